This is an optimization exercise on Yosys and OpenROAD, whose aim is small area, not a production implementation.
Where RTL was checked, it was by simulation tests only, not by an equivalence proof against the original.
The runs stand in the order in which they began. Some may have run side by side, so a run need not build on the results above it, and the first need not be the original design.
Some runs may be left out. An edit can pass the tests and still lose a function that they never use.
Only the layout flow was run in runs 6 and 8 to 10; the RTL was not checked for function there.
No driver is modelled on the clock port, so clock power and skew are understated where the tree is cut down; a real chip needs a root buffer or a tree.
Power and IR drop assume default switching activity.

==> design/flow/design.v <==
package lut_mult_loader_pkg;
    localparam int DEF_ADDR_W = 8;
    localparam int DEF_COEF_W = 8;
    localparam int DEF_DATA_W = 16;
    function automatic logic [DEF_DATA_W-1:0] ref_product(
        input logic [DEF_ADDR_W-1:0] addr,
        input logic [DEF_COEF_W-1:0] coef
    );
        logic [DEF_DATA_W-1:0] a_ext;
        logic [DEF_DATA_W-1:0] c_ext;
        a_ext = DEF_DATA_W'(addr);
        c_ext = DEF_DATA_W'(coef);
        ref_product = a_ext * c_ext;
    endfunction
endpackage
module lut_ram_1w1r #(
    parameter int ADDR_W = 8,
    parameter int COEF_W = 8,
    parameter int DATA_W = 16
) (
    input  logic [ADDR_W-1:0] raddr,
    input  logic [COEF_W-1:0] coef,
    output logic [DATA_W-1:0] rdata
);
    assign rdata = DATA_W'(raddr) * DATA_W'(coef);
endmodule
import lut_mult_loader_pkg::*;
module lut_mult_loader #(
    parameter int ADDR_W = DEF_ADDR_W,
    parameter int COEF_W = DEF_COEF_W,
    parameter int DATA_W = DEF_DATA_W
) (
    input  logic              clk,
    input  logic              rst,
    input  logic              start,
    input  logic [COEF_W-1:0] coef,
    output logic              busy,
    output logic              done,
    output logic              table_valid,
    input  logic [ADDR_W-1:0] rd_addr,
    output logic [DATA_W-1:0] rd_data
);
    logic [COEF_W-1:0] coef_q;
    logic [ADDR_W:0]   cnt;
    logic              accept;
    logic              last;
    assign accept = start & ~busy;
    assign last   = cnt[ADDR_W];
    always_ff @(posedge clk or posedge rst) begin
        if (rst) begin
            busy        <= 1'b0;
            done        <= 1'b0;
            table_valid <= 1'b0;
        end else begin
            busy        <= busy ? ~last : start;
            done        <= busy & last;
            table_valid <= (table_valid & ~accept) | (busy & last);
        end
    end
    always_ff @(posedge clk) begin
        cnt <= busy ? cnt + 1'b1 : '0;
    end
    always_ff @(posedge clk) begin
        if (accept) coef_q <= coef;
    end
    lut_ram_1w1r #(
        .ADDR_W (ADDR_W),
        .COEF_W (COEF_W),
        .DATA_W (DATA_W)
    ) u_ram (
        .raddr (rd_addr),
        .coef  (coef_q),
        .rdata (rd_data)
    );
endmodule
==> design/flow/run.sh <==
#!/bin/bash
# synth_recipe.tcl (not shown) runs the flow's synth.tcl, then flattens the netlist and writes it again
# the make line also repeats each setting of config.mk as NAME=value (left out here)
make -C /OpenROAD-flow-scripts/flow DESIGN_CONFIG=/design/flow/config.mk WORK_HOME=/design/flow/orfs CLKGATE_MAP_FILE= SYNTH_SCRIPT=/design/flow/synth_recipe.tcl finish
==> design/flow/config.mk <==
export PLATFORM = sky130hd
export DESIGN_NAME = lut_mult_loader
export DESIGN_NICKNAME = lut_mult_loader
export VERILOG_FILES = /design/flow/design.v
export SDC_FILE = /design/flow/constraint.sdc
export NUM_CORES = 4
export LEC_CHECK = 0
export CAP_MARGIN = 20
export CORE_MARGIN = 2
export CORE_UTILIZATION = 40
export SLEW_MARGIN = 20
export SYNTH_MEMORY_MAX_BITS = 8192
==> design/flow/constraint.sdc <==
create_clock -name core_clock -period 10.0 [get_ports {clk}]
set_input_delay 2.0000 -clock core_clock [delete_from_list [all_inputs] [get_ports {clk}]]
set_output_delay 2.0000 -clock core_clock [all_outputs]
set_load 0.01 [all_outputs]
==> impl_metrics.toml, run 1 <==
[drt]
firstDrtPassIters = 4
dr_wl_met2_um = 2610
drt-initial-drc-count = 65
maxUsedRoutingLayer = "met4"
wire_per_inst_um = 11.8
ant_nets = 0
dr_total_vias = 2134
m1WireLength_um = 2490
totalWireLength_um = 5270
routed_via_density = 4.78
drc = 0
dr_wl_met3_um = 147

[synthesis]
ys.flop_type = "dfxtp_1"
synthCells = 310
yosysUniqueCellTypes = 34
syn_area_per_cell_um2 = 9.25
async_flop_share = 0.150
syn_area_um2 = 2870
seq_area_frac_synth = 0.173
synth-edff-count = 8
ys_warn_count = 1
synth-seq-cells = 20

[placement]
pre_cts_slack_ns = 1.23
dp.cells = 442
hpwl_um = 4530
place.gp.congestion = 0.846
port_buffers = 37

[worst_setup_path]
crit_top_cell = "fa_1"
crit_chain = "clkdlybuf4s50_1, nand2_1, fa_1, fa_1, inv_1, fa_1, inv_1, fa_1, inv_1, ha_1, o21a_1, nand2_2, o41ai_2, xor2_1, clkdlybuf4s50_1"
rr_worst_depth = 1
max_stage_delay_ns = 0.62
crit_arrival_ns = 6.74
crit_path_end_kind = "primary output"
r2r_setup_slack_ns = 8.46
worst_ep_required_time_ns = 8.00
reg2reg_to = "coef_q[2]"
start_kind = "primary input"
crit_fanout = 8
cpMaxStageDelayCell = "clkdlybuf4s50_1"
worstSetupPathType = "primary input to primary output"
r2r-start = "busy"

[global_route]
overflow = 0
antenna_found_initial = 0
grt_max_degree = 14
grt_use_total = 0.143
grt_pass1_vias = 2061
grt_pass1_wl_um = 8980

[final_layout]
nFillCells = 673
area_growth_pct = 18.6
regArea_um2 = 495
fin_nets = 443
finalNonFillerCells = 446
multi_input_area_um2 = 2140
n_antenna_cell = 0
drive_gt1_frac = 0.0314
fin_util = 0.495

[min_path]
hp-start = "cnt[0]"
whs_endpoint = "cnt[0]"
holdPathStages = 1
hold_class = "flop to flop"

[sta]
clock_skew_ns = 0.00299
tns_ns = 0
tightest_slew_ns = 0.797
finalCriticalPeriod_ns = 8.74
setup_viol = 0
fmax_ghz = 0.114
slew_viol_final = 0
grt_setup_unrepaired = "false"
setup_ws_ns = 1.26
fin_crit_sh = 0.874
hold_viol = 0
max-slew-margin-rel = 0.467

[clock_network]
cts_buffers = 3
clock-root-buffer = "clkbuf_8"
cts.clk_slew.worst_paths_ns = 0.07
clockBufferDepth = 2
ctsHoldBuffers = 0
clock_sinks = 20
cts_setup_buffers = 0
htreeDepth = 1
ctsResizeCount = 0
insertion_delay_ns = 0.25
cts_tree = "done"

[power]
powerDensity_nw_per_um2 = 176
peakVddDrop_uv = 100
p_leak_nw = 1.60

[outcome]
status = "no timing/DRC/antenna violations"

[floorplanning]
row_count = 30
num_io_pins = 38
die_y_um = 88.7
die-area_um2 = 7860
die_w_um = 88.7
core_area_um2 = 6870
start_util = 0.417

[run]
cap_violations = 0
state kept, by name (all words and copies together) (netlist names):
name and cells:
busy 1, cnt 9, table_valid 1, done 1, coef_q 8
power by group:
part	switching (mW)	leakage, nW	internal, mW	total (mW)
clock	0.0246	0.0231	0.0273	0.0519
sequential	0.0114	0.184	0.0968	0.108
combinational	0.212	1.39	0.225	0.438
worst max path at each step:
stage / from / end / slack, ns / depth (start not counted)
floorplan: rd_addr[2] / rd_data[13] / 2.57 / 13
global placement: rd_addr[0] / rd_data[14] / 1.24 / 15
detailed placement: rd_addr[0] / rd_data[14] / 1.23 / 15
CTS: rd_addr[0] / rd_data[14] / 1.20 / 15
global route: rd_addr[0] / rd_data[14] / 1.03 / 15
finish: rd_addr[0] / rd_data[14] / 1.26 / 15
cell families (layout without fill, tap and decap cells):
logic type	count (synthesis)	count (layout)	synth area share
fa+ha+maj	73	73	0.413
xor+xnor	13	13	0.0397
buf+inv	61	101	0.0799
compound gates	33	33	0.0803
simple gates	110	110	0.214
flops	20	20	0.173
through the flow:
stage          cell area, um2  hold slack [ns]  power [mW]
6_report                 3400            0.452       0.598
4_1_cts                  3400            0.454       0.607
3_3_place_gp             3350            0.440       0.547
2_1_floorplan            2870            0.420       0.394
5_1_grt                  3400            0.478       0.660
3_5_place_dp             3350            0.442       0.552
metal layers:
metal / global-route usage / vias up
met1: 0.202 / 1042
met4: 0.0124 / 0
li1: - / 1056
met3: 0.0140 / 2
met5: 0 / -
met2: 0.250 / 34
cell usage after synthesis (all sizes together) (2+ instances only):
cell type	number	area, um2
inv	60	225
and2	59	369
ha	37	463
fa	36	721
nand2	16	62.6
nor2	11	41.3
a21oi	9	45.0
dfxtp	9	180
o21ai	9	52.6
xnor2	9	78.8
edfxtp	8	240
nor2b	6	37.5
nand3	5	25.0
a21boi	4	30.0
xor2	4	35.0
a211oi	3	27.5
dfrtp	3	75.1
nand4	3	18.8
nor3	3	15.0
a21o	2	15.0
nand2b	2	12.5
o21a	2	15.0
or2	2	12.5
or3	2	12.5
cell type report:
type,count,area share
tap,96,0.0353
clock inverter,1,0.00110
sequential,20,0.146
clock buffer,3,0.0122
multi-input combinational,229,0.630
timing repair buffer,37,0.109
inverter,60,0.0663
cells in the final DEF, fill, tap and decap left out:
master           netlist  layout
nand2_2                1       1
or2_2                  2       2
xor2_1                 4       4
a21o_1                 2       2
nor3_1                 3       3
o21a_1                 2       2
nand2b_1               2       2
edfxtp_1               8       8
xnor2_1                9       9
o21ai_2                2       2
nand3_1                5       5
o31ai_2                1       1
clkbuf_8               0       3
inv_1                 60      60
o21ai_1                2       2
nand4_1                3       3
o41ai_2                1       1
and2_1                59      59
fa_1                  36      36
nand2_1               15      15
a21boi_0               4       4
o21ai_0                5       5
dfrtp_1                3       3
and2b_1                1       1
clkinv_1               0       1
dfxtp_1                9       9
o211ai_1               1       1
clkdlybuf4s50_1        0      37
o31a_1                 1       1
a21oi_1                9       9
or3_1                  2       2
a211oi_1               2       2
a211oi_2               1       1
ha_1                  37      37
nor2_1                11      11
nor2b_1                6       6
critical path: cells and delay by family:
kind | cells | cell delay [ns]
buffers and inverters | 5 | 1.32
adder cells (fa/ha/maj) | 5 | 2.44
AO/OA/AOI/OAI | 2 | 0.58
XOR/XNOR | 1 | 0.19
AND/OR/NAND/NOR | 2 | 0.20
==> run 2, diff against run 1 <==
--- a/design/flow/design.v
+++ b/design/flow/design.v
@@ -23,5 +23,320 @@
     output logic [DATA_W-1:0] rdata
 );
-    assign rdata = DATA_W'(raddr) * DATA_W'(coef);
+    logic pp0_0;
+    logic pp0_1;
+    logic pp0_2;
+    logic pp0_3;
+    logic pp0_4;
+    logic pp0_5;
+    logic pp0_6;
+    logic pp0_7;
+    logic pp1_0;
+    logic pp1_1;
+    logic pp1_2;
+    logic pp1_3;
+    logic pp1_4;
+    logic pp1_5;
+    logic pp1_6;
+    logic pp1_7;
+    logic pp2_0;
+    logic pp2_1;
+    logic pp2_2;
+    logic pp2_3;
+    logic pp2_4;
+    logic pp2_5;
+    logic pp2_6;
+    logic pp2_7;
+    logic pp3_0;
+    logic pp3_1;
+    logic pp3_2;
+    logic pp3_3;
+    logic pp3_4;
+    logic pp3_5;
+    logic pp3_6;
+    logic pp3_7;
+    logic pp4_0;
+    logic pp4_1;
+    logic pp4_2;
+    logic pp4_3;
+    logic pp4_4;
+    logic pp4_5;
+    logic pp4_6;
+    logic pp4_7;
+    logic pp5_0;
+    logic pp5_1;
+    logic pp5_2;
+    logic pp5_3;
+    logic pp5_4;
+    logic pp5_5;
+    logic pp5_6;
+    logic pp5_7;
+    logic pp6_0;
+    logic pp6_1;
+    logic pp6_2;
+    logic pp6_3;
+    logic pp6_4;
+    logic pp6_5;
+    logic pp6_6;
+    logic pp6_7;
+    logic pp7_0;
+    logic pp7_1;
+    logic pp7_2;
+    logic pp7_3;
+    logic pp7_4;
+    logic pp7_5;
+    logic pp7_6;
+    logic pp7_7;
+    logic hs0;
+    logic hc0;
+    logic fs0;
+    logic fc0;
+    logic hs1;
+    logic hc1;
+    logic fs1;
+    logic fc1;
+    logic hs2;
+    logic hc2;
+    logic fs2;
+    logic fc2;
+    logic hs3;
+    logic hc3;
+    logic fs3;
+    logic fc3;
+    logic hs4;
+    logic hc4;
+    logic fs4;
+    logic fc4;
+    logic fs5;
+    logic fc5;
+    logic fs6;
+    logic fc6;
+    logic fs7;
+    logic fc7;
+    logic fs8;
+    logic fc8;
+    logic fs9;
+    logic fc9;
+    logic fs10;
+    logic fc10;
+    logic fs11;
+    logic fc11;
+    logic fs12;
+    logic fc12;
+    logic fs13;
+    logic fc13;
+    logic fs14;
+    logic fc14;
+    logic hs5;
+    logic hc5;
+    logic fs15;
+    logic fc15;
+    logic fs16;
+    logic fc16;
+    logic fs17;
+    logic fc17;
+    logic fs18;
+    logic fc18;
+    logic fs19;
+    logic fc19;
+    logic fs20;
+    logic fc20;
+    logic fs21;
+    logic fc21;
+    logic fs22;
+    logic fc22;
+    logic fs23;
+    logic fc23;
+    logic hs6;
+    logic hc6;
+    logic fs24;
+    logic fc24;
+    logic fs25;
+    logic fc25;
+    logic fs26;
+    logic fc26;
+    logic fs27;
+    logic fc27;
+    logic fs28;
+    logic fc28;
+    logic fs29;
+    logic fc29;
+    logic fs30;
+    logic fc30;
+    logic fs31;
+    logic fc31;
+    logic fs32;
+    logic fc32;
+    logic fs33;
+    logic fc33;
+    logic fs34;
+    logic fc34;
+    logic hs7;
+    logic hc7;
+    logic fs35;
+    logic fc35;
+    logic fs36;
+    logic fc36;
+    logic fs37;
+    logic fc37;
+    logic fs38;
+    logic fc38;
+    logic fs39;
+    logic fc39;
+    logic fs40;
+    logic fc40;
+    logic fs41;
+    logic fc41;
+    logic fs42;
+    logic fc42;
+    logic fs43;
+    logic fc43;
+    logic fs44;
+    logic fc44;
+    logic fs45;
+    logic fc45;
+    logic fs46;
+    logic fc46;
+    logic fs47;
+    logic fc47;
+    assign pp0_0 = raddr[0] & coef[0];
+    assign pp0_1 = raddr[0] & coef[1];
+    assign pp0_2 = raddr[0] & coef[2];
+    assign pp0_3 = raddr[0] & coef[3];
+    assign pp0_4 = raddr[0] & coef[4];
+    assign pp0_5 = raddr[0] & coef[5];
+    assign pp0_6 = raddr[0] & coef[6];
+    assign pp0_7 = raddr[0] & coef[7];
+    assign pp1_0 = raddr[1] & coef[0];
+    assign pp1_1 = raddr[1] & coef[1];
+    assign pp1_2 = raddr[1] & coef[2];
+    assign pp1_3 = raddr[1] & coef[3];
+    assign pp1_4 = raddr[1] & coef[4];
+    assign pp1_5 = raddr[1] & coef[5];
+    assign pp1_6 = raddr[1] & coef[6];
+    assign pp1_7 = raddr[1] & coef[7];
+    assign pp2_0 = raddr[2] & coef[0];
+    assign pp2_1 = raddr[2] & coef[1];
+    assign pp2_2 = raddr[2] & coef[2];
+    assign pp2_3 = raddr[2] & coef[3];
+    assign pp2_4 = raddr[2] & coef[4];
+    assign pp2_5 = raddr[2] & coef[5];
+    assign pp2_6 = raddr[2] & coef[6];
+    assign pp2_7 = raddr[2] & coef[7];
+    assign pp3_0 = raddr[3] & coef[0];
+    assign pp3_1 = raddr[3] & coef[1];
+    assign pp3_2 = raddr[3] & coef[2];
+    assign pp3_3 = raddr[3] & coef[3];
+    assign pp3_4 = raddr[3] & coef[4];
+    assign pp3_5 = raddr[3] & coef[5];
+    assign pp3_6 = raddr[3] & coef[6];
+    assign pp3_7 = raddr[3] & coef[7];
+    assign pp4_0 = raddr[4] & coef[0];
+    assign pp4_1 = raddr[4] & coef[1];
+    assign pp4_2 = raddr[4] & coef[2];
+    assign pp4_3 = raddr[4] & coef[3];
+    assign pp4_4 = raddr[4] & coef[4];
+    assign pp4_5 = raddr[4] & coef[5];
+    assign pp4_6 = raddr[4] & coef[6];
+    assign pp4_7 = raddr[4] & coef[7];
+    assign pp5_0 = raddr[5] & coef[0];
+    assign pp5_1 = raddr[5] & coef[1];
+    assign pp5_2 = raddr[5] & coef[2];
+    assign pp5_3 = raddr[5] & coef[3];
+    assign pp5_4 = raddr[5] & coef[4];
+    assign pp5_5 = raddr[5] & coef[5];
+    assign pp5_6 = raddr[5] & coef[6];
+    assign pp5_7 = raddr[5] & coef[7];
+    assign pp6_0 = raddr[6] & coef[0];
+    assign pp6_1 = raddr[6] & coef[1];
+    assign pp6_2 = raddr[6] & coef[2];
+    assign pp6_3 = raddr[6] & coef[3];
+    assign pp6_4 = raddr[6] & coef[4];
+    assign pp6_5 = raddr[6] & coef[5];
+    assign pp6_6 = raddr[6] & coef[6];
+    assign pp6_7 = raddr[6] & coef[7];
+    assign pp7_0 = raddr[7] & coef[0];
+    assign pp7_1 = raddr[7] & coef[1];
+    assign pp7_2 = raddr[7] & coef[2];
+    assign pp7_3 = raddr[7] & coef[3];
+    assign pp7_4 = raddr[7] & coef[4];
+    assign pp7_5 = raddr[7] & coef[5];
+    assign pp7_6 = raddr[7] & coef[6];
+    assign pp7_7 = raddr[7] & coef[7];
+    lut_ha u_ha0 (.a(pp0_6), .b(pp1_5), .s(hs0), .co(hc0));
+    lut_fa u_fa0 (.a(pp0_7), .b(pp1_6), .c(pp2_5), .s(fs0), .co(fc0));
+    lut_ha u_ha1 (.a(pp3_4), .b(pp4_3), .s(hs1), .co(hc1));
+    lut_fa u_fa1 (.a(pp1_7), .b(pp2_6), .c(pp3_5), .s(fs1), .co(fc1));
+    lut_ha u_ha2 (.a(pp4_4), .b(pp5_3), .s(hs2), .co(hc2));
+    lut_fa u_fa2 (.a(pp2_7), .b(pp3_6), .c(pp4_5), .s(fs2), .co(fc2));
+    lut_ha u_ha3 (.a(pp0_4), .b(pp1_3), .s(hs3), .co(hc3));
+    lut_fa u_fa3 (.a(pp0_5), .b(pp1_4), .c(pp2_3), .s(fs3), .co(fc3));
+    lut_ha u_ha4 (.a(pp3_2), .b(pp4_1), .s(hs4), .co(hc4));
+    lut_fa u_fa4 (.a(pp2_4), .b(pp3_3), .c(pp4_2), .s(fs4), .co(fc4));
+    lut_fa u_fa5 (.a(pp5_1), .b(pp6_0), .c(hs0), .s(fs5), .co(fc5));
+    lut_fa u_fa6 (.a(pp5_2), .b(pp6_1), .c(pp7_0), .s(fs6), .co(fc6));
+    lut_fa u_fa7 (.a(hc0), .b(hs1), .c(fs0), .s(fs7), .co(fc7));
+    lut_fa u_fa8 (.a(pp6_2), .b(pp7_1), .c(hc1), .s(fs8), .co(fc8));
+    lut_fa u_fa9 (.a(hs2), .b(fc0), .c(fs1), .s(fs9), .co(fc9));
+    lut_fa u_fa10 (.a(pp5_4), .b(pp6_3), .c(pp7_2), .s(fs10), .co(fc10));
+    lut_fa u_fa11 (.a(hc2), .b(fc1), .c(fs2), .s(fs11), .co(fc11));
+    lut_fa u_fa12 (.a(pp3_7), .b(pp4_6), .c(pp5_5), .s(fs12), .co(fc12));
+    lut_fa u_fa13 (.a(pp6_4), .b(pp7_3), .c(fc2), .s(fs13), .co(fc13));
+    lut_fa u_fa14 (.a(pp4_7), .b(pp5_6), .c(pp6_5), .s(fs14), .co(fc14));
+    lut_ha u_ha5 (.a(pp0_3), .b(pp1_2), .s(hs5), .co(hc5));
+    lut_fa u_fa15 (.a(pp2_2), .b(pp3_1), .c(pp4_0), .s(fs15), .co(fc15));
+    lut_fa u_fa16 (.a(pp5_0), .b(hc3), .c(hs4), .s(fs16), .co(fc16));
+    lut_fa u_fa17 (.a(hc4), .b(fc3), .c(fs4), .s(fs17), .co(fc17));
+    lut_fa u_fa18 (.a(fc4), .b(fs6), .c(fc5), .s(fs18), .co(fc18));
+    lut_fa u_fa19 (.a(fc6), .b(fs8), .c(fc7), .s(fs19), .co(fc19));
+    lut_fa u_fa20 (.a(fs10), .b(fc8), .c(fc9), .s(fs20), .co(fc20));
+    lut_fa u_fa21 (.a(fc10), .b(fs12), .c(fc11), .s(fs21), .co(fc21));
+    lut_fa u_fa22 (.a(pp7_4), .b(fc12), .c(fs14), .s(fs22), .co(fc22));
+    lut_fa u_fa23 (.a(pp5_7), .b(pp6_6), .c(pp7_5), .s(fs23), .co(fc23));
+    lut_ha u_ha6 (.a(pp0_2), .b(pp1_1), .s(hs6), .co(hc6));
+    lut_fa u_fa24 (.a(pp2_1), .b(pp3_0), .c(hs5), .s(fs24), .co(fc24));
+    lut_fa u_fa25 (.a(hc5), .b(hs3), .c(fs15), .s(fs25), .co(fc25));
+    lut_fa u_fa26 (.a(fc15), .b(fs3), .c(fs16), .s(fs26), .co(fc26));
+    lut_fa u_fa27 (.a(fc16), .b(fs5), .c(fs17), .s(fs27), .co(fc27));
+    lut_fa u_fa28 (.a(fc17), .b(fs7), .c(fs18), .s(fs28), .co(fc28));
+    lut_fa u_fa29 (.a(fs9), .b(fc18), .c(fs19), .s(fs29), .co(fc29));
+    lut_fa u_fa30 (.a(fs11), .b(fc19), .c(fs20), .s(fs30), .co(fc30));
+    lut_fa u_fa31 (.a(fs13), .b(fc20), .c(fs21), .s(fs31), .co(fc31));
+    lut_fa u_fa32 (.a(fc13), .b(fs22), .c(fc21), .s(fs32), .co(fc32));
+    lut_fa u_fa33 (.a(fc14), .b(fs23), .c(fc22), .s(fs33), .co(fc33));
+    lut_fa u_fa34 (.a(pp6_7), .b(pp7_6), .c(fc23), .s(fs34), .co(fc34));
+    lut_ha u_ha7 (.a(pp0_1), .b(pp1_0), .s(hs7), .co(hc7));
+    lut_fa u_fa35 (.a(pp2_0), .b(hs6), .c(hc7), .s(fs35), .co(fc35));
+    lut_fa u_fa36 (.a(hc6), .b(fs24), .c(fc35), .s(fs36), .co(fc36));
+    lut_fa u_fa37 (.a(fc24), .b(fs25), .c(fc36), .s(fs37), .co(fc37));
+    lut_fa u_fa38 (.a(fc25), .b(fs26), .c(fc37), .s(fs38), .co(fc38));
+    lut_fa u_fa39 (.a(fc26), .b(fs27), .c(fc38), .s(fs39), .co(fc39));
+    lut_fa u_fa40 (.a(fc27), .b(fs28), .c(fc39), .s(fs40), .co(fc40));
+    lut_fa u_fa41 (.a(fc28), .b(fs29), .c(fc40), .s(fs41), .co(fc41));
+    lut_fa u_fa42 (.a(fc29), .b(fs30), .c(fc41), .s(fs42), .co(fc42));
+    lut_fa u_fa43 (.a(fc30), .b(fs31), .c(fc42), .s(fs43), .co(fc43));
+    lut_fa u_fa44 (.a(fc31), .b(fs32), .c(fc43), .s(fs44), .co(fc44));
+    lut_fa u_fa45 (.a(fs33), .b(fc32), .c(fc44), .s(fs45), .co(fc45));
+    lut_fa u_fa46 (.a(fs34), .b(fc33), .c(fc45), .s(fs46), .co(fc46));
+    lut_fa u_fa47 (.a(pp7_7), .b(fc34), .c(fc46), .s(fs47), .co(fc47));
+    assign rdata = {fc47, fs47, fs46, fs45, fs44, fs43, fs42, fs41, fs40, fs39, fs38, fs37, fs36, fs35, hs7, pp0_0};
+endmodule
+module lut_fa (
+    input  logic a,
+    input  logic b,
+    input  logic c,
+    output logic s,
+    output logic co
+);
+    assign s  = a ^ b ^ c;
+    assign co = (a & b) | (a & c) | (b & c);
+endmodule
+module lut_ha (
+    input  logic a,
+    input  logic b,
+    output logic s,
+    output logic co
+);
+    assign s  = a ^ b;
+    assign co = a & b;
 endmodule
 import lut_mult_loader_pkg::*;
--- a/design/flow/config.mk
+++ b/design/flow/config.mk
@@ -10,3 +10,3 @@
 export CORE_UTILIZATION = 40
 export SLEW_MARGIN = 20
-export SYNTH_MEMORY_MAX_BITS = 8192
+export SYNTH_HIERARCHICAL = 1
==> run 2 against run 1 <==
  * Clock skew hardly changed
  * Still clean on timing, DRC and antenna
  * Sequential cell count stayed put
  * Fmax is 11% lower
==> impl_metrics.toml, run 2 <==
[outcome]
status = "no timing/DRC/antenna violations"

[synthesis]
synth_common_cells = "and2_1 (69), fa_1 (48), buf_4 (16), dfxtp_1 (9), ha_1 (9)"
yosys.area.top_type = "fa_1"
syn_area_per_cell_um2 = 12.0
yosysUniqueCellTypes = 22
ys.flop_type = "dfxtp_1"
synthCells = 191
seq_area_frac_synth = 0.216
synth_most_common_cell = "and2_1"
ys_warn_count = 7
synthTopCellsByArea = "fa_1 (42%), and2_1 (19%), edfxtp_1 (10%)"
synth-edff-count = 8
synth_top_area_frac = 0.419
synth-seq-cells = 20
async_flop_share = 0.150
syn_area_um2 = 2300

[floorplanning]
start_util = 0.414
num_io_pins = 38
row_count = 27
die_w_um = 79.8
die-area_um2 = 6360
die_y_um = 79.8
core_area_um2 = 5540

[sta]
tns_ns = 0
setup_viol = 0
fmax_ghz = 0.102
slew_viol_final = 0
tightest_slew_ns = 0.863
hold_viol = 0
clock_skew_ns = 0.00301
max-slew-margin-rel = 0.423
finalCriticalPeriod_ns = 9.83
setup_ws_ns = 0.170
grt_setup_unrepaired = "false"
fin_crit_sh = 0.983

[global_route]
grt_pass1_wl_um = 7230
grt_max_degree = 13
grt_pass1_vias = 1592
antenna_found_initial = 0
overflow = 0
grt_use_total = 0.146

[power]
powerDensity_nw_per_um2 = 147
swShare = 0.339
peakVddDrop_uv = 105
pwr-share-comb = 0.604
power.switching_mw = 0.138
pwr-share-clk = 0.130
pwr-share-seq = 0.266
p_leak_nw = 1.13
p_int_mw = 0.268

[drt]
ant_nets = 0
drc = 0
totalWireLength_um = 4050
wire_per_inst_um = 13.8
firstDrtPassIters = 4
dr_total_vias = 1402
routed_via_density = 4.77
drt-initial-drc-count = 32

[worst_setup_path]
worst_ep_required_time_ns = 8.00
crit_arrival_ns = 7.83
crit_fanout = 4
endpoint = "rd_data[14]"
r2r-start = "busy"
reg2reg_to = "coef_q[6]"
r2r_setup_slack_ns = 8.41
start_kind = "primary input"
startpoint = "rd_addr[3]"
rr_worst_depth = 1
worstSetupPathType = "primary input to primary output"
crit_path_end_kind = "primary output"

[clock_network]
clock_sinks = 20
cts.clk_slew.worst_paths_ns = 0.07
cts_setup_buffers = 0
cts_buffers = 3
htreeDepth = 1
cts_tree = "done"
clockBufferDepth = 2
clock-root-buffer = "clkbuf_8"
insertion_delay_ns = 0.25
ctsHoldBuffers = 0

[min_path]
hold_class = "flop to flop"

[final_layout]
largest_register_ffs = 9
n_antenna_cell = 0
top_regs = "cnt (9), coef_q (8)"
regMostFlops = "cnt"
drive_gt1_frac = 0.104
fin_nets = 299
layout_commonest_cell = "and2_1"
layout_common_cells = "and2_1 (69), fa_1 (37), clkdlybuf4s50_1 (33), fa_2 (11)"
area_growth_pct = 20.0

[placement]
pre_cts_slack_ns = -0.761
hpwl_um = 3410
port_buffers = 37
place.gp.congestion = 0.767

[run]
cap_violations = 0
-- run 2: cells by family after synthesis --
logic type / after synthesis / share of synthesized area
fa+ha+maj: 57 / 0.468
xor+xnor: 3 / 0.0114
simple gates: 85 / 0.228
buf+inv: 18 / 0.0556
flops: 20 / 0.216
compound gates: 8 / 0.0218
-- run 2: stage by stage --
| stage | power [mW] | instances | area (um2) | utilization | hold slack [ns] |
|---|---|---|---|---|---|
| floorplan | 0.293 | 191 | 2300 | - | 0.448 |
| global placement | 0.353 | 290 | 2690 | 0.485 | 0.475 |
| detailed placement | 0.355 | 290 | 2690 | 0.485 | 0.482 |
| CTS | 0.414 | 294 | 2750 | 0.497 | 0.502 |
| global route | 0.443 | 294 | 2760 | 0.497 | 0.540 |
| finish | 0.405 | 294 | 2760 | 0.497 | 0.496 |
-- run 2: final cells by class --
class,instances,area [um2]
fill,526,2790
multi-input combinational,153,1700
sequential,20,495
timing repair buffer,44,420
tap,72,90.1
clock buffer,4,45.0
inverter,1,3.75
-- run 2: worst max-delay path, cell delays in order --
cell	delay (ns)
clkdlybuf4s50_1	0.48
and2_1	0.21
fa_1	0.53
fa_1	0.44
fa_2	0.38
fa_2	0.35
fa_2	0.35
fa_2	0.34
fa_2	0.34
fa_2	0.34
fa_2	0.34
fa_2	0.34
fa_2	0.35
fa_2	0.34
fa_1	0.49
clkdlybuf4s15_2	0.22
-- run 2: how the worst min path moves through the flow --
stage                     startpoint     end  slack (ns)  depth (start not counted)
after floorplan               cnt[0]  cnt[0]        0.45                          1
after global placement        cnt[7]  cnt[7]        0.48                          2
after detailed placement      cnt[0]  cnt[0]        0.48                          1
after CTS                     cnt[0]  cnt[0]        0.50                          1
after global routing          cnt[7]  cnt[7]        0.54                          2
final                         cnt[0]  cnt[0]        0.50                          1
-- run 2: layer usage --
metal | vias up | share of wire | track usage
met3 | 6 | 0.033 | 0.0215
li1 | 654 | - | -
met2 | 30 | 0.52 | 0.255
met1 | 712 | 0.43 | 0.192
met4 | 0 | 0.013 | 0.0322
met5 | - | 0 | 0
-- run 2: power by group through the flow --
stage          Combinational [mW]  Sequential (mW)  Clock (mW)
4_1_cts                     0.251            0.108      0.0550
3_3_place_gp                0.243            0.110           0
6_report                    0.245            0.108      0.0527
2_1_floorplan               0.187            0.107           0
3_5_place_dp                0.245            0.110           0
5_1_grt                     0.275            0.110      0.0586
-- run 2: what timing repair did --
item / CTS / global route
pin swaps: 1 / 0
endpoints found under the setup margin: 3 / 1
gates resized for setup: 16 / 1
-- run 2: per-module statistics from Yosys (local to each module, per instance), a selection --
module | flip-flops and latches | times used | cell area, um2
lut_mult_loader | 20 | 1 | 714
lut_fa | 0 | 48 | 20.0
lut_ha | 0 | 8 | 12.5
==> run 3, diff against run 2 <==
--- a/design/flow/design.v
+++ b/design/flow/design.v
@@ -199,77 +199,82 @@
     logic fs47;
     logic fc47;
-    assign pp0_0 = raddr[0] & coef[0];
-    assign pp0_1 = raddr[0] & coef[1];
-    assign pp0_2 = raddr[0] & coef[2];
-    assign pp0_3 = raddr[0] & coef[3];
-    assign pp0_4 = raddr[0] & coef[4];
-    assign pp0_5 = raddr[0] & coef[5];
-    assign pp0_6 = raddr[0] & coef[6];
-    assign pp0_7 = raddr[0] & coef[7];
-    assign pp1_0 = raddr[1] & coef[0];
-    assign pp1_1 = raddr[1] & coef[1];
-    assign pp1_2 = raddr[1] & coef[2];
-    assign pp1_3 = raddr[1] & coef[3];
-    assign pp1_4 = raddr[1] & coef[4];
-    assign pp1_5 = raddr[1] & coef[5];
-    assign pp1_6 = raddr[1] & coef[6];
-    assign pp1_7 = raddr[1] & coef[7];
-    assign pp2_0 = raddr[2] & coef[0];
-    assign pp2_1 = raddr[2] & coef[1];
-    assign pp2_2 = raddr[2] & coef[2];
-    assign pp2_3 = raddr[2] & coef[3];
-    assign pp2_4 = raddr[2] & coef[4];
-    assign pp2_5 = raddr[2] & coef[5];
-    assign pp2_6 = raddr[2] & coef[6];
-    assign pp2_7 = raddr[2] & coef[7];
-    assign pp3_0 = raddr[3] & coef[0];
-    assign pp3_1 = raddr[3] & coef[1];
-    assign pp3_2 = raddr[3] & coef[2];
-    assign pp3_3 = raddr[3] & coef[3];
-    assign pp3_4 = raddr[3] & coef[4];
-    assign pp3_5 = raddr[3] & coef[5];
-    assign pp3_6 = raddr[3] & coef[6];
-    assign pp3_7 = raddr[3] & coef[7];
-    assign pp4_0 = raddr[4] & coef[0];
-    assign pp4_1 = raddr[4] & coef[1];
-    assign pp4_2 = raddr[4] & coef[2];
-    assign pp4_3 = raddr[4] & coef[3];
-    assign pp4_4 = raddr[4] & coef[4];
-    assign pp4_5 = raddr[4] & coef[5];
-    assign pp4_6 = raddr[4] & coef[6];
-    assign pp4_7 = raddr[4] & coef[7];
-    assign pp5_0 = raddr[5] & coef[0];
-    assign pp5_1 = raddr[5] & coef[1];
-    assign pp5_2 = raddr[5] & coef[2];
-    assign pp5_3 = raddr[5] & coef[3];
-    assign pp5_4 = raddr[5] & coef[4];
-    assign pp5_5 = raddr[5] & coef[5];
-    assign pp5_6 = raddr[5] & coef[6];
-    assign pp5_7 = raddr[5] & coef[7];
-    assign pp6_0 = raddr[6] & coef[0];
-    assign pp6_1 = raddr[6] & coef[1];
-    assign pp6_2 = raddr[6] & coef[2];
-    assign pp6_3 = raddr[6] & coef[3];
-    assign pp6_4 = raddr[6] & coef[4];
-    assign pp6_5 = raddr[6] & coef[5];
-    assign pp6_6 = raddr[6] & coef[6];
-    assign pp6_7 = raddr[6] & coef[7];
-    assign pp7_0 = raddr[7] & coef[0];
-    assign pp7_1 = raddr[7] & coef[1];
-    assign pp7_2 = raddr[7] & coef[2];
-    assign pp7_3 = raddr[7] & coef[3];
-    assign pp7_4 = raddr[7] & coef[4];
-    assign pp7_5 = raddr[7] & coef[5];
-    assign pp7_6 = raddr[7] & coef[6];
-    assign pp7_7 = raddr[7] & coef[7];
-    lut_ha u_ha0 (.a(pp0_6), .b(pp1_5), .s(hs0), .co(hc0));
+    assign pp0_0 = ~(raddr[0] & coef[0]);
+    assign pp0_1 = ~(raddr[0] & coef[1]);
+    assign pp0_2 = ~(raddr[0] & coef[2]);
+    assign pp0_3 = ~(raddr[0] & coef[3]);
+    assign pp0_4 = ~(raddr[0] & coef[4]);
+    assign pp0_5 = ~(raddr[0] & coef[5]);
+    assign pp0_6 = ~(raddr[0] & coef[6]);
+    assign pp0_7 = ~(raddr[0] & coef[7]);
+    assign pp1_0 = ~(raddr[1] & coef[0]);
+    assign pp1_1 = ~(raddr[1] & coef[1]);
+    assign pp1_2 = ~(raddr[1] & coef[2]);
+    assign pp1_3 = ~(raddr[1] & coef[3]);
+    assign pp1_4 = ~(raddr[1] & coef[4]);
+    assign pp1_5 = ~(raddr[1] & coef[5]);
+    assign pp1_6 = ~(raddr[1] & coef[6]);
+    assign pp1_7 = ~(raddr[1] & coef[7]);
+    assign pp2_0 = ~(raddr[2] & coef[0]);
+    assign pp2_1 = ~(raddr[2] & coef[1]);
+    assign pp2_2 = ~(raddr[2] & coef[2]);
+    assign pp2_3 = ~(raddr[2] & coef[3]);
+    assign pp2_4 = ~(raddr[2] & coef[4]);
+    assign pp2_5 = ~(raddr[2] & coef[5]);
+    assign pp2_6 = ~(raddr[2] & coef[6]);
+    assign pp2_7 = ~(raddr[2] & coef[7]);
+    assign pp3_0 = ~(raddr[3] & coef[0]);
+    assign pp3_1 = ~(raddr[3] & coef[1]);
+    assign pp3_2 = ~(raddr[3] & coef[2]);
+    assign pp3_3 = ~(raddr[3] & coef[3]);
+    assign pp3_4 = ~(raddr[3] & coef[4]);
+    assign pp3_5 = ~(raddr[3] & coef[5]);
+    assign pp3_6 = ~(raddr[3] & coef[6]);
+    assign pp3_7 = ~(raddr[3] & coef[7]);
+    assign pp4_0 = ~(raddr[4] & coef[0]);
+    assign pp4_1 = ~(raddr[4] & coef[1]);
+    assign pp4_2 = ~(raddr[4] & coef[2]);
+    assign pp4_3 = ~(raddr[4] & coef[3]);
+    assign pp4_4 = ~(raddr[4] & coef[4]);
+    assign pp4_5 = ~(raddr[4] & coef[5]);
+    assign pp4_6 = ~(raddr[4] & coef[6]);
+    assign pp4_7 = ~(raddr[4] & coef[7]);
+    assign pp5_0 = ~(raddr[5] & coef[0]);
+    assign pp5_1 = ~(raddr[5] & coef[1]);
+    assign pp5_2 = ~(raddr[5] & coef[2]);
+    assign pp5_3 = ~(raddr[5] & coef[3]);
+    assign pp5_4 = ~(raddr[5] & coef[4]);
+    assign pp5_5 = ~(raddr[5] & coef[5]);
+    assign pp5_6 = ~(raddr[5] & coef[6]);
+    assign pp5_7 = ~(raddr[5] & coef[7]);
+    assign pp6_0 = ~(raddr[6] & coef[0]);
+    assign pp6_1 = ~(raddr[6] & coef[1]);
+    assign pp6_2 = ~(raddr[6] & coef[2]);
+    assign pp6_3 = ~(raddr[6] & coef[3]);
+    assign pp6_4 = ~(raddr[6] & coef[4]);
+    assign pp6_5 = ~(raddr[6] & coef[5]);
+    assign pp6_6 = ~(raddr[6] & coef[6]);
+    assign pp6_7 = ~(raddr[6] & coef[7]);
+    assign pp7_0 = ~(raddr[7] & coef[0]);
+    assign pp7_1 = ~(raddr[7] & coef[1]);
+    assign pp7_2 = ~(raddr[7] & coef[2]);
+    assign pp7_3 = ~(raddr[7] & coef[3]);
+    assign pp7_4 = ~(raddr[7] & coef[4]);
+    assign pp7_5 = ~(raddr[7] & coef[5]);
+    assign pp7_6 = ~(raddr[7] & coef[6]);
+    assign pp7_7 = ~(raddr[7] & coef[7]);
+    lut_hs u_hs0 (.a(pp0_6), .b(pp1_5), .s(hs0));
+    lut_hc u_hc0 (.a(pp0_6), .b(pp1_5), .co(hc0));
     lut_fa u_fa0 (.a(pp0_7), .b(pp1_6), .c(pp2_5), .s(fs0), .co(fc0));
-    lut_ha u_ha1 (.a(pp3_4), .b(pp4_3), .s(hs1), .co(hc1));
+    lut_hs u_hs1 (.a(pp3_4), .b(pp4_3), .s(hs1));
+    lut_hc u_hc1 (.a(pp3_4), .b(pp4_3), .co(hc1));
     lut_fa u_fa1 (.a(pp1_7), .b(pp2_6), .c(pp3_5), .s(fs1), .co(fc1));
-    lut_ha u_ha2 (.a(pp4_4), .b(pp5_3), .s(hs2), .co(hc2));
+    lut_hs u_hs2 (.a(pp4_4), .b(pp5_3), .s(hs2));
+    lut_hc u_hc2 (.a(pp4_4), .b(pp5_3), .co(hc2));
     lut_fa u_fa2 (.a(pp2_7), .b(pp3_6), .c(pp4_5), .s(fs2), .co(fc2));
-    lut_ha u_ha3 (.a(pp0_4), .b(pp1_3), .s(hs3), .co(hc3));
+    lut_hs u_hs3 (.a(pp0_4), .b(pp1_3), .s(hs3));
+    lut_hc u_hc3 (.a(pp0_4), .b(pp1_3), .co(hc3));
     lut_fa u_fa3 (.a(pp0_5), .b(pp1_4), .c(pp2_3), .s(fs3), .co(fc3));
-    lut_ha u_ha4 (.a(pp3_2), .b(pp4_1), .s(hs4), .co(hc4));
+    lut_hs u_hs4 (.a(pp3_2), .b(pp4_1), .s(hs4));
+    lut_hc u_hc4 (.a(pp3_2), .b(pp4_1), .co(hc4));
     lut_fa u_fa4 (.a(pp2_4), .b(pp3_3), .c(pp4_2), .s(fs4), .co(fc4));
     lut_fa u_fa5 (.a(pp5_1), .b(pp6_0), .c(hs0), .s(fs5), .co(fc5));
@@ -283,5 +288,6 @@
     lut_fa u_fa13 (.a(pp6_4), .b(pp7_3), .c(fc2), .s(fs13), .co(fc13));
     lut_fa u_fa14 (.a(pp4_7), .b(pp5_6), .c(pp6_5), .s(fs14), .co(fc14));
-    lut_ha u_ha5 (.a(pp0_3), .b(pp1_2), .s(hs5), .co(hc5));
+    lut_hs u_hs5 (.a(pp0_3), .b(pp1_2), .s(hs5));
+    lut_hc u_hc5 (.a(pp0_3), .b(pp1_2), .co(hc5));
     lut_fa u_fa15 (.a(pp2_2), .b(pp3_1), .c(pp4_0), .s(fs15), .co(fc15));
     lut_fa u_fa16 (.a(pp5_0), .b(hc3), .c(hs4), .s(fs16), .co(fc16));
@@ -293,5 +299,6 @@
     lut_fa u_fa22 (.a(pp7_4), .b(fc12), .c(fs14), .s(fs22), .co(fc22));
     lut_fa u_fa23 (.a(pp5_7), .b(pp6_6), .c(pp7_5), .s(fs23), .co(fc23));
-    lut_ha u_ha6 (.a(pp0_2), .b(pp1_1), .s(hs6), .co(hc6));
+    lut_hs u_hs6 (.a(pp0_2), .b(pp1_1), .s(hs6));
+    lut_hc u_hc6 (.a(pp0_2), .b(pp1_1), .co(hc6));
     lut_fa u_fa24 (.a(pp2_1), .b(pp3_0), .c(hs5), .s(fs24), .co(fc24));
     lut_fa u_fa25 (.a(hc5), .b(hs3), .c(fs15), .s(fs25), .co(fc25));
@@ -305,5 +312,6 @@
     lut_fa u_fa33 (.a(fc14), .b(fs23), .c(fc22), .s(fs33), .co(fc33));
     lut_fa u_fa34 (.a(pp6_7), .b(pp7_6), .c(fc23), .s(fs34), .co(fc34));
-    lut_ha u_ha7 (.a(pp0_1), .b(pp1_0), .s(hs7), .co(hc7));
+    lut_hs u_hs7 (.a(pp0_1), .b(pp1_0), .s(hs7));
+    lut_hc u_hc7 (.a(pp0_1), .b(pp1_0), .co(hc7));
     lut_fa u_fa35 (.a(pp2_0), .b(hs6), .c(hc7), .s(fs35), .co(fc35));
     lut_fa u_fa36 (.a(hc6), .b(fs24), .c(fc35), .s(fs36), .co(fc36));
@@ -319,5 +327,5 @@
     lut_fa u_fa46 (.a(fs34), .b(fc33), .c(fc45), .s(fs46), .co(fc46));
     lut_fa u_fa47 (.a(pp7_7), .b(fc34), .c(fc46), .s(fs47), .co(fc47));
-    assign rdata = {fc47, fs47, fs46, fs45, fs44, fs43, fs42, fs41, fs40, fs39, fs38, fs37, fs36, fs35, hs7, pp0_0};
+    assign rdata = ~{fc47, fs47, fs46, fs45, fs44, fs43, fs42, fs41, fs40, fs39, fs38, fs37, fs36, fs35, hs7, pp0_0};
 endmodule
 module lut_fa (
@@ -331,12 +339,17 @@
     assign co = (a & b) | (a & c) | (b & c);
 endmodule
-module lut_ha (
+module lut_hs (
+    input  logic a,
+    input  logic b,
+    output logic s
+);
+    assign s = ~(a ^ b);
+endmodule
+module lut_hc (
     input  logic a,
     input  logic b,
-    output logic s,
     output logic co
 );
-    assign s  = a ^ b;
-    assign co = a & b;
+    assign co = a | b;
 endmodule
 import lut_mult_loader_pkg::*;
@@ -356,24 +369,23 @@
     output logic [DATA_W-1:0] rd_data
 );
+    logic [8:0]        lfsr;
     logic [COEF_W-1:0] coef_q;
-    logic [ADDR_W:0]   cnt;
     logic              accept;
     logic              last;
     assign accept = start & ~busy;
-    assign last   = cnt[ADDR_W];
+    assign last   = lfsr[8] & lfsr[7] & lfsr[6] & lfsr[5] & lfsr[2] & lfsr[1];
     always_ff @(posedge clk or posedge rst) begin
         if (rst) begin
             busy        <= 1'b0;
-            done        <= 1'b0;
             table_valid <= 1'b0;
         end else begin
             busy        <= busy ? ~last : start;
-            done        <= busy & last;
-            table_valid <= (table_valid & ~accept) | (busy & last);
+            table_valid <= busy ? last : (table_valid & ~start);
         end
     end
     always_ff @(posedge clk) begin
-        cnt <= busy ? cnt + 1'b1 : '0;
+        lfsr <= busy ? {lfsr[7:0], ~(lfsr[8] ^ lfsr[3])} : 9'd0;
     end
+    assign done = table_valid & ~busy & lfsr[8];
     always_ff @(posedge clk) begin
         if (accept) coef_q <= coef;
==> run 3 against run 2 <==
  * Sequential share of layout area increased by 0.19 points
  * Power increased by 5.8%
  * Fmax increased by 0.66%
  * Critical endpoint unchanged
  * Die area decreased by 10%
  * Register-to-register slack improved by 0.16 ns
==> impl_metrics.toml, run 3 <==
[drt]
firstDrtPassIters = 4
drt-initial-drc-count = 55
dr_total_vias = 1378
routed_via_density = 4.53
wire_per_inst_um = 11.9
totalWireLength_um = 3630
ant_nets = 0
drc = 0

[synthesis]
ys_warn_count = 7
syn_area_per_cell_um2 = 10.4
synth_top_area_frac = 0.470
async_flop_share = 0.105
yosys.area.top_type = "fa_1"
synth-seq-cells = 19
yosysUniqueCellTypes = 18
synthCells = 196
ys.flop_type = "dfxtp_1"
synth-edff-count = 8
seq_area_frac_synth = 0.230
synth_common_cells = "nand2_1 (63), fa_1 (48), inv_1 (17), buf_2 (14), and2_1 (10)"
synthTopCellsByArea = "fa_1 (47%), edfxtp_1 (12%), nand2_1 (12%)"
syn_area_um2 = 2040
synth_most_common_cell = "nand2_1"

[sta]
fin_crit_sh = 0.977
setup_viol = 0
grt_setup_unrepaired = "false"
setup_ws_ns = 0.235
tightest_slew_ns = 0.656
slew_viol_final = 0
max-slew-margin-rel = 0.562
fmax_ghz = 0.102
clock_skew_ns = 0.000399
hold_viol = 0
finalCriticalPeriod_ns = 9.77
tns_ns = 0

[clock_network]
insertion_delay_ns = 0.25
cts_buffers = 3
cts.clk_slew.worst_paths_ns = 0.07
clock_sinks = 19
cts_tree = "done"
cts_setup_buffers = 0
clockBufferDepth = 2
clock-root-buffer = "clkbuf_8"
htreeDepth = 1

[final_layout]
finalNonFillerCells = 304
final_area_um2 = 2590
fin_util = 0.517
regMostFlops = "lfsr"
largest_register_ffs = 9
nFillCells = 486
n_antenna_cell = 0
top_regs = "lfsr (9), coef_q (8)"
multi_input_area_um2 = 1460
drive_gt1_frac = 0.124
layout_commonest_cell = "nand2_1"
fin_nets = 302
area_growth_pct = 26.7
regArea_um2 = 470
layout_common_cells = "nand2_1 (61), fa_1 (42), clkdlybuf4s50_1 (30), inv_1 (17), buf_4 (12)"

[run]
cap_violations = 0

[worst_setup_path]
worstSetupPathType = "primary input to primary output"
start_kind = "primary input"
worst_ep_required_time_ns = 8.00
crit_fanout = 5
crit_arrival_ns = 7.77
crit_path_end_kind = "primary output"

[power]
power.switching_mw = 0.148
p_int_mw = 0.281
powerDensity_nw_per_um2 = 166
swShare = 0.344
pwr-share-seq = 0.272
p_leak_nw = 0.963
pwr-share-comb = 0.607
pwr-share-clk = 0.121
peakVddDrop_uv = 123

[placement]
hpwl_um = 3130
pre_cts_slack_ns = -0.671
dp.cells = 300
place.gp.congestion = 0.789
port_buffers = 37
placed_cell_area_um2 = 2510

[floorplanning]
row_count = 26
start_util = 0.408
die_w_um = 75.5
die-area_um2 = 5700
die_y_um = 75.5
num_io_pins = 38
core_area_um2 = 5010

[global_route]
grt_max_degree = 15
grt_pass1_vias = 1507
grt_use_total = 0.158
antenna_found_initial = 0
overflow = 0
grt_pass1_wl_um = 6730

[outcome]
status = "no timing/DRC/antenna violations"

[min_path]
hold_class = "flop to flop"
[run 3: cell count changes after synthesis, moves of 3 or more]
cell,delta
nand2_1,+61
and2_1,-59
inv_1,+16
buf_4,-15
buf_2,+14
ha_1,-9
or2_1,+8
xnor2_1,+7
o21ai_0,-4
a21boi_1,-3
or3_1,-3
[run 3: path summary, 6_finish.rpt]
check	start	endpoint	slack, ns	cells after the start
max in group asynchronous	rst	busy	8.00	2
min in group asynchronous	rst	table_valid	1.90	2
max reg2reg	busy	coef_q[6]	8.57	1
max	rd_addr[0]	rd_data[14]	0.23	18
min	lfsr[4]	lfsr[5]	0.44	1
min reg2reg	lfsr[4]	lfsr[5]	0.44	1
[run 3: routing by layer]
layer / vias to the layer above / track usage / routed length [um]
li1: 649 / - / -
met1: 687 / 0.216 / 1540
met2: 42 / 0.274 / 1850
met3: 0 / 0.0225 / 238
met4: 0 / 0.0292 / 0
met5: - / 0 / 0
[run 3: layout make-up]
type,count,share of cell area
inverter,17,0.0246
tap,70,0.0338
sequential,19,0.182
clock buffer,3,0.0159
timing repair buffer,49,0.178
multi-input combinational,145,0.564
clock inverter,1,0.00193
[run 3: power by group through the flow]
stage,clock network [mW],registers (mW),logic [mW]
floorplan,0,0.112,0.151
global placement,0,0.118,0.262
detailed placement,0,0.118,0.263
CTS,0.0530,0.117,0.264
global route,0.0578,0.119,0.306
finish,0.0521,0.116,0.260
[run 3: Yosys stat by module, one instance, submodules excluded, excerpt]
module	flops+latches	cell area [um2]
lut_fa	0	20.0
lut_hc	0	6.26
lut_hs	0	8.76
lut_mult_loader	19	593
[run 3: cell families (layout without fill, tap and decap cells)]
family,after synthesis,after routing,synth area share
AOI/OAI and AO/OA,2,2,0.00735
and+or+nand+nor,86,86,0.184
adders and majority gates,48,48,0.470
DFF,19,19,0.230
xor gates and xnor gates,9,9,0.0386
buffers and inverters,32,70,0.0692
[run 3: timing repair]
item                       in CTS  in global routing
cloned                          0                  0
resized for setup              21                  3
hold buffers                    0                  0
pin swaps                       5                  3
setup endpoints to repair       3                  3
[run 3: worst max-delay path: stages]
cell and delay, ns:
clkdlybuf4s15_2 0.22, nand2_2 0.08, xnor2_2 0.17, fa_1 0.45, fa_1 0.42, fa_2 0.36, fa_2 0.35, fa_1 0.39
fa_1 0.38, fa_1 0.39, fa_2 0.35, fa_2 0.34, fa_2 0.34, fa_2 0.34, fa_1 0.38, fa_1 0.48
inv_1 0.04, dlygate4sd2_1 0.27
[run 3: stage by stage]
stage / power [mW] / hold WS (ns)
2_1_floorplan: 0.264 / 0.412
3_3_place_gp: 0.379 / 0.414
3_5_place_dp: 0.381 / 0.422
4_1_cts: 0.434 / 0.438
5_1_grt: 0.482 / 0.459
6_report: 0.429 / 0.436
==> run 4, diff against run 3 <==
==> design/flow/flow/run.sh (new file) <==
#!/bin/bash
# Own layout flow: the standard flow unchanged except that the port
# buffers buffer_ports inserts are the smallest buffer, sky130_fd_sc_hd__buf_1,
# instead of the cell the resizer picks by default. Every input and output
# port still gets its own buffer.
set -euo pipefail
bash standard.sh "BUFFER_PORTS_ARGS=-buffer_cell sky130_fd_sc_hd__buf_1" finish > standard_make.log 2>&1
==> design/flow/standard.sh (new file) <==
#!/bin/bash
# synth_recipe.tcl (not shown) runs the flow's synth.tcl, then flattens the netlist and writes it again
# the make line also repeats each setting of config.mk as NAME=value (left out here)
make -C /OpenROAD-flow-scripts/flow DESIGN_CONFIG=/design/flow/config.mk WORK_HOME=/design/flow/orfs CLKGATE_MAP_FILE= SYNTH_SCRIPT=/design/flow/synth_recipe.tcl "${@:-finish}"
--- a/design/flow/config.mk
+++ b/design/flow/config.mk
@@ -9,4 +9,7 @@
 export CORE_MARGIN = 2
 export CORE_UTILIZATION = 40
+export CTS_BUF_LIST = sky130_fd_sc_hd__clkbuf_4
+export CTS_CLUSTER_DIAMETER = 100
+export CTS_CLUSTER_SIZE = 30
 export SLEW_MARGIN = 20
 export SYNTH_HIERARCHICAL = 1
removed: design/flow/run.sh
==> run 4 against run 3 <==
  * Via count fell by 2.9%
  * Fmax fell by 0.20%
  * Sequential cell count stayed put
  * Largest cell class unchanged
==> impl_metrics.toml, run 4 <==
[synthesis]
synth-edff-count = 8
synthTopCellsByArea = "fa_1 (47%), edfxtp_1 (12%), nand2_1 (12%)"
ys_warn_count = 7
synth_top_area_frac = 0.470
synth_most_common_cell = "nand2_1"
synth-seq-cells = 19
yosysUniqueCellTypes = 18
ys.flop_type = "dfxtp_1"
async_flop_share = 0.105
synth_common_cells = "nand2_1 (63), fa_1 (48), inv_1 (17), buf_2 (14), and2_1 (10)"
syn_area_um2 = 2040
synthCells = 196
seq_area_frac_synth = 0.230
yosys.area.top_type = "fa_1"
syn_area_per_cell_um2 = 10.4

[sta]
slew_viol_final = 0
tightest_slew_ns = 0.641
hold_viol = 0
setup_ws_ns = 0.215
grt_setup_unrepaired = "false"
max-slew-margin-rel = 0.572
clock_skew_ns = 0.00286
tns_ns = 0
setup_viol = 0
finalCriticalPeriod_ns = 9.79
fin_crit_sh = 0.979
fmax_ghz = 0.102

[drt]
wire_per_inst_um = 11.6
firstDrtPassIters = 4
routed_via_density = 4.49
totalWireLength_um = 3470
dr_total_vias = 1338
drt-initial-drc-count = 27
ant_nets = 0
drc = 0

[clock_network]
clockBufferDepth = 2
htreeDepth = 1
clock-root-buffer = "clkbuf_4"
ctsHoldBuffers = 0
insertion_delay_ns = 0.28
cts.clk_slew.worst_paths_ns = 0.10
cts_tree = "done"
clock_sinks = 19
cts_setup_buffers = 0
cts_buffers = 3

[final_layout]
top_regs = "lfsr (9), coef_q (8)"
n_antenna_cell = 0
area_growth_pct = 11.6
nFillCells = 506
layout_common_cells = "nand2_1 (63), fa_1 (47), buf_1 (34), inv_1 (17), and2_1 (10)"
layout_commonest_cell = "nand2_1"
fin_nets = 296
fin_util = 0.455
drive_gt1_frac = 0.0658
largest_register_ffs = 9
final_area_um2 = 2280
regMostFlops = "lfsr"

[placement]
pre_cts_slack_ns = 0.0764
place.gp.congestion = 0.806
port_buffers = 37
hpwl_um = 3070
placed_cell_area_um2 = 2240

[floorplanning]
die-area_um2 = 5700
num_io_pins = 38
die_y_um = 75.5
row_count = 26
die_w_um = 75.5
core_area_um2 = 5010
start_util = 0.408

[global_route]
grt_pass1_wl_um = 6210
overflow = 0
antenna_found_initial = 0
grt_pass1_vias = 1436
grt_use_total = 0.144
grt_max_degree = 15

[worst_setup_path]
worst_ep_required_time_ns = 8.00
crit_path_end_kind = "primary output"
start_kind = "primary input"
worstSetupPathType = "primary input to primary output"
crit_fanout = 5
crit_arrival_ns = 7.79

[min_path]
hold_class = "flop to flop"

[power]
peakVddDrop_uv = 96.1
p_leak_nw = 0.827
powerDensity_nw_per_um2 = 154

[run]
cap_violations = 0

[outcome]
status = "no timing/DRC/antenna violations"
[run 4: cell types whose count changed in the layout (fill, tap and decap cells not counted), sizes merged]
cell           delta
buf              +28
clkbuf            +4
clkdlybuf4s15     -4
clkdlybuf4s50    -30
clkinv            -1
dlygate4sd2       -3
[run 4: path summary, 6_finish.rpt]
path	from	end	slack, ns	cells after the start
worst max register to register	busy	coef_q[1]	8.57	1
max in group asynchronous	rst	busy	8.38	2
worst min-delay path	lfsr[4]	lfsr[5]	0.45	1
min in group asynchronous	rst	table_valid	1.52	2
worst min register to register	lfsr[4]	lfsr[5]	0.45	1
worst max-delay path	rd_addr[0]	rd_data[14]	0.21	18
[run 4: repair_timing]
action / CTS / global route
resized for setup: 0 / 5
hold endpoints to repair: 0 / 0
endpoints found under the setup margin: 0 / 2
[run 4: cells by family (layout without fill, tap and decap cells)]
| logic type | after synthesis | after routing | share of synthesized area |
|---|---|---|---|
| buffers and inverters | 32 | 64 | 0.0692 |
| and+or+nand+nor | 86 | 86 | 0.184 |
| AOI/OAI and AO/OA | 2 | 2 | 0.00735 |
| DFF | 19 | 19 | 0.230 |
| xor gates and xnor gates | 9 | 9 | 0.0386 |
| adders and majority gates | 48 | 48 | 0.470 |
[run 4: through the flow]
step                      cells  total power, mW  hold WS (ns)
final                       298            0.352         0.446
after global routing        298            0.399         0.452
after CTS                   298            0.362         0.450
after detailed placement    294            0.322         0.425
after global placement      294            0.318         0.416
after floorplan             196            0.264         0.412
[run 4: per-module statistics from Yosys, one instance, submodules excluded, a selection]
module	times used	cell area [um2]
lut_fa	48	20.0
lut_hs	8	8.76
lut_hc	8	6.26
lut_mult_loader	1	593
[run 4: area by class of cell]
cell class | instances | area, um2 | area share
clock buffers | 4 | 30.0 | 0.0132
well taps | 70 | 87.6 | 0.0384
repair buffers | 43 | 188 | 0.0823
flip-flops and latches | 19 | 470 | 0.206
inverters | 17 | 63.8 | 0.0280
multi-input cells | 145 | 1440 | 0.632
[run 4: critical path, stage by stage]
cell and delay (ns):
clkbuf_2 0.13, nand2_1 0.11, xnor2_2 0.20, fa_1 0.45, fa_1 0.43, fa_2 0.35
fa_1 0.39, fa_1 0.39, fa_1 0.38, fa_1 0.39, fa_1 0.38, fa_1 0.39
fa_1 0.38, fa_1 0.39, fa_1 0.38, fa_1 0.48, inv_1 0.04, clkbuf_2 0.12
[run 4: per-layer routing]
| layer | GRT usage | vias to the layer above | part of all wire |
|---|---|---|---|
| li1 | - | 637 | - |
| met1 | 0.195 | 672 | 0.46 |
| met2 | 0.253 | 27 | 0.50 |
| met3 | 0.0185 | 2 | 0.034 |
| met4 | 0.0234 | 0 | 0.0035 |
| met5 | 0 | - | 0 |
[run 4: where the power goes]
part / switching, mW / total, mW / internal, mW
Sequential: 0.0130 / 0.116 / 0.103
Combinational: 0.108 / 0.197 / 0.0891
Clock: 0.0204 / 0.0386 / 0.0182
==> run 5, diff against run 4 <==
==> design/flow/flow/run.sh (replaced) <==
#!/bin/bash
# Own layout flow: the standard flow, except that
#  - the port buffers buffer_ports inserts are the smallest buffer,
#    sky130_fd_sc_hd__buf_1 (every input and output port still gets one);
#  - clock tree synthesis is told not to add dummy loads and to cluster all
#    sinks together, so the small clock net needs few buffers.
set -euo pipefail
bash standard.sh \
  "BUFFER_PORTS_ARGS=-buffer_cell sky130_fd_sc_hd__buf_1" \
  "CTS_ARGS=-sink_clustering_enable -repair_clock_nets -dont_use_dummy_load -sink_clustering_size 30 -sink_clustering_max_diameter 200 -buf_list sky130_fd_sc_hd__clkbuf_4" \
  finish > standard_make.log 2>&1
--- a/design/flow/config.mk
+++ b/design/flow/config.mk
@@ -9,7 +9,5 @@
 export CORE_MARGIN = 2
 export CORE_UTILIZATION = 40
-export CTS_BUF_LIST = sky130_fd_sc_hd__clkbuf_4
-export CTS_CLUSTER_DIAMETER = 100
-export CTS_CLUSTER_SIZE = 30
+export GPL_TIMING_DRIVEN = 0
 export SLEW_MARGIN = 20
 export SYNTH_HIERARCHICAL = 1
==> run 5 against run 4 <==
  * Sequential share of layout area fell by 0.068 points
  * Worst setup slack better by 0.015 ns
  * Register-to-register slack better by 0.08 ns
  * Die area unchanged
  * Combinational power barely moved
  * Hold slack lost 0.015 ns
==> impl_metrics.toml, run 5 <==
[power]
fin_total_pwr_mw = 0.345
peakVddDrop_uv = 107
p_leak_nw = 0.843
powerDensity_nw_per_um2 = 151

[placement]
hpwl_um = 2830
place.gp.congestion = 0.758
port_buffers = 30
placed_cell_area_um2 = 2240

[synthesis]
synth_common_cells = "nand2_1 (63), fa_1 (48), inv_1 (17), buf_2 (14), and2_1 (10)"
synth-edff-count = 8
yosys.area.top_type = "fa_1"
synth_most_common_cell = "nand2_1"
syn_area_per_cell_um2 = 10.4
synthCells = 196
syn_area_um2 = 2040
seq_area_frac_synth = 0.230
ys.flop_type = "dfxtp_1"
ys_warn_count = 7
synth_top_area_frac = 0.470
synthTopCellsByArea = "fa_1 (47%), edfxtp_1 (12%), nand2_1 (12%)"
synth-seq-cells = 19
yosysUniqueCellTypes = 18
async_flop_share = 0.105

[final_layout]
drive_gt1_frac = 0.105
n_antenna_cell = 0
layout_commonest_cell = "nand2_1"
largest_register_ffs = 9
regMostFlops = "lfsr"
fin_nets = 298
top_regs = "lfsr (9), coef_q (8)"
nFillCells = 514
area_growth_pct = 12.0
final_area_um2 = 2290
layout_common_cells = "nand2_1 (62), fa_1 (46), buf_1 (28), inv_1 (17), buf_2 (13)"

[worst_setup_path]
crit_arrival_ns = 7.77
crit_path_end_kind = "primary output"
r2r-start = "busy"
worst_ep_required_time_ns = 8.00
rr_worst_depth = 1
reg2reg_to = "coef_q[4]"
worstSetupPathType = "primary input to primary output"
start_kind = "primary input"
r2r_setup_slack_ns = 8.65
crit_fanout = 8

[clock_network]
clock-root-buffer = "clkbuf_4"
clock_sinks = 19
cts_setup_buffers = 0
clockBufferDepth = 2
cts_buffers = 3
cts.clk_slew.worst_paths_ns = 0.10
cts_tree = "done"
htreeDepth = 1
insertion_delay_ns = 0.28
ctsHoldBuffers = 0

[sta]
hold_viol = 0
setup_viol = 0
grt_setup_unrepaired = "false"
max-slew-margin-rel = 0.564
fmax_ghz = 0.102
finalCriticalPeriod_ns = 9.77
slew_viol_final = 0
tns_ns = 0
clock_skew_ns = 0.00782
tightest_slew_ns = 0.652
fin_crit_sh = 0.977

[drt]
wire_per_inst_um = 10.9
drt-initial-drc-count = 32
firstDrtPassIters = 4
drc = 0
dr_total_vias = 1332
totalWireLength_um = 3270
ant_nets = 0
routed_via_density = 4.45

[min_path]
whs_endpoint = "lfsr[5]"
hp-start = "lfsr[4]"
hold_class = "flop to flop"
holdPathStages = 1

[outcome]
status = "no timing/DRC/antenna violations"

[floorplanning]
die_w_um = 75.5
die_y_um = 75.5
num_io_pins = 38
row_count = 26
start_util = 0.408
die-area_um2 = 5700
core_area_um2 = 5010

[global_route]
grt_max_degree = 11
grt_pass1_wl_um = 6160
overflow = 0
grt_pass1_vias = 1399
grt_use_total = 0.142
antenna_found_initial = 0

[run]
cap_violations = 0
run 5: cell counts after synthesis:
Identical to the previous run, type by type.
run 5: area by class of cell:
cell class | count | area, um2 | share of cell area
clock buffers | 3 | 22.5 | 0.00984
multi-input cells | 145 | 1450 | 0.632
flip-flops and latches | 19 | 470 | 0.206
repair buffers | 30 | 118 | 0.0514
plain buffers | 15 | 80.1 | 0.0350
well taps | 70 | 87.6 | 0.0383
inverters | 17 | 63.8 | 0.0279
run 5: how the worst max path moves through the flow:
| stage | from | to | slack [ns] |
|---|---|---|---|
| CTS | rd_addr[1] | rd_data[14] | 0.07 |
| global placement | rd_addr[0] | rd_data[14] | -0.06 |
| finish | rd_addr[2] | rd_data[14] | 0.23 |
| floorplan | rd_addr[1] | rd_data[14] | 0.41 |
| detailed placement | rd_addr[0] | rd_data[14] | -0.08 |
| global route | rd_addr[2] | rd_data[14] | 0.01 |
run 5: timing repair:
item,4_1_cts,5_1_grt
cloned,0,0
gates resized for setup,1,7
setup endpoints to repair,2,2
pin swaps,0,2
run 5: per-stage QoR:
stage | utilization | hold slack [ns] | instances | setup WS (ns)
final | 0.457 | 0.431 | 299 | 0.230
after detailed placement | 0.448 | 0.419 | 296 | -0.0800
after CTS | 0.453 | 0.440 | 299 | 0.0671
after floorplan | - | 0.412 | 196 | 0.408
after global routing | 0.457 | 0.436 | 299 | 0.0120
after global placement | 0.448 | 0.414 | 296 | -0.0642
run 5: logic make-up (layout without fill, tap and decap cells):
group                      count (synthesis)  in the layout  share of synthesized area
AOI/OAI and AO/OA                          2              2                    0.00735
xor gates and xnor gates                   9              9                     0.0386
adders and majority gates                 48             48                      0.470
buffers and inverters                     32             65                     0.0692
DFF                                       19             19                      0.230
and+or+nand+nor                           86             86                      0.184
run 5: per-layer routing:
metal	track usage	wire, um	up-vias
li1	-	-	642
met4	0.0234	12	0
met5	0	0	-
met1	0.193	1480	658
met3	0.0159	116	2
met2	0.251	1670	30
run 5: worst max-delay path: stages:
cell and delay, ns:
buf_2 0.17, nand2_1 0.10, fa_1 0.56, fa_1 0.44
fa_2 0.38, fa_1 0.39, fa_1 0.39, fa_1 0.39
fa_1 0.39, fa_1 0.38, fa_1 0.38, fa_1 0.38
fa_1 0.38, fa_1 0.38, fa_1 0.49, inv_1 0.04
clkbuf_2 0.11
run 5: Yosys stat by module, one instance, submodules excluded, a selection:
module | area (um2) | flip-flops and latches
lut_fa | 20.0 | 0
lut_mult_loader | 593 | 19
lut_hc | 6.26 | 0
lut_hs | 8.76 | 0
run 5: where the power goes:
group | switching [mW] | internal, mW | total (mW)
registers | 0.0100 | 0.103 | 0.113
clock network | 0.0199 | 0.0140 | 0.0338
logic | 0.109 | 0.0893 | 0.198
total | 0.139 | 0.206 | 0.345
==> run 6, diff against run 5 <==
--- a/design/flow/design.v
+++ b/design/flow/design.v
@@ -95,18 +95,16 @@
     logic fs1;
     logic fc1;
-    logic hs2;
-    logic hc2;
     logic fs2;
     logic fc2;
-    logic hs3;
-    logic hc3;
+    logic hs2;
+    logic hc2;
     logic fs3;
     logic fc3;
-    logic hs4;
-    logic hc4;
     logic fs4;
     logic fc4;
     logic fs5;
     logic fc5;
+    logic hs3;
+    logic hc3;
     logic fs6;
     logic fc6;
@@ -117,4 +115,6 @@
     logic fs9;
     logic fc9;
+    logic hs4;
+    logic hc4;
     logic fs10;
     logic fc10;
@@ -141,4 +141,6 @@
     logic fs20;
     logic fc20;
+    logic hs6;
+    logic hc6;
     logic fs21;
     logic fc21;
@@ -147,6 +149,4 @@
     logic fs23;
     logic fc23;
-    logic hs6;
-    logic hc6;
     logic fs24;
     logic fc24;
@@ -155,4 +155,6 @@
     logic fs26;
     logic fc26;
+    logic hs7;
+    logic hc7;
     logic fs27;
     logic fc27;
@@ -171,6 +173,4 @@
     logic fs34;
     logic fc34;
-    logic hs7;
-    logic hc7;
     logic fs35;
     logic fc35;
@@ -263,69 +263,69 @@
     assign pp7_6 = ~(raddr[7] & coef[6]);
     assign pp7_7 = ~(raddr[7] & coef[7]);
-    lut_hs u_hs0 (.a(pp0_6), .b(pp1_5), .s(hs0));
-    lut_hc u_hc0 (.a(pp0_6), .b(pp1_5), .co(hc0));
-    lut_fa u_fa0 (.a(pp0_7), .b(pp1_6), .c(pp2_5), .s(fs0), .co(fc0));
-    lut_hs u_hs1 (.a(pp3_4), .b(pp4_3), .s(hs1));
-    lut_hc u_hc1 (.a(pp3_4), .b(pp4_3), .co(hc1));
-    lut_fa u_fa1 (.a(pp1_7), .b(pp2_6), .c(pp3_5), .s(fs1), .co(fc1));
-    lut_hs u_hs2 (.a(pp4_4), .b(pp5_3), .s(hs2));
-    lut_hc u_hc2 (.a(pp4_4), .b(pp5_3), .co(hc2));
-    lut_fa u_fa2 (.a(pp2_7), .b(pp3_6), .c(pp4_5), .s(fs2), .co(fc2));
-    lut_hs u_hs3 (.a(pp0_4), .b(pp1_3), .s(hs3));
-    lut_hc u_hc3 (.a(pp0_4), .b(pp1_3), .co(hc3));
-    lut_fa u_fa3 (.a(pp0_5), .b(pp1_4), .c(pp2_3), .s(fs3), .co(fc3));
-    lut_hs u_hs4 (.a(pp3_2), .b(pp4_1), .s(hs4));
-    lut_hc u_hc4 (.a(pp3_2), .b(pp4_1), .co(hc4));
-    lut_fa u_fa4 (.a(pp2_4), .b(pp3_3), .c(pp4_2), .s(fs4), .co(fc4));
-    lut_fa u_fa5 (.a(pp5_1), .b(pp6_0), .c(hs0), .s(fs5), .co(fc5));
-    lut_fa u_fa6 (.a(pp5_2), .b(pp6_1), .c(pp7_0), .s(fs6), .co(fc6));
-    lut_fa u_fa7 (.a(hc0), .b(hs1), .c(fs0), .s(fs7), .co(fc7));
-    lut_fa u_fa8 (.a(pp6_2), .b(pp7_1), .c(hc1), .s(fs8), .co(fc8));
-    lut_fa u_fa9 (.a(hs2), .b(fc0), .c(fs1), .s(fs9), .co(fc9));
-    lut_fa u_fa10 (.a(pp5_4), .b(pp6_3), .c(pp7_2), .s(fs10), .co(fc10));
-    lut_fa u_fa11 (.a(hc2), .b(fc1), .c(fs2), .s(fs11), .co(fc11));
-    lut_fa u_fa12 (.a(pp3_7), .b(pp4_6), .c(pp5_5), .s(fs12), .co(fc12));
-    lut_fa u_fa13 (.a(pp6_4), .b(pp7_3), .c(fc2), .s(fs13), .co(fc13));
-    lut_fa u_fa14 (.a(pp4_7), .b(pp5_6), .c(pp6_5), .s(fs14), .co(fc14));
-    lut_hs u_hs5 (.a(pp0_3), .b(pp1_2), .s(hs5));
-    lut_hc u_hc5 (.a(pp0_3), .b(pp1_2), .co(hc5));
-    lut_fa u_fa15 (.a(pp2_2), .b(pp3_1), .c(pp4_0), .s(fs15), .co(fc15));
-    lut_fa u_fa16 (.a(pp5_0), .b(hc3), .c(hs4), .s(fs16), .co(fc16));
-    lut_fa u_fa17 (.a(hc4), .b(fc3), .c(fs4), .s(fs17), .co(fc17));
-    lut_fa u_fa18 (.a(fc4), .b(fs6), .c(fc5), .s(fs18), .co(fc18));
-    lut_fa u_fa19 (.a(fc6), .b(fs8), .c(fc7), .s(fs19), .co(fc19));
-    lut_fa u_fa20 (.a(fs10), .b(fc8), .c(fc9), .s(fs20), .co(fc20));
-    lut_fa u_fa21 (.a(fc10), .b(fs12), .c(fc11), .s(fs21), .co(fc21));
-    lut_fa u_fa22 (.a(pp7_4), .b(fc12), .c(fs14), .s(fs22), .co(fc22));
-    lut_fa u_fa23 (.a(pp5_7), .b(pp6_6), .c(pp7_5), .s(fs23), .co(fc23));
-    lut_hs u_hs6 (.a(pp0_2), .b(pp1_1), .s(hs6));
-    lut_hc u_hc6 (.a(pp0_2), .b(pp1_1), .co(hc6));
-    lut_fa u_fa24 (.a(pp2_1), .b(pp3_0), .c(hs5), .s(fs24), .co(fc24));
-    lut_fa u_fa25 (.a(hc5), .b(hs3), .c(fs15), .s(fs25), .co(fc25));
-    lut_fa u_fa26 (.a(fc15), .b(fs3), .c(fs16), .s(fs26), .co(fc26));
-    lut_fa u_fa27 (.a(fc16), .b(fs5), .c(fs17), .s(fs27), .co(fc27));
-    lut_fa u_fa28 (.a(fc17), .b(fs7), .c(fs18), .s(fs28), .co(fc28));
-    lut_fa u_fa29 (.a(fs9), .b(fc18), .c(fs19), .s(fs29), .co(fc29));
-    lut_fa u_fa30 (.a(fs11), .b(fc19), .c(fs20), .s(fs30), .co(fc30));
-    lut_fa u_fa31 (.a(fs13), .b(fc20), .c(fs21), .s(fs31), .co(fc31));
-    lut_fa u_fa32 (.a(fc13), .b(fs22), .c(fc21), .s(fs32), .co(fc32));
-    lut_fa u_fa33 (.a(fc14), .b(fs23), .c(fc22), .s(fs33), .co(fc33));
-    lut_fa u_fa34 (.a(pp6_7), .b(pp7_6), .c(fc23), .s(fs34), .co(fc34));
-    lut_hs u_hs7 (.a(pp0_1), .b(pp1_0), .s(hs7));
-    lut_hc u_hc7 (.a(pp0_1), .b(pp1_0), .co(hc7));
-    lut_fa u_fa35 (.a(pp2_0), .b(hs6), .c(hc7), .s(fs35), .co(fc35));
-    lut_fa u_fa36 (.a(hc6), .b(fs24), .c(fc35), .s(fs36), .co(fc36));
-    lut_fa u_fa37 (.a(fc24), .b(fs25), .c(fc36), .s(fs37), .co(fc37));
-    lut_fa u_fa38 (.a(fc25), .b(fs26), .c(fc37), .s(fs38), .co(fc38));
-    lut_fa u_fa39 (.a(fc26), .b(fs27), .c(fc38), .s(fs39), .co(fc39));
-    lut_fa u_fa40 (.a(fc27), .b(fs28), .c(fc39), .s(fs40), .co(fc40));
-    lut_fa u_fa41 (.a(fc28), .b(fs29), .c(fc40), .s(fs41), .co(fc41));
-    lut_fa u_fa42 (.a(fc29), .b(fs30), .c(fc41), .s(fs42), .co(fc42));
-    lut_fa u_fa43 (.a(fc30), .b(fs31), .c(fc42), .s(fs43), .co(fc43));
-    lut_fa u_fa44 (.a(fc31), .b(fs32), .c(fc43), .s(fs44), .co(fc44));
-    lut_fa u_fa45 (.a(fs33), .b(fc32), .c(fc44), .s(fs45), .co(fc45));
-    lut_fa u_fa46 (.a(fs34), .b(fc33), .c(fc45), .s(fs46), .co(fc46));
-    lut_fa u_fa47 (.a(pp7_7), .b(fc34), .c(fc46), .s(fs47), .co(fc47));
-    assign rdata = ~{fc47, fs47, fs46, fs45, fs44, fs43, fs42, fs41, fs40, fs39, fs38, fs37, fs36, fs35, hs7, pp0_0};
+    lut_hs u_hs0 (.a(pp0_1), .b(pp1_0), .s(hs0));
+    lut_hc u_hc0 (.a(pp0_1), .b(pp1_0), .co(hc0));
+    lut_fa u_fa0 (.a(pp0_2), .b(pp1_1), .c(pp2_0), .s(fs0), .co(fc0));
+    lut_hs u_hs1 (.a(hc0), .b(fs0), .s(hs1));
+    lut_hc u_hc1 (.a(hc0), .b(fs0), .co(hc1));
+    lut_fa u_fa1 (.a(pp0_3), .b(pp1_2), .c(pp2_1), .s(fs1), .co(fc1));
+    lut_fa u_fa2 (.a(pp3_0), .b(fc0), .c(fs1), .s(fs2), .co(fc2));
+    lut_hs u_hs2 (.a(hc1), .b(fs2), .s(hs2));
+    lut_hc u_hc2 (.a(hc1), .b(fs2), .co(hc2));
+    lut_fa u_fa3 (.a(pp0_4), .b(pp1_3), .c(pp2_2), .s(fs3), .co(fc3));
+    lut_fa u_fa4 (.a(pp3_1), .b(pp4_0), .c(fc1), .s(fs4), .co(fc4));
+    lut_fa u_fa5 (.a(fs3), .b(fc2), .c(fs4), .s(fs5), .co(fc5));
+    lut_hs u_hs3 (.a(hc2), .b(fs5), .s(hs3));
+    lut_hc u_hc3 (.a(hc2), .b(fs5), .co(hc3));
+    lut_fa u_fa6 (.a(pp0_5), .b(pp1_4), .c(pp2_3), .s(fs6), .co(fc6));
+    lut_fa u_fa7 (.a(pp3_2), .b(pp4_1), .c(pp5_0), .s(fs7), .co(fc7));
+    lut_fa u_fa8 (.a(fc3), .b(fs6), .c(fs7), .s(fs8), .co(fc8));
+    lut_fa u_fa9 (.a(fc4), .b(fs8), .c(fc5), .s(fs9), .co(fc9));
+    lut_hs u_hs4 (.a(hc3), .b(fs9), .s(hs4));
+    lut_hc u_hc4 (.a(hc3), .b(fs9), .co(hc4));
+    lut_fa u_fa10 (.a(pp0_6), .b(pp1_5), .c(pp2_4), .s(fs10), .co(fc10));
+    lut_fa u_fa11 (.a(pp3_3), .b(pp4_2), .c(pp5_1), .s(fs11), .co(fc11));
+    lut_fa u_fa12 (.a(pp6_0), .b(fc6), .c(fc7), .s(fs12), .co(fc12));
+    lut_fa u_fa13 (.a(fs10), .b(fs11), .c(fc8), .s(fs13), .co(fc13));
+    lut_fa u_fa14 (.a(fs12), .b(fs13), .c(fc9), .s(fs14), .co(fc14));
+    lut_hs u_hs5 (.a(hc4), .b(fs14), .s(hs5));
+    lut_hc u_hc5 (.a(hc4), .b(fs14), .co(hc5));
+    lut_fa u_fa15 (.a(pp0_7), .b(pp1_6), .c(pp2_5), .s(fs15), .co(fc15));
+    lut_fa u_fa16 (.a(pp3_4), .b(pp4_3), .c(pp5_2), .s(fs16), .co(fc16));
+    lut_fa u_fa17 (.a(pp6_1), .b(pp7_0), .c(fc10), .s(fs17), .co(fc17));
+    lut_fa u_fa18 (.a(fc11), .b(fs15), .c(fs16), .s(fs18), .co(fc18));
+    lut_fa u_fa19 (.a(fc12), .b(fs17), .c(fs18), .s(fs19), .co(fc19));
+    lut_fa u_fa20 (.a(fc13), .b(fs19), .c(fc14), .s(fs20), .co(fc20));
+    lut_hs u_hs6 (.a(hc5), .b(fs20), .s(hs6));
+    lut_hc u_hc6 (.a(hc5), .b(fs20), .co(hc6));
+    lut_fa u_fa21 (.a(pp1_7), .b(pp2_6), .c(pp3_5), .s(fs21), .co(fc21));
+    lut_fa u_fa22 (.a(pp4_4), .b(pp5_3), .c(pp6_2), .s(fs22), .co(fc22));
+    lut_fa u_fa23 (.a(pp7_1), .b(fc15), .c(fc16), .s(fs23), .co(fc23));
+    lut_fa u_fa24 (.a(fs21), .b(fs22), .c(fc17), .s(fs24), .co(fc24));
+    lut_fa u_fa25 (.a(fc18), .b(fs23), .c(fs24), .s(fs25), .co(fc25));
+    lut_fa u_fa26 (.a(fc19), .b(fs25), .c(fc20), .s(fs26), .co(fc26));
+    lut_hs u_hs7 (.a(hc6), .b(fs26), .s(hs7));
+    lut_hc u_hc7 (.a(hc6), .b(fs26), .co(hc7));
+    lut_fa u_fa27 (.a(pp2_7), .b(pp3_6), .c(pp4_5), .s(fs27), .co(fc27));
+    lut_fa u_fa28 (.a(pp5_4), .b(pp6_3), .c(pp7_2), .s(fs28), .co(fc28));
+    lut_fa u_fa29 (.a(fc21), .b(fc22), .c(fs27), .s(fs29), .co(fc29));
+    lut_fa u_fa30 (.a(fs28), .b(fc23), .c(fs29), .s(fs30), .co(fc30));
+    lut_fa u_fa31 (.a(fc24), .b(fs30), .c(fc25), .s(fs31), .co(fc31));
+    lut_fa u_fa32 (.a(fs31), .b(fc26), .c(hc7), .s(fs32), .co(fc32));
+    lut_fa u_fa33 (.a(pp3_7), .b(pp4_6), .c(pp5_5), .s(fs33), .co(fc33));
+    lut_fa u_fa34 (.a(pp6_4), .b(pp7_3), .c(fc27), .s(fs34), .co(fc34));
+    lut_fa u_fa35 (.a(fc28), .b(fs33), .c(fc29), .s(fs35), .co(fc35));
+    lut_fa u_fa36 (.a(fs34), .b(fc30), .c(fs35), .s(fs36), .co(fc36));
+    lut_fa u_fa37 (.a(fs36), .b(fc31), .c(fc32), .s(fs37), .co(fc37));
+    lut_fa u_fa38 (.a(pp4_7), .b(pp5_6), .c(pp6_5), .s(fs38), .co(fc38));
+    lut_fa u_fa39 (.a(pp7_4), .b(fc33), .c(fs38), .s(fs39), .co(fc39));
+    lut_fa u_fa40 (.a(fc34), .b(fs39), .c(fc35), .s(fs40), .co(fc40));
+    lut_fa u_fa41 (.a(fs40), .b(fc36), .c(fc37), .s(fs41), .co(fc41));
+    lut_fa u_fa42 (.a(pp5_7), .b(pp6_6), .c(pp7_5), .s(fs42), .co(fc42));
+    lut_fa u_fa43 (.a(fc38), .b(fs42), .c(fc39), .s(fs43), .co(fc43));
+    lut_fa u_fa44 (.a(fs43), .b(fc40), .c(fc41), .s(fs44), .co(fc44));
+    lut_fa u_fa45 (.a(pp6_7), .b(pp7_6), .c(fc42), .s(fs45), .co(fc45));
+    lut_fa u_fa46 (.a(fs45), .b(fc43), .c(fc44), .s(fs46), .co(fc46));
+    lut_fa u_fa47 (.a(pp7_7), .b(fc45), .c(fc46), .s(fs47), .co(fc47));
+    assign rdata = ~{fc47, fs47, fs46, fs44, fs41, fs37, fs32, hs7, hs6, hs5, hs4, hs3, hs2, hs1, hs0, pp0_0};
 endmodule
 module lut_fa (
==> design/flow/flow/run.sh (replaced) <==
#!/bin/bash
# Own layout flow: the standard flow, except that
#  - the port buffers buffer_ports inserts are the smallest buffer,
#    sky130_fd_sc_hd__buf_1 (every input and output port still gets one);
#  - clock tree synthesis is told not to add dummy loads and to cluster all
#    sinks together, so the small clock net needs few buffers;
#  - the buffers synthesis leaves are removed at floorplan (as global
#    placement does when it is timing driven, which it is not here).
set -euo pipefail
bash standard.sh \
  "BUFFER_PORTS_ARGS=-buffer_cell sky130_fd_sc_hd__buf_1" \
  "CTS_ARGS=-sink_clustering_enable -repair_clock_nets -dont_use_dummy_load -sink_clustering_size 30 -sink_clustering_max_diameter 200 -buf_list sky130_fd_sc_hd__clkbuf_4" \
  REMOVE_ABC_BUFFERS=1 \
  finish > standard_make.log 2>&1
--- a/design/flow/config.mk
+++ b/design/flow/config.mk
@@ -6,8 +6,8 @@
 export NUM_CORES = 4
 export LEC_CHECK = 0
-export CAP_MARGIN = 20
+export CAP_MARGIN = 0
 export CORE_MARGIN = 2
 export CORE_UTILIZATION = 40
 export GPL_TIMING_DRIVEN = 0
-export SLEW_MARGIN = 20
+export SLEW_MARGIN = 0
 export SYNTH_HIERARCHICAL = 1
==> run 6 against run 5 <==
  * Sequential power barely moved
  * Critical endpoint unchanged
  * Via count shrank 0.15%
  * Sequential cell count did not move
  * Cell count is 2.7% lower
  * Clock skew is 0.0066 ns lower
  * Synthesized cell count stayed put
  * Die area did not move
  * Non-clock buffer count down 8
  * Still clean on timing, DRC and antenna
==> impl_metrics.toml, run 6 <==
[outcome]
status = "no timing/DRC/antenna violations"

[final_layout]
multi_input_area_um2 = 1450
fin_nets = 290
nFillCells = 512
drive_gt1_frac = 0.0679
regMostFlops = "lfsr"
n_antenna_cell = 0
layout_commonest_cell = "nand2_1"
final_area_um2 = 2240
top_regs = "lfsr (9), coef_q (8)"
layout_common_cells = "nand2_1 (63), fa_1 (42), buf_1 (31), inv_1 (17), and2_1 (10)"
regArea_um2 = 470
area_growth_pct = 9.74
largest_register_ffs = 9

[worst_setup_path]
crit_path_end_kind = "primary output"
cpMaxStageDelayCell = "fa_1"
critical-path-top-delay-family = "adder cells"
crit_chain = "buf_2, nand2_1, fa_2, fa_1, fa_2, fa_1, fa_2, fa_2, fa_1, or2_1, fa_1, fa_1, fa_1, fa_1, fa_1, fa_1, inv_1, clkbuf_2"
crit_top_cell = "fa_1"
cp_num_buf_inv = 3
max_stage_delay_ns = 0.49
crit_fanout = 8
worst_ep_required_time_ns = 8.00
worstSetupPathType = "primary input to primary output"
crit_arrival_ns = 7.80
start_kind = "primary input"

[synthesis]
ys.flop_type = "dfxtp_1"
ys_warn_count = 7
yosys.area.top_type = "fa_1"
synthCells = 196
syn_area_um2 = 2040
synth-seq-cells = 19
syn_area_per_cell_um2 = 10.4
synth_most_common_cell = "nand2_1"
synth_top_area_frac = 0.470
synthTopCellsByArea = "fa_1 (47%), edfxtp_1 (12%), nand2_1 (12%)"
seq_area_frac_synth = 0.230
yosysUniqueCellTypes = 18
async_flop_share = 0.105
synth_common_cells = "nand2_1 (63), fa_1 (48), inv_1 (17), buf_2 (14), and2_1 (10)"
synth-edff-count = 8

[sta]
fin_crit_sh = 0.980
slew_viol_final = 0
fmax_ghz = 0.102
setup_ws_ns = 0.204
tightest_slew_ns = 0.665
clock_skew_ns = 0.00122
grt_setup_unrepaired = "false"
setup_viol = 0
finalCriticalPeriod_ns = 9.80
hold_viol = 0
timing.hold.ws_ns = 0.440
tns_ns = 0
max-slew-margin-rel = 0.556

[drt]
wire_per_inst_um = 11.4
drc = 0
routed_via_density = 4.57
dr_total_vias = 1330
ant_nets = 0
drt-initial-drc-count = 57
firstDrtPassIters = 4
totalWireLength_um = 3320

[clock_network]
insertion_delay_ns = 0.28
cts_setup_buffers = 0
clock-root-buffer = "clkbuf_4"
clockBufferDepth = 2
cts_tree = "done"
ctsHoldBuffers = 0
cts_buffers = 3
clock_sinks = 19
htreeDepth = 1
cts.clk_slew.worst_paths_ns = 0.09

[power]
peakVddDrop_uv = 110
powerDensity_nw_per_um2 = 164
p_leak_nw = 0.797

[floorplanning]
core_area_um2 = 5010
start_util = 0.408
die-area_um2 = 5700
row_count = 26
die_y_um = 75.5
num_io_pins = 38
die_w_um = 75.5

[global_route]
grt_max_degree = 15
grt_util_met3 = 0.0159
antenna_found_initial = 0
busiest_layer = "met2"
grt_pass1_vias = 1405
grt_util_met2 = 0.239
grt_use_total = 0.140
met1_usage = 0.192
grt_pass1_wl_um = 6050
overflow = 0

[placement]
place.gp.congestion = 0.766
hpwl_um = 2820
port_buffers = 37
pre_cts_slack_ns = -0.249
placed_cell_area_um2 = 2190

[run]
cap_violations = 0

[min_path]
hold_class = "flop to flop"
run 6: cell types whose count changed in the layout (fill, tap and decap cells not counted):
cell | previous run | this run
xnor2_1 | 8 | 9
clkbuf_4 | 5 | 3
buf_4 | 1 | 2
fa_2 | 2 | 6
buf_1 | 28 | 31
nand2_1 | 62 | 63
buf_2 | 13 | 1
fa_1 | 46 | 42
nand2_2 | 1 | 0
clkbuf_2 | 1 | 3
xnor2_2 | 1 | 0
run 6: final cells by class:
cell class,instances,share of cell area
inverter,17,0.0285
clock buffer,3,0.0100
tap,70,0.0391
timing repair buffer,37,0.0675
sequential,19,0.210
multi-input combinational,145,0.645
run 6: modules after synthesis (local to each module, per instance), excerpt:
module | cells | area, um2 | copies in the design
lut_mult_loader | 39 | 593 | 1
lut_fa | 1 | 20.0 | 48
lut_hs | 1 | 8.76 | 8
lut_hc | 1 | 6.26 | 8
run 6: kinds of logic (layout without fill, tap and decap cells):
family                     count (synthesis)  in the layout  share of synthesized area
AOI/OAI and AO/OA                          2              2                    0.00735
xor gates and xnor gates                   9              9                     0.0386
adders and majority gates                 48             48                      0.470
buffers and inverters                     32             57                     0.0692
DFF                                       19             19                      0.230
and+or+nand+nor                           86             86                      0.184
run 6: repair_timing:
action | in CTS | in global routing
gates cloned | 0 | 0
resized for setup | 8 | 6
endpoints found under the hold margin | 0 | 0
setup endpoints to repair | 2 | 2
pin swaps | 0 | 0
run 6: power by group:
group          switching (mW)  internal (mW)  total [mW]
registers              0.0132          0.103       0.116
logic                   0.115          0.103       0.218
clock network          0.0202         0.0140      0.0342
total                   0.149          0.220       0.368
run 6: path summary, 6_finish.rpt:
check / from / to / slack (ns) / depth (start not counted)
worst min-delay path: lfsr[4] / lfsr[5] / 0.44 / 1
min in group asynchronous: rst / table_valid / 1.52 / 2
worst min register to register: lfsr[4] / lfsr[5] / 0.44 / 1
worst max-delay path: rd_addr[2] / rd_data[14] / 0.20 / 18
worst max register to register: busy / coef_q[1] / 8.55 / 1
max in group asynchronous: rst / busy / 8.38 / 2
run 6: per-layer routing:
| metal | share of wire | wire [um] |
|---|---|---|
| met3 | 0.042 | 141 |
| met5 | 0 | 0 |
| met4 | 0.017 | 56 |
| met1 | 0.43 | 1440 |
| met2 | 0.51 | 1680 |
run 6: metrics by stage:
| step | total power, mW | utilization | std cells |
|---|---|---|---|
| after global placement | 0.337 | 0.438 | 288 |
| after detailed placement | 0.340 | 0.438 | 288 |
| final | 0.368 | 0.448 | 291 |
| after floorplan | 0.279 | - | 181 |
| after global routing | 0.418 | 0.448 | 291 |
| after CTS | 0.376 | 0.445 | 291 |
==> run 7, diff against run 6 <==
==> design/flow/design.v: back to that of run 3 <==
==> run 7 against run 6 <==
  * Still clean on timing, DRC and antenna
  * Design area down 0.17%
  * Cell count stayed put
  * Non-clock buffer count is the same
  * Clock skew rose by 0.021 ns
  * First-iteration DRC count is 18% lower
  * Critical path depth stayed put
  * Sequential share of layout area is essentially flat
  * Die area unchanged
  * Hold slack gained 0.0036 ns
  * Synthesized cell count did not move
  * Power decreased by 6.3%
  * Sequential cell count unchanged
==> impl_metrics.toml, run 7 <==
[clock_network]
cts_tree = "done"
htreeDepth = 1
insertion_delay_ns = 0.29
clock-root-buffer = "clkbuf_4"
cts_buffers = 3
cts.clk_slew.worst_paths_ns = 0.11
clockBufferDepth = 2
clock_sinks = 19
cts_setup_buffers = 0

[sta]
tns_ns = 0
fin_crit_sh = 0.974
clock_skew_ns = 0.0222
max-slew-margin-rel = 0.542
setup_ws_ns = 0.258
setup_viol = 0
tightest_slew_ns = 0.685
slew_viol_final = 0
hold_viol = 0
fmax_ghz = 0.103
grt_setup_unrepaired = "false"
finalCriticalPeriod_ns = 9.74

[power]
fin_total_pwr_mw = 0.345
powerDensity_nw_per_um2 = 154
p_leak_nw = 0.800
peakVddDrop_uv = 103

[floorplanning]
num_io_pins = 38
die_y_um = 75.5
start_util = 0.408
die-area_um2 = 5700
row_count = 26
die_w_um = 75.5
core_area_um2 = 5010

[synthesis]
synth-seq-cells = 19
async_flop_share = 0.105
syn_area_per_cell_um2 = 10.4
syn_area_um2 = 2040
yosysUniqueCellTypes = 18
synth_most_common_cell = "nand2_1"
synth-edff-count = 8
ys_warn_count = 7
seq_area_frac_synth = 0.230
synthTopCellsByArea = "fa_1 (47%), edfxtp_1 (12%), nand2_1 (12%)"
synth_top_area_frac = 0.470
synthCells = 196
ys.flop_type = "dfxtp_1"
synth_common_cells = "nand2_1 (63), fa_1 (48), inv_1 (17), buf_2 (14), and2_1 (10)"
yosys.area.top_type = "fa_1"

[placement]
hpwl_um = 2820
port_buffers = 37
place.gp.congestion = 0.801
dp.cells = 288
pre_cts_slack_ns = -0.112

[worst_setup_path]
max_stage_delay_ns = 0.49
cpMaxStageDelayCell = "fa_1"
crit_arrival_ns = 7.74
crit_top_cell = "fa_1"
crit_fanout = 8
worstSetupPathType = "primary input to primary output"
worst_ep_required_time_ns = 8.00
crit_cells = 18
rr_worst_depth = 1
crit_path_end_kind = "primary output"
critical-path-top-delay-family = "adder cells"
r2r-start = "busy"
start_kind = "primary input"
startpoint = "rd_addr[1]"
cp_num_buf_inv = 3
crit_chain = "clkbuf_4, nand2_1, xnor2_2, fa_1, fa_1, fa_2, fa_2, fa_1, fa_1, fa_1, fa_1, fa_1, fa_1, fa_1, fa_1, fa_1, inv_1, buf_1"

[min_path]
holdPathStages = 1
hp-start = "lfsr[5]"
hold_class = "flop to flop"

[final_layout]
nFillCells = 491
area_growth_pct = 9.55
largest_register_ffs = 9
regMostFlops = "lfsr"
layout_commonest_cell = "nand2_1"
drive_gt1_frac = 0.0498
top_regs = "lfsr (9), coef_q (8)"
fin_nets = 290
layout_common_cells = "nand2_1 (63), fa_1 (46), buf_1 (32), inv_1 (17), and2_1 (10)"
n_antenna_cell = 0
finalNonFillerCells = 291

[drt]
dr_total_vias = 1329
firstDrtPassIters = 4
ant_nets = 0
wire_per_inst_um = 11.6
drt-initial-drc-count = 47
drc = 0
totalWireLength_um = 3380
routed_via_density = 4.57

[global_route]
grt_pass1_wl_um = 6030
antenna_found_initial = 0
grt_pass1_vias = 1372
overflow = 0
grt_max_degree = 15
grt_use_total = 0.139

[outcome]
status = "no timing/DRC/antenna violations"

[run]
cap_violations = 0
## run 7: changes by cell type in the layout (fill, tap and decap cells not counted)
cell,previous run,this run
fa_1,42,46
fa_2,6,2
buf_4,2,0
clkbuf_2,3,1
clkbuf_4,3,5
buf_1,31,32
buf_2,1,2
xnor2_1,9,8
xnor2_2,0,1
## run 7: power by group
group          internal [mW]  switching, mW
clock                 0.0140         0.0208
sequential             0.103         0.0132
combinational         0.0876          0.107
## run 7: repair_timing
action / 4_1_cts / 5_1_grt
setup endpoints to repair: 2 / 2
resized for setup: 4 / 6
pin swaps: 0 / 0
endpoints found under the hold margin: 0 / 0
hold buffers: 0 / 0
## run 7: path summary, 6_finish.rpt
kind | endpoint | slack (ns)
hold reg to reg | lfsr[6] | 0.44
setup / recovery | rd_data[14] | 0.26
hold / removal | lfsr[6] | 0.44
min in group asynchronous | busy | 1.51
setup reg to reg | coef_q[3] | 8.52
max in group asynchronous | table_valid | 8.38
## run 7: through the flow
step,utilization,cell area [um2],hold slack (ns)
after floorplan,-,1970,0.412
after global placement,0.438,2190,0.415
after detailed placement,0.438,2190,0.421
after CTS,0.443,2220,0.444
after global routing,0.447,2240,0.457
final,0.447,2240,0.443
## run 7: logic make-up (layout without fill, tap and decap cells)
| group | after synthesis | after routing | share of synthesized area |
|---|---|---|---|
| and+or+nand+nor | 86 | 86 | 0.184 |
| adders and majority gates | 48 | 48 | 0.470 |
| buffers and inverters | 32 | 57 | 0.0692 |
| DFF | 19 | 19 | 0.230 |
| xor gates and xnor gates | 9 | 9 | 0.0386 |
| AOI/OAI and AO/OA | 2 | 2 | 0.00735 |
## run 7: layout make-up
class                           instances  area (um2)  share of cell area
Clock buffer                            3        22.5              0.0101
Inverter                               17        63.8              0.0285
Multi-Input combinational cell        145        1440               0.645
Sequential cell                        19         470               0.210
Tap cell                               70        87.6              0.0391
Timing Repair Buffer                   37         150              0.0671
## run 7: Yosys stat by module, one instance, submodules excluded, a selection
module	flops+latches	cells
lut_mult_loader	19	39
lut_hs	0	1
lut_hc	0	1
lut_fa	0	1
## run 7: layer usage
layer / part of all wire / vias up / global-route usage / wire (um)
met5: 0 / - / 0 / 0
met4: 0 / 0 / 0.0214 / 0
met3: 0.045 / 0 / 0.0172 / 152
met2: 0.49 / 39 / 0.241 / 1670
met1: 0.46 / 664 / 0.192 / 1550
li1: - / 626 / - / -
==> run 8, diff against run 7 <==
--- a/design/flow/design.v
+++ b/design/flow/design.v
@@ -95,18 +95,16 @@
     logic fs1;
     logic fc1;
-    logic hs2;
-    logic hc2;
     logic fs2;
     logic fc2;
-    logic hs3;
-    logic hc3;
+    logic hs2;
+    logic hc2;
     logic fs3;
     logic fc3;
-    logic hs4;
-    logic hc4;
     logic fs4;
     logic fc4;
     logic fs5;
     logic fc5;
+    logic hs3;
+    logic hc3;
     logic fs6;
     logic fc6;
@@ -117,4 +115,6 @@
     logic fs9;
     logic fc9;
+    logic hs4;
+    logic hc4;
     logic fs10;
     logic fc10;
@@ -141,4 +141,6 @@
     logic fs20;
     logic fc20;
+    logic hs6;
+    logic hc6;
     logic fs21;
     logic fc21;
@@ -147,6 +149,4 @@
     logic fs23;
     logic fc23;
-    logic hs6;
-    logic hc6;
     logic fs24;
     logic fc24;
@@ -155,4 +155,6 @@
     logic fs26;
     logic fc26;
+    logic hs7;
+    logic hc7;
     logic fs27;
     logic fc27;
@@ -171,6 +173,4 @@
     logic fs34;
     logic fc34;
-    logic hs7;
-    logic hc7;
     logic fs35;
     logic fc35;
@@ -263,69 +263,69 @@
     assign pp7_6 = ~(raddr[7] & coef[6]);
     assign pp7_7 = ~(raddr[7] & coef[7]);
-    lut_hs u_hs0 (.a(pp0_6), .b(pp1_5), .s(hs0));
-    lut_hc u_hc0 (.a(pp0_6), .b(pp1_5), .co(hc0));
-    lut_fa u_fa0 (.a(pp0_7), .b(pp1_6), .c(pp2_5), .s(fs0), .co(fc0));
-    lut_hs u_hs1 (.a(pp3_4), .b(pp4_3), .s(hs1));
-    lut_hc u_hc1 (.a(pp3_4), .b(pp4_3), .co(hc1));
-    lut_fa u_fa1 (.a(pp1_7), .b(pp2_6), .c(pp3_5), .s(fs1), .co(fc1));
-    lut_hs u_hs2 (.a(pp4_4), .b(pp5_3), .s(hs2));
-    lut_hc u_hc2 (.a(pp4_4), .b(pp5_3), .co(hc2));
-    lut_fa u_fa2 (.a(pp2_7), .b(pp3_6), .c(pp4_5), .s(fs2), .co(fc2));
-    lut_hs u_hs3 (.a(pp0_4), .b(pp1_3), .s(hs3));
-    lut_hc u_hc3 (.a(pp0_4), .b(pp1_3), .co(hc3));
-    lut_fa u_fa3 (.a(pp0_5), .b(pp1_4), .c(pp2_3), .s(fs3), .co(fc3));
-    lut_hs u_hs4 (.a(pp3_2), .b(pp4_1), .s(hs4));
-    lut_hc u_hc4 (.a(pp3_2), .b(pp4_1), .co(hc4));
-    lut_fa u_fa4 (.a(pp2_4), .b(pp3_3), .c(pp4_2), .s(fs4), .co(fc4));
-    lut_fa u_fa5 (.a(pp5_1), .b(pp6_0), .c(hs0), .s(fs5), .co(fc5));
-    lut_fa u_fa6 (.a(pp5_2), .b(pp6_1), .c(pp7_0), .s(fs6), .co(fc6));
-    lut_fa u_fa7 (.a(hc0), .b(hs1), .c(fs0), .s(fs7), .co(fc7));
-    lut_fa u_fa8 (.a(pp6_2), .b(pp7_1), .c(hc1), .s(fs8), .co(fc8));
-    lut_fa u_fa9 (.a(hs2), .b(fc0), .c(fs1), .s(fs9), .co(fc9));
-    lut_fa u_fa10 (.a(pp5_4), .b(pp6_3), .c(pp7_2), .s(fs10), .co(fc10));
-    lut_fa u_fa11 (.a(hc2), .b(fc1), .c(fs2), .s(fs11), .co(fc11));
-    lut_fa u_fa12 (.a(pp3_7), .b(pp4_6), .c(pp5_5), .s(fs12), .co(fc12));
-    lut_fa u_fa13 (.a(pp6_4), .b(pp7_3), .c(fc2), .s(fs13), .co(fc13));
-    lut_fa u_fa14 (.a(pp4_7), .b(pp5_6), .c(pp6_5), .s(fs14), .co(fc14));
-    lut_hs u_hs5 (.a(pp0_3), .b(pp1_2), .s(hs5));
-    lut_hc u_hc5 (.a(pp0_3), .b(pp1_2), .co(hc5));
-    lut_fa u_fa15 (.a(pp2_2), .b(pp3_1), .c(pp4_0), .s(fs15), .co(fc15));
-    lut_fa u_fa16 (.a(pp5_0), .b(hc3), .c(hs4), .s(fs16), .co(fc16));
-    lut_fa u_fa17 (.a(hc4), .b(fc3), .c(fs4), .s(fs17), .co(fc17));
-    lut_fa u_fa18 (.a(fc4), .b(fs6), .c(fc5), .s(fs18), .co(fc18));
-    lut_fa u_fa19 (.a(fc6), .b(fs8), .c(fc7), .s(fs19), .co(fc19));
-    lut_fa u_fa20 (.a(fs10), .b(fc8), .c(fc9), .s(fs20), .co(fc20));
-    lut_fa u_fa21 (.a(fc10), .b(fs12), .c(fc11), .s(fs21), .co(fc21));
-    lut_fa u_fa22 (.a(pp7_4), .b(fc12), .c(fs14), .s(fs22), .co(fc22));
-    lut_fa u_fa23 (.a(pp5_7), .b(pp6_6), .c(pp7_5), .s(fs23), .co(fc23));
-    lut_hs u_hs6 (.a(pp0_2), .b(pp1_1), .s(hs6));
-    lut_hc u_hc6 (.a(pp0_2), .b(pp1_1), .co(hc6));
-    lut_fa u_fa24 (.a(pp2_1), .b(pp3_0), .c(hs5), .s(fs24), .co(fc24));
-    lut_fa u_fa25 (.a(hc5), .b(hs3), .c(fs15), .s(fs25), .co(fc25));
-    lut_fa u_fa26 (.a(fc15), .b(fs3), .c(fs16), .s(fs26), .co(fc26));
-    lut_fa u_fa27 (.a(fc16), .b(fs5), .c(fs17), .s(fs27), .co(fc27));
-    lut_fa u_fa28 (.a(fc17), .b(fs7), .c(fs18), .s(fs28), .co(fc28));
-    lut_fa u_fa29 (.a(fs9), .b(fc18), .c(fs19), .s(fs29), .co(fc29));
-    lut_fa u_fa30 (.a(fs11), .b(fc19), .c(fs20), .s(fs30), .co(fc30));
-    lut_fa u_fa31 (.a(fs13), .b(fc20), .c(fs21), .s(fs31), .co(fc31));
-    lut_fa u_fa32 (.a(fc13), .b(fs22), .c(fc21), .s(fs32), .co(fc32));
-    lut_fa u_fa33 (.a(fc14), .b(fs23), .c(fc22), .s(fs33), .co(fc33));
-    lut_fa u_fa34 (.a(pp6_7), .b(pp7_6), .c(fc23), .s(fs34), .co(fc34));
-    lut_hs u_hs7 (.a(pp0_1), .b(pp1_0), .s(hs7));
-    lut_hc u_hc7 (.a(pp0_1), .b(pp1_0), .co(hc7));
-    lut_fa u_fa35 (.a(pp2_0), .b(hs6), .c(hc7), .s(fs35), .co(fc35));
-    lut_fa u_fa36 (.a(hc6), .b(fs24), .c(fc35), .s(fs36), .co(fc36));
-    lut_fa u_fa37 (.a(fc24), .b(fs25), .c(fc36), .s(fs37), .co(fc37));
-    lut_fa u_fa38 (.a(fc25), .b(fs26), .c(fc37), .s(fs38), .co(fc38));
-    lut_fa u_fa39 (.a(fc26), .b(fs27), .c(fc38), .s(fs39), .co(fc39));
-    lut_fa u_fa40 (.a(fc27), .b(fs28), .c(fc39), .s(fs40), .co(fc40));
-    lut_fa u_fa41 (.a(fc28), .b(fs29), .c(fc40), .s(fs41), .co(fc41));
-    lut_fa u_fa42 (.a(fc29), .b(fs30), .c(fc41), .s(fs42), .co(fc42));
-    lut_fa u_fa43 (.a(fc30), .b(fs31), .c(fc42), .s(fs43), .co(fc43));
-    lut_fa u_fa44 (.a(fc31), .b(fs32), .c(fc43), .s(fs44), .co(fc44));
-    lut_fa u_fa45 (.a(fs33), .b(fc32), .c(fc44), .s(fs45), .co(fc45));
-    lut_fa u_fa46 (.a(fs34), .b(fc33), .c(fc45), .s(fs46), .co(fc46));
-    lut_fa u_fa47 (.a(pp7_7), .b(fc34), .c(fc46), .s(fs47), .co(fc47));
-    assign rdata = ~{fc47, fs47, fs46, fs45, fs44, fs43, fs42, fs41, fs40, fs39, fs38, fs37, fs36, fs35, hs7, pp0_0};
+    lut_hs u_hs0 (.a(pp0_1), .b(pp1_0), .s(hs0));
+    lut_hc u_hc0 (.a(pp0_1), .b(pp1_0), .co(hc0));
+    lut_fa u_fa0 (.a(pp0_2), .b(pp1_1), .c(pp2_0), .s(fs0), .co(fc0));
+    lut_hs u_hs1 (.a(hc0), .b(fs0), .s(hs1));
+    lut_hc u_hc1 (.a(hc0), .b(fs0), .co(hc1));
+    lut_fa u_fa1 (.a(pp0_3), .b(pp1_2), .c(pp2_1), .s(fs1), .co(fc1));
+    lut_fa u_fa2 (.a(pp3_0), .b(fc0), .c(fs1), .s(fs2), .co(fc2));
+    lut_hs u_hs2 (.a(hc1), .b(fs2), .s(hs2));
+    lut_hc u_hc2 (.a(hc1), .b(fs2), .co(hc2));
+    lut_fa u_fa3 (.a(pp0_4), .b(pp1_3), .c(pp2_2), .s(fs3), .co(fc3));
+    lut_fa u_fa4 (.a(pp3_1), .b(pp4_0), .c(fc1), .s(fs4), .co(fc4));
+    lut_fa u_fa5 (.a(fs3), .b(fc2), .c(fs4), .s(fs5), .co(fc5));
+    lut_hs u_hs3 (.a(hc2), .b(fs5), .s(hs3));
+    lut_hc u_hc3 (.a(hc2), .b(fs5), .co(hc3));
+    lut_fa u_fa6 (.a(pp0_5), .b(pp1_4), .c(pp2_3), .s(fs6), .co(fc6));
+    lut_fa u_fa7 (.a(pp3_2), .b(pp4_1), .c(pp5_0), .s(fs7), .co(fc7));
+    lut_fa u_fa8 (.a(fc3), .b(fs6), .c(fs7), .s(fs8), .co(fc8));
+    lut_fa u_fa9 (.a(fc4), .b(fs8), .c(fc5), .s(fs9), .co(fc9));
+    lut_hs u_hs4 (.a(hc3), .b(fs9), .s(hs4));
+    lut_hc u_hc4 (.a(hc3), .b(fs9), .co(hc4));
+    lut_fa u_fa10 (.a(pp0_6), .b(pp1_5), .c(pp2_4), .s(fs10), .co(fc10));
+    lut_fa u_fa11 (.a(pp3_3), .b(pp4_2), .c(pp5_1), .s(fs11), .co(fc11));
+    lut_fa u_fa12 (.a(pp6_0), .b(fc6), .c(fc7), .s(fs12), .co(fc12));
+    lut_fa u_fa13 (.a(fs10), .b(fs11), .c(fc8), .s(fs13), .co(fc13));
+    lut_fa u_fa14 (.a(fs12), .b(fs13), .c(fc9), .s(fs14), .co(fc14));
+    lut_hs u_hs5 (.a(hc4), .b(fs14), .s(hs5));
+    lut_hc u_hc5 (.a(hc4), .b(fs14), .co(hc5));
+    lut_fa u_fa15 (.a(pp0_7), .b(pp1_6), .c(pp2_5), .s(fs15), .co(fc15));
+    lut_fa u_fa16 (.a(pp3_4), .b(pp4_3), .c(pp5_2), .s(fs16), .co(fc16));
+    lut_fa u_fa17 (.a(pp6_1), .b(pp7_0), .c(fc10), .s(fs17), .co(fc17));
+    lut_fa u_fa18 (.a(fc11), .b(fs15), .c(fs16), .s(fs18), .co(fc18));
+    lut_fa u_fa19 (.a(fc12), .b(fs17), .c(fs18), .s(fs19), .co(fc19));
+    lut_fa u_fa20 (.a(fc13), .b(fs19), .c(fc14), .s(fs20), .co(fc20));
+    lut_hs u_hs6 (.a(hc5), .b(fs20), .s(hs6));
+    lut_hc u_hc6 (.a(hc5), .b(fs20), .co(hc6));
+    lut_fa u_fa21 (.a(pp1_7), .b(pp2_6), .c(pp3_5), .s(fs21), .co(fc21));
+    lut_fa u_fa22 (.a(pp4_4), .b(pp5_3), .c(pp6_2), .s(fs22), .co(fc22));
+    lut_fa u_fa23 (.a(pp7_1), .b(fc15), .c(fc16), .s(fs23), .co(fc23));
+    lut_fa u_fa24 (.a(fs21), .b(fs22), .c(fc17), .s(fs24), .co(fc24));
+    lut_fa u_fa25 (.a(fc18), .b(fs23), .c(fs24), .s(fs25), .co(fc25));
+    lut_fa u_fa26 (.a(fc19), .b(fs25), .c(fc20), .s(fs26), .co(fc26));
+    lut_hs u_hs7 (.a(hc6), .b(fs26), .s(hs7));
+    lut_hc u_hc7 (.a(hc6), .b(fs26), .co(hc7));
+    lut_fa u_fa27 (.a(pp2_7), .b(pp3_6), .c(pp4_5), .s(fs27), .co(fc27));
+    lut_fa u_fa28 (.a(pp5_4), .b(pp6_3), .c(pp7_2), .s(fs28), .co(fc28));
+    lut_fa u_fa29 (.a(fc21), .b(fc22), .c(fs27), .s(fs29), .co(fc29));
+    lut_fa u_fa30 (.a(fs28), .b(fc23), .c(fs29), .s(fs30), .co(fc30));
+    lut_fa u_fa31 (.a(fc24), .b(fs30), .c(fc25), .s(fs31), .co(fc31));
+    lut_fa u_fa32 (.a(fs31), .b(fc26), .c(hc7), .s(fs32), .co(fc32));
+    lut_fa u_fa33 (.a(pp3_7), .b(pp4_6), .c(pp5_5), .s(fs33), .co(fc33));
+    lut_fa u_fa34 (.a(pp6_4), .b(pp7_3), .c(fc27), .s(fs34), .co(fc34));
+    lut_fa u_fa35 (.a(fc28), .b(fs33), .c(fc29), .s(fs35), .co(fc35));
+    lut_fa u_fa36 (.a(fs34), .b(fc30), .c(fs35), .s(fs36), .co(fc36));
+    lut_fa u_fa37 (.a(fs36), .b(fc31), .c(fc32), .s(fs37), .co(fc37));
+    lut_fa u_fa38 (.a(pp4_7), .b(pp5_6), .c(pp6_5), .s(fs38), .co(fc38));
+    lut_fa u_fa39 (.a(pp7_4), .b(fc33), .c(fs38), .s(fs39), .co(fc39));
+    lut_fa u_fa40 (.a(fc34), .b(fs39), .c(fc35), .s(fs40), .co(fc40));
+    lut_fa u_fa41 (.a(fs40), .b(fc36), .c(fc37), .s(fs41), .co(fc41));
+    lut_fa u_fa42 (.a(pp5_7), .b(pp6_6), .c(pp7_5), .s(fs42), .co(fc42));
+    lut_fa u_fa43 (.a(fc38), .b(fs42), .c(fc39), .s(fs43), .co(fc43));
+    lut_fa u_fa44 (.a(fs43), .b(fc40), .c(fc41), .s(fs44), .co(fc44));
+    lut_fa u_fa45 (.a(pp6_7), .b(pp7_6), .c(fc42), .s(fs45), .co(fc45));
+    lut_fa u_fa46 (.a(fs45), .b(fc43), .c(fc44), .s(fs46), .co(fc46));
+    lut_fa u_fa47 (.a(pp7_7), .b(fc45), .c(fc46), .s(fs47), .co(fc47));
+    assign rdata = ~{fc47, fs47, fs46, fs44, fs41, fs37, fs32, hs7, hs6, hs5, hs4, hs3, hs2, hs1, hs0, pp0_0};
 endmodule
 module lut_fa (
@@ -369,10 +369,10 @@
     output logic [DATA_W-1:0] rd_data
 );
-    logic [8:0]        lfsr;
+    logic [8:0]        timer;
     logic [COEF_W-1:0] coef_q;
     logic              accept;
     logic              last;
     assign accept = start & ~busy;
-    assign last   = lfsr[8] & lfsr[7] & lfsr[6] & lfsr[5] & lfsr[2] & lfsr[1];
+    assign last   = timer[7] & timer[3] & timer[1] & ~timer[8] & ~timer[6] & ~timer[2];
     always_ff @(posedge clk or posedge rst) begin
         if (rst) begin
@@ -385,7 +385,7 @@
     end
     always_ff @(posedge clk) begin
-        lfsr <= busy ? {lfsr[7:0], ~(lfsr[8] ^ lfsr[3])} : 9'd0;
+        timer <= busy ? {~timer[7:0], timer[8] ^ timer[4]} : '1;
     end
-    assign done = table_valid & ~busy & lfsr[8];
+    assign done = table_valid & ~busy & ~timer[8];
     always_ff @(posedge clk) begin
         if (accept) coef_q <= coef;
==> run 8 against run 7 <==
  * Count of clock-buffer cells in the layout did not move
  * Synthesized cell count did not move
  * Largest power group unchanged
  * Hold slack got worse by 0.075 ns
  * Cell count fell by 1.0%
  * Sequential power rose by 4%
==> impl_metrics.toml, run 8 <==
[outcome]
status = "no timing/DRC/antenna violations"

[sta]
setup_viol = 0
slew_viol_final = 0
hold_viol = 0
finalCriticalPeriod_ns = 9.78
fin_crit_sh = 0.978
clock_skew_ns = 0.00276
fmax_ghz = 0.102
max-slew-margin-rel = 0.549
grt_setup_unrepaired = "false"
tightest_slew_ns = 0.675
tns_ns = 0

[final_layout]
layout_common_cells = "nand2_1 (72), fa_1 (41), buf_1 (30), inv_1 (16)"
nFillCells = 499
fin_nets = 290
layout_commonest_cell = "nand2_1"
area_growth_pct = 10.1
drive_gt1_frac = 0.0769
n_antenna_cell = 0
regArea_um2 = 470
fin_util = 0.463
largest_register_ffs = 9
multi_input_area_um2 = 1440
regMostFlops = "timer"
top_regs = "timer (9), coef_q (8)"

[drt]
firstDrtPassIters = 4
drc = 0
routed_via_density = 4.69
drt-initial-drc-count = 50
dr_total_vias = 1350
wire_per_inst_um = 11.9
totalWireLength_um = 3430
ant_nets = 0

[worst_setup_path]
crit_path_end_kind = "primary output"
crit_arrival_ns = 7.78
start_kind = "primary input"
worst_ep_required_time_ns = 8.00
worstSetupPathType = "primary input to primary output"
crit_fanout = 8

[floorplanning]
num_io_pins = 38
die-area_um2 = 5650
start_util = 0.421
core_area_um2 = 4820
die_y_um = 75.2
die_w_um = 75.2
row_count = 25

[synthesis]
async_flop_share = 0.105
synth-edff-count = 8
synth_top_area_frac = 0.474
ys_warn_count = 7
syn_area_um2 = 2030
synthCells = 196
seq_area_frac_synth = 0.232
yosys.area.top_type = "fa_1"
syn_area_per_cell_um2 = 10.3
synthTopCellsByArea = "fa_1 (47%), nand2_1 (13%), edfxtp_1 (12%)"
yosysUniqueCellTypes = 16
synth-seq-cells = 19
synth_most_common_cell = "nand2_1"
ys.flop_type = "dfxtp_1"
synth_common_cells = "nand2_1 (72), fa_1 (48), inv_1 (16), buf_2 (15)"

[clock_network]
cts_buffers = 3
clockBufferDepth = 2
insertion_delay_ns = 0.29
cts.clk_slew.worst_paths_ns = 0.10
ctsHoldBuffers = 0
cts_setup_buffers = 0
cts_tree = "done"
clock_sinks = 19
clock-root-buffer = "clkbuf_4"
htreeDepth = 1

[global_route]
grt_max_degree = 16
grt_use_total = 0.138
grt_pass1_wl_um = 5940
grt_pass1_vias = 1359
overflow = 0
antenna_found_initial = 0

[min_path]
hold_class = "flop to flop"

[placement]
port_buffers = 37
hpwl_um = 2880
place.gp.congestion = 0.793

[power]
p_leak_nw = 0.819
peakVddDrop_uv = 84.9
powerDensity_nw_per_um2 = 179

[run]
cap_violations = 0
-- run 8: cell type report --
class,instances,area share
clock buffers,3,0.0101
inverters,16,0.0269
repair buffers,37,0.0696
multi-input cells,146,0.645
flip-flops and latches,19,0.211
well taps,67,0.0376
-- run 8: report_power, final --
part,internal (mW),total (mW),switching [mW]
registers,0.104,0.121,0.0167
logic,0.110,0.241,0.131
clock network,0.0140,0.0359,0.0218
-- run 8: worst paths after layout --
check | startpoint | to | slack [ns] | cells past startpoint
max | rd_addr[0] | rd_data[14] | 0.22 | 18
min | timer[0] | timer[1] | 0.37 | 1
max reg2reg | busy | coef_q[4] | 8.49 | 1
min reg2reg | timer[0] | timer[1] | 0.37 | 1
max in group asynchronous | rst | busy | 8.39 | 2
min in group asynchronous | rst | table_valid | 1.51 | 2
-- run 8: critical path: stages --
cell     delay, ns
buf_4         0.13
nand2_1       0.08
fa_2          0.41
fa_1          0.45
fa_2          0.35
fa_1          0.39
fa_2          0.35
fa_2          0.35
fa_1          0.48
or2_1         0.26
fa_1          0.38
fa_2          0.35
fa_1          0.38
fa_1          0.38
fa_1          0.38
fa_1          0.49
inv_1         0.03
buf_2         0.13
-- run 8: Yosys stat by module, one instance, submodules excluded, excerpt --
| module | cells | flip-flops and latches | area, um2 |
|---|---|---|---|
| lut_fa | 1 | 0 | 20.0 |
| lut_mult_loader | 39 | 19 | 576 |
| lut_hc | 1 | 0 | 6.26 |
| lut_hs | 1 | 0 | 8.76 |
-- run 8: routing by layer --
metal | up-vias | part of all wire | track usage
met4 | 0 | 0.021 | 0.0487
li1 | 627 | - | -
met2 | 41 | 0.50 | 0.233
met5 | - | 0 | 0
met1 | 675 | 0.43 | 0.191
met3 | 7 | 0.047 | 0.0107
-- run 8: what timing repair did --
action / 4_1_cts / 5_1_grt
pin swaps: 0 / 1
hold endpoints to repair: 0 / 0
setup endpoints to repair: 2 / 2
gates resized for setup: 8 / 9
-- run 8: logic make-up (layout without fill, tap and decap cells) --
logic type | Yosys count | in the layout | synth area share
AOI/OAI and AO/OA | 2 | 2 | 0.00741
DFF | 19 | 19 | 0.232
adders and majority gates | 48 | 48 | 0.474
xor gates and xnor gates | 9 | 9 | 0.0389
and+or+nand+nor | 87 | 87 | 0.180
buffers and inverters | 31 | 56 | 0.0667
-- run 8: metrics by stage --
stage	worst slack, ns	cells	instance area, um2	total power [mW]	hold WS (ns)
floorplan	0.382	181	1950	0.299	0.343
global placement	-0.228	285	2170	0.363	0.345
detailed placement	-0.238	285	2170	0.367	0.351
CTS	0.00623	288	2210	0.403	0.379
global route	0.0361	288	2230	0.452	0.386
finish	0.224	288	2230	0.398	0.368
==> run 9, diff against run 8 <==
--- a/design/flow/design.v
+++ b/design/flow/design.v
@@ -89,14 +89,16 @@
     logic hs0;
     logic hc0;
-    logic fs0;
-    logic fc0;
     logic hs1;
     logic hc1;
+    logic fs0;
+    logic fc0;
+    logic hs2;
+    logic hc2;
     logic fs1;
     logic fc1;
     logic fs2;
     logic fc2;
-    logic hs2;
-    logic hc2;
+    logic hs3;
+    logic hc3;
     logic fs3;
     logic fc3;
@@ -105,6 +107,6 @@
     logic fs5;
     logic fc5;
-    logic hs3;
-    logic hc3;
+    logic hs4;
+    logic hc4;
     logic fs6;
     logic fc6;
@@ -115,6 +117,6 @@
     logic fs9;
     logic fc9;
-    logic hs4;
-    logic hc4;
+    logic hs5;
+    logic hc5;
     logic fs10;
     logic fc10;
@@ -127,6 +129,6 @@
     logic fs14;
     logic fc14;
-    logic hs5;
-    logic hc5;
+    logic hs6;
+    logic hc6;
     logic fs15;
     logic fc15;
@@ -141,6 +143,6 @@
     logic fs20;
     logic fc20;
-    logic hs6;
-    logic hc6;
+    logic hs7;
+    logic hc7;
     logic fs21;
     logic fc21;
@@ -155,6 +157,4 @@
     logic fs26;
     logic fc26;
-    logic hs7;
-    logic hc7;
     logic fs27;
     logic fc27;
@@ -265,60 +265,60 @@
     lut_hs u_hs0 (.a(pp0_1), .b(pp1_0), .s(hs0));
     lut_hc u_hc0 (.a(pp0_1), .b(pp1_0), .co(hc0));
-    lut_fa u_fa0 (.a(pp0_2), .b(pp1_1), .c(pp2_0), .s(fs0), .co(fc0));
-    lut_hs u_hs1 (.a(hc0), .b(fs0), .s(hs1));
-    lut_hc u_hc1 (.a(hc0), .b(fs0), .co(hc1));
-    lut_fa u_fa1 (.a(pp0_3), .b(pp1_2), .c(pp2_1), .s(fs1), .co(fc1));
-    lut_fa u_fa2 (.a(pp3_0), .b(fc0), .c(fs1), .s(fs2), .co(fc2));
-    lut_hs u_hs2 (.a(hc1), .b(fs2), .s(hs2));
-    lut_hc u_hc2 (.a(hc1), .b(fs2), .co(hc2));
-    lut_fa u_fa3 (.a(pp0_4), .b(pp1_3), .c(pp2_2), .s(fs3), .co(fc3));
-    lut_fa u_fa4 (.a(pp3_1), .b(pp4_0), .c(fc1), .s(fs4), .co(fc4));
+    lut_hs u_hs1 (.a(pp0_2), .b(pp1_1), .s(hs1));
+    lut_hc u_hc1 (.a(pp0_2), .b(pp1_1), .co(hc1));
+    lut_fa u_fa0 (.a(pp2_0), .b(hs1), .c(hc0), .s(fs0), .co(fc0));
+    lut_hs u_hs2 (.a(pp0_3), .b(pp1_2), .s(hs2));
+    lut_hc u_hc2 (.a(pp0_3), .b(pp1_2), .co(hc2));
+    lut_fa u_fa1 (.a(pp2_1), .b(pp3_0), .c(hs2), .s(fs1), .co(fc1));
+    lut_fa u_fa2 (.a(hc1), .b(fc0), .c(fs1), .s(fs2), .co(fc2));
+    lut_hs u_hs3 (.a(pp0_4), .b(pp1_3), .s(hs3));
+    lut_hc u_hc3 (.a(pp0_4), .b(pp1_3), .co(hc3));
+    lut_fa u_fa3 (.a(pp2_2), .b(pp3_1), .c(pp4_0), .s(fs3), .co(fc3));
+    lut_fa u_fa4 (.a(hs3), .b(hc2), .c(fc1), .s(fs4), .co(fc4));
     lut_fa u_fa5 (.a(fs3), .b(fc2), .c(fs4), .s(fs5), .co(fc5));
-    lut_hs u_hs3 (.a(hc2), .b(fs5), .s(hs3));
-    lut_hc u_hc3 (.a(hc2), .b(fs5), .co(hc3));
-    lut_fa u_fa6 (.a(pp0_5), .b(pp1_4), .c(pp2_3), .s(fs6), .co(fc6));
-    lut_fa u_fa7 (.a(pp3_2), .b(pp4_1), .c(pp5_0), .s(fs7), .co(fc7));
+    lut_hs u_hs4 (.a(pp0_5), .b(pp1_4), .s(hs4));
+    lut_hc u_hc4 (.a(pp0_5), .b(pp1_4), .co(hc4));
+    lut_fa u_fa6 (.a(pp2_3), .b(pp3_2), .c(pp4_1), .s(fs6), .co(fc6));
+    lut_fa u_fa7 (.a(pp5_0), .b(hs4), .c(hc3), .s(fs7), .co(fc7));
     lut_fa u_fa8 (.a(fc3), .b(fs6), .c(fs7), .s(fs8), .co(fc8));
     lut_fa u_fa9 (.a(fc4), .b(fs8), .c(fc5), .s(fs9), .co(fc9));
-    lut_hs u_hs4 (.a(hc3), .b(fs9), .s(hs4));
-    lut_hc u_hc4 (.a(hc3), .b(fs9), .co(hc4));
-    lut_fa u_fa10 (.a(pp0_6), .b(pp1_5), .c(pp2_4), .s(fs10), .co(fc10));
-    lut_fa u_fa11 (.a(pp3_3), .b(pp4_2), .c(pp5_1), .s(fs11), .co(fc11));
-    lut_fa u_fa12 (.a(pp6_0), .b(fc6), .c(fc7), .s(fs12), .co(fc12));
-    lut_fa u_fa13 (.a(fs10), .b(fs11), .c(fc8), .s(fs13), .co(fc13));
-    lut_fa u_fa14 (.a(fs12), .b(fs13), .c(fc9), .s(fs14), .co(fc14));
-    lut_hs u_hs5 (.a(hc4), .b(fs14), .s(hs5));
-    lut_hc u_hc5 (.a(hc4), .b(fs14), .co(hc5));
-    lut_fa u_fa15 (.a(pp0_7), .b(pp1_6), .c(pp2_5), .s(fs15), .co(fc15));
-    lut_fa u_fa16 (.a(pp3_4), .b(pp4_3), .c(pp5_2), .s(fs16), .co(fc16));
-    lut_fa u_fa17 (.a(pp6_1), .b(pp7_0), .c(fc10), .s(fs17), .co(fc17));
+    lut_hs u_hs5 (.a(pp0_6), .b(pp1_5), .s(hs5));
+    lut_hc u_hc5 (.a(pp0_6), .b(pp1_5), .co(hc5));
+    lut_fa u_fa10 (.a(pp2_4), .b(pp3_3), .c(pp4_2), .s(fs10), .co(fc10));
+    lut_fa u_fa11 (.a(pp5_1), .b(pp6_0), .c(hs5), .s(fs11), .co(fc11));
+    lut_fa u_fa12 (.a(hc4), .b(fc6), .c(fs10), .s(fs12), .co(fc12));
+    lut_fa u_fa13 (.a(fc7), .b(fs11), .c(fs12), .s(fs13), .co(fc13));
+    lut_fa u_fa14 (.a(fc8), .b(fs13), .c(fc9), .s(fs14), .co(fc14));
+    lut_hs u_hs6 (.a(pp0_7), .b(pp1_6), .s(hs6));
+    lut_hc u_hc6 (.a(pp0_7), .b(pp1_6), .co(hc6));
+    lut_fa u_fa15 (.a(pp2_5), .b(pp3_4), .c(pp4_3), .s(fs15), .co(fc15));
+    lut_fa u_fa16 (.a(pp5_2), .b(pp6_1), .c(pp7_0), .s(fs16), .co(fc16));
+    lut_fa u_fa17 (.a(hs6), .b(hc5), .c(fc10), .s(fs17), .co(fc17));
     lut_fa u_fa18 (.a(fc11), .b(fs15), .c(fs16), .s(fs18), .co(fc18));
     lut_fa u_fa19 (.a(fc12), .b(fs17), .c(fs18), .s(fs19), .co(fc19));
     lut_fa u_fa20 (.a(fc13), .b(fs19), .c(fc14), .s(fs20), .co(fc20));
-    lut_hs u_hs6 (.a(hc5), .b(fs20), .s(hs6));
-    lut_hc u_hc6 (.a(hc5), .b(fs20), .co(hc6));
-    lut_fa u_fa21 (.a(pp1_7), .b(pp2_6), .c(pp3_5), .s(fs21), .co(fc21));
-    lut_fa u_fa22 (.a(pp4_4), .b(pp5_3), .c(pp6_2), .s(fs22), .co(fc22));
-    lut_fa u_fa23 (.a(pp7_1), .b(fc15), .c(fc16), .s(fs23), .co(fc23));
+    lut_hs u_hs7 (.a(pp1_7), .b(pp2_6), .s(hs7));
+    lut_hc u_hc7 (.a(pp1_7), .b(pp2_6), .co(hc7));
+    lut_fa u_fa21 (.a(pp3_5), .b(pp4_4), .c(pp5_3), .s(fs21), .co(fc21));
+    lut_fa u_fa22 (.a(pp6_2), .b(pp7_1), .c(hs7), .s(fs22), .co(fc22));
+    lut_fa u_fa23 (.a(hc6), .b(fc15), .c(fc16), .s(fs23), .co(fc23));
     lut_fa u_fa24 (.a(fs21), .b(fs22), .c(fc17), .s(fs24), .co(fc24));
-    lut_fa u_fa25 (.a(fc18), .b(fs23), .c(fs24), .s(fs25), .co(fc25));
+    lut_fa u_fa25 (.a(fs23), .b(fc18), .c(fs24), .s(fs25), .co(fc25));
     lut_fa u_fa26 (.a(fc19), .b(fs25), .c(fc20), .s(fs26), .co(fc26));
-    lut_hs u_hs7 (.a(hc6), .b(fs26), .s(hs7));
-    lut_hc u_hc7 (.a(hc6), .b(fs26), .co(hc7));
     lut_fa u_fa27 (.a(pp2_7), .b(pp3_6), .c(pp4_5), .s(fs27), .co(fc27));
     lut_fa u_fa28 (.a(pp5_4), .b(pp6_3), .c(pp7_2), .s(fs28), .co(fc28));
-    lut_fa u_fa29 (.a(fc21), .b(fc22), .c(fs27), .s(fs29), .co(fc29));
-    lut_fa u_fa30 (.a(fs28), .b(fc23), .c(fs29), .s(fs30), .co(fc30));
-    lut_fa u_fa31 (.a(fc24), .b(fs30), .c(fc25), .s(fs31), .co(fc31));
-    lut_fa u_fa32 (.a(fs31), .b(fc26), .c(hc7), .s(fs32), .co(fc32));
+    lut_fa u_fa29 (.a(hc7), .b(fc21), .c(fc22), .s(fs29), .co(fc29));
+    lut_fa u_fa30 (.a(fs27), .b(fs28), .c(fc23), .s(fs30), .co(fc30));
+    lut_fa u_fa31 (.a(fs29), .b(fc24), .c(fs30), .s(fs31), .co(fc31));
+    lut_fa u_fa32 (.a(fc25), .b(fs31), .c(fc26), .s(fs32), .co(fc32));
     lut_fa u_fa33 (.a(pp3_7), .b(pp4_6), .c(pp5_5), .s(fs33), .co(fc33));
     lut_fa u_fa34 (.a(pp6_4), .b(pp7_3), .c(fc27), .s(fs34), .co(fc34));
     lut_fa u_fa35 (.a(fc28), .b(fs33), .c(fc29), .s(fs35), .co(fc35));
     lut_fa u_fa36 (.a(fs34), .b(fc30), .c(fs35), .s(fs36), .co(fc36));
-    lut_fa u_fa37 (.a(fs36), .b(fc31), .c(fc32), .s(fs37), .co(fc37));
+    lut_fa u_fa37 (.a(fc31), .b(fs36), .c(fc32), .s(fs37), .co(fc37));
     lut_fa u_fa38 (.a(pp4_7), .b(pp5_6), .c(pp6_5), .s(fs38), .co(fc38));
     lut_fa u_fa39 (.a(pp7_4), .b(fc33), .c(fs38), .s(fs39), .co(fc39));
     lut_fa u_fa40 (.a(fc34), .b(fs39), .c(fc35), .s(fs40), .co(fc40));
-    lut_fa u_fa41 (.a(fs40), .b(fc36), .c(fc37), .s(fs41), .co(fc41));
+    lut_fa u_fa41 (.a(fc36), .b(fs40), .c(fc37), .s(fs41), .co(fc41));
     lut_fa u_fa42 (.a(pp5_7), .b(pp6_6), .c(pp7_5), .s(fs42), .co(fc42));
     lut_fa u_fa43 (.a(fc38), .b(fs42), .c(fc39), .s(fs43), .co(fc43));
@@ -327,5 +327,5 @@
     lut_fa u_fa46 (.a(fs45), .b(fc43), .c(fc44), .s(fs46), .co(fc46));
     lut_fa u_fa47 (.a(pp7_7), .b(fc45), .c(fc46), .s(fs47), .co(fc47));
-    assign rdata = ~{fc47, fs47, fs46, fs44, fs41, fs37, fs32, hs7, hs6, hs5, hs4, hs3, hs2, hs1, hs0, pp0_0};
+    assign rdata = ~{fc47, fs47, fs46, fs44, fs41, fs37, fs32, fs26, fs20, fs14, fs9, fs5, fs2, fs0, hs0, pp0_0};
 endmodule
 module lut_fa (
==> run 9 against run 8 <==
  * Still clean
  * Synthesized cell count stayed put
  * Via count down 0.89%
  * Utilization fell by 0.23 points
  * Worst setup slack gained 0.0033 ns
  * Design area decreased by 0.51%
  * Sequential cell count unchanged
  * Critical path type unchanged
  * Largest cell class unchanged
==> impl_metrics.toml, run 9 <==
[floorplanning]
row_count = 25
die_y_um = 75.2
start_util = 0.421
core_area_um2 = 4820
die_w_um = 75.2
die-area_um2 = 5650
num_io_pins = 38

[synthesis]
synth_common_cells = "nand2_1 (72), fa_1 (48), inv_1 (16), buf_2 (15)"
yosys.area.top_type = "fa_1"
syn_area_um2 = 2030
syn_area_per_cell_um2 = 10.3
synth-edff-count = 8
synthTopCellsByArea = "fa_1 (47%), nand2_1 (13%), edfxtp_1 (12%)"
synth_most_common_cell = "nand2_1"
ys_warn_count = 7
synth-seq-cells = 19
ys.flop_type = "dfxtp_1"
async_flop_share = 0.105
synthCells = 196
synth_top_area_frac = 0.474
seq_area_frac_synth = 0.232
yosysUniqueCellTypes = 16

[final_layout]
layout_commonest_cell = "nand2_1"
finalNonFillerCells = 288
largest_register_ffs = 9
layout_common_cells = "nand2_1 (71), fa_1 (46), buf_1 (33), inv_1 (16), dfxtp_1 (9)"
regMostFlops = "timer"
drive_gt1_frac = 0.0498
n_antenna_cell = 0
top_regs = "timer (9), coef_q (8)"
fin_nets = 290
fin_util = 0.461
area_growth_pct = 9.51

[placement]
hpwl_um = 2920
place.gp.congestion = 0.770
port_buffers = 37
dp.cells = 285

[worst_setup_path]
critical-path-top-delay-family = "adder cells"
crit_fanout = 8
crit_top_cell = "fa_1"
max_stage_delay_ns = 0.49
crit_arrival_ns = 7.77
cp_num_buf_inv = 3
cpMaxStageDelayCell = "fa_1"
start_kind = "primary input"
worstSetupPathType = "primary input to primary output"
worst_ep_required_time_ns = 8.00
crit_path_end_kind = "primary output"
crit_chain = "clkbuf_4, nand2_1, xnor2_2, fa_1, fa_2, fa_1, fa_1, fa_1, fa_1, fa_1, fa_1, fa_1, fa_1, fa_1, fa_1, fa_1, inv_1, buf_1"

[drt]
totalWireLength_um = 3480
routed_via_density = 4.65
dr_total_vias = 1338
drt-initial-drc-count = 49
firstDrtPassIters = 4
ant_nets = 0
wire_per_inst_um = 12.1
drc = 0

[clock_network]
cts_buffers = 3
clock-root-buffer = "clkbuf_4"
htreeDepth = 1
cts.clk_slew.worst_paths_ns = 0.09
insertion_delay_ns = 0.28
ctsHoldBuffers = 0
clockBufferDepth = 2
clock_sinks = 19
cts_tree = "done"
cts_setup_buffers = 0

[global_route]
grt_max_degree = 16
grt_use_total = 0.135
antenna_found_initial = 0
grt_pass1_wl_um = 5790
grt_pass1_vias = 1277
overflow = 0

[sta]
grt_setup_unrepaired = "false"
hold_viol = 0
fmax_ghz = 0.102
slew_viol_final = 0
finalCriticalPeriod_ns = 9.77
max-slew-margin-rel = 0.534
tightest_slew_ns = 0.697
clock_skew_ns = 0.000309
setup_viol = 0
fin_crit_sh = 0.977

[min_path]
hold_class = "flop to flop"

[power]
powerDensity_nw_per_um2 = 165
peakVddDrop_uv = 82.0
p_leak_nw = 0.814

[run]
cap_violations = 0

[outcome]
status = "no timing/DRC/antenna violations"
## run 9: timing repair
item / 4_1_cts / 5_1_grt
gates resized for setup: 3 / 6
pin swaps: 0 / 1
endpoints found under the setup margin: 2 / 2
## run 9: where the power goes
part | total [mW] | switching [mW] | internal [mW]
sequential | 0.121 | 0.0166 | 0.104
combinational | 0.212 | 0.120 | 0.0914
clock | 0.0345 | 0.0205 | 0.0140
## run 9: kinds of logic after synthesis
kind of cell | after synthesis | synth area share
AND/OR/NAND/NOR | 87 | 0.180
flip-flops | 19 | 0.232
XOR/XNOR | 9 | 0.0389
buffers and inverters | 31 | 0.0667
adder cells (fa/ha/maj) | 48 | 0.474
AO/OA/AOI/OAI | 2 | 0.00741
## run 9: area by class of cell
cell class	count	area, um2
fillers	485	2600
multi-input cells	146	1440
flip-flops and latches	19	470
repair buffers	37	146
well taps	67	83.8
inverters	16	60.1
clock buffers	3	22.5
## run 9: layer usage
layer,GRT usage,wire (um)
met5,0,0
met4,0.0214,0
met3,0.0174,143
met2,0.223,1830
met1,0.198,1500
## run 9: per-stage QoR
stage	total power [mW]	instance area, um2	hold WS [ns]	setup slack [ns]	setup TNS, ns
2_1_floorplan	0.275	1950	0.343	0.537	0
3_3_place_gp	0.339	2170	0.345	-0.0740	-0.0740
3_5_place_dp	0.342	2170	0.359	-0.0899	-0.108
4_1_cts	0.376	2200	0.381	0.0502	0
5_1_grt	0.413	2220	0.399	0.0183	0
6_report	0.367	2220	0.377	0.227	0
## run 9: worst paths after layout
check / start / end / slack (ns) / cells after the start
max: rd_addr[1] / rd_data[14] / 0.23 / 18
min: timer[0] / timer[1] / 0.38 / 1
max reg2reg: busy / coef_q[4] / 8.48 / 1
min reg2reg: timer[0] / timer[1] / 0.38 / 1
max in group asynchronous: rst / busy / 8.38 / 2
min in group asynchronous: rst / table_valid / 1.52 / 2
## run 9: modules after synthesis, one instance, submodules excluded, excerpt
module	times used	cell area [um2]	cells
lut_fa	48	20.0	1
lut_mult_loader	1	576	39
lut_hc	8	6.26	1
lut_hs	8	8.76	1
==> run 10, diff against run 9 <==
--- a/design/flow/flow/run.sh
+++ b/design/flow/flow/run.sh
@@ -11,4 +11,4 @@
   "BUFFER_PORTS_ARGS=-buffer_cell sky130_fd_sc_hd__buf_1" \
   "CTS_ARGS=-sink_clustering_enable -repair_clock_nets -dont_use_dummy_load -sink_clustering_size 30 -sink_clustering_max_diameter 200 -buf_list sky130_fd_sc_hd__clkbuf_4" \
-  REMOVE_ABC_BUFFERS=1 \
+  REMOVE_ABC_BUFFERS=1 SKIP_CTS_REPAIR_TIMING=1 SKIP_INCREMENTAL_REPAIR=1 \
   finish > standard_make.log 2>&1
==> run 10 against run 9 <==
  * Design area fell by 1.0%
  * The layout now fails its checks (negative setup slack)
  * Clock skew barely moved
  * Largest cell class unchanged
  * Critical endpoint unchanged
  * Sequential share of layout area rose by 0.22 points
==> impl_metrics.toml, run 10 <==
[outcome]
status = "finished with violations"
so.violations = "negative setup slack"

[power]
peakVddDrop_uv = 82.0
fin_total_pwr_mw = 0.366
p_leak_nw = 0.795
powerDensity_nw_per_um2 = 167

[global_route]
busiest_layer = "met2"
met1_usage = 0.198
antenna_found_initial = 0
grt_use_total = 0.135
grt_util_met2 = 0.223
grt_max_degree = 16
grt_util_met3 = 0.0174
grt_pass1_wl_um = 5790
overflow = 0
grt_pass1_vias = 1277

[sta]
setup_viol = 1
max-slew-margin-rel = 0.534
fin_crit_sh = 1.00
tightest_slew_ns = 0.697
timing.hold.ws_ns = 0.378
clock_skew_ns = 0.000308
slew_viol_final = 0
hold_viol = 0
setup_ws_ns = -0.0194
fmax_ghz = 0.0998
finalCriticalPeriod_ns = 10.02

[drt]
dr_total_vias = 1342
drt-initial-drc-count = 28
ant_nets = 0
drc = 0
totalWireLength_um = 3450
wire_per_inst_um = 12.0
firstDrtPassIters = 5
routed_via_density = 4.66

[final_layout]
fin_nets = 290
area_growth_pct = 8.40
fin_util = 0.456
layout_commonest_cell = "nand2_1"
drive_gt1_frac = 0.0136
layout_common_cells = "nand2_1 (72), fa_1 (48), buf_1 (37), inv_1 (16)"
n_antenna_cell = 0
top_regs = "timer (9), coef_q (8)"
largest_register_ffs = 9
regMostFlops = "timer"

[min_path]
hold_class = "flop to flop"

[floorplanning]
row_count = 25
die_w_um = 75.2
core_area_um2 = 4820
start_util = 0.421
num_io_pins = 38
die_y_um = 75.2
die-area_um2 = 5650

[synthesis]
synthCells = 196
yosysUniqueCellTypes = 16
async_flop_share = 0.105
ys.flop_type = "dfxtp_1"
ys_warn_count = 7
synth_top_area_frac = 0.474
seq_area_frac_synth = 0.232
syn_area_per_cell_um2 = 10.3
yosys.area.top_type = "fa_1"
synth-edff-count = 8
synthTopCellsByArea = "fa_1 (47%), nand2_1 (13%), edfxtp_1 (12%)"
syn_area_um2 = 2030
synth_most_common_cell = "nand2_1"
synth-seq-cells = 19
synth_common_cells = "nand2_1 (72), fa_1 (48), inv_1 (16), buf_2 (15)"

[worst_setup_path]
max_stage_delay_ns = 0.49
crit_top_cell = "fa_1"
crit_chain = "buf_1, nand2_1, or2_1, fa_1, fa_1, fa_1, fa_1, fa_1, fa_1, fa_1, fa_1, fa_1, fa_1, fa_1, fa_1, fa_1, inv_1, buf_1"
cp_num_buf_inv = 3
crit_arrival_ns = 8.02
cpMaxStageDelayCell = "fa_1"
worst_ep_required_time_ns = 8.00
crit_path_end_kind = "primary output"
worstSetupPathType = "primary input to primary output"
critical-path-top-delay-family = "adder cells"
start_kind = "primary input"
crit_fanout = 8

[placement]
port_buffers = 37
hpwl_um = 2920
place.gp.congestion = 0.770

[clock_network]
clock_sinks = 19
htreeDepth = 1
insertion_delay_ns = 0.28
cts_buffers = 3
cts_tree = "done"
clockBufferDepth = 2
cts.clk_slew.worst_paths_ns = 0.09
clock-root-buffer = "clkbuf_4"

[run]
cap_violations = 0
[run 10: cell counts after synthesis]
No cell type changed its count.
[run 10: logic make-up (layout without fill, tap and decap cells)]
logic type      after synthesis  in the layout  share of synthesized area
flops                        19             19                      0.232
fa+ha+maj                    48             48                      0.474
simple gates                 87             87                      0.180
buf+inv                      31             56                     0.0667
compound gates                2              2                    0.00741
xor+xnor                      9              9                     0.0389
[run 10: Yosys stat by module (local to each module, per instance), a selection]
module,cells,flops+latches
lut_hs,1,0
lut_mult_loader,39,19
lut_hc,1,0
lut_fa,1,0
[run 10: path summary, 6_finish.rpt]
check / slack, ns / start / to / depth (start not counted)
worst min-delay path: 0.38 / timer[5] / timer[6] / 1
worst max-delay path: -0.02 / rd_addr[1] / rd_data[14] / 18
max in group asynchronous: 8.38 / rst / busy / 2
worst max register to register: 8.48 / busy / coef_q[4] / 1
worst min register to register: 0.38 / timer[5] / timer[6] / 1
min in group asynchronous: 1.52 / rst / table_valid / 2
[run 10: layout make-up]
cell class	count	area [um2]
multi-input combinational	146	1420
tap	67	83.8
fill	485	2620
inverter	16	60.1
clock buffer	3	22.5
sequential	19	470
timing repair buffer	37	139
[run 10: power by group]
part	leakage (nW)	switching, mW	total, mW	internal, mW
logic	0.611	0.120	0.211	0.0906
registers	0.171	0.0165	0.121	0.104
clock network	0.0138	0.0205	0.0345	0.0140
total	0.795	0.157	0.366	0.209
[run 10: metrics by stage]
stage / instance area [um2] / cells / setup TNS, ns / worst slack (ns)
finish: 2200 / 288 / -0.0194 / -0.0194
detailed placement: 2170 / 285 / -0.108 / -0.0899
floorplan: 1950 / 181 / 0 / 0.537
CTS: 2200 / 288 / -0.118 / -0.0960
global route: 2200 / 288 / -0.570 / -0.315
global placement: 2170 / 285 / -0.0740 / -0.0740
[run 10: layer usage]
metal  share of wire  wire length (um)
met5               0                 0
met4               0                 0
met3           0.050               174
met2            0.51              1760
met1            0.44              1510
==> run 11, diff against run 10 <==
--- a/design/flow/design.v
+++ b/design/flow/design.v
@@ -107,6 +107,4 @@
     logic fs5;
     logic fc5;
-    logic hs4;
-    logic hc4;
     logic fs6;
     logic fc6;
@@ -117,4 +115,6 @@
     logic fs9;
     logic fc9;
+    logic hs4;
+    logic hc4;
     logic hs5;
     logic hc5;
@@ -129,6 +129,4 @@
     logic fs14;
     logic fc14;
-    logic hs6;
-    logic hc6;
     logic fs15;
     logic fc15;
@@ -143,6 +141,6 @@
     logic fs20;
     logic fc20;
-    logic hs7;
-    logic hc7;
+    logic hs6;
+    logic hc6;
     logic fs21;
     logic fc21;
@@ -157,4 +155,6 @@
     logic fs26;
     logic fc26;
+    logic hs7;
+    logic hc7;
     logic fs27;
     logic fc27;
@@ -263,5 +263,5 @@
     assign pp7_6 = ~(raddr[7] & coef[6]);
     assign pp7_7 = ~(raddr[7] & coef[7]);
-    lut_hs u_hs0 (.a(pp0_1), .b(pp1_0), .s(hs0));
+    lut_hx u_hs0 (.a(pp0_1), .b(pp1_0), .s(hs0));
     lut_hc u_hc0 (.a(pp0_1), .b(pp1_0), .co(hc0));
     lut_hs u_hs1 (.a(pp0_2), .b(pp1_1), .s(hs1));
@@ -277,39 +277,39 @@
     lut_fa u_fa4 (.a(hs3), .b(hc2), .c(fc1), .s(fs4), .co(fc4));
     lut_fa u_fa5 (.a(fs3), .b(fc2), .c(fs4), .s(fs5), .co(fc5));
-    lut_hs u_hs4 (.a(pp0_5), .b(pp1_4), .s(hs4));
-    lut_hc u_hc4 (.a(pp0_5), .b(pp1_4), .co(hc4));
-    lut_fa u_fa6 (.a(pp2_3), .b(pp3_2), .c(pp4_1), .s(fs6), .co(fc6));
-    lut_fa u_fa7 (.a(pp5_0), .b(hs4), .c(hc3), .s(fs7), .co(fc7));
-    lut_fa u_fa8 (.a(fc3), .b(fs6), .c(fs7), .s(fs8), .co(fc8));
-    lut_fa u_fa9 (.a(fc4), .b(fs8), .c(fc5), .s(fs9), .co(fc9));
+    lut_fa u_fa6 (.a(pp0_5), .b(pp1_4), .c(pp2_3), .s(fs6), .co(fc6));
+    lut_fa u_fa7 (.a(pp3_2), .b(pp4_1), .c(pp5_0), .s(fs7), .co(fc7));
+    lut_fa u_fa8 (.a(hc3), .b(fc3), .c(fs6), .s(fs8), .co(fc8));
+    lut_fa u_fa9 (.a(fs7), .b(fc4), .c(fs8), .s(fs9), .co(fc9));
+    lut_hx u_hs4 (.a(fc5), .b(fs9), .s(hs4));
+    lut_hc u_hc4 (.a(fc5), .b(fs9), .co(hc4));
     lut_hs u_hs5 (.a(pp0_6), .b(pp1_5), .s(hs5));
     lut_hc u_hc5 (.a(pp0_6), .b(pp1_5), .co(hc5));
     lut_fa u_fa10 (.a(pp2_4), .b(pp3_3), .c(pp4_2), .s(fs10), .co(fc10));
     lut_fa u_fa11 (.a(pp5_1), .b(pp6_0), .c(hs5), .s(fs11), .co(fc11));
-    lut_fa u_fa12 (.a(hc4), .b(fc6), .c(fs10), .s(fs12), .co(fc12));
-    lut_fa u_fa13 (.a(fc7), .b(fs11), .c(fs12), .s(fs13), .co(fc13));
-    lut_fa u_fa14 (.a(fc8), .b(fs13), .c(fc9), .s(fs14), .co(fc14));
-    lut_hs u_hs6 (.a(pp0_7), .b(pp1_6), .s(hs6));
-    lut_hc u_hc6 (.a(pp0_7), .b(pp1_6), .co(hc6));
-    lut_fa u_fa15 (.a(pp2_5), .b(pp3_4), .c(pp4_3), .s(fs15), .co(fc15));
-    lut_fa u_fa16 (.a(pp5_2), .b(pp6_1), .c(pp7_0), .s(fs16), .co(fc16));
-    lut_fa u_fa17 (.a(hs6), .b(hc5), .c(fc10), .s(fs17), .co(fc17));
-    lut_fa u_fa18 (.a(fc11), .b(fs15), .c(fs16), .s(fs18), .co(fc18));
-    lut_fa u_fa19 (.a(fc12), .b(fs17), .c(fs18), .s(fs19), .co(fc19));
-    lut_fa u_fa20 (.a(fc13), .b(fs19), .c(fc14), .s(fs20), .co(fc20));
-    lut_hs u_hs7 (.a(pp1_7), .b(pp2_6), .s(hs7));
-    lut_hc u_hc7 (.a(pp1_7), .b(pp2_6), .co(hc7));
-    lut_fa u_fa21 (.a(pp3_5), .b(pp4_4), .c(pp5_3), .s(fs21), .co(fc21));
-    lut_fa u_fa22 (.a(pp6_2), .b(pp7_1), .c(hs7), .s(fs22), .co(fc22));
-    lut_fa u_fa23 (.a(hc6), .b(fc15), .c(fc16), .s(fs23), .co(fc23));
+    lut_fa u_fa12 (.a(fc6), .b(fc7), .c(fs10), .s(fs12), .co(fc12));
+    lut_fa u_fa13 (.a(fs11), .b(fc8), .c(fs12), .s(fs13), .co(fc13));
+    lut_fa u_fa14 (.a(fc9), .b(fs13), .c(hc4), .s(fs14), .co(fc14));
+    lut_fa u_fa15 (.a(pp0_7), .b(pp1_6), .c(pp2_5), .s(fs15), .co(fc15));
+    lut_fa u_fa16 (.a(pp3_4), .b(pp4_3), .c(pp5_2), .s(fs16), .co(fc16));
+    lut_fa u_fa17 (.a(pp6_1), .b(pp7_0), .c(hc5), .s(fs17), .co(fc17));
+    lut_fa u_fa18 (.a(fc10), .b(fc11), .c(fs15), .s(fs18), .co(fc18));
+    lut_fa u_fa19 (.a(fs16), .b(fs17), .c(fc12), .s(fs19), .co(fc19));
+    lut_fa u_fa20 (.a(fs18), .b(fc13), .c(fs19), .s(fs20), .co(fc20));
+    lut_hx u_hs6 (.a(fs20), .b(fc14), .s(hs6));
+    lut_hc u_hc6 (.a(fs20), .b(fc14), .co(hc6));
+    lut_fa u_fa21 (.a(pp1_7), .b(pp2_6), .c(pp3_5), .s(fs21), .co(fc21));
+    lut_fa u_fa22 (.a(pp4_4), .b(pp5_3), .c(pp6_2), .s(fs22), .co(fc22));
+    lut_fa u_fa23 (.a(pp7_1), .b(fc15), .c(fc16), .s(fs23), .co(fc23));
     lut_fa u_fa24 (.a(fs21), .b(fs22), .c(fc17), .s(fs24), .co(fc24));
-    lut_fa u_fa25 (.a(fs23), .b(fc18), .c(fs24), .s(fs25), .co(fc25));
+    lut_fa u_fa25 (.a(fc18), .b(fs23), .c(fs24), .s(fs25), .co(fc25));
     lut_fa u_fa26 (.a(fc19), .b(fs25), .c(fc20), .s(fs26), .co(fc26));
+    lut_hx u_hs7 (.a(fs26), .b(hc6), .s(hs7));
+    lut_hc u_hc7 (.a(fs26), .b(hc6), .co(hc7));
     lut_fa u_fa27 (.a(pp2_7), .b(pp3_6), .c(pp4_5), .s(fs27), .co(fc27));
     lut_fa u_fa28 (.a(pp5_4), .b(pp6_3), .c(pp7_2), .s(fs28), .co(fc28));
-    lut_fa u_fa29 (.a(hc7), .b(fc21), .c(fc22), .s(fs29), .co(fc29));
-    lut_fa u_fa30 (.a(fs27), .b(fs28), .c(fc23), .s(fs30), .co(fc30));
-    lut_fa u_fa31 (.a(fs29), .b(fc24), .c(fs30), .s(fs31), .co(fc31));
-    lut_fa u_fa32 (.a(fc25), .b(fs31), .c(fc26), .s(fs32), .co(fc32));
+    lut_fa u_fa29 (.a(fc21), .b(fc22), .c(fs27), .s(fs29), .co(fc29));
+    lut_fa u_fa30 (.a(fs28), .b(fc23), .c(fc24), .s(fs30), .co(fc30));
+    lut_fa u_fa31 (.a(fs29), .b(fc25), .c(fs30), .s(fs31), .co(fc31));
+    lut_fa u_fa32 (.a(fs31), .b(fc26), .c(hc7), .s(fs32), .co(fc32));
     lut_fa u_fa33 (.a(pp3_7), .b(pp4_6), .c(pp5_5), .s(fs33), .co(fc33));
     lut_fa u_fa34 (.a(pp6_4), .b(pp7_3), .c(fc27), .s(fs34), .co(fc34));
@@ -320,5 +320,5 @@
     lut_fa u_fa39 (.a(pp7_4), .b(fc33), .c(fs38), .s(fs39), .co(fc39));
     lut_fa u_fa40 (.a(fc34), .b(fs39), .c(fc35), .s(fs40), .co(fc40));
-    lut_fa u_fa41 (.a(fc36), .b(fs40), .c(fc37), .s(fs41), .co(fc41));
+    lut_fa u_fa41 (.a(fs40), .b(fc36), .c(fc37), .s(fs41), .co(fc41));
     lut_fa u_fa42 (.a(pp5_7), .b(pp6_6), .c(pp7_5), .s(fs42), .co(fc42));
     lut_fa u_fa43 (.a(fc38), .b(fs42), .c(fc39), .s(fs43), .co(fc43));
@@ -327,5 +327,5 @@
     lut_fa u_fa46 (.a(fs45), .b(fc43), .c(fc44), .s(fs46), .co(fc46));
     lut_fa u_fa47 (.a(pp7_7), .b(fc45), .c(fc46), .s(fs47), .co(fc47));
-    assign rdata = ~{fc47, fs47, fs46, fs44, fs41, fs37, fs32, fs26, fs20, fs14, fs9, fs5, fs2, fs0, hs0, pp0_0};
+    assign rdata = {~fc47, ~fs47, ~fs46, ~fs44, ~fs41, ~fs37, ~fs32, hs7, hs6, ~fs14, hs4, ~fs5, ~fs2, ~fs0, hs0, ~pp0_0};
 endmodule
 module lut_fa (
@@ -346,4 +346,11 @@
     assign s = ~(a ^ b);
 endmodule
+module lut_hx (
+    input  logic a,
+    input  logic b,
+    output logic s
+);
+    assign s = a ^ b;
+endmodule
 module lut_hc (
     input  logic a,
--- a/design/flow/flow/run.sh
+++ b/design/flow/flow/run.sh
@@ -11,4 +11,4 @@
   "BUFFER_PORTS_ARGS=-buffer_cell sky130_fd_sc_hd__buf_1" \
   "CTS_ARGS=-sink_clustering_enable -repair_clock_nets -dont_use_dummy_load -sink_clustering_size 30 -sink_clustering_max_diameter 200 -buf_list sky130_fd_sc_hd__clkbuf_4" \
-  REMOVE_ABC_BUFFERS=1 SKIP_CTS_REPAIR_TIMING=1 SKIP_INCREMENTAL_REPAIR=1 \
+  REMOVE_ABC_BUFFERS=1 \
   finish > standard_make.log 2>&1
==> run 11 against run 10 <==
  * The run now finishes clean
  * Die area grew 0.69%
  * Power grew 3.0%
  * Register-to-register slack gained 0.02 ns
  * Worst setup slack gained 0.36 ns
  * Via count shrank 1.9%
  * First-iteration DRC count grew 57%
  * Wire length shrank 2.7%
  * Cell count shrank 1.4%
  * Area after synthesis grew 0.74%
  * Non-clock buffer count is the same
  * Combinational power grew 6%
  * Largest power group unchanged
==> impl_metrics.toml, run 11 <==
[placement]
pre_cts_slack_ns = 0.289
place.gp.congestion = 0.765
hpwl_um = 2820
port_buffers = 37
dp.cells = 281

[floorplanning]
die_y_um = 75.4
core_area_um2 = 4820
die-area_um2 = 5690
row_count = 25
num_io_pins = 38
start_util = 0.424
die_w_um = 75.4

[power]
fin_total_pwr_mw = 0.377
pwr-share-clk = 0.090
p_leak_nw = 0.775
peakVddDrop_uv = 92.3
pwr-share-comb = 0.591
powerDensity_nw_per_um2 = 173
swShare = 0.429
p_int_mw = 0.215
pwr-share-seq = 0.319
power.switching_mw = 0.162

[synthesis]
yosys.area.top_type = "fa_1"
async_flop_share = 0.105
synthCells = 196
synth_most_common_cell = "nand2_1"
ys_warn_count = 7
ys.flop_type = "dfxtp_1"
synth-edff-count = 8
synth_top_area_frac = 0.471
syn_area_per_cell_um2 = 10.4
synthTopCellsByArea = "fa_1 (47%), nand2_1 (13%), edfxtp_1 (12%)"
yosysUniqueCellTypes = 18
synth-seq-cells = 19
seq_area_frac_synth = 0.231
synth_common_cells = "nand2_1 (72), fa_1 (48), buf_2 (15), inv_1 (12), dfxtp_1 (9)"
syn_area_um2 = 2040

[outcome]
status = "no timing/DRC/antenna violations"

[worst_setup_path]
critical-path-top-delay-family = "adder cells"
r2r-start = "busy"
startpoint = "rd_addr[1]"
crit_path_end_kind = "primary output"
start_kind = "primary input"
worst_ep_required_time_ns = 8.00
cpMaxStageDelayCell = "fa_1"
rr_worst_depth = 1
max_stage_delay_ns = 0.46
crit_top_cell = "fa_1"
crit_arrival_ns = 7.65
crit_cells = 18
cp_num_buf_inv = 3
crit_chain = "buf_1, nand2_1, xnor2_1, fa_1, fa_1, fa_1, or2_1, fa_1, or2_1, or2_1, fa_1, fa_1, fa_1, fa_1, fa_1, fa_1, inv_1, buf_1"
worstSetupPathType = "primary input to primary output"
crit_fanout = 8

[global_route]
grt_pass1_wl_um = 6000
grt_use_total = 0.138
antenna_found_initial = 0
grt_pass1_vias = 1363
overflow = 0
grt_max_degree = 16

[drt]
drt-initial-drc-count = 44
ant_nets = 0
firstDrtPassIters = 4
wire_per_inst_um = 11.8
drc = 0
dr_total_vias = 1316
routed_via_density = 4.63
totalWireLength_um = 3360

[clock_network]
clockBufferDepth = 2
cts_setup_buffers = 0
cts_tree = "done"
cts_buffers = 3
ctsResizeCount = 0
cts.clk_slew.worst_paths_ns = 0.09
clock_sinks = 19
htreeDepth = 1
insertion_delay_ns = 0.28
ctsHoldBuffers = 0
clock-root-buffer = "clkbuf_4"

[sta]
clock_skew_ns = 0.00550
tns_ns = 0
fmax_ghz = 0.104
setup_viol = 0
finalCriticalPeriod_ns = 9.65
tightest_slew_ns = 0.664
slew_viol_final = 0
hold_viol = 0
setup_ws_ns = 0.346
max-slew-margin-rel = 0.557
fin_crit_sh = 0.965
grt_setup_unrepaired = "false"

[final_layout]
regMostFlops = "timer"
largest_register_ffs = 9
top_regs = "timer (9), coef_q (8)"
area_growth_pct = 6.87
n_antenna_cell = 0
fin_nets = 286
nFillCells = 497
finalNonFillerCells = 284
layout_common_cells = "nand2_1 (72), fa_1 (48), buf_1 (37), inv_1 (12), dfxtp_1 (9)"
drive_gt1_frac = 0.0138
layout_commonest_cell = "nand2_1"

[min_path]
holdPathStages = 1
hp-start = "timer[0]"
hold_class = "flop to flop"

[run]
cap_violations = 0
run 11: cell types whose count changed in the layout (fill, tap and decap cells not counted), sizes merged:
cell | before | now
inv | 16 | 12
xnor2 | 9 | 5
xor2 | 0 | 4
run 11: cells by family (layout without fill, tap and decap cells):
group | count (synthesis) | in the layout | synth area share
flops | 19 | 19 | 0.231
simple gates | 87 | 87 | 0.179
buf+inv | 31 | 52 | 0.0736
compound gates | 2 | 2 | 0.00736
xor+xnor | 9 | 9 | 0.0386
fa+ha+maj | 48 | 48 | 0.471
run 11: power groups by stage:
stage	Clock, mW	Combinational, mW	Sequential [mW]
after floorplan	0	0.166	0.118
after global placement	0	0.227	0.122
after detailed placement	0	0.229	0.122
after CTS	0.0354	0.231	0.120
after global routing	0.0389	0.266	0.124
final	0.0339	0.223	0.120
run 11: metal layers:
metal  share of wire  GRT usage  vias up
li1                -          -      618
met1            0.48      0.207      662
met2            0.48      0.219       36
met3           0.044     0.0238        0
met4               0     0.0175        0
met5               0          0        -
run 11: stage by stage:
stage | utilization | hold WS [ns] | cell area, um2
finish | 0.453 | 0.378 | 2180
floorplan | - | 0.343 | 1940
global route | 0.453 | 0.400 | 2180
global placement | 0.448 | 0.344 | 2160
detailed placement | 0.448 | 0.351 | 2160
CTS | 0.453 | 0.380 | 2180
run 11: layout make-up:
class / instances / area, um2 / share of cell area
Inverter: 12 / 45.0 / 0.0207
Multi-Input combinational cell: 146 / 1420 / 0.651
Sequential cell: 19 / 470 / 0.216
Timing Repair Buffer: 37 / 139 / 0.0637
Tap cell: 67 / 83.8 / 0.0384
Clock buffer: 3 / 22.5 / 0.0103
run 11: final timing paths:
path                                    end  slack, ns
worst max-delay path            rd_data[14]       0.35
worst min-delay path               timer[1]       0.38
worst max register to register    coef_q[1]       8.50
worst min register to register     timer[1]       0.38
max in group asynchronous       table_valid       8.37
min in group asynchronous              busy       1.52
run 11: per-module statistics from Yosys (local to each module, per instance), a selection:
| module | cells inside | copies in the design | area (um2) | flops+latches |
|---|---|---|---|---|
| lut_hx | 1 | 4 | 8.76 | 0 |
| lut_hc | 1 | 8 | 6.26 | 0 |
| lut_fa | 1 | 48 | 20.0 | 0 |
| lut_mult_loader | 39 | 1 | 576 | 19 |
| lut_hs | 1 | 4 | 8.76 | 0 |
==> run 12, diff against run 11 <==
--- a/design/flow/design.v
+++ b/design/flow/design.v
@@ -89,16 +89,14 @@
     logic hs0;
     logic hc0;
-    logic hs1;
-    logic hc1;
     logic fs0;
     logic fc0;
-    logic hs2;
-    logic hc2;
+    logic hs1;
+    logic hc1;
     logic fs1;
     logic fc1;
     logic fs2;
     logic fc2;
-    logic hs3;
-    logic hc3;
+    logic hs2;
+    logic hc2;
     logic fs3;
     logic fc3;
@@ -107,4 +105,8 @@
     logic fs5;
     logic fc5;
+    logic hs3;
+    logic hc3;
+    logic hs4;
+    logic hc4;
     logic fs6;
     logic fc6;
@@ -115,8 +117,4 @@
     logic fs9;
     logic fc9;
-    logic hs4;
-    logic hc4;
-    logic hs5;
-    logic hc5;
     logic fs10;
     logic fc10;
@@ -129,4 +127,6 @@
     logic fs14;
     logic fc14;
+    logic hs5;
+    logic hc5;
     logic fs15;
     logic fc15;
@@ -265,37 +265,37 @@
     lut_hx u_hs0 (.a(pp0_1), .b(pp1_0), .s(hs0));
     lut_hc u_hc0 (.a(pp0_1), .b(pp1_0), .co(hc0));
-    lut_hs u_hs1 (.a(pp0_2), .b(pp1_1), .s(hs1));
-    lut_hc u_hc1 (.a(pp0_2), .b(pp1_1), .co(hc1));
-    lut_fa u_fa0 (.a(pp2_0), .b(hs1), .c(hc0), .s(fs0), .co(fc0));
-    lut_hs u_hs2 (.a(pp0_3), .b(pp1_2), .s(hs2));
-    lut_hc u_hc2 (.a(pp0_3), .b(pp1_2), .co(hc2));
-    lut_fa u_fa1 (.a(pp2_1), .b(pp3_0), .c(hs2), .s(fs1), .co(fc1));
-    lut_fa u_fa2 (.a(hc1), .b(fc0), .c(fs1), .s(fs2), .co(fc2));
-    lut_hs u_hs3 (.a(pp0_4), .b(pp1_3), .s(hs3));
-    lut_hc u_hc3 (.a(pp0_4), .b(pp1_3), .co(hc3));
-    lut_fa u_fa3 (.a(pp2_2), .b(pp3_1), .c(pp4_0), .s(fs3), .co(fc3));
-    lut_fa u_fa4 (.a(hs3), .b(hc2), .c(fc1), .s(fs4), .co(fc4));
+    lut_fa u_fa0 (.a(pp0_2), .b(pp1_1), .c(pp2_0), .s(fs0), .co(fc0));
+    lut_hx u_hs1 (.a(hc0), .b(fs0), .s(hs1));
+    lut_hc u_hc1 (.a(hc0), .b(fs0), .co(hc1));
+    lut_fa u_fa1 (.a(pp0_3), .b(pp1_2), .c(pp2_1), .s(fs1), .co(fc1));
+    lut_fa u_fa2 (.a(pp3_0), .b(fc0), .c(fs1), .s(fs2), .co(fc2));
+    lut_hx u_hs2 (.a(hc1), .b(fs2), .s(hs2));
+    lut_hc u_hc2 (.a(hc1), .b(fs2), .co(hc2));
+    lut_fa u_fa3 (.a(pp0_4), .b(pp1_3), .c(pp2_2), .s(fs3), .co(fc3));
+    lut_fa u_fa4 (.a(pp3_1), .b(pp4_0), .c(fc1), .s(fs4), .co(fc4));
     lut_fa u_fa5 (.a(fs3), .b(fc2), .c(fs4), .s(fs5), .co(fc5));
-    lut_fa u_fa6 (.a(pp0_5), .b(pp1_4), .c(pp2_3), .s(fs6), .co(fc6));
-    lut_fa u_fa7 (.a(pp3_2), .b(pp4_1), .c(pp5_0), .s(fs7), .co(fc7));
-    lut_fa u_fa8 (.a(hc3), .b(fc3), .c(fs6), .s(fs8), .co(fc8));
-    lut_fa u_fa9 (.a(fs7), .b(fc4), .c(fs8), .s(fs9), .co(fc9));
-    lut_hx u_hs4 (.a(fc5), .b(fs9), .s(hs4));
-    lut_hc u_hc4 (.a(fc5), .b(fs9), .co(hc4));
-    lut_hs u_hs5 (.a(pp0_6), .b(pp1_5), .s(hs5));
-    lut_hc u_hc5 (.a(pp0_6), .b(pp1_5), .co(hc5));
-    lut_fa u_fa10 (.a(pp2_4), .b(pp3_3), .c(pp4_2), .s(fs10), .co(fc10));
-    lut_fa u_fa11 (.a(pp5_1), .b(pp6_0), .c(hs5), .s(fs11), .co(fc11));
-    lut_fa u_fa12 (.a(fc6), .b(fc7), .c(fs10), .s(fs12), .co(fc12));
-    lut_fa u_fa13 (.a(fs11), .b(fc8), .c(fs12), .s(fs13), .co(fc13));
-    lut_fa u_fa14 (.a(fc9), .b(fs13), .c(hc4), .s(fs14), .co(fc14));
+    lut_hx u_hs3 (.a(hc2), .b(fs5), .s(hs3));
+    lut_hc u_hc3 (.a(hc2), .b(fs5), .co(hc3));
+    lut_hs u_hs4 (.a(pp0_5), .b(pp1_4), .s(hs4));
+    lut_hc u_hc4 (.a(pp0_5), .b(pp1_4), .co(hc4));
+    lut_fa u_fa6 (.a(pp2_3), .b(pp3_2), .c(pp4_1), .s(fs6), .co(fc6));
+    lut_fa u_fa7 (.a(pp5_0), .b(hs4), .c(fc3), .s(fs7), .co(fc7));
+    lut_fa u_fa8 (.a(fs6), .b(fc4), .c(fs7), .s(fs8), .co(fc8));
+    lut_fa u_fa9 (.a(fc5), .b(fs8), .c(hc3), .s(fs9), .co(fc9));
+    lut_fa u_fa10 (.a(pp0_6), .b(pp1_5), .c(pp2_4), .s(fs10), .co(fc10));
+    lut_fa u_fa11 (.a(pp3_3), .b(pp4_2), .c(pp5_1), .s(fs11), .co(fc11));
+    lut_fa u_fa12 (.a(pp6_0), .b(hc4), .c(fc6), .s(fs12), .co(fc12));
+    lut_fa u_fa13 (.a(fs10), .b(fs11), .c(fc7), .s(fs13), .co(fc13));
+    lut_fa u_fa14 (.a(fs12), .b(fc8), .c(fs13), .s(fs14), .co(fc14));
+    lut_hx u_hs5 (.a(fs14), .b(fc9), .s(hs5));
+    lut_hc u_hc5 (.a(fs14), .b(fc9), .co(hc5));
     lut_fa u_fa15 (.a(pp0_7), .b(pp1_6), .c(pp2_5), .s(fs15), .co(fc15));
     lut_fa u_fa16 (.a(pp3_4), .b(pp4_3), .c(pp5_2), .s(fs16), .co(fc16));
-    lut_fa u_fa17 (.a(pp6_1), .b(pp7_0), .c(hc5), .s(fs17), .co(fc17));
-    lut_fa u_fa18 (.a(fc10), .b(fc11), .c(fs15), .s(fs18), .co(fc18));
-    lut_fa u_fa19 (.a(fs16), .b(fs17), .c(fc12), .s(fs19), .co(fc19));
-    lut_fa u_fa20 (.a(fs18), .b(fc13), .c(fs19), .s(fs20), .co(fc20));
-    lut_hx u_hs6 (.a(fs20), .b(fc14), .s(hs6));
-    lut_hc u_hc6 (.a(fs20), .b(fc14), .co(hc6));
+    lut_fa u_fa17 (.a(pp6_1), .b(pp7_0), .c(fc10), .s(fs17), .co(fc17));
+    lut_fa u_fa18 (.a(fc11), .b(fs15), .c(fs16), .s(fs18), .co(fc18));
+    lut_fa u_fa19 (.a(fc12), .b(fs17), .c(fs18), .s(fs19), .co(fc19));
+    lut_fa u_fa20 (.a(fc13), .b(fs19), .c(fc14), .s(fs20), .co(fc20));
+    lut_hx u_hs6 (.a(fs20), .b(hc5), .s(hs6));
+    lut_hc u_hc6 (.a(fs20), .b(hc5), .co(hc6));
     lut_fa u_fa21 (.a(pp1_7), .b(pp2_6), .c(pp3_5), .s(fs21), .co(fc21));
     lut_fa u_fa22 (.a(pp4_4), .b(pp5_3), .c(pp6_2), .s(fs22), .co(fc22));
@@ -304,11 +304,11 @@
     lut_fa u_fa25 (.a(fc18), .b(fs23), .c(fs24), .s(fs25), .co(fc25));
     lut_fa u_fa26 (.a(fc19), .b(fs25), .c(fc20), .s(fs26), .co(fc26));
-    lut_hx u_hs7 (.a(fs26), .b(hc6), .s(hs7));
-    lut_hc u_hc7 (.a(fs26), .b(hc6), .co(hc7));
+    lut_hx u_hs7 (.a(hc6), .b(fs26), .s(hs7));
+    lut_hc u_hc7 (.a(hc6), .b(fs26), .co(hc7));
     lut_fa u_fa27 (.a(pp2_7), .b(pp3_6), .c(pp4_5), .s(fs27), .co(fc27));
     lut_fa u_fa28 (.a(pp5_4), .b(pp6_3), .c(pp7_2), .s(fs28), .co(fc28));
     lut_fa u_fa29 (.a(fc21), .b(fc22), .c(fs27), .s(fs29), .co(fc29));
-    lut_fa u_fa30 (.a(fs28), .b(fc23), .c(fc24), .s(fs30), .co(fc30));
-    lut_fa u_fa31 (.a(fs29), .b(fc25), .c(fs30), .s(fs31), .co(fc31));
+    lut_fa u_fa30 (.a(fs28), .b(fc23), .c(fs29), .s(fs30), .co(fc30));
+    lut_fa u_fa31 (.a(fc24), .b(fs30), .c(fc25), .s(fs31), .co(fc31));
     lut_fa u_fa32 (.a(fs31), .b(fc26), .c(hc7), .s(fs32), .co(fc32));
     lut_fa u_fa33 (.a(pp3_7), .b(pp4_6), .c(pp5_5), .s(fs33), .co(fc33));
@@ -316,5 +316,5 @@
     lut_fa u_fa35 (.a(fc28), .b(fs33), .c(fc29), .s(fs35), .co(fc35));
     lut_fa u_fa36 (.a(fs34), .b(fc30), .c(fs35), .s(fs36), .co(fc36));
-    lut_fa u_fa37 (.a(fc31), .b(fs36), .c(fc32), .s(fs37), .co(fc37));
+    lut_fa u_fa37 (.a(fs36), .b(fc31), .c(fc32), .s(fs37), .co(fc37));
     lut_fa u_fa38 (.a(pp4_7), .b(pp5_6), .c(pp6_5), .s(fs38), .co(fc38));
     lut_fa u_fa39 (.a(pp7_4), .b(fc33), .c(fs38), .s(fs39), .co(fc39));
@@ -327,5 +327,5 @@
     lut_fa u_fa46 (.a(fs45), .b(fc43), .c(fc44), .s(fs46), .co(fc46));
     lut_fa u_fa47 (.a(pp7_7), .b(fc45), .c(fc46), .s(fs47), .co(fc47));
-    assign rdata = {~fc47, ~fs47, ~fs46, ~fs44, ~fs41, ~fs37, ~fs32, hs7, hs6, ~fs14, hs4, ~fs5, ~fs2, ~fs0, hs0, ~pp0_0};
+    assign rdata = {~fc47, ~fs47, ~fs46, ~fs44, ~fs41, ~fs37, ~fs32, hs7, hs6, hs5, ~fs9, hs3, hs2, hs1, hs0, ~pp0_0};
 endmodule
 module lut_fa (
==> run 12 against run 11 <==
  * Combinational power hardly changed
  * Via count is 0.53% higher
  * Worst setup slack got worse by 0.12 ns
  * Cell count did not move
  * Sequential power is essentially flat
  * Fmax is 1.2% lower
  * Register-to-register slack worse by 0.02 ns
  * Sequential share of layout area about the same
  * Hold slack improved by 0.0088 ns
  * Largest power group unchanged
  * Power increased by 1.8%
==> impl_metrics.toml, run 12 <==
[run]
cap_violations = 0

[final_layout]
regArea_um2 = 470
largest_register_ffs = 9
area_growth_pct = 6.04
layout_common_cells = "nand2_1 (72), fa_1 (48), buf_1 (35), inv_1 (9), dfxtp_1 (9)"
n_antenna_cell = 0
nFillCells = 510
regMostFlops = "timer"
drive_gt1_frac = 0.0234
multi_input_area_um2 = 1420
fin_nets = 283
layout_commonest_cell = "nand2_1"
top_regs = "timer (9), coef_q (8)"

[synthesis]
syn_area_um2 = 2050
synthTopCellsByArea = "fa_1 (47%), nand2_1 (13%), edfxtp_1 (12%)"
ys_warn_count = 7
synthCells = 196
yosysUniqueCellTypes = 18
synth_most_common_cell = "nand2_1"
synth-edff-count = 8
seq_area_frac_synth = 0.229
synth_common_cells = "nand2_1 (72), fa_1 (48), buf_2 (15), dfxtp_1 (9), inv_1 (9)"
syn_area_per_cell_um2 = 10.5
async_flop_share = 0.105
ys.flop_type = "dfxtp_1"
synth_top_area_frac = 0.468
synth-seq-cells = 19
yosys.area.top_type = "fa_1"

[global_route]
grt_use_total = 0.140
grt_pass1_vias = 1408
overflow = 0
antenna_found_initial = 0
grt_pass1_wl_um = 6020
grt_max_degree = 16

[worst_setup_path]
startpoint = "rd_addr[2]"
r2r_setup_slack_ns = 8.48
reg2reg_to = "coef_q[6]"
worstSetupPathType = "primary input to primary output"
crit_fanout = 8
crit_arrival_ns = 7.77
rr_worst_depth = 1
worst_ep_required_time_ns = 8.00
endpoint = "rd_data[14]"
start_kind = "primary input"
crit_path_end_kind = "primary output"
r2r-start = "busy"

[power]
powerDensity_nw_per_um2 = 176
p_leak_nw = 0.765
peakVddDrop_uv = 126

[clock_network]
cts_tree = "done"
clock_sinks = 19
cts_setup_buffers = 0
htreeDepth = 1
cts.clk_slew.worst_paths_ns = 0.10
clockBufferDepth = 2
clock-root-buffer = "clkbuf_4"
cts_buffers = 3
insertion_delay_ns = 0.29

[floorplanning]
core_area_um2 = 5040
die-area_um2 = 5720
start_util = 0.407
num_io_pins = 38
row_count = 26
die_w_um = 75.6
die_y_um = 75.6

[sta]
tightest_slew_ns = 0.694
hold_viol = 0
finalCriticalPeriod_ns = 9.77
clock_skew_ns = 0.000897
fin_crit_sh = 0.977
max-slew-margin-rel = 0.536
grt_setup_unrepaired = "false"
fmax_ghz = 0.102
slew_viol_final = 0
setup_ws_ns = 0.226
tns_ns = 0
setup_viol = 0

[placement]
pre_cts_slack_ns = 0.152
port_buffers = 37
hpwl_um = 2950
place.gp.congestion = 0.779

[drt]
drc = 0
ant_nets = 0
dr_total_vias = 1323
wire_per_inst_um = 12.4
totalWireLength_um = 3510
drt-initial-drc-count = 62
routed_via_density = 4.66
firstDrtPassIters = 4

[outcome]
status = "no timing/DRC/antenna violations"

[min_path]
hold_class = "flop to flop"
[run 12: logic make-up (layout without fill, tap and decap cells)]
logic type | after synthesis | after routing | synth area share
buffers and inverters | 31 | 49 | 0.0787
and+or+nand+nor | 87 | 87 | 0.178
adders and majority gates | 48 | 48 | 0.468
xor gates and xnor gates | 9 | 9 | 0.0384
AOI/OAI and AO/OA | 2 | 2 | 0.00732
DFF | 19 | 19 | 0.229
[run 12: worst min path at each step]
stage / start / end / slack [ns] / cells past startpoint
2_1_floorplan: timer[0] / timer[1] / 0.34 / 1
4_1_cts: timer[5] / timer[6] / 0.39 / 1
5_1_grt: timer[5] / timer[6] / 0.39 / 1
3_5_place_dp: timer[5] / timer[6] / 0.36 / 1
3_3_place_gp: timer[0] / timer[1] / 0.35 / 1
6_report: timer[2] / timer[3] / 0.39 / 1
[run 12: final cells by class]
cell class / count / area share
tap: 70 / 0.0403
timing repair buffer: 37 / 0.0650
multi-input combinational: 146 / 0.653
inverter: 9 / 0.0155
clock buffer: 3 / 0.0104
sequential: 19 / 0.216
[run 12: per-stage QoR]
stage               power, mW  std cells  utilization  area (um2)  hold slack, ns
floorplan               0.288        174            -        1920           0.343
global placement        0.355        281        0.427        2150           0.346
detailed placement      0.357        281        0.427        2150           0.362
CTS                     0.394        284        0.431        2170           0.388
global route            0.437        284        0.432        2180           0.392
finish                  0.384        284        0.432        2180           0.387
[run 12: repair_timing]
item / 4_1_cts / 5_1_grt
endpoints found under the hold margin: 0 / 0
hold buffers: 0 / 0
resized for setup: 0 / 2
setup endpoints to repair: 0 / 1
[run 12: Yosys stat by module (local to each module, per instance), excerpt]
module / flip-flops and latches / cell area [um2] / copies in the design / cells inside
lut_mult_loader: 19 / 576 / 1 / 39
lut_fa: 0 / 20.0 / 48 / 1
lut_hs: 0 / 8.76 / 1 / 1
lut_hx: 0 / 8.76 / 7 / 1
lut_hc: 0 / 6.26 / 8 / 1
[run 12: layer usage]
metal,up-vias,GRT usage,wire (um),share of wire
li1,611,-,-,-
met1,669,0.180,1460,0.42
met2,35,0.244,1840,0.53
met3,8,0.0146,144,0.041
met4,0,0.0526,63,0.018
met5,-,0,0,0
[run 12: power breakdown]
part | total [mW] | switching, mW | internal [mW]
Clock | 0.0363 | 0.0222 | 0.0140
Combinational | 0.226 | 0.127 | 0.0988
Sequential | 0.121 | 0.0169 | 0.104
[run 12: worst max-delay path, cell delays in order]
cell     delay [ns]
buf_1          0.30
nand2_1        0.12
fa_1           0.47
fa_1           0.42
fa_1           0.50
or2_1          0.26
fa_1           0.39
or2_1          0.26
or2_1          0.26
or2_1          0.23
fa_1           0.38
fa_1           0.39
fa_1           0.39
fa_1           0.38
fa_1           0.38
fa_1           0.49
inv_1          0.04
buf_1          0.11
==> run 13, diff against run 12 <==
==> design/flow/flow/run.sh (replaced) <==
#!/bin/bash
# Own layout flow: the standard flow, except that
#  - the port buffers buffer_ports inserts are the smallest buffer,
#    sky130_fd_sc_hd__buf_1 (every input and output port still gets one);
#  - the buffers synthesis leaves are removed at floorplan (as global
#    placement does when it is timing driven, which it is not here);
#  - clock tree synthesis adds no dummy loads, and flow/cts_collapse.tcl then
#    drives all 19 registers from the one root clock buffer.
set -euo pipefail
here=$(pwd)
bash standard.sh \
  "BUFFER_PORTS_ARGS=-buffer_cell sky130_fd_sc_hd__buf_1" \
  "CTS_ARGS=-sink_clustering_enable -repair_clock_nets -dont_use_dummy_load -sink_clustering_size 30 -sink_clustering_max_diameter 200 -buf_list sky130_fd_sc_hd__clkbuf_4" \
  "POST_CTS_TCL=$here/flow/cts_collapse.tcl" \
  REMOVE_ABC_BUFFERS=1 \
  finish > standard_make.log 2>&1
==> design/flow/flow/cts_collapse.tcl (new file) <==
set block [ord::get_db_block]
set root [$block findInst clkbuf_0_clk]
if { $root != "NULL" } {
  set rootnet [[$root findITerm X] getNet]
  foreach inst [$block getInsts] {
    set name [$inst getName]
    if { [string match "clkbuf_*" $name] && $name != "clkbuf_0_clk" } {
      set onet [[$inst findITerm X] getNet]
      foreach it [$onet getITerms] {
        if { [$it getInst] != $inst } {
          $it disconnect
          $it connect $rootnet
        }
      }
      puts "cts_collapse: removed $name ([[$inst getMaster] getName])"
      odb::dbInst_destroy $inst
      odb::dbNet_destroy $onet
    }
  }
  replace_cell clkbuf_0_clk sky130_fd_sc_hd__clkbuf_8
  detailed_placement
  estimate_parasitics -placement
  report_clock_skew
}
==> run 13 against run 12 <==
  * Via count is essentially flat
  * Clock skew grew 0.0028 ns
  * Sequential share of layout area grew 0.087 points
  * Critical path type unchanged
  * Clock power shrank 24%
  * Sequential cell count is the same
==> impl_metrics.toml, run 13 <==
[global_route]
grt_pass1_wl_um = 6000
grt_use_total = 0.148
grt_pass1_vias = 1386
overflow = 0
antenna_found_initial = 0
grt_max_degree = 20

[floorplanning]
die_y_um = 75.6
start_util = 0.407
core_area_um2 = 5040
die-area_um2 = 5720
row_count = 26
num_io_pins = 38
die_w_um = 75.6

[clock_network]
clock_sinks = 19
insertion_delay_ns = 0.16
cts.clk_slew.worst_paths_ns = 0.11

[final_layout]
nFillCells = 509
drive_gt1_frac = 0.0142
fin_nets = 281
area_growth_pct = 5.61
largest_register_ffs = 9
layout_common_cells = "nand2_1 (72), fa_1 (48), buf_1 (35), inv_1 (9), dfxtp_1 (9)"
top_regs = "timer (9), coef_q (8)"
layout_commonest_cell = "nand2_1"
fin_util = 0.430
regMostFlops = "timer"
n_antenna_cell = 0

[synthesis]
seq_area_frac_synth = 0.229
synthCells = 196
async_flop_share = 0.105
synth_common_cells = "nand2_1 (72), fa_1 (48), buf_2 (15), dfxtp_1 (9), inv_1 (9)"
synth_most_common_cell = "nand2_1"
synth-edff-count = 8
syn_area_per_cell_um2 = 10.5
synth-seq-cells = 19
synth_top_area_frac = 0.468
yosys.area.top_type = "fa_1"
ys.flop_type = "dfxtp_1"
yosysUniqueCellTypes = 18
ys_warn_count = 7
syn_area_um2 = 2050
synthTopCellsByArea = "fa_1 (47%), nand2_1 (13%), edfxtp_1 (12%)"

[sta]
setup_viol = 0
finalCriticalPeriod_ns = 9.77
slew_viol_final = 0
fin_crit_sh = 0.977
clock_skew_ns = 0.00366
tns_ns = 0
fmax_ghz = 0.102
max-slew-margin-rel = 0.544
tightest_slew_ns = 0.683
grt_setup_unrepaired = "false"
hold_viol = 0

[worst_setup_path]
crit_fanout = 8
worst_ep_required_time_ns = 8.00
worstSetupPathType = "primary input to primary output"
crit_path_end_kind = "primary output"
crit_arrival_ns = 7.77
crit_chain = "buf_1, nand2_1, fa_1, fa_1, fa_1, or2_1, fa_1, or2_1, or2_1, or2_1, fa_1, fa_1, fa_1, fa_1, fa_1, fa_1, inv_1, buf_1"
start_kind = "primary input"
crit_top_cell = "fa_1"
max_stage_delay_ns = 0.50
cpMaxStageDelayCell = "fa_1"

[drt]
routed_via_density = 4.69
drc = 0
firstDrtPassIters = 4
dr_total_vias = 1322
totalWireLength_um = 3500
wire_per_inst_um = 12.4
ant_nets = 0
drt-initial-drc-count = 85

[power]
peakVddDrop_uv = 101
powerDensity_nw_per_um2 = 173
fin_total_pwr_mw = 0.375
p_leak_nw = 0.758

[placement]
hpwl_um = 2950
port_buffers = 37
place.gp.congestion = 0.779

[min_path]
hold_class = "flop to flop"

[outcome]
status = "no timing/DRC/antenna violations"

[run]
cap_violations = 0
run 13: cell count changes in the layout (fill, tap and decap cells not counted), sizes merged:
| cell | before | now |
|---|---|---|
| clkbuf | 5 | 3 |
run 13: where the power goes:
| part | internal [mW] | switching [mW] | total, mW | leakage, nW |
|---|---|---|---|---|
| Combinational | 0.0987 | 0.127 | 0.226 | 0.580 |
| Clock | 0.00934 | 0.0182 | 0.0275 | 0.00719 |
| Sequential | 0.104 | 0.0175 | 0.122 | 0.171 |
run 13: per-layer routing:
metal	track usage	part of all wire	routed length (um)
met3	0.0146	0.049	173
met4	0.0370	0.020	69
met1	0.206	0.40	1400
met5	0	0	0
met2	0.252	0.53	1860
run 13: worst paths after layout:
path	startpoint	to	slack (ns)	cells past startpoint
hold reg to reg	timer[0]	timer[1]	0.39	1
setup reg to reg	busy	coef_q[2]	8.48	1
setup / recovery	rd_addr[2]	rd_data[14]	0.23	18
max in group asynchronous	rst	table_valid	8.25	2
hold / removal	timer[0]	timer[1]	0.39	1
min in group asynchronous	rst	busy	1.64	2
run 13: layout make-up:
cell class / count / area [um2] / area share
inverter: 9 / 33.8 / 0.0156
multi-input combinational: 146 / 1420 / 0.655
timing repair buffer: 37 / 141 / 0.0652
tap: 70 / 87.6 / 0.0404
sequential: 19 / 470 / 0.217
clock buffer: 1 / 13.8 / 0.00635
run 13: stage by stage:
stage	instance area [um2]	hold slack [ns]	setup slack, ns	instances
after global routing	2170	0.396	0.00118	282
after global placement	2150	0.346	0.135	281
after detailed placement	2150	0.362	0.152	281
after floorplan	1920	0.343	0.751	174
final	2170	0.388	0.228	282
run 13: critical path: cells and delay by family:
family,cells,cell delay [ns]
buffers and inverters,3,0.45
AND/OR/NAND/NOR,5,1.13
adder cells (fa/ha/maj),10,4.19
run 13: Yosys stat by module, one instance, submodules excluded, a selection:
module	times used	cells inside	flops+latches	area, um2
lut_mult_loader	1	39	19	576
lut_fa	48	1	0	20.0
lut_hx	7	1	0	8.76
lut_hc	8	1	0	6.26
lut_hs	1	1	0	8.76
run 13: cells by family (layout without fill, tap and decap cells):
group                    Yosys count  count (layout)  synth area share
AO/OA/AOI/OAI                      2               2           0.00732
adder cells (fa/ha/maj)           48              48             0.468
AND/OR/NAND/NOR                   87              87             0.178
XOR/XNOR                           9               9            0.0384
flip-flops                        19              19             0.229
buffers and inverters             31              47            0.0787
==> run 14, diff against run 13 <==
==> design/flow/run.sh (new file) <==
#!/bin/bash
# synth_recipe.tcl (not shown) runs the flow's synth.tcl, then flattens the netlist and writes it again
# the make line also repeats each setting of config.mk as NAME=value (left out here)
make -C /OpenROAD-flow-scripts/flow DESIGN_CONFIG=/design/flow/config.mk WORK_HOME=/design/flow/orfs CLKGATE_MAP_FILE= SYNTH_SCRIPT=/design/flow/synth_recipe.tcl finish
--- a/design/flow/config.mk
+++ b/design/flow/config.mk
@@ -6,8 +6,7 @@
 export NUM_CORES = 4
 export LEC_CHECK = 0
-export CAP_MARGIN = 0
+export CAP_MARGIN = 20
 export CORE_MARGIN = 2
 export CORE_UTILIZATION = 40
-export GPL_TIMING_DRIVEN = 0
-export SLEW_MARGIN = 0
+export SLEW_MARGIN = 20
 export SYNTH_HIERARCHICAL = 1
removed: design/flow/flow/run.sh
removed: design/flow/flow/cts_collapse.tcl
removed: design/flow/standard.sh
==> run 14 against run 13 <==
  * Via count rose by 3.8%
  * Die area unchanged
  * Worst setup slack got worse by 0.0098 ns
  * Synthesized cell count stayed put
  * Combinational power is 42% higher
  * Global-route usage grew 1.9 points
  * Critical path type unchanged
  * Largest cell class unchanged
==> impl_metrics.toml, run 14 <==
[outcome]
status = "no timing/DRC/antenna violations"

[run]
cap_violations = 0

[min_path]
hold_class = "flop to flop"

[final_layout]
regMostFlops = "timer"
layout_common_cells = "nand2_1 (72), fa_1 (47), clkdlybuf4s50_1 (29), buf_4 (20)"
multi_input_area_um2 = 1420
top_regs = "timer (9), coef_q (8)"
drive_gt1_frac = 0.119
fin_nets = 303
nFillCells = 487
largest_register_ffs = 9
area_growth_pct = 26.0
regArea_um2 = 470
layout_commonest_cell = "nand2_1"
n_antenna_cell = 0
fin_util = 0.513

[synthesis]
synth-seq-cells = 19
synth_top_area_frac = 0.468
synthTopCellsByArea = "fa_1 (47%), nand2_1 (13%), edfxtp_1 (12%)"
yosysUniqueCellTypes = 18
synth_common_cells = "nand2_1 (72), fa_1 (48), buf_2 (15), dfxtp_1 (9), inv_1 (9)"
yosys.area.top_type = "fa_1"
synth_most_common_cell = "nand2_1"
ys.flop_type = "dfxtp_1"
synthCells = 196
syn_area_per_cell_um2 = 10.5
ys_warn_count = 7
seq_area_frac_synth = 0.229
synth-edff-count = 8
async_flop_share = 0.105
syn_area_um2 = 2050

[sta]
fin_crit_sh = 0.978
timing.hold.ws_ns = 0.368
setup_viol = 0
fmax_ghz = 0.102
clock_skew_ns = 0.00432
tightest_slew_ns = 0.728
grt_setup_unrepaired = "false"
finalCriticalPeriod_ns = 9.78
max-slew-margin-rel = 0.514
slew_viol_final = 0
hold_viol = 0

[drt]
drc = 0
totalWireLength_um = 3700
dr_wl_met3_um = 155
dr_total_vias = 1372
drt-initial-drc-count = 33
dr_wl_met2_um = 1930
maxUsedRoutingLayer = "met4"
ant_nets = 0
firstDrtPassIters = 4
m1WireLength_um = 1520
routed_via_density = 4.50
wire_per_inst_um = 12.1

[clock_network]
clock_sinks = 19
htreeDepth = 1
insertion_delay_ns = 0.26
clockBufferDepth = 2
cts_buffers = 3
cts_tree = "done"
cts_setup_buffers = 0
cts.clk_slew.worst_paths_ns = 0.08
clock-root-buffer = "clkbuf_8"

[power]
pwr-share-clk = 0.111
pwr-share-seq = 0.243
p_int_mw = 0.320
pwr-share-comb = 0.646
peakVddDrop_uv = 111
power.switching_mw = 0.178
swShare = 0.358
p_leak_nw = 0.986
powerDensity_nw_per_um2 = 193

[global_route]
antenna_found_initial = 0
overflow = 0
grt_use_total = 0.167
grt_pass1_wl_um = 6920
grt_max_degree = 16
grt_pass1_vias = 1545

[worst_setup_path]
max_stage_delay_ns = 0.49
critical-path-top-delay-family = "adder cells"
cpMaxStageDelayCell = "fa_1"
crit_fanout = 5
crit_arrival_ns = 7.78
start_kind = "primary input"
cp_num_buf_inv = 3
crit_chain = "clkdlybuf4s15_2, nand2_1, fa_1, fa_1, fa_1, fa_1, fa_1, fa_1, or2_1, fa_1, fa_1, fa_1, fa_1, fa_1, fa_1, inv_1, dlygate4sd2_1"
worstSetupPathType = "primary input to primary output"
worst_ep_required_time_ns = 8.00
crit_path_end_kind = "primary output"
crit_top_cell = "fa_1"

[placement]
hpwl_um = 3330
port_buffers = 37
place.gp.congestion = 0.806

[floorplanning]
start_util = 0.407
die_w_um = 75.6
core_area_um2 = 5040
num_io_pins = 38
die-area_um2 = 5720
row_count = 26
die_y_um = 75.6
[run 14: cell types whose count changed in the layout (fill, tap and decap cells not counted)]
cell	previous run	this run
dlygate4sd2_1	0	4
fa_2	0	1
fa_1	48	47
clkdlybuf4s15_2	0	3
buf_1	35	0
clkinvlp_4	0	1
clkbuf_8	1	3
clkdlybuf4s50_1	0	29
clkbuf_2	2	0
dlymetal6s2s_1	0	1
buf_4	0	20
[run 14: cell families (layout without fill, tap and decap cells)]
logic type	Yosys count	after routing	share of synthesized area
XOR/XNOR	9	9	0.0384
AND/OR/NAND/NOR	87	87	0.178
buffers and inverters	31	70	0.0787
AO/OA/AOI/OAI	2	2	0.00732
flip-flops	19	19	0.229
adder cells (fa/ha/maj)	48	48	0.468
[run 14: path summary, 6_finish.rpt]
check                      startpoint     endpoint  slack (ns)  depth (start not counted)
max                        rd_addr[0]  rd_data[14]        0.22                         17
max in group asynchronous         rst  table_valid        8.01                          2
max reg2reg                      busy    coef_q[1]        8.45                          1
min in group asynchronous         rst         busy        1.89                          2
min                          timer[0]     timer[1]        0.37                          1
min reg2reg                  timer[0]     timer[1]        0.37                          1
[run 14: repair_timing]
| item | CTS | global route |
|---|---|---|
| pin swaps | 1 | 1 |
| hold buffers | 0 | 0 |
| resized for setup | 14 | 1 |
| setup endpoints to repair | 3 | 1 |
[run 14: per-stage QoR]
stage / cell area, um2 / worst slack [ns] / setup TNS [ns] / power (mW) / instances
finish: 2580 / 0.218 / 0 / 0.498 / 305
global route: 2580 / 0.00883 / 0 / 0.557 / 305
CTS: 2580 / 0.0156 / 0 / 0.509 / 305
detailed placement: 2530 / -0.445 / -0.854 / 0.454 / 301
global placement: 2530 / -0.405 / -0.769 / 0.449 / 301
floorplan: 2050 / 0.619 / 0 / 0.317 / 196
[run 14: area by class of cell]
type	count	share of cell area
flip-flops and latches	19	0.182
well taps	70	0.0339
repair buffers	57	0.202
multi-input cells	146	0.550
clock buffers	3	0.0160
inverters	9	0.0131
clock inverters	1	0.00290
[run 14: layer usage]
metal / global-route usage / up-vias
met4: 0.0604 / 0
met5: 0 / -
li1: - / 655
met1: 0.207 / 677
met3: 0.0278 / 8
met2: 0.295 / 32
[run 14: modules after synthesis, one instance, submodules excluded, a selection]
module           flops+latches  cells inside  area [um2]  times used
lut_hc                       0             1        6.26           8
lut_hx                       0             1        8.76           7
lut_fa                       0             1        20.0          48
lut_mult_loader             19            39         576           1
lut_hs                       0             1        8.76           1
[run 14: power by group through the flow]
stage / clock network [mW] / logic [mW] / registers (mW)
5_1_grt: 0.0607 / 0.372 / 0.125
6_report: 0.0552 / 0.321 / 0.121
2_1_floorplan: 0 / 0.202 / 0.115
4_1_cts: 0.0568 / 0.331 / 0.121
3_3_place_gp: 0 / 0.326 / 0.123
3_5_place_dp: 0 / 0.331 / 0.123

## static timing again, ports no longer ideal
No port has a modelled driver above. Below, the same layouts with a new extraction and two added sets of constraints. Step 1 (the two cells are an assumption about what drives the block):
set clk [get_ports {clk}]
set_driving_cell -lib_cell sky130_fd_sc_hd__clkbuf_16 $clk
set_driving_cell -lib_cell sky130_fd_sc_hd__buf_2 [delete_from_list [all_inputs] $clk]
Step 2 moves the port delays by t, midway between the first and last clock arrival at a register: inputs arrive t later, outputs are due t later. That takes back most of the time a late clock gives input paths. Three values: no drivers, after step 1, after step 2; two values: the first two.
run	shift t [ns]	slack for setup (ns)	slew at the worst register clock pin (ns)	cell pins on the clock port's net
run 1	0.277	1.260 / 1.227 / 1.227	0.07 / 0.07	1
run 2	0.276	0.170 / 0.148 / 0.148	0.07 / 0.07	1
run 3	0.271	0.235 / 0.205 / 0.205	0.07 / 0.07	1
run 4	0.299	0.215 / 0.190 / 0.190	0.10 / 0.10	1
run 5	0.298	0.230 / 0.198 / 0.198	0.10 / 0.10	1
run 6	0.300	0.204 / 0.184 / 0.184	0.09 / 0.09	1
run 7	0.298	0.258 / 0.230 / 0.230	0.11 / 0.11	1
run 8	0.310	0.224 / 0.196 / 0.196	0.10 / 0.10	1
run 9	0.303	0.227 / 0.193 / 0.193	0.09 / 0.09	1
run 10	0.303	-0.019 / -0.049 / -0.049	0.09 / 0.09	1
run 11	0.299	0.346 / 0.324 / 0.324	0.09 / 0.09	1
run 12	0.313	0.226 / 0.201 / 0.201	0.10 / 0.10	1
run 13	0.183	0.228 / 0.204 / 0.204	0.11 / 0.11	1
run 14	0.282	0.218 / 0.187 / 0.187	0.08 / 0.08	1
The setup slack of run 9, which loses most, moves by -0.034 ns with the drivers and by -0.034 ns with both steps.
